Source: an optimization exercise on an open RTL-to-GDS flow (aim: small area, a short achievable clock period and few clock cycles per item). Production flows keep margins and buffers that such runs may drop. At most, simulation tests tie the RTL to the original design; equivalence was not proved. Runs are listed by start time; runs that overlapped did not see each other's results, and the first one shown may already differ from the original design. Some runs may be left out. An edit can pass the tests and still lose a function that they never use. The RTL of runs 2 to 5, 7 to 10 and 14 was laid out without a check of its function. No activity file was given, so power comes from the tool's default toggle rates.

### flow/constraint.sdc
create_clock -name core_clock -period 10.0 [get_ports {clk}]
set_input_delay 2.0000 -clock core_clock [delete_from_list [all_inputs] [get_ports {clk}]]
set_output_delay 2.0000 -clock core_clock [all_outputs]
set_load 0.01 [all_outputs]
### flow/run.sh
#!/bin/bash
# synth_recipe.tcl (not shown) runs the flow's synth.tcl, then flattens the netlist and writes it again
# the make line also repeats each setting of config.mk as NAME=value (left out here)
make -C /OpenROAD-flow-scripts/flow DESIGN_CONFIG=/design/flow/config.mk WORK_HOME=/design/flow/orfs CLKGATE_MAP_FILE= SYNTH_SCRIPT=/design/flow/synth_recipe.tcl finish
### flow/config.mk
export PLATFORM = sky130hd
export DESIGN_NAME = selective_repeat_sender_window_top
export DESIGN_NICKNAME = selective_repeat_sender_window_top
export VERILOG_FILES = /design/flow/design.v
export SDC_FILE = /design/flow/constraint.sdc
export NUM_CORES = 4
export LEC_CHECK = 0
export CAP_MARGIN = 20
export CORE_MARGIN = 2
export CORE_UTILIZATION = 40
export PLACE_DENSITY = 0.6
export SLEW_MARGIN = 20
### flow/design.v
package srsw_pkg;
    localparam int SEQ_COUNT = 32;
    localparam int SEQ_W     = $clog2(SEQ_COUNT);
    localparam int SEQ_W1    = SEQ_W + 1;
    localparam int SEQ_FIELD_W = 5;
    localparam int BLOCK_W     = 24;
    localparam int WSIZE_W     = 5;
    localparam int TIMEOUT_W   = 10;
    localparam int TIMER_W     = 11;
    localparam int CFG_IDX_W   = 1;
    localparam int CFG_W       = 10;
    localparam int CMP_W = ((SEQ_W > SEQ_FIELD_W) ? SEQ_W : SEQ_FIELD_W) + 1;
    localparam logic [TIMER_W-1:0] TIMER_MAX = {TIMER_W{1'b1}};
    localparam logic [CFG_IDX_W-1:0] REG_WINDOW_SIZE = 1'd0;
    localparam logic [CFG_IDX_W-1:0] REG_TIMEOUT     = 1'd1;
    localparam logic OP_ACK  = 1'b0;
    localparam logic OP_TICK = 1'b1;
    typedef struct packed {
        logic                   opcode;
        logic [SEQ_FIELD_W-1:0] ack_seq;
    } item_t;
    typedef struct packed {
        logic [SEQ_FIELD_W-1:0] packet_seq;
        logic [BLOCK_W-1:0]     payload_block;
        logic                   is_resend;
    } result_t;
    typedef struct packed {
        logic [TIMER_W-1:0] timer;
        logic               acked;
    } slot_t;
    typedef enum logic [1:0] {
        ST_IDLE,
        ST_ACK,
        ST_TICK,
        ST_ALIGN
    } state_t;
    function automatic logic [SEQ_W-1:0] seq_add(input logic [SEQ_W-1:0] a,
                                                 input logic [SEQ_W-1:0] b);
        logic [SEQ_W1-1:0] s;
        s = {1'b0, a} + {1'b0, b};
        if (s >= SEQ_W1'(SEQ_COUNT))
        begin
            s = s - SEQ_W1'(SEQ_COUNT);
        end
        seq_add = s[SEQ_W-1:0];
    endfunction
    function automatic logic [SEQ_W-1:0] seq_dist(input logic [SEQ_W-1:0] from,
                                                  input logic [SEQ_W-1:0] to);
        logic [SEQ_W1-1:0] d;
        d = {1'b0, to} + SEQ_W1'(SEQ_COUNT) - {1'b0, from};
        if (d >= SEQ_W1'(SEQ_COUNT))
        begin
            d = d - SEQ_W1'(SEQ_COUNT);
        end
        seq_dist = d[SEQ_W-1:0];
    endfunction
endpackage
module srsw_cell (
    input  logic            clk,
    input  logic            rst_n,
    input  logic            shift,
    input  srsw_pkg::slot_t din,
    output srsw_pkg::slot_t q
);
    srsw_pkg::slot_t slot_reg;
    srsw_pkg::slot_t slot_next;
    always_comb
    begin
        slot_next = shift ? din : slot_reg;
    end
    always_ff @(posedge clk or negedge rst_n)
    begin
        if (!rst_n)
        begin
            slot_reg <= '0;
        end
        else
        begin
            slot_reg <= slot_next;
        end
    end
    assign q = slot_reg;
endmodule
module selective_repeat_sender_window_top (
    input  logic                                 clk,
    input  logic                                 rst_n,
    input  logic                                 start,
    output logic                                 busy,
    input  logic [5:0]                           item,      
    input  logic                                 cfg_we,
    input  logic [srsw_pkg::CFG_IDX_W-1:0]       cfg_idx,
    input  logic [srsw_pkg::CFG_W-1:0]           cfg_data,
    output logic                                 result_valid,
    output logic [29:0]                          result     
);
    srsw_pkg::item_t   item_s;
    assign item_s = item;
    localparam int N     = srsw_pkg::SEQ_COUNT;
    localparam int SW    = srsw_pkg::SEQ_W;
    localparam int CW    = srsw_pkg::CMP_W;
    localparam int BW    = srsw_pkg::BLOCK_W;
    localparam int TW    = srsw_pkg::TIMER_W;
    srsw_pkg::state_t        state_reg, state_next;
    logic [SW-1:0]           k_reg, k_next;             
    logic [SW-1:0]           head_reg, head_next;       
    logic [SW-1:0]           base_reg, base_next;
    logic [SW-1:0]           nseq_reg, nseq_next;       
    logic [BW-1:0]           deliv_reg, deliv_next;
    logic [SW-1:0]           cnt_reg, cnt_next;         
    logic [SW-1:0]           ack_s_reg, ack_s_next;
    logic                    ack_ok_reg, ack_ok_next;
    logic                    slide_reg, slide_next;
    logic [SW-1:0]           slcnt_reg, slcnt_next;
    logic                    found_reg, found_next;
    logic [SW-1:0]           foff_reg, foff_next;
    logic [SW-1:0]           fseq_reg, fseq_next;
    logic                    rv_reg, rv_next;
    srsw_pkg::result_t       res_reg, res_next;
    logic [srsw_pkg::WSIZE_W-1:0]   ws_reg;
    logic [srsw_pkg::TIMEOUT_W-1:0] to_reg;
    localparam int SLW   = TW + 1;                      
    logic [N-1:0][SLW-1:0]   cell_q;
    logic [N-1:0][SLW-1:0]   cell_d;
    srsw_pkg::slot_t         head_q;                    
    srsw_pkg::slot_t         head_new;
    logic                    shift;
    for (genvar i = 0; i < N; i++)
    begin : g_ring
        if (i == N - 1)
        begin : g_tail
            assign cell_d[i] = head_new;
        end
        else
        begin : g_mid
            assign cell_d[i] = cell_q[i+1];
        end
        srsw_cell u_cell (
            .clk   (clk),
            .rst_n (rst_n),
            .shift (shift),
            .din   (cell_d[i]),
            .q     (cell_q[i])
        );
    end
    assign head_q = cell_q[0];
    logic [SW-1:0] cnt_now;
    logic [CW-1:0] ack_ext;
    logic [SW-1:0] ack_s_in;
    logic          in_win;
    logic          last;
    logic          mark;
    logic          acked_eff;
    logic [TW-1:0] t_inc;
    logic          expired;
    logic [CW-1:0] eff_win;
    logic          room;
    always_comb
    begin
        cnt_now  = srsw_pkg::seq_dist(base_reg, nseq_reg);
        ack_ext  = CW'(item_s.ack_seq);
        ack_s_in = SW'(item_s.ack_seq);
        in_win   = k_reg < cnt_reg;
        last     = k_reg == SW'(N - 1);
        mark     = ack_ok_reg && (head_reg == ack_s_reg);
        acked_eff = head_q.acked | mark;
        t_inc    = (head_q.timer == srsw_pkg::TIMER_MAX) ? head_q.timer
                                                          : head_q.timer + TW'(1);
        expired  = t_inc > TW'(to_reg);
        eff_win  = (CW'(ws_reg) > CW'(N - 1)) ? CW'(N - 1) : CW'(ws_reg);
        room     = CW'(cnt_reg) < eff_win;
    end
    always_comb
    begin
        state_next  = state_reg;
        k_next      = k_reg;
        head_next   = head_reg;
        base_next   = base_reg;
        nseq_next   = nseq_reg;
        deliv_next  = deliv_reg;
        cnt_next    = cnt_reg;
        ack_s_next  = ack_s_reg;
        ack_ok_next = ack_ok_reg;
        slide_next  = slide_reg;
        slcnt_next  = slcnt_reg;
        found_next  = found_reg;
        foff_next   = foff_reg;
        fseq_next   = fseq_reg;
        rv_next     = 1'b0;
        res_next    = res_reg;
        head_new    = head_q;
        shift       = 1'b0;
        case (state_reg)
            srsw_pkg::ST_IDLE:
            begin
                if (start)
                begin
                    k_next      = '0;
                    cnt_next    = cnt_now;
                    ack_s_next  = ack_s_in;
                    ack_ok_next = (ack_ext < CW'(N)) &&
                                  (srsw_pkg::seq_dist(base_reg, ack_s_in) < cnt_now);
                    slide_next  = ack_ok_next && (ack_s_in == base_reg);
                    slcnt_next  = '0;
                    found_next  = 1'b0;
                    state_next  = (item_s.opcode == srsw_pkg::OP_TICK) ? srsw_pkg::ST_TICK
                                                                     : srsw_pkg::ST_ACK;
                end
            end
            srsw_pkg::ST_ACK:
            begin
                shift     = 1'b1;
                head_next = srsw_pkg::seq_add(head_reg, SW'(1));
                k_next    = k_reg + SW'(1);
                if (slide_reg && in_win && acked_eff)
                begin
                    head_new   = '0;
                    slcnt_next = slcnt_reg + SW'(1);
                end
                else
                begin
                    slide_next     = 1'b0;
                    head_new.acked = acked_eff;
                end
                if (last)
                begin
                    base_next  = srsw_pkg::seq_add(base_reg, slcnt_next);
                    deliv_next = deliv_reg + BW'(slcnt_next);
                    state_next = (slcnt_next != '0) ? srsw_pkg::ST_ALIGN
                                                    : srsw_pkg::ST_IDLE;
                end
            end
            srsw_pkg::ST_TICK:
            begin
                shift     = 1'b1;
                head_next = srsw_pkg::seq_add(head_reg, SW'(1));
                k_next    = k_reg + SW'(1);
                if (in_win && !head_q.acked)
                begin
                    if (expired && !found_reg)
                    begin
                        found_next     = 1'b1;
                        foff_next      = k_reg;
                        fseq_next      = head_reg;
                        head_new.timer = '0;
                    end
                    else
                    begin
                        head_new.timer = t_inc;
                    end
                end
                if (last)
                begin
                    state_next = srsw_pkg::ST_IDLE;
                    if (found_next)
                    begin
                        rv_next                = 1'b1;
                        res_next.packet_seq    = srsw_pkg::SEQ_FIELD_W'(fseq_next);
                        res_next.payload_block = deliv_reg + BW'(foff_next);
                        res_next.is_resend     = 1'b1;
                    end
                    else if (room)
                    begin
                        rv_next                = 1'b1;
                        res_next.packet_seq    = srsw_pkg::SEQ_FIELD_W'(nseq_reg);
                        res_next.payload_block = deliv_reg + BW'(cnt_reg);
                        res_next.is_resend     = 1'b0;
                        nseq_next              = srsw_pkg::seq_add(nseq_reg, SW'(1));
                    end
                end
            end
            srsw_pkg::ST_ALIGN:
            begin
                shift     = 1'b1;
                head_next = srsw_pkg::seq_add(head_reg, SW'(1));
                if (head_next == base_reg)
                begin
                    state_next = srsw_pkg::ST_IDLE;
                end
            end
            default:
            begin
                state_next = srsw_pkg::ST_IDLE;
            end
        endcase
    end
    always_ff @(posedge clk or negedge rst_n)
    begin
        if (!rst_n)
        begin
            state_reg  <= srsw_pkg::ST_IDLE;
            k_reg      <= '0;
            head_reg   <= '0;
            base_reg   <= '0;
            nseq_reg   <= '0;
            deliv_reg  <= '0;
            ack_ok_reg <= 1'b0;
            slide_reg  <= 1'b0;
            slcnt_reg  <= '0;
            found_reg  <= 1'b0;
            rv_reg     <= 1'b0;
            ws_reg     <= srsw_pkg::WSIZE_W'(7);
            to_reg     <= srsw_pkg::TIMEOUT_W'(20);
        end
        else
        begin
            state_reg  <= state_next;
            k_reg      <= k_next;
            head_reg   <= head_next;
            base_reg   <= base_next;
            nseq_reg   <= nseq_next;
            deliv_reg  <= deliv_next;
            ack_ok_reg <= ack_ok_next;
            slide_reg  <= slide_next;
            slcnt_reg  <= slcnt_next;
            found_reg  <= found_next;
            rv_reg     <= rv_next;
            if (cfg_we)
            begin
                case (cfg_idx)
                    srsw_pkg::REG_WINDOW_SIZE: ws_reg <= cfg_data[srsw_pkg::WSIZE_W-1:0];
                    srsw_pkg::REG_TIMEOUT:     to_reg <= cfg_data[srsw_pkg::TIMEOUT_W-1:0];
                    default:                   ;
                endcase
            end
        end
    end
    always_ff @(posedge clk)
    begin
        cnt_reg   <= cnt_next;
        ack_s_reg <= ack_s_next;
        foff_reg  <= foff_next;
        fseq_reg  <= fseq_next;
        res_reg   <= res_next;
    end
    assign busy         = state_reg != srsw_pkg::ST_IDLE;
    assign result_valid = rv_reg;
    assign result       = res_reg;
endmodule
==> run summary, run 1 <==
* Status: no timing/DRC/antenna violations
* Yosys cell types at between 60 and 70
* Most frequent cells in the layout: dfrtp_1 (449), mux2_2 (399), nand2_1 (73)
* Post-Route Utilization at 0.464
* CP Data Arrival Time at 6440 ps
* Clock Pin Slew Worst Setup and Hold Paths at 60 ps
* Max FFs per register at 384
* Number of global-route vias before repair at 12100
* Number of filler instances in the final layout at 4706
* Biggest fanout along the worst timing path at 16
* Post-synthesis share of cell area spent on xor and xnor gates at 0.0369
* Hold crit path type: reg -> reg
* Final Wtd Congestion at 0.827
* TritonCTS Buffers at 53
* DRC errors left at 0
* Cells along the critical path: ha_1 -> and2_1 -> nand4b_1 -> nand4_1 -> xnor2_1 -> ha_1 -> and4_1 -> a21boi_1 -> o211ai_1 -> a211oi_4 -> mux2_2 -> nor2_1 -> a21oi_1 -> ha_1 -> a21o_1 -> a21oi_1 -> o21bai_1 -> a21oi_1 -> nand2b_1 -> nor2_1 -> xor2_1
* Fraction of layout cells with a size suffix above 1 at 0.317
* Total number of vias at 11643
* Routed wirelength normalized by instance count at 15.4 um
* Setup total negative slack at 0 ps
* CTS tree: done
* Number of sinks driven by the clock tree at 504
* Remaining Overflow, GRT at 0
* Sum of net half-perimeters after detailed placement at 22.4 mm
* Family of cells with the greatest summed delay on the critical path: compound AO/OA/AOI/OAI gates
* Post-Syn Nets at 1610
* Worst path required time at 10350 ps
* Number of post-CTS setup repair buffers at 0
* Post-DRT Antenna Nets at 0
* I/O pin cnt at 53
* Row count at 84
* Synthesized instance count at 1527
* Total global routing track utilization at 0.133
* Delay contributed by the slowest stage of the critical path at 850 ps
* Cell Pwr Density at 236 nW/um^2
* Non-filler cells in the finished layout at 2308
* Clk root buf: clkbuf_16
* Number of synthesized flops with an enable pin at 50
* Share of synthesized area occupied by flip-flops and latches at 0.599
* Drt via density at 5.04
* Max rail drop VDD at 0.233 mV
* # Max-Cap Violations at 0
* Number of antenna violations at the first check in global routing at 0
* Dpl cells at 2212
* Slew at the pin with the worst max-slew slack at roughly 960 ps
* Hold buffer count at cts at 0
* Simple-gate share of the synthesized area at 0.0505
* Category of the most critical setup path: reg -> reg
* Setup repair after global routing missed its margin: no
* Area of the die at 55500 um^2
* Most used flip-flop cell after synthesis: dfrtp_1
* Count of buffering cells on the critical path with inverters included at 0
* Area of combinational cells with multiple inputs at roughly 8200 um^2
* Overall routed net length at ~36 mm
* Share of the synthesized area in compound gates (AO/OA/AOI/OAI) at 0.0425
* Final worst clock skew at 27.5 ps
* Total design power at 5780 uW
* Static Leak at 0.0119 uW
* Effective utilization at floorplan at 0.407
* Wire length of the first global-routing pass at 61.4 mm
* Number of hold violations in the final report at 0
* First-pass DRT Iterations at 5
* Placeable core region at 52800 um^2
* Highest Clock Rate at between 0.15 and 0.2 GHz
* Buffer depth of the longest clock path at 3
* Final-stage net count at about 1700
* Combined area of all synthesized cells at between 20000 and 25000 um^2
* Final period util at 0.609
* Kind of launch point of the worst setup path: register
* Number of synthesized register bits at just over 500
* Average cell area after synthesis at 14.1 um^2
* Number of input and output port buffers inserted at 52
* Post-synthesis mux area share at 0.213
* Resized cells post-CTS at 0
* Number of diodes added for antenna fixing at 0
* Min Hold Slack at 483 ps
* Final setup viols at 0
* Area added between synthesis and finish at 13.9%
* Synth warnings at 2
* Final period demand of the worst path at 6090 ps
* Synthesized-area fraction occupied by adder cells at 0.0379
* Crit end category: register
* Register area at 12900 um^2
* Most common cell after layout, fill and taps aside: dfrtp_1
* Die span in x at 236 um
* Worst-case headroom to the max-slew limit at 0.362
* Maximum number of pins on one net before global-route repair at 185
* Crit-path slowest cell: a211oi_4
* Total count of max-transition violations in the final report at 0
* Die Height at around 240 um
* Total number of H-tree levels at 2
* Number of violations reported at the end of detailed-routing iteration 0 at roughly 600
* Combinational family with the most area after synthesis: multiplexers
* Share of async-settable or async-resettable flops after synthesis at 0.901
* Clock latency reported for the late side of the worst-skew pair at 610 ps
==> stage by stage <==
stage	cell area, um^2	setup WS [ps]
floorplan	21500	4840
global placement	22700	3960
detailed placement	22700	3830
CTS	24400	3830
global route	24500	3380
finish	24500	3910
==> power breakdown <==
group,switching [uW],internal (uW)
combinational,790,650
clock,808,1120
sequential,121,2290
total,1720,4060
==> layout make-up <==
| type | count | share of cell area |
|---|---|---|
| clock buffers | 77 | 0.0628 |
| clock inverters | 18 | 0.00783 |
| inverters | 45 | 0.00691 |
| multi-input cells | 914 | 0.335 |
| flip-flops and latches | 504 | 0.526 |
| well taps | 688 | 0.0352 |
| repair buffers | 62 | 0.0264 |
==> worst reg2reg max path, cell delays in order, from the launching register on <==
cell and delay, ps:
dfrtp_1 480, ha_1 250, and2_1 170, nand4b_1 410, nand4_1 350, xnor2_1 110, ha_1 290, and4_1 230
a21boi_1 170, o211ai_1 200, a211oi_4 850, mux2_2 440, nor2_1 90, a21oi_1 80, ha_1 320, a21o_1 170
a21oi_1 220, o21bai_1 90, a21oi_1 340, nand2b_1 310, nor2_1 110, xor2_1 150
==> cells by family after synthesis <==
family / Yosys count
AOI/OAI and AO/OA: 140
xor gates and xnor gates: 89
adders and majority gates: 62
buffers and inverters: 109
DFF: 504
muxes: 406
and+or+nand+nor: 217
==> metal layers <==
metal	GRT usage	vias to the layer above	share of wire
met5	0	-	0
met4	0.0481	0	0.023
met3	0.0246	59	0.036
met2	0.217	153	0.47
met1	0.177	5919	0.47
li1	-	5512	-
==> synthesized netlist by cell type (all sizes together), types with 17 or more instances <==
master  number  area, um^2
xor2        48         420
a21oi       38         190
clkbuf      57         214
xnor2       40         350
nor2        45         181
edfxtp      50        1500
o21ai       39         195
nand3       17        85.1
inv         45         169
dfrtp      449       11200
ha          57         713
mux2       401        4520
nand2       73         274
==> path summary, 6_finish.rpt <==
| path | start | end | cells past startpoint | slack, ps |
|---|---|---|---|---|
| worst min register to register | g_ring[16].u_cell.slot_reg[10] | g_ring[15].u_cell.slot_reg[10] | 1 | 480 |
| max in group asynchronous | rst_n | g_ring[26].u_cell.slot_reg[7] | 3 | 6560 |
| min in group asynchronous | rst_n | base_reg[1] | 1 | 1380 |
| worst max-delay path | g_ring[0].u_cell.slot_reg[1] | res_reg[24] | 21 | 3910 |
| worst min-delay path | g_ring[16].u_cell.slot_reg[10] | g_ring[15].u_cell.slot_reg[10] | 1 | 480 |
| worst max register to register | g_ring[0].u_cell.slot_reg[1] | res_reg[24] | 21 | 3910 |
Testbench counts, summed over its fixed seeds: cycles 106,709, items 3,200.
==> inputs of run 2 (changes only) <==
==> flow/design.v (replaced) <==
package srsw_pkg;
    localparam int SEQ_COUNT = 32;
    localparam int SEQ_W     = 5;
    localparam int BLOCK_W   = 24;
    localparam int HI_W      = BLOCK_W - SEQ_W;    
    localparam int WSIZE_W   = 5;
    localparam int TIMEOUT_W = 10;
    localparam int TIMER_W   = 11;
    localparam int CFG_IDX_W = 1;
    localparam int CFG_W     = 10;
    localparam logic [CFG_IDX_W-1:0] REG_WINDOW_SIZE = 1'd0;
    localparam logic [CFG_IDX_W-1:0] REG_TIMEOUT     = 1'd1;
    localparam logic OP_ACK  = 1'b0;
    localparam logic OP_TICK = 1'b1;
endpackage
module srsw_cell (
    input  logic       clk,
    input  logic       live,       
    input  logic [9:0] n1,         
    input  logic [9:0] n0,
    input  logic       tz,         
    input  logic       rmode,      
    input  logic       rfirst,     
    input  logic       do_tick,    
    input  logic       do_mark,    
    input  logic       hit,        
    input  logic       fresh,      
    output logic       pend,       
    output logic       exp,        
    output logic       acked
);
    logic [10:0] timer;
    logic [10:0] t_next;
    logic        ge;
    logic        acked_r;
    logic        eq;
    logic        inc;
    logic        clr;
    assign pend  = live & ~acked_r;
    assign exp   = pend & ge;
    assign acked = acked_r;
    assign inc   = do_tick & pend;
    assign clr   = fresh | hit;
    always_comb
    begin
        logic c;
        eq = 1'b1;
        for (int i = 0; i < 10; i++)
        begin
            eq = eq & (timer[i] ? n1[i] : n0[i]);
        end
        c = inc;
        for (int i = 0; i < 10; i++)
        begin
            t_next[i] = ~clr & (timer[i] ^ c);
            c         = c & timer[i];
        end
        t_next[10] = ~clr & (timer[10] | c);
    end
    always_ff @(posedge clk)
    begin
        timer <= t_next;
        if (clr)
        begin
            ge <= tz;
        end
        else if (inc || rmode)
        begin
            ge <= (rfirst ? timer[10] : ge) | eq;
        end
        acked_r <= ~fresh & (acked_r | (do_mark & live));
    end
endmodule
module selective_repeat_sender_window_top (
    input  logic                                 clk,
    input  logic                                 rst_n,
    input  logic                                 start,
    output logic                                 busy,
    input  logic [5:0]                           item,      
    input  logic                                 cfg_we,
    input  logic [srsw_pkg::CFG_IDX_W-1:0]       cfg_idx,
    input  logic [srsw_pkg::CFG_W-1:0]           cfg_data,
    output logic                                 result_valid,
    output logic [29:0]                          result     
);
    localparam int N  = srsw_pkg::SEQ_COUNT;
    localparam int SW = srsw_pkg::SEQ_W;
    localparam int HW = srsw_pkg::HI_W;
    function automatic logic [N-1:0] therm(input logic [SW-1:0] b);
        logic [N-1:0] t;
        for (int p = 0; p < N; p++)
        begin
            logic r;
            r = 1'b1;
            for (int i = 0; i < SW; i++)
            begin
                r = ((p >> i) & 1) ? (~b[i] | r) : (~b[i] & r);
            end
            t[p] = r;
        end
        therm = t;
    endfunction
    function automatic logic [N-1:0] decode(input logic [SW-1:0] b);
        logic [N-1:0] t;
        for (int p = 0; p < N; p++)
        begin
            t[p] = b == SW'(p);
        end
        decode = t;
    endfunction
    function automatic logic lt5(input logic [SW-1:0] a, input logic [SW-1:0] b);
        logic r;
        r = 1'b0;
        for (int i = 0; i < SW; i++)
        begin
            r = (~a[i] & b[i]) | (~(a[i] ^ b[i]) & r);
        end
        lt5 = r;
    endfunction
    function automatic logic [N-1:0] below(input logic [N-1:0] v);
        logic [N-1:0] x;
        x = v;
        x = x | (x << 1);
        x = x | (x << 2);
        x = x | (x << 4);
        x = x | (x << 8);
        x = x | (x << 16);
        below = x << 1;
    endfunction
    function automatic logic [SW-1:0] encode(input logic [N-1:0] oh);
        logic [SW-1:0] r;
        r = '0;
        for (int p = 0; p < N; p++)
        begin
            r = r | (oh[p] ? SW'(p) : SW'(0));
        end
        encode = r;
    endfunction
    logic          v0;
    logic          op0;
    logic [SW-1:0] s0;
    always_ff @(posedge clk or negedge rst_n)
    begin
        if (!rst_n)
        begin
            v0 <= 1'b0;
        end
        else
        begin
            v0 <= start && !busy_reg;
        end
    end
    always_ff @(posedge clk)
    begin
        op0 <= item[5];
        s0  <= item[4:0];
    end
    assign busy = busy_reg;
    logic [SW-1:0] base_reg;
    logic [SW-1:0] nxt_reg;
    logic [HW-1:0] hi_reg;
    logic [4:0]    ws_reg;
    logic [9:0]    to_reg;       
    logic          tz_reg;       
    logic [3:0]    rstep;        
    logic [3:0]    rstep_next;
    logic          busy_reg;
    logic [9:0]    n1_reg;       
    logic [9:0]    n0_reg;
    logic [9:0]    n1_next;
    logic [9:0]    n0_next;
    logic          rmode;
    logic          rfirst;
    logic [N-1:0]  live_reg;
    logic [N-1:0]  atb_reg;      
    logic          room_reg;     
    logic [SW-1:0] lo_reg;       
    logic          rv_reg;
    logic [29:0]   res_reg;
    logic do_tick, do_ack;
    assign do_tick = v0 && op0;
    assign do_ack  = v0 && !op0;
    logic [N-1:0] pend, expd, ackd;
    logic [N-1:0] hit, fresh, mark;
    for (genvar p = 0; p < N; p++)
    begin : g_slot
        srsw_cell u_cell (
            .clk     (clk),
            .live    (live_reg[p]),
            .n1      (n1_reg),
            .n0      (n0_reg),
            .tz      (tz_reg),
            .rmode   (rmode),
            .rfirst  (rfirst),
            .do_tick (do_tick),
            .do_mark (mark[p]),
            .hit     (hit[p]),
            .fresh   (fresh[p]),
            .pend    (pend[p]),
            .exp     (expd[p]),
            .acked   (ackd[p])
        );
    end
    logic [N-1:0]  exp_h, first;
    logic          any_h, any_e;
    logic [SW-1:0] fseq;
    logic          sent;
    logic [N-1:0]  dnxt;
    logic [N-1:0]  gt_b, zs, zs_h, bz_h, bz, zfirst, atb_new, passed;
    logic          any_zh;
    logic          slide;
    logic [SW-1:0] cnt, cnt1, lo;
    logic          room_c, room_1, room_s;
    logic [N-1:0]  roomvec, from_lo, past_n;
    always_comb
    begin
        exp_h = expd & atb_reg;
        any_h = |exp_h;
        any_e = |expd;
        first = expd & ((atb_reg & ~below(exp_h)) | (~atb_reg & ~below(expd) & {N{~any_h}}));
        fseq  = encode(first);
        dnxt  = decode(nxt_reg);
        sent  = do_tick && !any_e && room_reg;
        gt_b    = {atb_reg[N-2:0], 1'b0};
        zs      = ~(ackd & live_reg);
        zs_h    = zs & gt_b;
        any_zh  = |zs_h;
        bz_h    = below(zs_h);
        bz      = below(zs);
        zfirst  = any_zh ? (zs_h & ~bz_h) : (zs & ~bz);
        atb_new = any_zh ? (zs_h | bz_h) : (zs | bz);
        passed  = any_zh ? (atb_reg & ~atb_new) : (atb_reg | ~atb_new);
        slide   = do_ack && (s0 == base_reg) && (base_reg != nxt_reg);
        cnt     = nxt_reg - base_reg;
        cnt1    = cnt + SW'(1);
        room_c  = lt5(cnt, ws_reg);
        room_1  = lt5(cnt1, ws_reg);
        lo      = nxt_reg - ws_reg + SW'(1);
        from_lo = therm(lo_reg);
        past_n  = therm(nxt_reg) & ~dnxt;
        if (ws_reg == '0)
        begin
            roomvec = '0;
        end
        else if (lt5(nxt_reg, lo_reg))
        begin
            roomvec = from_lo | ~past_n;
        end
        else
        begin
            roomvec = from_lo & ~past_n;
        end
        room_s  = |(zfirst & roomvec);
        for (int p = 0; p < N; p++)
        begin
            hit[p]   = do_tick && first[p];
            fresh[p] = sent && dnxt[p];
            mark[p]  = do_ack && (s0 == SW'(p));
        end
    end
    assign rmode  = rstep >= 4'd2;
    assign rfirst = rstep == 4'd2;
    always_comb
    begin
        logic [9:0] r;
        if (rstep == 4'd1)
        begin
            rstep_next = (base_reg != nxt_reg) ? 4'd2 : 4'd0;
        end
        else if (rstep == 4'd12 || rstep == 4'd0)
        begin
            rstep_next = 4'd0;
        end
        else
        begin
            rstep_next = rstep + 4'd1;
        end
        r = to_reg - 10'd1;
        n1_next = r;
        n0_next = ~r;
        if (rstep_next == 4'd12)
        begin
            n1_next = to_reg;
            n0_next = ~to_reg;
        end
        else if (rstep_next >= 4'd2)
        begin
            for (int j = 0; j < 10; j++)
            begin
                if (j > 11 - int'(rstep_next))
                begin
                    n1_next[j] = to_reg[j];
                    n0_next[j] = ~to_reg[j];
                end
                else if (j == 11 - int'(rstep_next))
                begin
                    n1_next[j] = ~to_reg[j];
                    n0_next[j] = 1'b0;
                end
                else
                begin
                    n1_next[j] = 1'b1;
                    n0_next[j] = 1'b1;
                end
            end
        end
    end
    always_ff @(posedge clk)
    begin
        n1_reg <= n1_next;
        n0_reg <= n0_next;
    end
    logic [HW-1:0] hi_inc;
    assign hi_inc = hi_reg + HW'(1);
    always_ff @(posedge clk or negedge rst_n)
    begin
        if (!rst_n)
        begin
            base_reg    <= '0;
            nxt_reg     <= '0;
            hi_reg      <= '0;
            ws_reg      <= 5'd7;
            to_reg      <= 10'd20;
            tz_reg      <= 1'b0;
            rstep       <= 4'd0;
            busy_reg    <= 1'b0;
            live_reg    <= '0;
            atb_reg     <= '1;
            room_reg    <= 1'b1;
            lo_reg      <= 5'd26;
            rv_reg      <= 1'b0;
        end
        else
        begin
            rv_reg <= do_tick && (any_e || room_reg);
            if (sent)
            begin
                nxt_reg  <= nxt_reg + SW'(1);
                live_reg <= live_reg | dnxt;
            end
            if (slide)
            begin
                base_reg <= encode(zfirst);
                atb_reg  <= atb_new;
                live_reg <= live_reg & ~passed;
                if (!any_zh)
                begin
                    hi_reg <= hi_inc;
                end
            end
            room_reg <= slide ? room_s : (sent ? room_1 : room_c);
            lo_reg   <= sent ? lo_reg + SW'(1) : lo;
            rstep <= rstep_next;
            if (rstep == 4'd1)
            begin
                busy_reg <= base_reg != nxt_reg;
            end
            else if (rstep_next == 4'd12)
            begin
                busy_reg <= 1'b0;
            end
            if (cfg_we)
            begin
                if (cfg_idx == srsw_pkg::REG_WINDOW_SIZE)
                begin
                    ws_reg <= cfg_data[4:0];
                end
                else
                begin
                    to_reg   <= cfg_data;
                    tz_reg   <= cfg_data == '0;
                    rstep    <= 4'd1;
                    busy_reg <= (base_reg != nxt_reg) || v0;
                end
            end
        end
    end
    always_ff @(posedge clk)
    begin
        if (any_e)
        begin
            res_reg <= {fseq, (any_h ? hi_reg : hi_inc), fseq, 1'b1};
        end
        else
        begin
            res_reg <= {nxt_reg, (lt5(nxt_reg, base_reg) ? hi_inc : hi_reg), nxt_reg, 1'b0};
        end
    end
    assign result_valid = rv_reg;
    assign result       = res_reg;
endmodule
==> flow/flow/run.sh (new file) <==
#!/bin/bash
export SETUP_SLACK_MARGIN=6.5
bash standard.sh > standard.log 2>&1
==> flow/standard.sh (new file) <==
#!/bin/bash
# synth_recipe.tcl (not shown) runs the flow's synth.tcl, then flattens the netlist and writes it again
# the make line also repeats each setting of config.mk as NAME=value (left out here)
make -C /OpenROAD-flow-scripts/flow DESIGN_CONFIG=/design/flow/config.mk WORK_HOME=/design/flow/orfs CLKGATE_MAP_FILE= SYNTH_SCRIPT=/design/flow/synth_recipe.tcl "${@:-finish}"
--- a/flow/config.mk
+++ b/flow/config.mk
@@ -7,6 +7,6 @@
 export LEC_CHECK = 0
 export CAP_MARGIN = 20
 export CORE_MARGIN = 2
-export CORE_UTILIZATION = 40
-export PLACE_DENSITY = 0.6
+export CORE_UTILIZATION = 60
+export PLACE_DENSITY = 0.75
 export SLEW_MARGIN = 20
removed: flow/run.sh
==> run 2 against run 1 <==
Against the previous run:
- still clean
- core utilization is 28 points higher
- first-iteration DRC count grew to 5.8 times the previous value
- clock power is 27% higher
- fmax is 62% higher
- sequential share of layout area is 22 points lower
- non-clock buffer count is 241 higher
- critical endpoint is now room_reg
- largest power group is now combinational cells
- highest routed layer is now met5
==> run summary, run 2 <==
* Placeable core region at 56600 um^2 (was 52800 um^2)
* Setup repair after global routing missed its margin: yes (was no)
* Buffer depth of the longest clock path at 3 (unchanged)
* Cell type contributing the most total cell area after synthesis: dfxtp_1 (was dfrtp_1)
* Total number of H-tree levels at 3 (was 2)
* Wire length of the first global-routing pass at 191 mm (was 61.4 mm)
* Portion of synthesized cell area occupied by the leading cell type at 0.253 (was 0.523)
* P_sw at 5120 uW (was 1720 uW)
* Final setup viols at 0 (unchanged)
* Number of hold violations in the final report at 0 (unchanged)
* CTS tree: done (unchanged)
* Number of antenna violations at the first check in global routing at 11 (was 0)
* Number of input and output port buffers inserted at 52 (unchanged)
* Register-to-register setup slack at 6230 ps (was 3910 ps)
* Category of the most critical setup path: reg -> reg (unchanged)
* Cell types occupying the most area after synthesis: dfxtp_1 (25%), ha_1 (14%), mux2i_1 (9.3%), dfrtp_1 (5.9%), and2_1 (5.7%) (was dfrtp_1 (52%), mux2_2 (21%), edfxtp_1 (7.0%), ha_1 (3.3%), xor2_1 (2.0%))
* TritonCTS Buffers at 66 (was 53)
* Summed area of non-filler cells in the final layout at 42000 um^2 (was 24500 um^2)
* Clk root buf: clkbuf_16 (unchanged)
* Combinational power share at 0.511 (was 0.249)
* Fraction of layout cells with a size suffix above 1 at 0.232 (was 0.317)
* Final worst clock skew at 27.8 ps (was 27.5 ps)
* Number of sinks driven by the clock tree at 589 (was 504)
* Drt via density at 6.90 (was 5.04)
* Synth warnings at 2 (unchanged)
* Share of synthesized area occupied by flip-flops and latches at 0.370 (was 0.599)
* Final Wtd Congestion at 1.12 (was 0.827)
* Area added between synthesis and finish at 21.7% (was 13.9%)
* Yosys cell types at 93 (was 68)
* Most frequent cells in the layout: dfxtp_1 (423), ha_1 (370), mux2i_1 (322) (was dfrtp_1 (449), mux2_2 (399), nand2_1 (73))
* Sum of net half-perimeters after detailed placement at 85.1 mm (was 22.4 mm)
* Total number of vias at 32103 (was 11643)
* DRC errors left at 0 (unchanged)
* Number of global-route vias before repair at 30890 (was 12100)
* Max rail drop VDD at 0.590 mV (was 0.233 mV)
* Area of the die at 59400 um^2 (was 55500 um^2)
* Clock Pin Slew Worst Setup and Hold Paths at 60 ps (about the same)
* Most used flip-flop cell after synthesis: dfxtp_1 (was dfrtp_1)
* CP Data Arrival Time at 4330 ps (was 6440 ps)
* Maximum number of pins on one net before global-route repair at 53 (was 185)
* Power Internal at 6180 uW (was 4060 uW)
* I/O pin cnt at 53 (unchanged)
* Final period util at 0.377 (was 0.609)
* Most common cell after layout, fill and taps aside: dfxtp_1 (was dfrtp_1)
* Top-count cell post-synth: dfxtp_1 (was dfrtp_1)
* Post-Route Utilization at 0.742 (was 0.464)
* # Max-Cap Violations at 0 (unchanged)
* Power share of the sequential group at 0.272 (was 0.417)
* Routed wirelength normalized by instance count at 29.8 um (was 15.4 um)
* Post-DRT Antenna Nets at 0 (unchanged)
* Synthesized instance count at 3663 (was 1527)
* Number of synthesized register bits at 589 (was 504)
* Row count at 87 (was 84)
* Hold crit path type: reg -> reg (unchanged)
* Post-Syn Nets at 4059 (was 1610)
* Slew at the pin with the worst max-slew slack at 1080 ps (was 956 ps)
* Clock group share of total power at 0.217 (was 0.334)
* Remaining Overflow, GRT at 0 (unchanged)
* Effective utilization at floorplan at 0.609 (was 0.407)
* Highest Clock Rate at 0.265 GHz (was 0.164 GHz)
* Post-placement cell area at 35600 um^2 (was 22700 um^2)
* Total count of max-transition violations in the final report at 0 (unchanged)
* Die span in x at 244 um (was 236 um)
* Status: no timing/DRC/antenna violations (unchanged)
* Crit end category: register (unchanged)
* Die Height at 244 um (was 236 um)
* Final-stage net count at 4241 (was 1663)
* Combined area of all synthesized cells at 34500 um^2 (was 21500 um^2)
* Leading cell types by count after synthesis: dfxtp_1 (435), ha_1 (373), nor2_1 (358) (was dfrtp_1 (449), mux2_2 (399), nand2_1 (73))
* Average cell area after synthesis at 9.41 um^2 (was 14.1 um^2)
* Worst-case headroom to the max-slew limit at 0.277 (was 0.362)
* Overall routed net length at 139 mm (was 35.6 mm)
* Max FFs per register at 352 (was 384)
* Static Leak at 0.0188 uW (was 0.0119 uW)
* Share of async-settable or async-resettable flops after synthesis at 0.207 (was 0.901)
* Kind of launch point of the worst setup path: register (unchanged)
* Final period demand of the worst path at 3770 ps (was 6090 ps)
* Hold buffer count at cts at 0 (unchanged)
* Setup total negative slack at 0 ps (unchanged)
* Number of violations reported at the end of detailed-routing iteration 0 at 3490 (was 601)
* Cell Pwr Density at 269 nW/um^2 (was 236 nW/um^2)
* First-pass DRT Iterations at 8 (was 5)
* Total global routing track utilization at 0.425 (was 0.133)
* Switching Fraction at 0.453 (was 0.298)
* Number of synthesized flops with an enable pin at 32 (was 50)
* Biggest fanout along the worst timing path at 13 (was 16)
* Clock latency reported for the late side of the worst-skew pair at 640 ps (was 610 ps)
* Worst path required time at 10560 ps (was 10350 ps)
## run 2: cell types whose count changed in the layout (fill, tap and decap cells not counted), sizes merged, moves of 316 or more
| cell | change |
|---|---|
| ha | +316 |
| and2 | +332 |
| mux2 | -357 |
| mux2i | +317 |
| dfxtp | +435 |
| nor2 | +318 |
| dfrtp | -368 |
## run 2: critical path, cell delays in order, from the launching register on
cell and delay [ps]:
dfrtp_4 470, clkinvlp_4 120, ha_1 340, a21oi_2 180, a31oi_2 160, nor2_2 190
buf_12 170, o32a_1 150, a21oi_2 80, o211ai_1 270, o2111ai_2 210, or4_1 530
or4_1 550, a31o_2 260
## run 2: worst paths after layout
path / startpoint / end / depth (start not counted)
setup / recovery: nxt_reg[2] / room_reg / 13
hold / removal: g_slot[25].u_cell.timer[10] / g_slot[25].u_cell.timer[10] / 1
setup reg to reg: nxt_reg[2] / room_reg / 13
hold reg to reg: g_slot[25].u_cell.timer[10] / g_slot[25].u_cell.timer[10] / 1
max in group asynchronous: rst_n / nxt_reg[4] / 2
min in group asynchronous: rst_n / hi_reg[11] / 1
## run 2: final cells by class
class / count / area (um^2)
well taps: 756 / 946
clock buffers: 106 / 1970
inverters: 46 / 190
repair buffers: 303 / 3320
flip-flops and latches: 589 / 12800
diodes: 2 / 5.00
fillers: 3696 / 14600
multi-input cells: 2839 / 22600
clock inverters: 13 / 143
## run 2: kinds of logic after synthesis
group                    count (synthesis)  share of synthesized area
XOR/XNOR                                58                     0.0147
AO/OA/AOI/OAI                          560                      0.108
buffers and inverters                  242                     0.0286
multiplexers                           366                      0.108
flip-flops                             589                      0.370
adder cells (fa/ha/maj)                389                      0.141
AND/OR/NAND/NOR                       1459                      0.229
## run 2: power groups by stage
stage	sequential (uW)	combinational, uW	clock [uW]
detailed placement	3120	4410	0
CTS	3040	5070	2430
global placement	3110	4380	0
floorplan	2920	2950	0
finish	3070	5780	2450
global route	3080	5980	2530
## run 2: through the flow
stage          setup slack [ps]  total power (uW)  std cells  hold slack, ps
2_1_floorplan              6470              5870       3663             424
3_3_place_gp               5050              7480       4325             434
3_5_place_dp               5040              7530       4325             440
4_1_cts                    6260             10500       4560             454
5_1_grt                    6220             11600       4653             482
6_report                   6230             11300       4654             460
## run 2: timing repair
item / CTS / global route
endpoints found under the hold margin: 0 / 0
pin swaps: 128 / 214
gates cloned: 11 / 14
setup buffers: 105 / 78
resized for setup: 291 / 327
setup endpoints to repair: 581 / 405
## run 2: routing by layer
metal / routed length [um] / vias to the layer above / GRT usage
met5: 197 / - / 0
met4: 11100 / 8 / 0.246
met3: 15700 / 731 / 0.0977
met2: 61000 / 2243 / 0.670
met1: 51000 / 15545 / 0.532
li1: - / 13576 / -
==> inputs of run 3 (changes only) <==
--- a/flow/design.v
+++ b/flow/design.v
@@ -86,55 +86,20 @@
     localparam int N  = srsw_pkg::SEQ_COUNT;
     localparam int SW = srsw_pkg::SEQ_W;
     localparam int HW = srsw_pkg::HI_W;
-    function automatic logic [N-1:0] therm(input logic [SW-1:0] b);
-        logic [N-1:0] t;
-        for (int p = 0; p < N; p++)
+    function automatic logic [6:0] penc64(input logic [63:0] x);
+        logic [63:0]      v;
+        logic [63:0][5:0] ix;
+        v  = x;
+        ix = '0;
+        for (int l = 0; l < 6; l++)
         begin
-            logic r;
-            r = 1'b1;
-            for (int i = 0; i < SW; i++)
+            for (int j = 0; j < (64 >> (l + 1)); j++)
             begin
-                r = ((p >> i) & 1) ? (~b[i] | r) : (~b[i] & r);
+                ix[j] = v[2*j] ? ix[2*j] : (ix[2*j+1] | 6'(1 << l));
+                v[j]  = v[2*j] | v[2*j+1];
             end
-            t[p] = r;
-        end
-        therm = t;
-    endfunction
-    function automatic logic [N-1:0] decode(input logic [SW-1:0] b);
-        logic [N-1:0] t;
-        for (int p = 0; p < N; p++)
-        begin
-            t[p] = b == SW'(p);
-        end
-        decode = t;
-    endfunction
-    function automatic logic lt5(input logic [SW-1:0] a, input logic [SW-1:0] b);
-        logic r;
-        r = 1'b0;
-        for (int i = 0; i < SW; i++)
-        begin
-            r = (~a[i] & b[i]) | (~(a[i] ^ b[i]) & r);
-        end
-        lt5 = r;
-    endfunction
-    function automatic logic [N-1:0] below(input logic [N-1:0] v);
-        logic [N-1:0] x;
-        x = v;
-        x = x | (x << 1);
-        x = x | (x << 2);
-        x = x | (x << 4);
-        x = x | (x << 8);
-        x = x | (x << 16);
-        below = x << 1;
-    endfunction
-    function automatic logic [SW-1:0] encode(input logic [N-1:0] oh);
-        logic [SW-1:0] r;
-        r = '0;
-        for (int p = 0; p < N; p++)
-        begin
-            r = r | (oh[p] ? SW'(p) : SW'(0));
         end
-        encode = r;
+        penc64 = {v[0], ix[0]};
     endfunction
     logic          v0;
     logic          op0;
@@ -171,22 +136,31 @@
     logic [9:0]    n0_next;
     logic          rmode;
     logic          rfirst;
-    logic [N-1:0]  live_reg;
-    logic [N-1:0]  atb_reg;      
-    logic          room_reg;     
-    logic [SW-1:0] lo_reg;       
     logic          rv_reg;
     logic [29:0]   res_reg;
     logic do_tick, do_ack;
     assign do_tick = v0 && op0;
     assign do_ack  = v0 && !op0;
+    logic [N-1:0] ge_b, gt_b, lt_n, live;
     logic [N-1:0] pend, expd, ackd;
     logic [N-1:0] hit, fresh, mark;
+    logic         nwrap;
+    always_comb
+    begin
+        for (int p = 0; p < N; p++)
+        begin
+            ge_b[p] = SW'(p) >= base_reg;
+            lt_n[p] = SW'(p) < nxt_reg;
+        end
+        gt_b  = {ge_b[N-2:0], 1'b0};
+        nwrap = nxt_reg < base_reg;
+        live  = nwrap ? (ge_b | lt_n) : (ge_b & lt_n);
+    end
     for (genvar p = 0; p < N; p++)
     begin : g_slot
         srsw_cell u_cell (
             .clk     (clk),
-            .live    (live_reg[p]),
+            .live    (live[p]),
             .n1      (n1_reg),
             .n0      (n0_reg),
             .tz      (tz_reg),
@@ -201,60 +175,30 @@
             .acked   (ackd[p])
         );
     end
-    logic [N-1:0]  exp_h, first;
-    logic          any_h, any_e;
+    logic [6:0]    tsel;
+    logic          any_e;
+    logic          fwrap;
     logic [SW-1:0] fseq;
-    logic          sent;
-    logic [N-1:0]  dnxt;
-    logic [N-1:0]  gt_b, zs, zs_h, bz_h, bz, zfirst, atb_new, passed;
-    logic          any_zh;
+    logic [SW-1:0] cnt;
+    logic          room;
+    logic [N-1:0]  zs;
+    logic [6:0]    zsel;
     logic          slide;
-    logic [SW-1:0] cnt, cnt1, lo;
-    logic          room_c, room_1, room_s;
-    logic [N-1:0]  roomvec, from_lo, past_n;
     always_comb
     begin
-        exp_h = expd & atb_reg;
-        any_h = |exp_h;
-        any_e = |expd;
-        first = expd & ((atb_reg & ~below(exp_h)) | (~atb_reg & ~below(expd) & {N{~any_h}}));
-        fseq  = encode(first);
-        dnxt  = decode(nxt_reg);
-        sent  = do_tick && !any_e && room_reg;
-        gt_b    = {atb_reg[N-2:0], 1'b0};
-        zs      = ~(ackd & live_reg);
-        zs_h    = zs & gt_b;
-        any_zh  = |zs_h;
-        bz_h    = below(zs_h);
-        bz      = below(zs);
-        zfirst  = any_zh ? (zs_h & ~bz_h) : (zs & ~bz);
-        atb_new = any_zh ? (zs_h | bz_h) : (zs | bz);
-        passed  = any_zh ? (atb_reg & ~atb_new) : (atb_reg | ~atb_new);
-        slide   = do_ack && (s0 == base_reg) && (base_reg != nxt_reg);
-        cnt     = nxt_reg - base_reg;
-        cnt1    = cnt + SW'(1);
-        room_c  = lt5(cnt, ws_reg);
-        room_1  = lt5(cnt1, ws_reg);
-        lo      = nxt_reg - ws_reg + SW'(1);
-        from_lo = therm(lo_reg);
-        past_n  = therm(nxt_reg) & ~dnxt;
-        if (ws_reg == '0)
-        begin
-            roomvec = '0;
-        end
-        else if (lt5(nxt_reg, lo_reg))
-        begin
-            roomvec = from_lo | ~past_n;
-        end
-        else
-        begin
-            roomvec = from_lo & ~past_n;
-        end
-        room_s  = |(zfirst & roomvec);
+        tsel  = penc64({expd, expd & ge_b});
+        any_e = tsel[6];
+        fwrap = tsel[5];
+        fseq  = tsel[4:0];
+        cnt   = nxt_reg - base_reg;
+        room  = cnt < ws_reg;
+        zs    = ~(ackd & live);
+        zsel  = penc64({zs, zs & gt_b});
+        slide = do_ack && (s0 == base_reg) && (cnt != '0);
         for (int p = 0; p < N; p++)
         begin
-            hit[p]   = do_tick && first[p];
-            fresh[p] = sent && dnxt[p];
+            hit[p]   = do_tick && any_e && (fseq == SW'(p));
+            fresh[p] = do_tick && !any_e && room && (nxt_reg == SW'(p));
             mark[p]  = do_ack && (s0 == SW'(p));
         end
     end
@@ -324,32 +268,23 @@
             tz_reg      <= 1'b0;
             rstep       <= 4'd0;
             busy_reg    <= 1'b0;
-            live_reg    <= '0;
-            atb_reg     <= '1;
-            room_reg    <= 1'b1;
-            lo_reg      <= 5'd26;
             rv_reg      <= 1'b0;
         end
         else
         begin
-            rv_reg <= do_tick && (any_e || room_reg);
-            if (sent)
+            rv_reg <= do_tick && (any_e || room);
+            if (do_tick && !any_e && room)
             begin
-                nxt_reg  <= nxt_reg + SW'(1);
-                live_reg <= live_reg | dnxt;
+                nxt_reg <= nxt_reg + SW'(1);
             end
             if (slide)
             begin
-                base_reg <= encode(zfirst);
-                atb_reg  <= atb_new;
-                live_reg <= live_reg & ~passed;
-                if (!any_zh)
+                base_reg <= zsel[4:0];
+                if (zsel[5])
                 begin
                     hi_reg <= hi_inc;
                 end
             end
-            room_reg <= slide ? room_s : (sent ? room_1 : room_c);
-            lo_reg   <= sent ? lo_reg + SW'(1) : lo;
             rstep <= rstep_next;
             if (rstep == 4'd1)
             begin
@@ -379,11 +314,11 @@
     begin
         if (any_e)
         begin
-            res_reg <= {fseq, (any_h ? hi_reg : hi_inc), fseq, 1'b1};
+            res_reg <= {fseq, (fwrap ? hi_inc : hi_reg), fseq, 1'b1};
         end
         else
         begin
-            res_reg <= {nxt_reg, (lt5(nxt_reg, base_reg) ? hi_inc : hi_reg), nxt_reg, 1'b0};
+            res_reg <= {nxt_reg, (nwrap ? hi_inc : hi_reg), nxt_reg, 1'b0};
         end
     end
     assign result_valid = rv_reg;
==> run 3 against run 2 <==
Against the previous run:
- via count is 6.1% lower
- clock-buffer cell count decreased by 28
- worst setup slack got worse by 1100 ps
- sequential share of layout area is 4.5 points lower
- synthesized area decreased by 11%
- largest power group unchanged
- highest routed layer unchanged
==> run summary, run 3 <==
* Status: no timing/DRC/antenna violations (unchanged)
* Final-stage net count at 3985 (was 4241)
* Max rail drop VDD at 0.512 mV (was 0.590 mV)
* Sum of net half-perimeters after detailed placement at 71.1 mm (was 85.1 mm)
* TritonCTS Buffers at 55 (was 66)
* Synthesized instance count at 3238 (was 3663)
* Crit end category: register (unchanged)
* Row count at 83 (was 87)
* Final worst clock skew at 39.5 ps (was 27.8 ps)
* Kind of launch point of the worst setup path: register (unchanged)
* Met1 usage in global routing at 0.521 (was 0.532)
* DRC errors left at 0 (unchanged)
* Max FFs per register at 352 (unchanged)
* Effective utilization at floorplan at 0.603 (was 0.609)
* Cell type contributing the most total cell area after synthesis: dfxtp_1 (unchanged)
* Share of synthesized area occupied by flip-flops and latches at 0.356 (was 0.370)
* Clock Pin Slew Worst Setup and Hold Paths at 60 ps (about the same)
* Total number of H-tree levels at 2 (was 3)
* Area added between synthesis and finish at 36.9% (was 21.7%)
* Die span in x at 231 um (was 244 um)
* Wire length of the first global-routing pass at 180 mm (was 191 mm)
* Overall routed net length at 132 mm (was 139 mm)
* Number of hold violations in the final report at 0 (unchanged)
* Number of synthesized flops with an enable pin at 32 (unchanged)
* Number of sinks driven by the clock tree at 519 (was 589)
* Hold Crit Endpoint: g_slot[21].u_cell.timer[10] (was g_slot[25].u_cell.timer[10])
* Maximum number of pins on one net before global-route repair at 53 (unchanged)
* Worst-case headroom to the max-slew limit at 0.0925 (was 0.277)
* Hold Path Cell Cnt at 1 (unchanged)
* Drt via density at 6.94 (was 6.90)
* Cell Pwr Density at 373 nW/um^2 (was 269 nW/um^2)
* Number of antenna violations at the first check in global routing at 6 (was 11)
* Total number of vias at 30160 (was 32103)
* Cell types occupying the most area after synthesis: dfxtp_1 (28%), ha_1 (14%), mux2i_1 (9.4%), and2_1 (6.9%), dfrtp_1 (3.8%) (was dfxtp_1 (25%), ha_1 (14%), mux2i_1 (9.3%), dfrtp_1 (5.9%), and2_1 (5.7%))
* Yosys cell types at 103 (was 93)
* Final Wtd Congestion at 1.06 (was 1.12)
* Setup repair after global routing missed its margin: yes (unchanged)
* Combined area of all synthesized cells at 30800 um^2 (was 34500 um^2)
* Synth warnings at 2 (unchanged)
* Leading cell types by count after synthesis: dfxtp_1 (435), ha_1 (345), and2_1 (340) (was dfxtp_1 (435), ha_1 (373), nor2_1 (358))
* R2R cell count at 17 (was 13)
* Number of violations reported at the end of detailed-routing iteration 0 at 3531 (was 3490)
* Portion of synthesized cell area occupied by the leading cell type at 0.283 (was 0.253)
* CTS tree: done (unchanged)
* Final period util at 0.485 (was 0.377)
* Total global routing track utilization at 0.447 (was 0.425)
* Total count of max-transition violations in the final report at 0 (unchanged)
* Post-Syn Nets at 3605 (was 4059)
* Routed wirelength normalized by instance count at 30.5 um (was 29.8 um)
* Number of global-route vias before repair at 29641 (was 30890)
* Buffer depth of the longest clock path at 3 (unchanged)
* FF-to-FF End: g_slot[19].u_cell.ge (was room_reg)
* Reg-to-Reg Start: nxt_reg[1] (was nxt_reg[2])
* Placeable core region at 51100 um^2 (was 56600 um^2)
* Register-to-register setup slack at 5150 ps (was 6230 ps)
* Share of async-settable or async-resettable flops after synthesis at 0.100 (was 0.207)
* Setup total negative slack at 0 ps (unchanged)
* Clk root buf: clkbuf_16 (unchanged)
* CP Data Arrival Time at 5240 ps (was 4330 ps)
* # Max-Cap Violations at 0 (unchanged)
* Die Height at 231 um (was 244 um)
* Remaining Overflow, GRT at 0 (unchanged)
* Average cell area after synthesis at 9.52 um^2 (was 9.41 um^2)
* Number of synthesized register bits at 519 (was 589)
* Static Leak at 0.0185 uW (was 0.0188 uW)
* Met3 track demand over resource in global routing at 0.117 (was 0.0977)
* Hold crit path type: reg -> reg (unchanged)
* Top-count cell post-synth: dfxtp_1 (unchanged)
* Critical Path Start: nxt_reg[1] (was nxt_reg[2])
* Number of diodes added for antenna fixing at 0 (was 2)
* Hold wc startpoint: g_slot[21].u_cell.timer[10] (was g_slot[25].u_cell.timer[10])
* Final setup viols at 0 (unchanged)
* First-pass DRT Iterations at 8 (unchanged)
* Worst path required time at 10390 ps (was 10560 ps)
* Clock latency reported for the late side of the worst-skew pair at 660 ps (was 640 ps)
* Biggest fanout along the worst timing path at 17 (was 13)
* Hold buffer count at cts at 0 (unchanged)
* Category of the most critical setup path: reg -> reg (unchanged)
* Slew at the pin with the worst max-slew slack at 1360 ps (was 1080 ps)
* Most frequent cells in the layout: dfxtp_1 (435), mux2i_1 (288), nor2_1 (249) (was dfxtp_1 (423), ha_1 (370), mux2i_1 (322))
* Area of the die at 53200 um^2 (was 59400 um^2)
* Highest Clock Rate at 0.206 GHz (was 0.265 GHz)
* Min Hold Slack at 458 ps (was 460 ps)
* Number of input and output port buffers inserted at 52 (unchanged)
* Final period demand of the worst path at 4850 ps (was 3770 ps)
* Most used flip-flop cell after synthesis: dfxtp_1 (unchanged)
* Post-DRT Antenna Nets at 0 (unchanged)
* I/O pin cnt at 53 (unchanged)
* Fraction of layout cells with a size suffix above 1 at 0.360 (was 0.232)
* Grt peak-use layer: met2 (unchanged)
* Global-route track usage on met2 at 0.717 (was 0.670)
* Most common cell after layout, fill and taps aside: dfxtp_1 (unchanged)
run 3: how the worst max path moves through the flow:
| stage | to | slack, ps | cells past startpoint |
|---|---|---|---|
| 2_1_floorplan | g_slot[6].u_cell.ge | 5710 | 18 |
| 3_5_place_dp | g_slot[24].u_cell.ge | 3150 | 14 |
| 6_report | g_slot[19].u_cell.ge | 5150 | 17 |
| 3_3_place_gp | g_slot[24].u_cell.ge | 3260 | 14 |
| 5_1_grt | g_slot[19].u_cell.ge | 5110 | 17 |
| 4_1_cts | g_slot[23].u_cell.ge | 5500 | 17 |
run 3: critical path, cell delays in order, from the launching register on:
cell	delay, ps
dfrtp_2	420
buf_4	160
bufbuf_16	320
fa_1	470
a21o_1	230
a21oi_1	340
xnor2_1	210
ha_1	270
o21ai_0	120
nand2_1	420
nor3_4	400
buf_4	170
buf_6	90
buf_6	90
nand3_4	170
nor3_4	270
a21oi_4	110
mux2_2	300
run 3: final cells by class:
type | count | area (um^2)
Inverter | 34 | 159
Sequential cell | 519 | 11000
Timing Repair Buffer | 511 | 5560
Clock buffer | 78 | 1580
Clock inverter | 25 | 223
Multi-Input combinational cell | 2497 | 22800
Tap cell | 680 | 851
Fill cell | 2704 | 8890
run 3: kinds of logic (layout without fill, tap and decap cells):
| family | after synthesis | count (layout) | share of synthesized area |
|---|---|---|---|
| and+or+nand+nor | 1162 | 1164 | 0.201 |
| buffers and inverters | 226 | 648 | 0.0327 |
| adders and majority gates | 347 | 347 | 0.141 |
| DFF | 519 | 519 | 0.356 |
| AOI/OAI and AO/OA | 563 | 565 | 0.131 |
| xor gates and xnor gates | 50 | 50 | 0.0142 |
| muxes | 371 | 371 | 0.124 |
run 3: timing repair:
action,CTS,global route
pin swaps,250,247
setup buffers,265,114
resized for setup,668,394
setup endpoints to repair,534,517
cloned,29,8
run 3: per-layer routing:
metal	routed length (um)	share of wire
met1	46100	0.35
met2	58300	0.44
met3	15100	0.11
met4	12900	0.098
met5	56	0.00042
run 3: stage by stage:
step / setup slack (ps) / utilization / area (um^2) / instances / power, uW
floorplan: 5710 / - / 31600 / 3238 / 6750
global placement: 3260 / 0.632 / 32300 / 3825 / 8500
detailed placement: 3150 / 0.632 / 32300 / 3825 / 8580
CTS: 5500 / 0.779 / 39800 / 4222 / 13800
global route: 5110 / 0.826 / 42200 / 4344 / 16000
finish: 5150 / 0.826 / 42200 / 4344 / 15700
run 3: report_power, final:
part | switching, uW | internal (uW)
logic | 6180 | 4710
registers | 317 | 2440
clock network | 931 | 1160
==> inputs of run 4 (changes only) <==
--- a/flow/design.v
+++ b/flow/design.v
@@ -86,20 +86,55 @@
     localparam int N  = srsw_pkg::SEQ_COUNT;
     localparam int SW = srsw_pkg::SEQ_W;
     localparam int HW = srsw_pkg::HI_W;
-    function automatic logic [6:0] penc64(input logic [63:0] x);
-        logic [63:0]      v;
-        logic [63:0][5:0] ix;
-        v  = x;
-        ix = '0;
-        for (int l = 0; l < 6; l++)
+    function automatic logic [N-1:0] therm(input logic [SW-1:0] b);
+        logic [N-1:0] t;
+        for (int p = 0; p < N; p++)
         begin
-            for (int j = 0; j < (64 >> (l + 1)); j++)
+            logic r;
+            r = 1'b1;
+            for (int i = 0; i < SW; i++)
             begin
-                ix[j] = v[2*j] ? ix[2*j] : (ix[2*j+1] | 6'(1 << l));
-                v[j]  = v[2*j] | v[2*j+1];
+                r = ((p >> i) & 1) ? (~b[i] | r) : (~b[i] & r);
             end
+            t[p] = r;
+        end
+        therm = t;
+    endfunction
+    function automatic logic [N-1:0] decode(input logic [SW-1:0] b);
+        logic [N-1:0] t;
+        for (int p = 0; p < N; p++)
+        begin
+            t[p] = b == SW'(p);
+        end
+        decode = t;
+    endfunction
+    function automatic logic lt5(input logic [SW-1:0] a, input logic [SW-1:0] b);
+        logic r;
+        r = 1'b0;
+        for (int i = 0; i < SW; i++)
+        begin
+            r = (~a[i] & b[i]) | (~(a[i] ^ b[i]) & r);
+        end
+        lt5 = r;
+    endfunction
+    function automatic logic [N-1:0] below(input logic [N-1:0] v);
+        logic [N-1:0] x;
+        x = v;
+        x = x | (x << 1);
+        x = x | (x << 2);
+        x = x | (x << 4);
+        x = x | (x << 8);
+        x = x | (x << 16);
+        below = x << 1;
+    endfunction
+    function automatic logic [SW-1:0] encode(input logic [N-1:0] oh);
+        logic [SW-1:0] r;
+        r = '0;
+        for (int p = 0; p < N; p++)
+        begin
+            r = r | (oh[p] ? SW'(p) : SW'(0));
         end
-        penc64 = {v[0], ix[0]};
+        encode = r;
     endfunction
     logic          v0;
     logic          op0;
@@ -136,31 +171,26 @@
     logic [9:0]    n0_next;
     logic          rmode;
     logic          rfirst;
+    logic [N-1:0]  live_reg;
+    logic [N-1:0]  atb_reg;      
+    logic          room_reg;     
+    logic [SW-1:0] lo_reg;       
+    logic          rv1_reg;      
+    logic          rs1_reg;
+    logic          wrap1_reg;
+    logic [N-1:0]  seq1_reg;     
     logic          rv_reg;
     logic [29:0]   res_reg;
     logic do_tick, do_ack;
     assign do_tick = v0 && op0;
     assign do_ack  = v0 && !op0;
-    logic [N-1:0] ge_b, gt_b, lt_n, live;
     logic [N-1:0] pend, expd, ackd;
     logic [N-1:0] hit, fresh, mark;
-    logic         nwrap;
-    always_comb
-    begin
-        for (int p = 0; p < N; p++)
-        begin
-            ge_b[p] = SW'(p) >= base_reg;
-            lt_n[p] = SW'(p) < nxt_reg;
-        end
-        gt_b  = {ge_b[N-2:0], 1'b0};
-        nwrap = nxt_reg < base_reg;
-        live  = nwrap ? (ge_b | lt_n) : (ge_b & lt_n);
-    end
     for (genvar p = 0; p < N; p++)
     begin : g_slot
         srsw_cell u_cell (
             .clk     (clk),
-            .live    (live[p]),
+            .live    (live_reg[p]),
             .n1      (n1_reg),
             .n0      (n0_reg),
             .tz      (tz_reg),
@@ -175,30 +205,46 @@
             .acked   (ackd[p])
         );
     end
-    logic [6:0]    tsel;
-    logic          any_e;
-    logic          fwrap;
-    logic [SW-1:0] fseq;
-    logic [SW-1:0] cnt;
-    logic          room;
-    logic [N-1:0]  zs;
-    logic [6:0]    zsel;
+    logic [N-1:0]  exp_h, first;
+    logic          any_h, any_e;
+    logic          sent;
+    logic [N-1:0]  dnxt;
+    logic [N-1:0]  gt_b, zs, zs_h, bz_h, bz, zfirst, atb_new, passed;
+    logic          any_zh;
     logic          slide;
+    logic [SW-1:0] cnt, cnt1, lo;
+    logic          room_c, room_1, room_s;
+    logic [N-1:0]  from_lo, short_of_lo;
     always_comb
     begin
-        tsel  = penc64({expd, expd & ge_b});
-        any_e = tsel[6];
-        fwrap = tsel[5];
-        fseq  = tsel[4:0];
-        cnt   = nxt_reg - base_reg;
-        room  = cnt < ws_reg;
-        zs    = ~(ackd & live);
-        zsel  = penc64({zs, zs & gt_b});
-        slide = do_ack && (s0 == base_reg) && (cnt != '0);
+        exp_h = expd & atb_reg;
+        any_h = |exp_h;
+        any_e = |expd;
+        first = expd & ((atb_reg & ~below(exp_h)) | (~atb_reg & ~below(expd) & {N{~any_h}}));
+        dnxt  = decode(nxt_reg);
+        sent  = do_tick && !any_e && room_reg;
+        gt_b    = {atb_reg[N-2:0], 1'b0};
+        zs      = ~(ackd & live_reg);
+        zs_h    = zs & gt_b;
+        any_zh  = |zs_h;
+        bz_h    = below(zs_h);
+        bz      = below(zs);
+        zfirst  = any_zh ? (zs_h & ~bz_h) : (zs & ~bz);
+        atb_new = any_zh ? (zs_h | bz_h) : (zs | bz);
+        passed  = any_zh ? (atb_reg & ~atb_new) : (atb_reg | ~atb_new);
+        slide   = do_ack && (s0 == base_reg) && (base_reg != nxt_reg);
+        cnt     = nxt_reg - base_reg;
+        cnt1    = cnt + SW'(1);
+        room_c  = lt5(cnt, ws_reg);
+        room_1  = lt5(cnt1, ws_reg);
+        lo      = nxt_reg - ws_reg + SW'(1);
+        from_lo = therm(lo_reg);
+        short_of_lo = lt5(base_reg, lo_reg) ? (gt_b & ~from_lo) : (gt_b | ~from_lo);
+        room_s  = room_reg || !(|(zs & short_of_lo));
         for (int p = 0; p < N; p++)
         begin
-            hit[p]   = do_tick && any_e && (fseq == SW'(p));
-            fresh[p] = do_tick && !any_e && room && (nxt_reg == SW'(p));
+            hit[p]   = do_tick && first[p];
+            fresh[p] = sent && dnxt[p];
             mark[p]  = do_ack && (s0 == SW'(p));
         end
     end
@@ -268,23 +314,34 @@
             tz_reg      <= 1'b0;
             rstep       <= 4'd0;
             busy_reg    <= 1'b0;
+            live_reg    <= '0;
+            atb_reg     <= '1;
+            room_reg    <= 1'b1;
+            lo_reg      <= 5'd26;
+            rv1_reg     <= 1'b0;
             rv_reg      <= 1'b0;
         end
         else
         begin
-            rv_reg <= do_tick && (any_e || room);
-            if (do_tick && !any_e && room)
+            rv1_reg <= do_tick && (any_e || room_reg);
+            rv_reg  <= rv1_reg;
+            if (sent)
             begin
-                nxt_reg <= nxt_reg + SW'(1);
+                nxt_reg  <= nxt_reg + SW'(1);
+                live_reg <= live_reg | dnxt;
             end
             if (slide)
             begin
-                base_reg <= zsel[4:0];
-                if (zsel[5])
+                base_reg <= encode(zfirst);
+                atb_reg  <= atb_new;
+                live_reg <= live_reg & ~passed;
+                if (!any_zh)
                 begin
                     hi_reg <= hi_inc;
                 end
             end
+            room_reg <= slide ? room_s : (sent ? room_1 : room_c);
+            lo_reg   <= sent ? lo_reg + SW'(1) : lo;
             rstep <= rstep_next;
             if (rstep == 4'd1)
             begin
@@ -310,16 +367,14 @@
             end
         end
     end
+    logic [SW-1:0] rseq;
+    assign rseq = encode(seq1_reg);
     always_ff @(posedge clk)
     begin
-        if (any_e)
-        begin
-            res_reg <= {fseq, (fwrap ? hi_inc : hi_reg), fseq, 1'b1};
-        end
-        else
-        begin
-            res_reg <= {nxt_reg, (nwrap ? hi_inc : hi_reg), nxt_reg, 1'b0};
-        end
+        rs1_reg   <= any_e;
+        seq1_reg  <= any_e ? first : dnxt;
+        wrap1_reg <= any_e ? !any_h : lt5(nxt_reg, base_reg);
+        res_reg   <= {rseq, (wrap1_reg ? hi_inc : hi_reg), rseq, rs1_reg};
     end
     assign result_valid = rv_reg;
     assign result       = res_reg;
==> run 4 against run 3 <==
Against the previous run:
- wire length is 6.0% lower
- first-iteration DRC count fell by 16%
- final cell count is 3.8% higher
- fmax is 36% higher
- critical path type unchanged
- register-to-register slack better by 1300 ps
- core utilization down 15 points
- design area fell by 8.1%
- sequential share of layout area rose by 8.6 points
- non-clock buffer count down 398
- worst hold slack worse by 130 ps
- sequential cell count is 104 higher
==> run summary, run 4 <==
* Delay contributed by the slowest stage of the critical path at 540 ps (was 470 ps)
* Number of global-route vias before repair at 30080 (was 29641)
* I/O pin cnt at 53 (unchanged)
* Total number of vias at 29975 (was 30160)
* Most frequent cells in the layout: dfxtp_1 (468), ha_1 (370), nor2_1 (369) (was dfxtp_1 (435), mux2i_1 (288), nor2_1 (249))
* Slew at the pin with the worst max-slew slack at 1010 ps (was 1360 ps)
* DRC errors left at 0 (unchanged)
* Combinational power share at 0.461 (was 0.692)
* Synthesized instance count at 3701 (was 3238)
* Placeable core region at 57700 um^2 (was 51100 um^2)
* TritonCTS Buffers at 69 (was 55)
* Fraction of layout cells with a size suffix above 1 at 0.0977 (was 0.360)
* Total number of H-tree levels at 3 (was 2)
* Clock group share of total power at 0.237 (was 0.133)
* Total global routing track utilization at 0.409 (was 0.447)
* Final-stage net count at 4082 (was 3985)
* Worst path required time at 10490 ps (was 10390 ps)
* Grt peak-use layer: met2 (unchanged)
* Met1 usage in global routing at 0.495 (was 0.521)
* Die Height at 246 um (was 231 um)
* Share of synthesized area occupied by flip-flops and latches at 0.384 (was 0.356)
* Final worst clock skew at 24.3 ps (was 39.5 ps)
* Met3 track demand over resource in global routing at 0.0985 (was 0.117)
* Total count of max-transition violations in the final report at 0 (unchanged)
* Routed wirelength normalized by instance count at 27.6 um (was 30.5 um)
* Power share of the sequential group at 0.302 (was 0.175)
* Effective utilization at floorplan at 0.607 (was 0.603)
* Setup total negative slack at 0 ps (unchanged)
* Worst-case headroom to the max-slew limit at 0.327 (was 0.0925)
* Number of sinks driven by the clock tree at 623 (was 519)
* Overall routed net length at 124 mm (was 132 mm)
* Final period util at 0.356 (was 0.485)
* Max FFs per register at 352 (unchanged)
* Global-route track usage on met2 at 0.668 (was 0.717)
* Final Wtd Congestion at 1.11 (was 1.06)
* Max rail drop VDD at 0.415 mV (was 0.512 mV)
* Total design power at 10700 uW (was 15700 uW)
* Clock Pin Slew Worst Setup and Hold Paths at 60 ps (about the same)
* Die span in x at 246 um (was 231 um)
* Clk root buf: clkbuf_16 (unchanged)
* Area added between synthesis and finish at 10.8% (was 36.9%)
* Switching Fraction at 0.451 (was 0.472)
* Number of violations reported at the end of detailed-routing iteration 0 at 2967 (was 3531)
* Buffer depth of the longest clock path at 3 (unchanged)
* Post-DRT Antenna Nets at 0 (unchanged)
* Most common cell after layout, fill and taps aside: dfxtp_1 (unchanged)
* Category of the most critical setup path: reg -> reg (unchanged)
* Cell type contributing the most total cell area after synthesis: dfxtp_1 (unchanged)
* Number of synthesized register bits at 623 (was 519)
* Status: no timing/DRC/antenna violations (unchanged)
* Summed area of non-filler cells in the final layout at 38800 um^2 (was 42200 um^2)
* Static Leak at 0.0174 uW (was 0.0185 uW)
* Synth warnings at 2 (unchanged)
* CTS tree: done (unchanged)
* Wire length of the first global-routing pass at 185 mm (was 180 mm)
* First-pass DRT Iterations at 6 (was 8)
* Most used flip-flop cell after synthesis: dfxtp_1 (unchanged)
* Final setup viols at 0 (unchanged)
* Post-placement worst setup slack at 5960 ps (was 3150 ps)
* Sum of net half-perimeters after detailed placement at 85.1 mm (was 71.1 mm)
* Yosys cell types at 88 (was 103)
* Post-Syn Nets at 4094 (was 3605)
* Fin worst setup slack at 6440 ps (was 5150 ps)
* Combined area of all synthesized cells at 35000 um^2 (was 30800 um^2)
* Share of async-settable or async-resettable flops after synthesis at 0.197 (was 0.100)
* Number of diodes added for antenna fixing at 0 (unchanged)
* Cells along the critical path: a21boi_2 -> a2111oi_4 -> nand4b_2 -> nor2_1 -> buf_4 -> nand2_1 -> buf_4 -> a32o_1 -> a2111oi_2 -> o211ai_1 -> a2bb2oi_1 (was buf_4 -> bufbuf_16 -> fa_1 -> a21o_1 -> a21oi_1 -> xnor2_1 -> ha_1 -> o21ai_0 -> nand2_1 -> nor3_4 -> buf_4 -> buf_6 -> buf_6 -> nand3_4 -> nor3_4 -> a21oi_4 -> mux2_2)
* Crit end category: register (unchanged)
* Kind of launch point of the worst setup path: register (unchanged)
* Maximum number of pins on one net before global-route repair at 71 (was 53)
* Number of input and output port buffers inserted at 52 (unchanged)
* Post-placement cell area at 36100 um^2 (was 32300 um^2)
* Hold buffer count at cts at 0 (unchanged)
* Drt via density at 6.65 (was 6.94)
* Row count at 88 (was 83)
* Final period demand of the worst path at 3560 ps (was 4850 ps)
* CP Data Arrival Time at 4050 ps (was 5240 ps)
* Remaining Overflow, GRT at 0 (unchanged)
* P_sw at 4830 uW (was 7430 uW)
* Cell types occupying the most area after synthesis: dfxtp_1 (27%), ha_1 (13%), mux2i_1 (9.1%), and2_1 (6.1%), dfrtp_1 (5.9%) (was dfxtp_1 (28%), ha_1 (14%), mux2i_1 (9.4%), and2_1 (6.9%), dfrtp_1 (3.8%))
* Average cell area after synthesis at 9.46 um^2 (was 9.52 um^2)
* Clock latency reported for the late side of the worst-skew pair at 630 ps (was 660 ps)
* Highest Clock Rate at 0.281 GHz (was 0.206 GHz)
* Hold crit path type: reg -> reg (unchanged)
* Number of hold violations in the final report at 0 (unchanged)
* Setup repair after global routing missed its margin: yes (unchanged)
* Biggest fanout along the worst timing path at 20 (was 17)
* Power Internal at 5880 uW (was 8300 uW)
* Crit-path slowest cell: a2111oi_4 (was fa_1)
* # Max-Cap Violations at 0 (unchanged)
* Most frequent CP cell: buf_4
* Post-Route Utilization at 0.672 (was 0.826)
* Cell Pwr Density at 276 nW/um^2 (was 373 nW/um^2)
* Area of the die at 60300 um^2 (was 53200 um^2)
* Number of antenna violations at the first check in global routing at 7 (was 6)
* Number of synthesized flops with an enable pin at 32 (unchanged)
* Leading cell types by count after synthesis: dfxtp_1 (468), nor2_1 (381), ha_1 (370) (was dfxtp_1 (435), ha_1 (345), and2_1 (340))
* Top-count cell post-synth: dfxtp_1 (unchanged)
* Portion of synthesized cell area occupied by the leading cell type at 0.267 (was 0.283)
-- run 4: cell types whose count changed after synthesis, sizes merged, moves of 24 or more --
cell | previous run | this run
nand4b | 4 | 28
ha | 345 | 370
nand2 | 166 | 238
buf | 71 | 24
or3 | 10 | 36
nand4 | 20 | 51
mux2 | 83 | 58
clkbuf | 121 | 172
nand2b | 59 | 34
mux2i | 288 | 318
dfstp | 5 | 41
nor2 | 287 | 383
dfxtp | 435 | 468
dfrtp | 47 | 82
-- run 4: per-layer routing --
metal / share of wire / vias up
met3: 0.099 / 523
li1: - / 13257
met5: 0.00010 / -
met2: 0.46 / 1632
met1: 0.38 / 14561
met4: 0.065 / 2
-- run 4: worst paths after layout --
kind / start / to / slack, ps / cells past startpoint
worst min-delay path: rs1_reg / res_reg[0] / 330 / 0
worst max-delay path: atb_reg[22] / base_reg[2] / 6440 / 11
min in group asynchronous: rst_n / live_reg[20] / 1380 / 1
worst max register to register: atb_reg[22] / base_reg[2] / 6440 / 11
max in group asynchronous: rst_n / nxt_reg[1] / 7170 / 2
worst min register to register: rs1_reg / res_reg[0] / 330 / 0
-- run 4: final cells by class --
| type | count | area, um^2 |
|---|---|---|
| repair buffers | 113 | 1000 |
| flip-flops and latches | 623 | 13500 |
| inverters | 47 | 176 |
| clock buffers | 100 | 2000 |
| multi-input cells | 2835 | 21000 |
| fillers | 4568 | 18900 |
| clock inverters | 27 | 250 |
| well taps | 765 | 957 |
-- run 4: power by group through the flow --
stage | sequential, uW | combinational, uW | clock [uW]
2_1_floorplan | 3070 | 3000 | 0
3_3_place_gp | 3250 | 4530 | 0
3_5_place_dp | 3260 | 4600 | 0
4_1_cts | 3210 | 4660 | 2560
5_1_grt | 3250 | 5180 | 2650
6_report | 3240 | 4940 | 2540
-- run 4: repair_timing --
item	CTS	global route
resized for setup	39	67
hold endpoints to repair	0	0
endpoints found under the setup margin	331	172
pin swaps	1	7
setup buffers	1	12
-- run 4: stage by stage --
stage               hold slack [ps]  cells
floorplan                       310   3701
global route                    329   4510
global placement                311   4370
CTS                             328   4498
detailed placement              315   4370
finish                          325   4510
-- run 4: cell families after synthesis --
logic type / Yosys count / synth area share
AND/OR/NAND/NOR: 1459 / 0.222
flip-flops: 623 / 0.384
AO/OA/AOI/OAI: 564 / 0.107
multiplexers: 376 / 0.110
adder cells (fa/ha/maj): 376 / 0.134
buffers and inverters: 243 / 0.0272
XOR/XNOR: 60 / 0.0150
-- run 4: critical path: cells and delay by family, from the launching register on --
family	cells	cell delay [ps]
AO/OA/AOI/OAI	6	1860
AND/OR/NAND/NOR	3	590
buffers and inverters	2	530
flip-flops	1	420
==> inputs of run 5 (changes only) <==
==> flow/flow/run.sh (replaced) <==
#!/bin/bash
export SETUP_SLACK_MARGIN=6.5
export TNS_END_PERCENT=0
bash standard.sh > standard.log 2>&1
==> run 5 against run 4 <==
Against the previous run:
- sequential cell count unchanged
- synthesized area unchanged
- power down 0.65%
- non-clock buffer count down 12
- still clean on timing, DRC and antenna
==> run summary, run 5 <==
* Status: no timing/DRC/antenna violations (unchanged)
* Average cell area after synthesis at 9.46 um^2 (unchanged)
* Power Internal at 5860 uW (was 5880 uW)
* I/O pin cnt at 53 (unchanged)
* Number of filler instances in the final layout at 4616 (was 4568)
* Total number of H-tree levels at 3 (unchanged)
* Row count at 88 (unchanged)
* Synthesized instance count at 3701 (unchanged)
* Non-filler cells in the finished layout at 4499 (was 4510)
* Clock group share of total power at 0.239 (was 0.237)
* Static Leak at 0.0171 uW (was 0.0174 uW)
* Cell type contributing the most total cell area after synthesis: dfxtp_1 (unchanged)
* Post-placement worst setup slack at 5960 ps (unchanged)
* Effective utilization at floorplan at 0.607 (unchanged)
* Hold Crit Endpoint: res_reg[0] (unchanged)
* Number of antenna violations at the first check in global routing at 7 (unchanged)
* Hold Path Cell Cnt at 0 (unchanged)
* Slew at the pin with the worst max-slew slack at 1050 ps (was 1010 ps)
* Category of the most critical setup path: reg -> reg (unchanged)
* Fin worst setup slack at 6250 ps (was 6440 ps)
* Share of async-settable or async-resettable flops after synthesis at 0.197 (unchanged)
* Wire length of the first global-routing pass at 185 mm (about the same)
* Leading cell types by count after synthesis: dfxtp_1 (468), nor2_1 (381), ha_1 (370) (unchanged)
* Final worst clock skew at 21.9 ps (was 24.3 ps)
* Number of synthesized register bits at 623 (unchanged)
* Most common cell after layout, fill and taps aside: dfxtp_1 (unchanged)
* Combinational power share at 0.458 (was 0.461)
* Buffer depth of the longest clock path at 3 (unchanged)
* Combined area of all synthesized cells at 35000 um^2 (unchanged)
* Number of input and output port buffers inserted at 52 (unchanged)
* TritonCTS Buffers at 69 (unchanged)
* Total number of vias at 29843 (was 29975)
* Switching Fraction at 0.450 (was 0.451)
* CTS tree: done (unchanged)
* Max rail drop VDD at 0.418 mV (was 0.415 mV)
* Hold crit path type: reg -> reg (unchanged)
* Total global routing track utilization at 0.409 (about the same)
* Drt via density at 6.63 (was 6.65)
* Area of combinational cells with multiple inputs at 20700 um^2 (was 21000 um^2)
* Top-count cell post-synth: dfxtp_1 (unchanged)
* Final period util at 0.375 (was 0.356)
* Share of synthesized area occupied by flip-flops and latches at 0.384 (unchanged)
* Hold buffer count at cts at 0 (unchanged)
* Area added between synthesis and finish at 9.81% (was 10.8%)
* Final setup viols at 0 (unchanged)
* Crit end category: register (unchanged)
* Number of synthesized flops with an enable pin at 32 (unchanged)
* Maximum number of pins on one net before global-route repair at 71 (unchanged)
* Max FFs per register at 352 (unchanged)
* Portion of synthesized cell area occupied by the leading cell type at 0.267 (unchanged)
* Final Wtd Congestion at 1.11 (unchanged)
* Most frequent cells in the layout: dfxtp_1 (468), nor2_1 (378), ha_1 (370) (was dfxtp_1 (468), ha_1 (370), nor2_1 (369))
* Setup total negative slack at 0 ps (unchanged)
* # Max-Cap Violations at 0 (unchanged)
* Post-DRT Antenna Nets at 0 (unchanged)
* Dpl cells at 4370 (unchanged)
* Remaining Overflow, GRT at 0 (unchanged)
* Cell types occupying the most area after synthesis: dfxtp_1 (27%), ha_1 (13%), mux2i_1 (9.1%), and2_1 (6.1%), dfrtp_1 (5.9%) (unchanged)
* Setup repair after global routing missed its margin: yes (unchanged)
* Die Height at 246 um (unchanged)
* Total design power at 10600 uW (was 10700 uW)
* Routed wirelength normalized by instance count at 27.6 um (about the same)
* Sum of net half-perimeters after detailed placement at 85.1 mm (unchanged)
* Worst path required time at 10500 ps (was 10490 ps)
* Fraction of layout cells with a size suffix above 1 at 0.0838 (was 0.0977)
* Register-to-register setup slack at 6250 ps (was 6440 ps)
* Number of sinks driven by the clock tree at 623 (unchanged)
* Final-stage net count at 4070 (was 4082)
* Summed area of non-filler cells in the final layout at 38500 um^2 (was 38800 um^2)
* Clock Pin Slew Worst Setup and Hold Paths at 60 ps (about the same)
* Highest Clock Rate at 0.267 GHz (was 0.281 GHz)
* Register area at 13500 um^2 (about the same)
* Yosys cell types at 88 (unchanged)
* Worst-case headroom to the max-slew limit at 0.298 (was 0.327)
* Synth warnings at 2 (unchanged)
* First-pass DRT Iterations at 7 (was 6)
* Number of hold violations in the final report at 0 (unchanged)
* Final period demand of the worst path at 3750 ps (was 3560 ps)
* Biggest fanout along the worst timing path at 8 (was 20)
* P_sw at 4790 uW (was 4830 uW)
* Clock latency reported for the late side of the worst-skew pair at 630 ps (about the same)
* Overall routed net length at 124 mm (about the same)
* Most used flip-flop cell after synthesis: dfxtp_1 (unchanged)
* Area of the die at 60300 um^2 (unchanged)
* Post-placement cell area at 36100 um^2 (unchanged)
* Post-Syn Nets at 4094 (unchanged)
* Die span in x at 246 um (unchanged)
* R2R cell count at 9 (was 11)
* FF-to-FF End: base_reg[1] (was base_reg[2])
* Number of global-route vias before repair at 30062 (was 30080)
* Total count of max-transition violations in the final report at 0 (unchanged)
* Cell Pwr Density at 277 nW/um^2 (was 276 nW/um^2)
* Hold wc startpoint: rs1_reg (unchanged)
* Kind of launch point of the worst setup path: register (unchanged)
* Number of violations reported at the end of detailed-routing iteration 0 at 2931 (was 2967)
* DRC errors left at 0 (unchanged)
* Reg-to-Reg Start: atb_reg[17] (was atb_reg[22])
* Placeable core region at 57700 um^2 (unchanged)
* Clk root buf: clkbuf_16 (unchanged)
* CP Data Arrival Time at 4250 ps (was 4050 ps)
* Power share of the sequential group at 0.304 (was 0.302)
==> run 5: cell counts after synthesis <==
Identical to the previous run, type by type.
==> run 5: worst max path at each step <==
| stage | from | slack, ps | end |
|---|---|---|---|
| after CTS | live_reg[1] | 6350 | g_slot[15].u_cell.ge |
| after global routing | live_reg[12] | 6210 | base_reg[4] |
| after detailed placement | live_reg[7] | 5960 | base_reg[4] |
| final | atb_reg[17] | 6250 | base_reg[1] |
| after floorplan | v0 | 6560 | g_slot[11].u_cell.timer[9] |
| after global placement | live_reg[7] | 5950 | base_reg[2] |
==> run 5: per-stage QoR <==
step,hold slack (ps),util
detailed placement,315,0.626
CTS,328,0.666
global placement,311,0.626
finish,325,0.667
global route,329,0.667
floorplan,310,-
==> run 5: cell families (layout without fill, tap and decap cells) <==
family | after synthesis | after routing | share of synthesized area
multiplexers | 376 | 376 | 0.110
flip-flops | 623 | 623 | 0.384
AND/OR/NAND/NOR | 1459 | 1459 | 0.222
XOR/XNOR | 60 | 60 | 0.0150
adder cells (fa/ha/maj) | 376 | 376 | 0.134
buffers and inverters | 243 | 275 | 0.0272
AO/OA/AOI/OAI | 564 | 564 | 0.107
other | 0 | 1 | 0
==> run 5: power by group through the flow <==
stage | registers, uW | clock network (uW) | logic, uW
after global placement | 3250 | 0 | 4530
after global routing | 3250 | 2650 | 5120
after CTS | 3210 | 2560 | 4650
final | 3240 | 2540 | 4870
after floorplan | 3070 | 0 | 3000
after detailed placement | 3260 | 0 | 4600
==> run 5: layout make-up <==
type,instances,share of cell area
Multi-Input combinational cell,2835,0.539
Tap cell,765,0.0249
Sequential cell,623,0.350
Timing Repair Buffer,101,0.0232
Antenna cell,1,0.0000651
Clock inverter,27,0.00651
Inverter,47,0.00459
Clock buffer,100,0.0519
==> run 5: routing by layer <==
layer  track usage  part of all wire  up-vias  wire length, um
li1              -                 -    13238                -
met1         0.492              0.38    14569            47200
met2         0.669              0.46     1551            57600
met3         0.103             0.097      481            12100
met4         0.225             0.059        4             7330
met5             0           0.00019        -               24
==> run 5: worst max-delay path, cell delays in order, from the launching register on <==
cell and delay (ps):
dfstp_2 620, a21boi_0 640, nor2_1 290, nand3_1 310
nor3_1 190, a32o_1 300, nand3b_1 270, a2111oi_0 700
and3_1 280, a21oi_2 40
==> run 5: what timing repair did <==
action | 4_1_cts | 5_1_grt
setup endpoints to repair | 331 | 318
pin swaps | 1 | 0
setup buffers | 1 | 0
gates resized for setup | 8 | 21
==> inputs of run 6 (changes only) <==
--- a/flow/design.v
+++ b/flow/design.v
@@ -60,14 +60,8 @@
     always_ff @(posedge clk)
     begin
         timer <= t_next;
-        if (clr)
-        begin
-            ge <= tz;
-        end
-        else if (inc || rmode)
-        begin
-            ge <= (rfirst ? timer[10] : ge) | eq;
-        end
+        ge <= (clr & tz) | (~clr & (inc | rmode) & ((rfirst ? timer[10] : ge) | eq))
+                         | (~clr & ~(inc | rmode) & ge);
         acked_r <= ~fresh & (acked_r | (do_mark & live));
     end
 endmodule
==> flow/flow/run.sh (replaced) <==
#!/bin/bash
export SETUP_SLACK_MARGIN=6.5
bash standard.sh > standard.log 2>&1
==> run 6 against run 5 <==
Against the previous run:
- still clean
- synthesized area decreased by 0.62%
- clock skew increased by 16 ps
- sequential share of layout area decreased by 1.2 points
- critical endpoint is now room_reg
- highest routed layer unchanged
==> run summary, run 6 <==
* CP Data Arrival Time at 4170 ps (was 4250 ps)
* Yosys cell types at 87 (was 88)
* Kind of launch point of the worst setup path: register (unchanged)
* CTS tree: done (unchanged)
* Total global routing track utilization at 0.403 (was 0.409)
* Area of the die at 60000 um^2 (was 60300 um^2)
* Final setup viols at 0 (unchanged)
* R2R cell count at 10 (was 9)
* Total number of vias at 29770 (was 29843)
* Clock Pin Slew Worst Setup and Hold Paths at 70 ps (was 60 ps)
* Most frequent cells in the layout: dfxtp_1 (486), ha_1 (371), and2_1 (332) (was dfxtp_1 (468), nor2_1 (378), ha_1 (370))
* Cells along the critical path: inv_1 -> ha_1 -> nor2b_1 -> o211ai_1 -> nand4b_1 -> a2111oi_0 -> nand4_1 -> a211oi_1 -> o211a_1 -> a31o_2 (was a21boi_0 -> nor2_1 -> nand3_1 -> nor3_1 -> a32o_1 -> nand3b_1 -> a2111oi_0 -> and3_1 -> a21oi_2)
* Fraction of layout cells with a size suffix above 1 at 0.102 (was 0.0838)
* Number of violations reported at the end of detailed-routing iteration 0 at 3554 (was 2931)
* Delay contributed by the slowest stage of the critical path at 660 ps (was 700 ps)
* FF-to-FF End: room_reg (was base_reg[1])
* Fin worst setup slack at 6420 ps (was 6250 ps)
* Biggest fanout along the worst timing path at 16 (was 8)
* Combined area of all synthesized cells at 34800 um^2 (was 35000 um^2)
* Worst-case headroom to the max-slew limit at 0.235 (was 0.298)
* Simple-gate share of the synthesized area at 0.218 (was 0.222)
* Final-stage net count at 4101 (was 4070)
* Number of synthesized flops with an enable pin at 0 (was 32)
* Post-synthesis mux area share at 0.105 (was 0.110)
* Buffer depth of the longest clock path at 3 (unchanged)
* Clock latency reported for the late side of the worst-skew pair at 660 ps (was 630 ps)
* Share of synthesized area occupied by flip-flops and latches at 0.377 (was 0.384)
* Status: no timing/DRC/antenna violations (unchanged)
* Hold wc startpoint: rs1_reg (unchanged)
* Post-Route Utilization at 0.678 (was 0.667)
* Static Leak at 0.0171 uW (about the same)
* Die span in x at 245 um (was 246 um)
* Number of antenna violations at the first check in global routing at 5 (was 7)
* Share of the synthesized area in compound gates (AO/OA/AOI/OAI) at 0.119 (was 0.107)
* Portion of synthesized cell area occupied by the leading cell type at 0.288 (was 0.267)
* Final Wtd Congestion at 1.07 (was 1.11)
* Routed wirelength normalized by instance count at 27.0 um (was 27.6 um)
* Drt via density at 6.58 (was 6.63)
* Synth warnings at 2 (unchanged)
* First-pass DRT Iterations at 6 (was 7)
* Final period demand of the worst path at 3580 ps (was 3750 ps)
* Row count at 88 (unchanged)
* Max FFs per register at 352 (unchanged)
* Die Height at 245 um (was 246 um)
* Family of cells with the greatest summed delay on the critical path: compound AO/OA/AOI/OAI gates (unchanged)
* DRC errors left at 0 (unchanged)
* Average cell area after synthesis at 9.36 um^2 (was 9.46 um^2)
* Number of global-route vias before repair at 28840 (was 30062)
* Max rail drop VDD at 0.217 mV (was 0.418 mV)
* # Max-Cap Violations at 0 (unchanged)
* Hold crit path type: reg -> reg (unchanged)
* Post-synthesis share of cell area spent on xor and xnor gates at 0.0153 (was 0.0150)
* Most common cell after layout, fill and taps aside: dfxtp_1 (unchanged)
* Total design power at 10400 uW (was 10600 uW)
* Share of async-settable or async-resettable flops after synthesis at 0.197 (unchanged)
* Setup repair after global routing missed its margin: yes (unchanged)
* Most used flip-flop cell after synthesis: dfxtp_1 (unchanged)
* Synthesized-area fraction occupied by adder cells at 0.136 (was 0.134)
* Category of the most critical setup path: reg -> reg (unchanged)
* Post-Syn Nets at 4111 (was 4094)
* Number of hold violations in the final report at 0 (unchanged)
* Reg-to-Reg Start: lo_reg[1] (was atb_reg[17])
* Wire length of the first global-routing pass at 182 mm (was 185 mm)
* Number of sinks driven by the clock tree at 623 (unchanged)
* Crit end category: register (unchanged)
* Sum of net half-perimeters after detailed placement at 84.1 mm (was 85.1 mm)
* Cell Pwr Density at 266 nW/um^2 (was 277 nW/um^2)
* Combinational family with the most area after synthesis: simple AND/OR/NAND/NOR gates (unchanged)
* Effective utilization at floorplan at 0.606 (was 0.607)
* TritonCTS Buffers at 70 (was 69)
* Count of buffering cells on the critical path with inverters included at 1 (was 0)
* Overall routed net length at 122 mm (was 124 mm)
* Number of synthesized register bits at 623 (unchanged)
* Number of input and output port buffers inserted at 52 (unchanged)
* Post-DRT Antenna Nets at 0 (unchanged)
* Total count of max-transition violations in the final report at 0 (unchanged)
* Clk root buf: clkbuf_16 (unchanged)
* Remaining Overflow, GRT at 0 (unchanged)
* I/O pin cnt at 53 (unchanged)
* Crit-path slowest cell: a2111oi_0 (unchanged)
* Hold Path Cell Cnt at 0 (unchanged)
* Top-count cell post-synth: dfxtp_1 (unchanged)
* Synthesized instance count at 3717 (was 3701)
* Final worst clock skew at 38.2 ps (was 21.9 ps)
* Slew at the pin with the worst max-slew slack at 1150 ps (was 1050 ps)
* Area added between synthesis and finish at 11.9% (was 9.81%)
* Post-placement worst setup slack at 5460 ps (was 5960 ps)
* Hold Crit Endpoint: res_reg[0] (unchanged)
* Register-to-register setup slack at 6420 ps (was 6250 ps)
* Cell types occupying the most area after synthesis: dfxtp_1 (29%), ha_1 (13%), mux2i_1 (9.2%), and2_1 (6.0%), dfrtp_1 (5.9%) (was dfxtp_1 (27%), ha_1 (13%), mux2i_1 (9.1%), and2_1 (6.1%), dfrtp_1 (5.9%))
* Worst path required time at 10590 ps (was 10500 ps)
* Total number of H-tree levels at 3 (unchanged)
* Final period util at 0.358 (was 0.375)
* Cell type contributing the most total cell area after synthesis: dfxtp_1 (unchanged)
* Maximum number of pins on one net before global-route repair at 70 (was 71)
* Setup total negative slack at 0 ps (unchanged)
* Placeable core region at 57500 um^2 (was 57700 um^2)
* Leading cell types by count after synthesis: dfxtp_1 (500), ha_1 (371), and2_1 (332) (was dfxtp_1 (468), nor2_1 (381), ha_1 (370))
* Highest Clock Rate at 0.280 GHz (was 0.267 GHz)
==> run 6: area by class of cell <==
class | instances | area, um^2
antenna | 1 | 2.50
clock buffer | 98 | 2010
clock inverter | 27 | 350
fill | 4629 | 18500
inverter | 47 | 176
multi-input combinational | 2838 | 21200
sequential | 623 | 13200
tap | 765 | 957
timing repair buffer | 127 | 1140
==> run 6: worst max path at each step <==
stage / start / to / slack [ps] / depth (start not counted)
after floorplan: v0 / g_slot[23].u_cell.timer[9] / 6870 / 15
after global placement: live_reg[6] / g_slot[31].u_cell.ge / 5530 / 7
after detailed placement: live_reg[6] / g_slot[31].u_cell.ge / 5460 / 7
after CTS: atb_reg[0] / g_slot[23].u_cell.ge / 6470 / 8
after global routing: live_reg[6] / g_slot[30].u_cell.ge / 6430 / 10
final: lo_reg[1] / room_reg / 6420 / 10
==> run 6: repair_timing <==
item / in CTS / in global routing
setup endpoints to repair: 521 / 231
pin swaps: 4 / 4
setup buffers: 14 / 7
gates resized for setup: 65 / 65
cloned: 1 / 2
hold buffers: 0 / 0
==> run 6: routing by layer <==
layer	part of all wire	global-route usage
met4	0.071	0.246
met5	0.000082	0
met3	0.10	0.0996
met2	0.43	0.610
met1	0.40	0.518
==> run 6: metrics by stage <==
step,cell area (um^2),hold slack (ps),instances
floorplan,34800,310,3717
global placement,35900,312,4375
detailed placement,35900,312,4375
CTS,38600,335,4515
global route,39000,348,4525
finish,39000,339,4526
==> run 6: kinds of logic (layout without fill, tap and decap cells) <==
logic type / count (synthesis) / in the layout
adders and majority gates: 378 / 378
buffers and inverters: 258 / 299
xor gates and xnor gates: 61 / 61
other: 0 / 1
muxes: 359 / 359
and+or+nand+nor: 1419 / 1421
AOI/OAI and AO/OA: 619 / 619
DFF: 623 / 623
==> run 6: power by group <==
part / total [uW] / internal (uW) / switching, uW
clock network: 2660 / 1570 / 1090
registers: 3290 / 2760 / 527
logic: 4410 / 1440 / 2970
total: 10400 / 5770 / 4590
Testbench counts for the RTL of run 6, summed over its fixed seeds: cycles 3,216, items 3,200.
==> inputs of run 7 (changes only) <==
--- a/flow/design.v
+++ b/flow/design.v
@@ -102,15 +102,6 @@
         end
         decode = t;
     endfunction
-    function automatic logic lt5(input logic [SW-1:0] a, input logic [SW-1:0] b);
-        logic r;
-        r = 1'b0;
-        for (int i = 0; i < SW; i++)
-        begin
-            r = (~a[i] & b[i]) | (~(a[i] ^ b[i]) & r);
-        end
-        lt5 = r;
-    endfunction
     function automatic logic [N-1:0] below(input logic [N-1:0] v);
         logic [N-1:0] x;
         x = v;
@@ -150,7 +141,6 @@
         s0  <= item[4:0];
     end
     assign busy = busy_reg;
-    logic [SW-1:0] base_reg;
     logic [SW-1:0] nxt_reg;
     logic [HW-1:0] hi_reg;
     logic [4:0]    ws_reg;
@@ -203,10 +193,12 @@
     logic          any_h, any_e;
     logic          sent;
     logic [N-1:0]  dnxt;
-    logic [N-1:0]  gt_b, zs, zs_h, bz_h, bz, zfirst, atb_new, passed;
+    logic [N-1:0]  gt_b, zs, zs_h, bz_h, bz, atb_new, passed;
     logic          any_zh;
     logic          slide;
-    logic [SW-1:0] cnt, cnt1, lo;
+    logic [SW-1:0] lo;
+    logic [N-1:0]  b1, dlo, dlo_c;
+    logic          nonempty;
     logic          room_c, room_1, room_s;
     logic [N-1:0]  from_lo, short_of_lo;
     always_comb
@@ -223,17 +215,18 @@
         any_zh  = |zs_h;
         bz_h    = below(zs_h);
         bz      = below(zs);
-        zfirst  = any_zh ? (zs_h & ~bz_h) : (zs & ~bz);
         atb_new = any_zh ? (zs_h | bz_h) : (zs | bz);
         passed  = any_zh ? (atb_reg & ~atb_new) : (atb_reg | ~atb_new);
-        slide   = do_ack && (s0 == base_reg) && (base_reg != nxt_reg);
-        cnt     = nxt_reg - base_reg;
-        cnt1    = cnt + SW'(1);
-        room_c  = lt5(cnt, ws_reg);
-        room_1  = lt5(cnt1, ws_reg);
+        b1       = atb_reg & ~gt_b;      
+        nonempty = |live_reg;
+        slide    = |(mark & b1 & live_reg);
         lo      = nxt_reg - ws_reg + SW'(1);
+        dlo     = decode(lo_reg);
+        dlo_c   = decode(lo);
+        room_c  = (ws_reg != '0) && !(|(dlo_c & ~b1 & (live_reg | dnxt)));
+        room_1  = room_reg && !(|(dlo & b1));
         from_lo = therm(lo_reg);
-        short_of_lo = lt5(base_reg, lo_reg) ? (gt_b & ~from_lo) : (gt_b | ~from_lo);
+        short_of_lo = (|(dlo & gt_b)) ? (gt_b & ~from_lo) : (gt_b | ~from_lo);
         room_s  = room_reg || !(|(zs & short_of_lo));
         for (int p = 0; p < N; p++)
         begin
@@ -249,7 +242,7 @@
         logic [9:0] r;
         if (rstep == 4'd1)
         begin
-            rstep_next = (base_reg != nxt_reg) ? 4'd2 : 4'd0;
+            rstep_next = nonempty ? 4'd2 : 4'd0;
         end
         else if (rstep == 4'd12 || rstep == 4'd0)
         begin
@@ -300,7 +293,6 @@
     begin
         if (!rst_n)
         begin
-            base_reg    <= '0;
             nxt_reg     <= '0;
             hi_reg      <= '0;
             ws_reg      <= 5'd7;
@@ -326,7 +318,6 @@
             end
             if (slide)
             begin
-                base_reg <= encode(zfirst);
                 atb_reg  <= atb_new;
                 live_reg <= live_reg & ~passed;
                 if (!any_zh)
@@ -339,7 +330,7 @@
             rstep <= rstep_next;
             if (rstep == 4'd1)
             begin
-                busy_reg <= base_reg != nxt_reg;
+                busy_reg <= nonempty;
             end
             else if (rstep_next == 4'd12)
             begin
@@ -356,7 +347,7 @@
                     to_reg   <= cfg_data;
                     tz_reg   <= cfg_data == '0;
                     rstep    <= 4'd1;
-                    busy_reg <= (base_reg != nxt_reg) || v0;
+                    busy_reg <= nonempty || v0;
                 end
             end
         end
@@ -367,7 +358,7 @@
     begin
         rs1_reg   <= any_e;
         seq1_reg  <= any_e ? first : dnxt;
-        wrap1_reg <= any_e ? !any_h : lt5(nxt_reg, base_reg);
+        wrap1_reg <= any_e ? !any_h : !(|(dnxt & atb_reg));
         res_reg   <= {rseq, (wrap1_reg ? hi_inc : hi_reg), rseq, rs1_reg};
     end
     assign result_valid = rv_reg;
==> run 7 against run 6 <==
Against the previous run:
- still clean
- clock power decreased by 5%
- final cell count increased by 1.8%
- sequential power decreased by about 10%
- global-route usage increased by 5.4 points
- register-to-register slack got worse by 20 ps
- clock skew decreased by 5.1 ps
- highest routed layer unchanged
==> run summary, run 7 <==
* Status: no timing/DRC/antenna violations (unchanged)
* Effective utilization at floorplan at 0.604 (was 0.606)
* Cell type contributing the most total cell area after synthesis: dfxtp_1 (unchanged)
* Final period demand of the worst path at 3600 ps (was 3580 ps)
* Total number of vias at 31940 (was 29770)
* Area added between synthesis and finish at 11.6% (was 11.9%)
* Number of filler instances in the final layout at 4676 (was 4629)
* DRC errors left at 0 (unchanged)
* Post-Syn Nets at 4204 (was 4111)
* Slew at the pin with the worst max-slew slack at 1050 ps (was 1150 ps)
* Area of combinational cells with multiple inputs at 21700 um^2 (was 21200 um^2)
* Sum of net half-perimeters after detailed placement at 95.1 mm (was 84.1 mm)
* Worst-case headroom to the max-slew limit at 0.296 (was 0.235)
* Most common cell after layout, fill and taps aside: dfxtp_1 (unchanged)
* Die span in x at 247 um (was 245 um)
* Number of global-route vias before repair at 30770 (was 28840)
* Top-count cell post-synth: dfxtp_1 (unchanged)
* Placeable core region at 58700 um^2 (was 57500 um^2)
* Wire length of the first global-routing pass at 203 mm (was 182 mm)
* Number of sinks driven by the clock tree at 618 (was 623)
* Static Leak at 0.0174 uW (was 0.0171 uW)
* Combined area of all synthesized cells at 35400 um^2 (was 34800 um^2)
* Final-stage net count at 4147 (was 4101)
* Setup repair after global routing missed its margin: yes (unchanged)
* CTS tree: done (unchanged)
* Worst path required time at 10510 ps (was 10590 ps)
* Number of hold violations in the final report at 0 (unchanged)
* Maximum number of pins on one net before global-route repair at 61 (was 70)
* Final period util at 0.360 (was 0.358)
* Number of synthesized register bits at 618 (was 623)
* Number of antenna violations at the first check in global routing at 7 (was 5)
* Die Height at 247 um (was 245 um)
* Max rail drop VDD at 0.538 mV (was 0.217 mV)
* Highest Clock Rate at 0.278 GHz (was 0.280 GHz)
* Buffer depth of the longest clock path at 3 (unchanged)
* Total number of H-tree levels at 3 (unchanged)
* Final Wtd Congestion at 1.12 (was 1.07)
* Hold crit path type: reg -> reg (unchanged)
* Category of the most critical setup path: reg -> reg (unchanged)
* Post-DRT Antenna Nets at 0 (unchanged)
* Final setup viols at 0 (unchanged)
* Number of synthesized flops with an enable pin at 0 (unchanged)
* Overall routed net length at 141 mm (was 122 mm)
* Fin worst setup slack at 6400 ps (was 6420 ps)
* Leading cell types by count after synthesis: dfxtp_1 (500), ha_1 (352), and2_1 (342) (was dfxtp_1 (500), ha_1 (371), and2_1 (332))
* Routed wirelength normalized by instance count at 30.6 um (was 27.0 um)
* Most frequent cells in the layout: dfxtp_1 (474), ha_1 (352), and2_1 (340) (was dfxtp_1 (486), ha_1 (371), and2_1 (332))
* # Max-Cap Violations at 0 (unchanged)
* Remaining Overflow, GRT at 0 (unchanged)
* Post-placement worst setup slack at 5310 ps (was 5460 ps)
* Cell Pwr Density at 231 nW/um^2 (was 266 nW/um^2)
* Number of violations reported at the end of detailed-routing iteration 0 at 4008 (was 3554)
* Clk root buf: clkbuf_16 (unchanged)
* Synthesized instance count at 3830 (was 3717)
* Share of async-settable or async-resettable flops after synthesis at 0.191 (was 0.197)
* Clock Pin Slew Worst Setup and Hold Paths at 70 ps (about the same)
* Synth warnings at 2 (unchanged)
* Portion of synthesized cell area occupied by the leading cell type at 0.283 (was 0.288)
* I/O pin cnt at 53 (unchanged)
* Number of input and output port buffers inserted at 52 (unchanged)
* Total global routing track utilization at 0.457 (was 0.403)
* Setup total negative slack at 0 ps (unchanged)
* Kind of launch point of the worst setup path: register (unchanged)
* Biggest fanout along the worst timing path at 41 (was 16)
* TritonCTS Buffers at 69 (was 70)
* Share of synthesized area occupied by flip-flops and latches at 0.367 (was 0.377)
* First-pass DRT Iterations at 8 (was 6)
* CP Data Arrival Time at 4110 ps (was 4170 ps)
* Drt via density at 6.93 (was 6.58)
* Area of the die at 61000 um^2 (was 60000 um^2)
* Clock latency reported for the late side of the worst-skew pair at 620 ps (was 660 ps)
* Crit end category: register (unchanged)
* Yosys cell types at 93 (was 87)
* Row count at 89 (was 88)
* Cell types occupying the most area after synthesis: dfxtp_1 (28%), ha_1 (12%), mux2i_1 (9.2%), and2_1 (6.0%), dfrtp_1 (5.4%) (was dfxtp_1 (29%), ha_1 (13%), mux2i_1 (9.2%), and2_1 (6.0%), dfrtp_1 (5.9%))
* Fraction of layout cells with a size suffix above 1 at 0.122 (was 0.102)
* Register area at 13100 um^2 (was 13200 um^2)
* Final worst clock skew at 33.1 ps (was 38.2 ps)
* Max FFs per register at 352 (unchanged)
* Most used flip-flop cell after synthesis: dfxtp_1 (unchanged)
* Average cell area after synthesis at 9.25 um^2 (was 9.36 um^2)
* Total count of max-transition violations in the final report at 0 (unchanged)
==> run 7: cell count changes after synthesis, sizes merged, moves of 19 or more <==
cell     delta
nor2       -44
nor4       +67
nor2b      +27
clkbuf     +38
nand3      +27
a21oi      -22
nand2b     +21
ha         -19
nor3       -38
o2111ai    +23
buf        +22
o22a       -23
==> run 7: through the flow <==
stage | total power (uW) | instances | hold slack [ps] | utilization | area, um^2
detailed placement | 6290 | 4436 | 312 | 0.618 | 36200
global route | 9380 | 4600 | 329 | 0.673 | 39500
CTS | 8850 | 4581 | 320 | 0.664 | 38900
floorplan | 4940 | 3830 | 310 | - | 35400
finish | 9120 | 4606 | 323 | 0.673 | 39500
global placement | 6260 | 4436 | 310 | 0.618 | 36200
==> run 7: cells by family after synthesis <==
group	after synthesis	synth area share
xor gates and xnor gates	45	0.0111
adders and majority gates	353	0.125
buffers and inverters	318	0.0359
DFF	618	0.367
AOI/OAI and AO/OA	649	0.126
muxes	380	0.109
and+or+nand+nor	1467	0.225
==> run 7: layout make-up <==
cell class	count	share of cell area
clock buffer	109	0.0529
tap	773	0.0245
sequential	618	0.331
clock inverter	16	0.00355
antenna	6	0.000380
multi-input combinational	2895	0.550
inverter	47	0.00446
timing repair buffer	142	0.0326
==> run 7: final timing paths <==
path	from	to	slack (ps)	cells past startpoint
setup / recovery	atb_reg[8]	live_reg[23]	6400	8
hold / removal	rs1_reg	res_reg[0]	320	0
setup reg to reg	atb_reg[8]	live_reg[23]	6400	8
hold reg to reg	rs1_reg	res_reg[0]	320	0
max in group asynchronous	rst_n	nxt_reg[3]	6980	2
min in group asynchronous	rst_n	hi_reg[10]	1500	1
==> run 7: timing repair <==
item                       CTS  global route
pin swaps                   12            16
hold buffers                 0             0
setup endpoints to repair  558           315
gates cloned                 0             1
resized for setup           89           110
setup buffers               20            18
==> run 7: power breakdown <==
group / switching [uW] / total (uW) / internal [uW]
combinational: 2550 / 3650 / 1090
sequential: 262 / 2950 / 2680
clock: 1060 / 2520 / 1470
total: 3870 / 9120 / 5240
==> run 7: worst max-delay path, stage by stage (launching register included) <==
cell and delay (ps):
dfstp_2 780, nor2b_1 710, a41oi_1 250, nand4_1 210
nor4_2 100, bufbuf_16 330, nor3_4 360, o211ai_1 460
o21a_1 250
==> run 7: per-layer routing <==
metal | track usage | up-vias | share of wire
li1 | - | 13804 | -
met1 | 0.553 | 15298 | 0.38
met2 | 0.685 | 2179 | 0.42
met3 | 0.157 | 655 | 0.12
met4 | 0.304 | 4 | 0.079
met5 | 0 | - | 0.00043
==> inputs of run 8 (changes only) <==
--- a/flow/config.mk
+++ b/flow/config.mk
@@ -8,5 +8,7 @@
 export CAP_MARGIN = 20
 export CORE_MARGIN = 2
 export CORE_UTILIZATION = 60
+export CTS_BUF_LIST = sky130_fd_sc_hd__clkbuf_8
+export CTS_CLUSTER_SIZE = 24
 export PLACE_DENSITY = 0.75
 export SLEW_MARGIN = 20
==> run 8 against run 7 <==
Against the previous run:
- via count rose by 0.37%
- design area fell by 0.12%
- worst setup slack got worse by 82 ps
- critical endpoint unchanged
==> run summary, run 8 <==
* Effective utilization at floorplan at 0.604 (unchanged)
* Crit end category: register (unchanged)
* Share of async-settable or async-resettable flops after synthesis at 0.191 (unchanged)
* Final period util at 0.368 (was 0.360)
* Area of the die at 61000 um^2 (unchanged)
* Area added between synthesis and finish at 11.4% (was 11.6%)
* Number of violations reported at the end of detailed-routing iteration 0 at 3690 (was 4008)
* Routed wirelength normalized by instance count at 30.2 um (was 30.6 um)
* Average cell area after synthesis at 9.25 um^2 (unchanged)
* Top-count cell post-synth: dfxtp_1 (unchanged)
* Combined area of all synthesized cells at 35400 um^2 (unchanged)
* I/O pin cnt at 53 (unchanged)
* Number of antenna violations at the first check in global routing at 7 (unchanged)
* Cell Pwr Density at 228 nW/um^2 (was 231 nW/um^2)
* Post-DRT Antenna Nets at 0 (unchanged)
* Worst-case headroom to the max-slew limit at 0.271 (was 0.296)
* CP Data Arrival Time at 4310 ps (was 4110 ps)
* Worst path required time at 10630 ps (was 10510 ps)
* Final worst clock skew at 34.7 ps (was 33.1 ps)
* Crit-path slowest cell: dfstp_2 (unchanged)
* Hold buffer count at cts at 0 (unchanged)
* Number of synthesized register bits at 618 (unchanged)
* Portion of synthesized cell area occupied by the leading cell type at 0.283 (unchanged)
* Final period demand of the worst path at 3680 ps (was 3600 ps)
* Clock Pin Slew Worst Setup and Hold Paths at 70 ps (about the same)
* Setup total negative slack at 0 ps (unchanged)
* Die Height at 247 um (unchanged)
* Clk root buf: clkbuf_8 (was clkbuf_16)
* Post-placement cell area at 36200 um^2 (unchanged)
* Delay contributed by the slowest stage of the critical path at 790 ps (was 780 ps)
* Wire length of the first global-routing pass at 203 mm (about the same)
* Drt via density at 6.86 (was 6.93)
* Cells along the critical path: nor2b_1 -> a41oi_1 -> nand4_1 -> nor4_4 -> bufbuf_16 -> nor3_4 -> o211ai_1 -> o21a_1 (was nor2b_1 -> a41oi_1 -> nand4_1 -> nor4_2 -> bufbuf_16 -> nor3_4 -> o211ai_1 -> o21a_1)
* Most common cell after layout, fill and taps aside: dfxtp_1 (unchanged)
* Setup repair after global routing missed its margin: yes (unchanged)
* Total number of vias at 32059 (was 31940)
* Number of synthesized flops with an enable pin at 0 (unchanged)
* Leading cell types by count after synthesis: dfxtp_1 (500), ha_1 (352), and2_1 (342) (unchanged)
* Biggest fanout along the worst timing path at 41 (unchanged)
* Most used flip-flop cell after synthesis: dfxtp_1 (unchanged)
* Post-Syn Nets at 4204 (unchanged)
* Total global routing track utilization at 0.456 (was 0.457)
* CTS tree: done (unchanged)
* Placeable core region at 58700 um^2 (unchanged)
* Buffer depth of the longest clock path at 3 (unchanged)
* Slew at the pin with the worst max-slew slack at 1090 ps (was 1050 ps)
* Total number of H-tree levels at 3 (unchanged)
* Maximum number of pins on one net before global-route repair at 61 (unchanged)
* Highest Clock Rate at 0.272 GHz (was 0.278 GHz)
* TritonCTS Buffers at 105 (was 69)
* Status: no timing/DRC/antenna violations (unchanged)
* Overall routed net length at 141 mm (about the same)
* Share of synthesized area occupied by flip-flops and latches at 0.367 (unchanged)
* Clock latency reported for the late side of the worst-skew pair at 750 ps (was 620 ps)
* Cell type contributing the most total cell area after synthesis: dfxtp_1 (unchanged)
* Remaining Overflow, GRT at 0 (unchanged)
* Synth warnings at 2 (unchanged)
* Category of the most critical setup path: reg -> reg (unchanged)
* Most frequent cells in the layout: dfxtp_1 (475), ha_1 (352), and2_1 (340) (was dfxtp_1 (474), ha_1 (352), and2_1 (340))
* Hold crit path type: reg -> reg (unchanged)
* Number of input and output port buffers inserted at 52 (unchanged)
* First-pass DRT Iterations at 10 (was 8)
* Max rail drop VDD at 0.536 mV (was 0.538 mV)
* Final-stage net count at 4182 (was 4147)
* Total count of max-transition violations in the final report at 0 (unchanged)
* Sum of net half-perimeters after detailed placement at 95.1 mm (unchanged)
* DRC errors left at 0 (unchanged)
* Static Leak at 0.0175 uW (was 0.0174 uW)
* Max FFs per register at 352 (unchanged)
* Fraction of layout cells with a size suffix above 1 at 0.132 (was 0.122)
* Kind of launch point of the worst setup path: register (unchanged)
* Summed area of non-filler cells in the final layout at 39500 um^2 (about the same)
* Min Hold Slack at 330 ps (was 323 ps)
* Number of global-route vias before repair at 31225 (was 30770)
* Cell types occupying the most area after synthesis: dfxtp_1 (28%), ha_1 (12%), mux2i_1 (9.2%), and2_1 (6.0%), dfrtp_1 (5.4%) (unchanged)
* Row count at 89 (unchanged)
* Final Wtd Congestion at 1.12 (unchanged)
* Final setup viols at 0 (unchanged)
* Synthesized instance count at 3830 (unchanged)
* Yosys cell types at 93 (unchanged)
* Die span in x at 247 um (unchanged)
* Number of hold violations in the final report at 0 (unchanged)
* Number of sinks driven by the clock tree at 618 (unchanged)
* # Max-Cap Violations at 0 (unchanged)
==> run 8: cell counts after synthesis <==
Identical to the previous run, type by type.
==> run 8: report_power, final <==
part	leakage [uW]	switching, uW	internal [uW]
registers	0.00548	270	2680
logic	0.0107	2560	1090
clock network	0.00127	1090	1290
==> run 8: layout make-up <==
cell class | instances | area [um^2]
Antenna cell | 8 | 20.0
Multi-Input combinational cell | 2894 | 21800
Inverter | 47 | 176
Sequential cell | 618 | 13100
Clock buffer | 134 | 1840
Clock inverter | 58 | 373
Fill cell | 4728 | 19200
Timing Repair Buffer | 142 | 1250
Tap cell | 773 | 967
==> run 8: stage by stage <==
step / worst slack [ps] / util / total power [uW] / instances
finish: 6320 / 0.673 / 8980 / 4674
global route: 6400 / 0.672 / 9240 / 4668
CTS: 6500 / 0.663 / 8690 / 4647
detailed placement: 5310 / 0.618 / 6290 / 4436
global placement: 5300 / 0.618 / 6260 / 4436
floorplan: 6780 / - / 4940 / 3830
==> run 8: worst paths after layout <==
path | start | slack, ps | to | cells past startpoint
setup reg to reg | atb_reg[8] | 6320 | live_reg[23] | 8
max in group asynchronous | rst_n | 7110 | live_reg[3] | 2
hold reg to reg | rs1_reg | 330 | res_reg[0] | 0
hold / removal | rs1_reg | 330 | res_reg[0] | 0
setup / recovery | atb_reg[8] | 6320 | live_reg[23] | 8
min in group asynchronous | rst_n | 1380 | hi_reg[10] | 1
==> run 8: kinds of logic after synthesis <==
group,Yosys count,synth area share
adders and majority gates,353,0.125
buffers and inverters,318,0.0359
AOI/OAI and AO/OA,649,0.126
xor gates and xnor gates,45,0.0111
and+or+nand+nor,1467,0.225
DFF,618,0.367
muxes,380,0.109
==> run 8: critical path: cells and delay by family, from the launching register on <==
kind	cells	cell delay (ps)
and+or+nand+nor	4	1430
AOI/OAI and AO/OA	3	990
DFF	1	790
buffers and inverters	1	340
==> run 8: repair_timing <==
item | 4_1_cts | 5_1_grt
setup buffers | 19 | 19
setup endpoints to repair | 577 | 312
gates resized for setup | 110 | 89
pin swaps | 12 | 11
==> run 8: layer usage <==
metal,GRT usage,wire length [um],up-vias
met2,0.671,58900,2190
met4,0.315,11400,2
li1,-,-,13881
met1,0.554,53100,15316
met5,0,19,-
met3,0.166,17800,670
==> inputs of run 9 (changes only) <==
--- a/flow/design.v
+++ b/flow/design.v
@@ -29,8 +29,8 @@
     output logic       exp,        
     output logic       acked
 );
-    logic [10:0] timer;
-    logic [10:0] t_next;
+    logic [9:0]  timer;
+    logic [9:0]  t_next;
     logic        ge;
     logic        acked_r;
     logic        eq;
@@ -49,18 +49,17 @@
         begin
             eq = eq & (timer[i] ? n1[i] : n0[i]);
         end
-        c = inc;
+        c = inc & ~(&timer);
         for (int i = 0; i < 10; i++)
         begin
             t_next[i] = ~clr & (timer[i] ^ c);
             c         = c & timer[i];
         end
-        t_next[10] = ~clr & (timer[10] | c);
     end
     always_ff @(posedge clk)
     begin
         timer <= t_next;
-        ge <= (clr & tz) | (~clr & (inc | rmode) & ((rfirst ? timer[10] : ge) | eq))
+        ge <= (clr & tz) | (~clr & (inc | rmode) & ((ge & ~rfirst) | eq))
                          | (~clr & ~(inc | rmode) & ge);
         acked_r <= ~fresh & (acked_r | (do_mark & live));
     end
@@ -102,6 +101,15 @@
         end
         decode = t;
     endfunction
+    function automatic logic lt5(input logic [SW-1:0] a, input logic [SW-1:0] b);
+        logic r;
+        r = 1'b0;
+        for (int i = 0; i < SW; i++)
+        begin
+            r = (~a[i] & b[i]) | (~(a[i] ^ b[i]) & r);
+        end
+        lt5 = r;
+    endfunction
     function automatic logic [N-1:0] below(input logic [N-1:0] v);
         logic [N-1:0] x;
         x = v;
@@ -141,6 +149,7 @@
         s0  <= item[4:0];
     end
     assign busy = busy_reg;
+    logic [SW-1:0] base_reg;
     logic [SW-1:0] nxt_reg;
     logic [HW-1:0] hi_reg;
     logic [4:0]    ws_reg;
@@ -193,12 +202,10 @@
     logic          any_h, any_e;
     logic          sent;
     logic [N-1:0]  dnxt;
-    logic [N-1:0]  gt_b, zs, zs_h, bz_h, bz, atb_new, passed;
+    logic [N-1:0]  gt_b, zs, zs_h, bz_h, bz, zfirst, atb_new, passed;
     logic          any_zh;
     logic          slide;
-    logic [SW-1:0] lo;
-    logic [N-1:0]  b1, dlo, dlo_c;
-    logic          nonempty;
+    logic [SW-1:0] cnt, cnt1, lo;
     logic          room_c, room_1, room_s;
     logic [N-1:0]  from_lo, short_of_lo;
     always_comb
@@ -215,18 +222,17 @@
         any_zh  = |zs_h;
         bz_h    = below(zs_h);
         bz      = below(zs);
+        zfirst  = any_zh ? (zs_h & ~bz_h) : (zs & ~bz);
         atb_new = any_zh ? (zs_h | bz_h) : (zs | bz);
         passed  = any_zh ? (atb_reg & ~atb_new) : (atb_reg | ~atb_new);
-        b1       = atb_reg & ~gt_b;      
-        nonempty = |live_reg;
-        slide    = |(mark & b1 & live_reg);
+        slide   = do_ack && (s0 == base_reg) && (base_reg != nxt_reg);
+        cnt     = nxt_reg - base_reg;
+        cnt1    = cnt + SW'(1);
+        room_c  = lt5(cnt, ws_reg);
+        room_1  = lt5(cnt1, ws_reg);
         lo      = nxt_reg - ws_reg + SW'(1);
-        dlo     = decode(lo_reg);
-        dlo_c   = decode(lo);
-        room_c  = (ws_reg != '0) && !(|(dlo_c & ~b1 & (live_reg | dnxt)));
-        room_1  = room_reg && !(|(dlo & b1));
         from_lo = therm(lo_reg);
-        short_of_lo = (|(dlo & gt_b)) ? (gt_b & ~from_lo) : (gt_b | ~from_lo);
+        short_of_lo = lt5(base_reg, lo_reg) ? (gt_b & ~from_lo) : (gt_b | ~from_lo);
         room_s  = room_reg || !(|(zs & short_of_lo));
         for (int p = 0; p < N; p++)
         begin
@@ -242,7 +248,7 @@
         logic [9:0] r;
         if (rstep == 4'd1)
         begin
-            rstep_next = nonempty ? 4'd2 : 4'd0;
+            rstep_next = (base_reg != nxt_reg) ? 4'd2 : 4'd0;
         end
         else if (rstep == 4'd12 || rstep == 4'd0)
         begin
@@ -293,6 +299,7 @@
     begin
         if (!rst_n)
         begin
+            base_reg    <= '0;
             nxt_reg     <= '0;
             hi_reg      <= '0;
             ws_reg      <= 5'd7;
@@ -318,6 +325,7 @@
             end
             if (slide)
             begin
+                base_reg <= encode(zfirst);
                 atb_reg  <= atb_new;
                 live_reg <= live_reg & ~passed;
                 if (!any_zh)
@@ -330,7 +338,7 @@
             rstep <= rstep_next;
             if (rstep == 4'd1)
             begin
-                busy_reg <= nonempty;
+                busy_reg <= base_reg != nxt_reg;
             end
             else if (rstep_next == 4'd12)
             begin
@@ -347,7 +355,7 @@
                     to_reg   <= cfg_data;
                     tz_reg   <= cfg_data == '0;
                     rstep    <= 4'd1;
-                    busy_reg <= nonempty || v0;
+                    busy_reg <= (base_reg != nxt_reg) || v0;
                 end
             end
         end
@@ -358,7 +366,7 @@
     begin
         rs1_reg   <= any_e;
         seq1_reg  <= any_e ? first : dnxt;
-        wrap1_reg <= any_e ? !any_h : !(|(dnxt & atb_reg));
+        wrap1_reg <= any_e ? !any_h : lt5(nxt_reg, base_reg);
         res_reg   <= {rseq, (wrap1_reg ? hi_inc : hi_reg), rseq, rs1_reg};
     end
     assign result_valid = rv_reg;
--- a/flow/config.mk
+++ b/flow/config.mk
@@ -8,7 +8,5 @@
 export CAP_MARGIN = 20
 export CORE_MARGIN = 2
 export CORE_UTILIZATION = 60
-export CTS_BUF_LIST = sky130_fd_sc_hd__clkbuf_8
-export CTS_CLUSTER_SIZE = 24
 export PLACE_DENSITY = 0.75
 export SLEW_MARGIN = 20
==> run 9 against run 8 <==
Against the previous run:
- still clean
- clock-buffer cell count decreased by 38
- register-to-register slack improved by 120 ps
- worst setup slack improved by 120 ps
==> run summary, run 9 <==
* Status: no timing/DRC/antenna violations (unchanged)
* Fin worst setup slack at 6440 ps (was 6320 ps)
* Hold buffer count at cts at 0 (unchanged)
* Cell type contributing the most total cell area after synthesis: dfxtp_1 (unchanged)
* TritonCTS Buffers at 67 (was 105)
* Post-DRT Antenna Nets at 0 (unchanged)
* Synth warnings at 2 (unchanged)
* Final period util at 0.356 (was 0.368)
* Total number of vias at 30907 (was 32059)
* Static Leak at 0.0165 uW (was 0.0175 uW)
* Slew at the pin with the worst max-slew slack at 1180 ps (was 1090 ps)
* Wire length of the first global-routing pass at 192 mm (was 203 mm)
* Buffer depth of the longest clock path at 3 (unchanged)
* Most used flip-flop cell after synthesis: dfxtp_1 (unchanged)
* Cells along the critical path: a21boi_1 -> a211oi_2 -> nand4_1 -> buf_4 -> nor3_4 -> buf_6 -> a32oi_1 -> nand2_1 -> nor4_2 -> a22oi_1 (was nor2b_1 -> a41oi_1 -> nand4_1 -> nor4_4 -> bufbuf_16 -> nor3_4 -> o211ai_1 -> o21a_1)
* Hold crit path type: reg -> reg (unchanged)
* Maximum number of pins on one net before global-route repair at 72 (was 61)
* Crit end category: register (unchanged)
* Number of synthesized register bits at 591 (was 618)
* Number of synthesized flops with an enable pin at 0 (unchanged)
* Number of global-route vias before repair at 31218 (was 31225)
* Clk root buf: clkbuf_16 (was clkbuf_8)
* Area of the die at 58600 um^2 (was 61000 um^2)
* Most common cell after layout, fill and taps aside: dfxtp_1 (unchanged)
* Dpl cells at 4270 (was 4436)
* Number of filler instances in the final layout at 4394 (was 4728)
* Share of synthesized area occupied by flip-flops and latches at 0.367 (about the same)
* Clock Pin Slew Worst Setup and Hold Paths at 60 ps (was 70 ps)
* Combined area of all synthesized cells at 34000 um^2 (was 35400 um^2)
* Kind of launch point of the worst setup path: register (unchanged)
* Highest Clock Rate at 0.281 GHz (was 0.272 GHz)
* Biggest fanout along the worst timing path at 27 (was 41)
* Non-filler cells in the finished layout at 4416 (was 4674)
* Yosys cell types at 92 (was 93)
* Overall routed net length at 129 mm (was 141 mm)
* Final period demand of the worst path at 3560 ps (was 3680 ps)
* Placeable core region at 56200 um^2 (was 58700 um^2)
* Number of sinks driven by the clock tree at 591 (was 618)
* Final worst clock skew at 30.9 ps (was 34.7 ps)
* Family of cells with the greatest summed delay on the critical path: compound AO/OA/AOI/OAI gates (was simple AND/OR/NAND/NOR gates)
* CTS tree: done (unchanged)
* I/O pin cnt at 53 (unchanged)
* Most frequent cells in the layout: dfxtp_1 (468), ha_1 (338), and2_1 (335) (was dfxtp_1 (475), ha_1 (352), and2_1 (340))
* Delay contributed by the slowest stage of the critical path at 760 ps (was 790 ps)
* Leading cell types by count after synthesis: dfxtp_1 (468), ha_1 (339), and2_1 (336) (was dfxtp_1 (500), ha_1 (352), and2_1 (342))
* Post-Syn Nets at 3968 (was 4204)
* Count of buffering cells on the critical path with inverters included at 2 (was 1)
* Effective utilization at floorplan at 0.606 (was 0.604)
* Die span in x at 242 um (was 247 um)
* Crit-path slowest cell: a21boi_1 (was dfstp_2)
* Setup total negative slack at 0 ps (unchanged)
* Top-count cell post-synth: dfxtp_1 (unchanged)
* DRC errors left at 0 (unchanged)
* # Max-Cap Violations at 0 (unchanged)
* Final Wtd Congestion at 1.13 (was 1.12)
* Average cell area after synthesis at 9.43 um^2 (was 9.25 um^2)
* Total number of H-tree levels at 3 (unchanged)
* Max FFs per register at 320 (was 352)
* Synthesized instance count at 3606 (was 3830)
* Final setup viols at 0 (unchanged)
* Number of hold violations in the final report at 0 (unchanged)
* Category of the most critical setup path: reg -> reg (unchanged)
* Total global routing track utilization at 0.430 (was 0.456)
* Max rail drop VDD at 0.290 mV (was 0.536 mV)
* Share of async-settable or async-resettable flops after synthesis at 0.208 (was 0.191)
* Fraction of layout cells with a size suffix above 1 at 0.100 (was 0.132)
* Area added between synthesis and finish at 11.9% (was 11.4%)
* Routed wirelength normalized by instance count at 29.3 um (was 30.2 um)
* Die Height at 242 um (was 247 um)
* Drt via density at 7.00 (was 6.86)
* Number of antenna violations at the first check in global routing at 3 (was 7)
* Total count of max-transition violations in the final report at 0 (unchanged)
* Cell types occupying the most area after synthesis: dfxtp_1 (28%), ha_1 (12%), mux2i_1 (9.4%), and2_1 (6.2%), dfrtp_1 (6.0%) (was dfxtp_1 (28%), ha_1 (12%), mux2i_1 (9.2%), and2_1 (6.0%), dfrtp_1 (5.4%))
* Number of violations reported at the end of detailed-routing iteration 0 at 3042 (was 3690)
* Portion of synthesized cell area occupied by the leading cell type at 0.275 (was 0.283)
* Row count at 87 (was 89)
* CP Data Arrival Time at 4010 ps (was 4310 ps)
* Number of diodes added for antenna fixing at 0 (was 8)
* Worst-case headroom to the max-slew limit at 0.214 (was 0.271)
* Final-stage net count at 3973 (was 4182)
* Clock latency reported for the late side of the worst-skew pair at 620 ps (was 750 ps)
* Cell Pwr Density at 272 nW/um^2 (was 228 nW/um^2)
* Sum of net half-perimeters after detailed placement at 90.7 mm (was 95.1 mm)
* Remaining Overflow, GRT at 0 (unchanged)
* Number of input and output port buffers inserted at 52 (unchanged)
* Setup repair after global routing missed its margin: yes (unchanged)
* Worst path required time at 10450 ps (was 10630 ps)
* First-pass DRT Iterations at 6 (was 10)
* Post-placement worst setup slack at 5740 ps (was 5310 ps)
* Min Hold Slack at 333 ps (was 330 ps)
==> run 9: cell types whose count changed in the layout (fill, tap and decap cells not counted), moves of 25 or more <==
cell       change
clkbuf_8     -117
clkbuf_16     +70
nand4_1       +54
nor2_1        -47
xor2_1        +44
nor3_1        +39
nand3_1       -36
nand2b_1      -32
a211oi_1      +30
o2111ai_1     -30
o21a_1        -27
dfxtp_2       -25
inv_1         -25
nor2b_1       -25
==> run 9: kinds of logic after synthesis <==
family / count (synthesis) / share of synthesized area
compound gates: 604 / 0.124
xor+xnor: 91 / 0.0234
fa+ha+maj: 343 / 0.126
buf+inv: 253 / 0.0295
flops: 591 / 0.367
mux: 357 / 0.107
simple gates: 1367 / 0.222
==> run 9: power breakdown <==
group | internal, uW | switching (uW) | leakage [uW]
Clock | 1540 | 1040 | 0.00114
Combinational | 1510 | 3190 | 0.0100
Sequential | 2640 | 417 | 0.00531
==> run 9: worst paths after layout <==
| check | from | endpoint | slack (ps) | depth (start not counted) |
|---|---|---|---|---|
| max | atb_reg[0] | base_reg[1] | 6440 | 10 |
| min | rs1_reg | res_reg[0] | 330 | 0 |
| max reg2reg | atb_reg[0] | base_reg[1] | 6440 | 10 |
| min reg2reg | rs1_reg | res_reg[0] | 330 | 0 |
| max in group asynchronous | rst_n | to_reg[3] | 6970 | 2 |
| min in group asynchronous | rst_n | live_reg[5] | 1480 | 1 |
==> run 9: cell type report <==
type                            count  area, um^2  share of cell area
Sequential cell                   591       12500               0.329
Tap cell                          756         946              0.0249
Timing Repair Buffer              134        1160              0.0306
Multi-Input combinational cell   2762       20900               0.550
Clock inverter                     22         290             0.00763
Clock buffer                       96        2020              0.0531
Inverter                           55         206             0.00542
==> run 9: what timing repair did <==
item | CTS | global route
endpoints found under the setup margin | 430 | 371
setup buffers | 15 | 12
pin swaps | 10 | 9
gates resized for setup | 52 | 58
==> run 9: per-stage QoR <==
step | total power [uW] | area, um^2 | utilization
finish | 10300 | 38100 | 0.678
global route | 10600 | 38100 | 0.678
CTS | 9970 | 37700 | 0.671
global placement | 7270 | 35100 | 0.625
floorplan | 5630 | 34000 | -
detailed placement | 7320 | 35100 | 0.625
==> run 9: layer usage <==
metal  GRT usage  wire length (um)  vias to the layer above
met1       0.517             47700                    14928
li1            -                 -                    13303
met4       0.285              9780                        6
met2       0.677             56900                     2011
met3       0.116             15000                      659
met5           0                41                        -
==> inputs of run 10 (changes only) <==
--- a/flow/design.v
+++ b/flow/design.v
@@ -15,6 +15,7 @@
 endpackage
 module srsw_cell (
     input  logic       clk,
+    input  logic       rst_n,
     input  logic       live,       
     input  logic [9:0] n1,         
     input  logic [9:0] n0,
@@ -31,16 +32,20 @@
 );
     logic [9:0]  timer;
     logic [9:0]  t_next;
-    logic        ge;
+    logic        exp_r;
+    logic        mk;
+    logic        upd;
     logic        acked_r;
     logic        eq;
     logic        inc;
     logic        clr;
     assign pend  = live & ~acked_r;
-    assign exp   = pend & ge;
+    assign exp   = exp_r;
     assign acked = acked_r;
     assign inc   = do_tick & pend;
     assign clr   = fresh | hit;
+    assign mk    = do_mark & live;
+    assign upd   = inc | (rmode & pend);
     always_comb
     begin
         logic c;
@@ -59,9 +64,19 @@
     always_ff @(posedge clk)
     begin
         timer <= t_next;
-        ge <= (clr & tz) | (~clr & (inc | rmode) & ((ge & ~rfirst) | eq))
-                         | (~clr & ~(inc | rmode) & ge);
-        acked_r <= ~fresh & (acked_r | (do_mark & live));
+        acked_r <= ~fresh & (acked_r | mk);
+    end
+    always_ff @(posedge clk or negedge rst_n)
+    begin
+        if (!rst_n)
+        begin
+            exp_r <= 1'b0;
+        end
+        else
+        begin
+            exp_r <= (clr & tz) | (~clr & ~mk & upd & ((exp_r & ~rfirst) | eq))
+                                | (~clr & ~mk & ~upd & exp_r);
+        end
     end
 endmodule
 module selective_repeat_sender_window_top (
@@ -101,15 +116,6 @@
         end
         decode = t;
     endfunction
-    function automatic logic lt5(input logic [SW-1:0] a, input logic [SW-1:0] b);
-        logic r;
-        r = 1'b0;
-        for (int i = 0; i < SW; i++)
-        begin
-            r = (~a[i] & b[i]) | (~(a[i] ^ b[i]) & r);
-        end
-        lt5 = r;
-    endfunction
     function automatic logic [N-1:0] below(input logic [N-1:0] v);
         logic [N-1:0] x;
         x = v;
@@ -149,7 +155,6 @@
         s0  <= item[4:0];
     end
     assign busy = busy_reg;
-    logic [SW-1:0] base_reg;
     logic [SW-1:0] nxt_reg;
     logic [HW-1:0] hi_reg;
     logic [4:0]    ws_reg;
@@ -183,6 +188,7 @@
     begin : g_slot
         srsw_cell u_cell (
             .clk     (clk),
+            .rst_n   (rst_n),
             .live    (live_reg[p]),
             .n1      (n1_reg),
             .n0      (n0_reg),
@@ -202,10 +208,12 @@
     logic          any_h, any_e;
     logic          sent;
     logic [N-1:0]  dnxt;
-    logic [N-1:0]  gt_b, zs, zs_h, bz_h, bz, zfirst, atb_new, passed;
+    logic [N-1:0]  gt_b, zs, zs_h, bz_h, bz, atb_new, passed;
     logic          any_zh;
     logic          slide;
-    logic [SW-1:0] cnt, cnt1, lo;
+    logic [SW-1:0] lo;
+    logic [N-1:0]  b1, dlo, dlo_c;
+    logic          nonempty;
     logic          room_c, room_1, room_s;
     logic [N-1:0]  from_lo, short_of_lo;
     always_comb
@@ -222,17 +230,18 @@
         any_zh  = |zs_h;
         bz_h    = below(zs_h);
         bz      = below(zs);
-        zfirst  = any_zh ? (zs_h & ~bz_h) : (zs & ~bz);
         atb_new = any_zh ? (zs_h | bz_h) : (zs | bz);
         passed  = any_zh ? (atb_reg & ~atb_new) : (atb_reg | ~atb_new);
-        slide   = do_ack && (s0 == base_reg) && (base_reg != nxt_reg);
-        cnt     = nxt_reg - base_reg;
-        cnt1    = cnt + SW'(1);
-        room_c  = lt5(cnt, ws_reg);
-        room_1  = lt5(cnt1, ws_reg);
+        b1       = atb_reg & ~gt_b;      
+        nonempty = |live_reg;
+        slide    = |(mark & b1 & live_reg);
         lo      = nxt_reg - ws_reg + SW'(1);
+        dlo     = decode(lo_reg);
+        dlo_c   = decode(lo);
+        room_c  = (ws_reg != '0) && !(|(dlo_c & ~b1 & (live_reg | dnxt)));
+        room_1  = room_reg && !(|(dlo & b1));
         from_lo = therm(lo_reg);
-        short_of_lo = lt5(base_reg, lo_reg) ? (gt_b & ~from_lo) : (gt_b | ~from_lo);
+        short_of_lo = (|(dlo & gt_b)) ? (gt_b & ~from_lo) : (gt_b | ~from_lo);
         room_s  = room_reg || !(|(zs & short_of_lo));
         for (int p = 0; p < N; p++)
         begin
@@ -248,7 +257,7 @@
         logic [9:0] r;
         if (rstep == 4'd1)
         begin
-            rstep_next = (base_reg != nxt_reg) ? 4'd2 : 4'd0;
+            rstep_next = nonempty ? 4'd2 : 4'd0;
         end
         else if (rstep == 4'd12 || rstep == 4'd0)
         begin
@@ -299,7 +308,6 @@
     begin
         if (!rst_n)
         begin
-            base_reg    <= '0;
             nxt_reg     <= '0;
             hi_reg      <= '0;
             ws_reg      <= 5'd7;
@@ -325,7 +333,6 @@
             end
             if (slide)
             begin
-                base_reg <= encode(zfirst);
                 atb_reg  <= atb_new;
                 live_reg <= live_reg & ~passed;
                 if (!any_zh)
@@ -338,7 +345,7 @@
             rstep <= rstep_next;
             if (rstep == 4'd1)
             begin
-                busy_reg <= base_reg != nxt_reg;
+                busy_reg <= nonempty;
             end
             else if (rstep_next == 4'd12)
             begin
@@ -355,7 +362,7 @@
                     to_reg   <= cfg_data;
                     tz_reg   <= cfg_data == '0;
                     rstep    <= 4'd1;
-                    busy_reg <= (base_reg != nxt_reg) || v0;
+                    busy_reg <= nonempty || v0;
                 end
             end
         end
@@ -366,7 +373,7 @@
     begin
         rs1_reg   <= any_e;
         seq1_reg  <= any_e ? first : dnxt;
-        wrap1_reg <= any_e ? !any_h : lt5(nxt_reg, base_reg);
+        wrap1_reg <= any_e ? !any_h : !(|(dnxt & atb_reg));
         res_reg   <= {rseq, (wrap1_reg ? hi_inc : hi_reg), rseq, rs1_reg};
     end
     assign result_valid = rv_reg;
==> run 10 against run 9 <==
Against the previous run:
- global-route usage grew 1.3 points
- synthesized cell count grew 6.3%
- core utilization shrank 0.80 points
- largest power group unchanged
- sequential share of layout area decreased by 0.23 points
- largest cell class unchanged
- worst hold slack worse by 5.4 ps
- final cell count is 3.8% higher
- via count grew 3.7%
- still clean
- wire length is 4.4% higher
- sequential cell count is 5 lower
- clock skew up 0.51 ps
- sequential power shrank 9.5%
==> run summary, run 10 <==
* Status: no timing/DRC/antenna violations (unchanged)
* First-pass DRT Iterations at 8 (was 6)
* Clk root buf: clkbuf_16 (unchanged)
* I/O pin cnt at 53 (unchanged)
* Max rail drop VDD at 0.382 mV (was 0.290 mV)
* Category of the most critical setup path: reg -> reg (unchanged)
* R2R cell count at 9 (was 10)
* Area of combinational cells with multiple inputs at 21300 um^2 (was 20900 um^2)
* Static Leak at 0.0163 uW (was 0.0165 uW)
* Fin worst setup slack at 6480 ps (was 6440 ps)
* Leading cell types by count after synthesis: dfxtp_1 (436), ha_1 (320), and2_1 (288) (was dfxtp_1 (468), ha_1 (339), and2_1 (336))
* Number of input and output port buffers inserted at 52 (unchanged)
* Setup total negative slack at 0 ps (unchanged)
* Yosys cell types at 94 (was 92)
* Remaining Overflow, GRT at 0 (unchanged)
* Most common cell after layout, fill and taps aside: dfxtp_1 (unchanged)
* Number of sinks driven by the clock tree at 586 (was 591)
* Crit end category: register (unchanged)
* Number of synthesized register bits at 586 (was 591)
* Portion of synthesized cell area occupied by the leading cell type at 0.251 (was 0.275)
* Share of the synthesized area in compound gates (AO/OA/AOI/OAI) at 0.135 (was 0.124)
* Final-stage net count at 4105 (was 3973)
* Final Wtd Congestion at 1.12 (was 1.13)
* Register-to-register setup slack at 6480 ps (was 6440 ps)
* Clock group share of total power at 0.293 (was 0.250)
* Synthesized instance count at 3834 (was 3606)
* Number of hold violations in the final report at 0 (unchanged)
* Register area at 12600 um^2 (was 12500 um^2)
* Combined area of all synthesized cells at 34800 um^2 (was 34000 um^2)
* Power share of the sequential group at 0.308 (was 0.296)
* Row count at 88 (was 87)
* Average cell area after synthesis at 9.07 um^2 (was 9.43 um^2)
* Placeable core region at 57500 um^2 (was 56200 um^2)
* Final worst clock skew at 31.4 ps (was 30.9 ps)
* DRC errors left at 0 (unchanged)
* Worst-case headroom to the max-slew limit at 0.270 (was 0.214)
* Combinational family with the most area after synthesis: simple AND/OR/NAND/NOR gates (unchanged)
* Biggest fanout along the worst timing path at 59 (was 27)
* Post-synthesis share of cell area spent on xor and xnor gates at 0.0199 (was 0.0234)
* Clock Pin Slew Worst Setup and Hold Paths at 60 ps (about the same)
* Most frequent cells in the layout: dfxtp_1 (423), ha_1 (318), and2_1 (288) (was dfxtp_1 (468), ha_1 (338), and2_1 (335))
* Total number of H-tree levels at 3 (unchanged)
* Post-DRT Antenna Nets at 0 (unchanged)
* Post-synthesis mux area share at 0.101 (was 0.107)
* Routed wirelength normalized by instance count at 29.5 um (was 29.3 um)
* Top-count cell post-synth: dfxtp_1 (unchanged)
* Met3 track demand over resource in global routing at 0.128 (was 0.116)
* Power Internal at 5200 uW (was 5690 uW)
* Number of global-route vias before repair at 31202 (was 31218)
* Overall routed net length at 135 mm (was 129 mm)
* Slew at the pin with the worst max-slew slack at 1090 ps (was 1180 ps)
* Delay contributed by the slowest stage of the critical path at 690 ps (was 760 ps)
* Fraction of layout cells with a size suffix above 1 at 0.101 (was 0.100)
* Area added between synthesis and finish at 10.6% (was 11.9%)
* P_sw at 3780 uW (was 4650 uW)
* Synthesized-area fraction occupied by adder cells at 0.116 (was 0.126)
* Maximum number of pins on one net before global-route repair at 87 (was 72)
* Combinational power share at 0.399 (was 0.455)
* Global-route track usage on met2 at 0.660 (was 0.677)
* Wire length of the first global-routing pass at 199 mm (was 192 mm)
* Max FFs per register at 320 (unchanged)
* Total global routing track utilization at 0.443 (was 0.430)
* Hold Path Cell Cnt at 0 (unchanged)
* Share of async-settable or async-resettable flops after synthesis at 0.256 (was 0.208)
* CTS tree: done (unchanged)
* Hold Crit Endpoint: res_reg[0] (unchanged)
* Kind of launch point of the worst setup path: register (unchanged)
* Hold buffer count at cts at 0 (unchanged)
* Effective utilization at floorplan at 0.605 (was 0.606)
* Switching Fraction at 0.421 (was 0.450)
* Sum of net half-perimeters after detailed placement at 92.2 mm (was 90.7 mm)
* Clock latency reported for the late side of the worst-skew pair at 640 ps (was 620 ps)
* Synth warnings at 2 (unchanged)
* Drt via density at 6.99 (was 7.00)
* Critical Path Start: atb_reg[24] (was atb_reg[0])
* Crit-path slowest cell: dfstp_2 (was a21boi_1)
* Min Hold Slack at 328 ps (was 333 ps)
* Number of antenna violations at the first check in global routing at 10 (was 3)
* Area of the die at 59900 um^2 (was 58600 um^2)
* Die Height at 245 um (was 242 um)
* Cells along the critical path: nor2b_1 -> a32o_1 -> a32o_1 -> or4_1 -> or4_2 -> buf_8 -> nand2_2 -> o21ai_0 -> nand2_1 (was a21boi_1 -> a211oi_2 -> nand4_1 -> buf_4 -> nor3_4 -> buf_6 -> a32oi_1 -> nand2_1 -> nor4_2 -> a22oi_1)
* Simple-gate share of the synthesized area at 0.232 (was 0.222)
* Number of filler instances in the final layout at 4732 (was 4394)
* Final period util at 0.352 (was 0.356)
* Grt peak-use layer: met2 (unchanged)
* # Max-Cap Violations at 0 (unchanged)
* Post-Syn Nets at 4176 (was 3968)
* Hold crit path type: reg -> reg (unchanged)
* Total count of max-transition violations in the final report at 0 (unchanged)
* TritonCTS Buffers at 67 (unchanged)
* CP Data Arrival Time at 4070 ps (was 4010 ps)
* Share of synthesized area occupied by flip-flops and latches at 0.360 (was 0.367)
* Total number of vias at 32054 (was 30907)
* Buffer depth of the longest clock path at 3 (unchanged)
* Cell types occupying the most area after synthesis: dfxtp_1 (25%), ha_1 (12%), dfrtp_1 (7.8%), mux2i_1 (7.8%), and2_1 (5.2%) (was dfxtp_1 (28%), ha_1 (12%), mux2i_1 (9.4%), and2_1 (6.2%), dfrtp_1 (6.0%))
* Worst path required time at 10560 ps (was 10450 ps)
* Most frequent CP cell: a32o_1
* Die span in x at 245 um (was 242 um)
* Hold wc startpoint: rs1_reg (unchanged)
* FF-to-FF End: live_reg[17] (was base_reg[1])
* Number of synthesized flops with an enable pin at 0 (unchanged)
* Post-placement worst setup slack at 5720 ps (was 5740 ps)
* Met1 usage in global routing at 0.549 (was 0.517)
* Number of violations reported at the end of detailed-routing iteration 0 at 4186 (was 3042)
* Most used flip-flop cell after synthesis: dfxtp_1 (unchanged)
* Cell type contributing the most total cell area after synthesis: dfxtp_1 (unchanged)
* Reg-to-Reg Start: atb_reg[24] (was atb_reg[0])
* Highest Clock Rate at 0.284 GHz (was 0.281 GHz)
* Setup repair after global routing missed its margin: yes (unchanged)
* Final setup viols at 0 (unchanged)
* Cell Pwr Density at 233 nW/um^2 (was 272 nW/um^2)
* Final period demand of the worst path at 3520 ps (was 3560 ps)
-- run 10: cell types whose count changed after synthesis, moves of 32 or more --
cell,delta
o211ai_1,+34
a211oi_1,-33
mux2i_1,-50
o21ai_0,+58
nand2b_1,+76
nor3_1,+81
nand3b_1,-34
dfxtp_1,-32
nand3_1,+52
nor2b_1,+36
clkbuf_1,+51
nor2_1,-42
and2_1,-48
-- run 10: through the flow --
stage	area, um^2	utilization	total power, uW	std cells
after floorplan	34800	-	4840	3834
after global placement	35700	0.621	6040	4450
after detailed placement	35700	0.621	6040	4450
after CTS	38200	0.665	8730	4579
after global routing	38500	0.670	9230	4583
final	38500	0.670	8980	4584
-- run 10: power groups by stage --
stage | Combinational, uW | Sequential (uW) | Clock [uW]
after floorplan | 2160 | 2680 | 0
after global placement | 3250 | 2790 | 0
after detailed placement | 3250 | 2790 | 0
after CTS | 3350 | 2750 | 2640
after global routing | 3720 | 2770 | 2740
final | 3580 | 2770 | 2630
-- run 10: layer usage --
layer	vias to the layer above	routed length (um)
met4	6	11400
met5	-	45
met2	2235	56800
met3	686	16800
li1	13936	-
met1	15191	50200
-- run 10: worst max path at each step --
stage	end	slack [ps]	depth (start not counted)
4_1_cts	g_slot[6].u_cell.exp_r	6460	9
5_1_grt	live_reg[10]	6430	9
3_5_place_dp	g_slot[0].u_cell.exp_r	5720	9
6_report	live_reg[17]	6480	9
3_3_place_gp	g_slot[0].u_cell.exp_r	5830	9
2_1_floorplan	g_slot[10].u_cell.timer[9]	6580	16
-- run 10: critical path: cells and delay by family (launching register included) --
family          cells  cell delay [ps]
buf+inv             1              250
compound gates      3              750
flops               1              690
simple gates        5             1710
-- run 10: timing repair --
item | 4_1_cts | 5_1_grt
cloned | 0 | 0
pin swaps | 2 | 7
setup buffers | 5 | 4
endpoints found under the setup margin | 378 | 204
gates resized for setup | 64 | 52
-- run 10: cell families (layout without fill, tap and decap cells) --
logic type / Yosys count / count (layout)
other cells: 0 / 1
simple gates: 1487 / 1487
xor+xnor: 79 / 79
buf+inv: 319 / 303
fa+ha+maj: 321 / 321
compound gates: 701 / 701
flops: 586 / 586
mux: 341 / 341
-- run 10: area by class of cell --
class | count | share of cell area
diodes | 1 | 0.0000650
clock buffers | 95 | 0.0500
clock inverters | 29 | 0.0110
inverters | 62 | 0.00654
multi-input cells | 2929 | 0.555
flip-flops and latches | 586 | 0.326
well taps | 765 | 0.0249
repair buffers | 117 | 0.0266
==> inputs of run 11 (changes only) <==
--- a/flow/design.v
+++ b/flow/design.v
@@ -116,6 +116,15 @@
         end
         decode = t;
     endfunction
+    function automatic logic lt5(input logic [SW-1:0] a, input logic [SW-1:0] b);
+        logic r;
+        r = 1'b0;
+        for (int i = 0; i < SW; i++)
+        begin
+            r = (~a[i] & b[i]) | (~(a[i] ^ b[i]) & r);
+        end
+        lt5 = r;
+    endfunction
     function automatic logic [N-1:0] below(input logic [N-1:0] v);
         logic [N-1:0] x;
         x = v;
@@ -155,6 +164,7 @@
         s0  <= item[4:0];
     end
     assign busy = busy_reg;
+    logic [SW-1:0] base_reg;
     logic [SW-1:0] nxt_reg;
     logic [HW-1:0] hi_reg;
     logic [4:0]    ws_reg;
@@ -208,12 +218,10 @@
     logic          any_h, any_e;
     logic          sent;
     logic [N-1:0]  dnxt;
-    logic [N-1:0]  gt_b, zs, zs_h, bz_h, bz, atb_new, passed;
+    logic [N-1:0]  gt_b, zs, zs_h, bz_h, bz, zfirst, atb_new, passed;
     logic          any_zh;
     logic          slide;
-    logic [SW-1:0] lo;
-    logic [N-1:0]  b1, dlo, dlo_c;
-    logic          nonempty;
+    logic [SW-1:0] cnt, cnt1, lo;
     logic          room_c, room_1, room_s;
     logic [N-1:0]  from_lo, short_of_lo;
     always_comb
@@ -230,18 +238,17 @@
         any_zh  = |zs_h;
         bz_h    = below(zs_h);
         bz      = below(zs);
+        zfirst  = any_zh ? (zs_h & ~bz_h) : (zs & ~bz);
         atb_new = any_zh ? (zs_h | bz_h) : (zs | bz);
         passed  = any_zh ? (atb_reg & ~atb_new) : (atb_reg | ~atb_new);
-        b1       = atb_reg & ~gt_b;      
-        nonempty = |live_reg;
-        slide    = |(mark & b1 & live_reg);
+        slide   = do_ack && (s0 == base_reg) && (base_reg != nxt_reg);
+        cnt     = nxt_reg - base_reg;
+        cnt1    = cnt + SW'(1);
+        room_c  = lt5(cnt, ws_reg);
+        room_1  = lt5(cnt1, ws_reg);
         lo      = nxt_reg - ws_reg + SW'(1);
-        dlo     = decode(lo_reg);
-        dlo_c   = decode(lo);
-        room_c  = (ws_reg != '0) && !(|(dlo_c & ~b1 & (live_reg | dnxt)));
-        room_1  = room_reg && !(|(dlo & b1));
         from_lo = therm(lo_reg);
-        short_of_lo = (|(dlo & gt_b)) ? (gt_b & ~from_lo) : (gt_b | ~from_lo);
+        short_of_lo = lt5(base_reg, lo_reg) ? (gt_b & ~from_lo) : (gt_b | ~from_lo);
         room_s  = room_reg || !(|(zs & short_of_lo));
         for (int p = 0; p < N; p++)
         begin
@@ -257,7 +264,7 @@
         logic [9:0] r;
         if (rstep == 4'd1)
         begin
-            rstep_next = nonempty ? 4'd2 : 4'd0;
+            rstep_next = (base_reg != nxt_reg) ? 4'd2 : 4'd0;
         end
         else if (rstep == 4'd12 || rstep == 4'd0)
         begin
@@ -308,6 +315,7 @@
     begin
         if (!rst_n)
         begin
+            base_reg    <= '0;
             nxt_reg     <= '0;
             hi_reg      <= '0;
             ws_reg      <= 5'd7;
@@ -333,6 +341,7 @@
             end
             if (slide)
             begin
+                base_reg <= encode(zfirst);
                 atb_reg  <= atb_new;
                 live_reg <= live_reg & ~passed;
                 if (!any_zh)
@@ -345,7 +354,7 @@
             rstep <= rstep_next;
             if (rstep == 4'd1)
             begin
-                busy_reg <= nonempty;
+                busy_reg <= base_reg != nxt_reg;
             end
             else if (rstep_next == 4'd12)
             begin
@@ -362,7 +371,7 @@
                     to_reg   <= cfg_data;
                     tz_reg   <= cfg_data == '0;
                     rstep    <= 4'd1;
-                    busy_reg <= nonempty || v0;
+                    busy_reg <= (base_reg != nxt_reg) || v0;
                 end
             end
         end
@@ -373,7 +382,7 @@
     begin
         rs1_reg   <= any_e;
         seq1_reg  <= any_e ? first : dnxt;
-        wrap1_reg <= any_e ? !any_h : !(|(dnxt & atb_reg));
+        wrap1_reg <= any_e ? !any_h : lt5(nxt_reg, base_reg);
         res_reg   <= {rseq, (wrap1_reg ? hi_inc : hi_reg), rseq, rs1_reg};
     end
     assign result_valid = rv_reg;
==> run 11 against run 10 <==
Against the previous run:
- synthesized area fell by 1.7%
- highest routed layer unchanged
- clock power shrank 5%
- final cell count shrank 3.3%
- power is 14% higher
- clock-buffer cell count increased by 4
- wire length fell by 9.2%
- critical endpoint is now base_reg[2]
==> run summary, run 11 <==
* CP Data Arrival Time at 4010 ps (was 4070 ps)
* Yosys cell types at 103 (was 94)
* Row count at 87 (was 88)
* Final period demand of the worst path at 3550 ps (was 3520 ps)
* Max rail drop VDD at 0.303 mV (was 0.382 mV)
* First-pass DRT Iterations at 9 (was 8)
* Total number of H-tree levels at 3 (unchanged)
* CTS tree: done (unchanged)
* Register-to-register setup slack at 6450 ps (was 6480 ps)
* Area of the die at 59000 um^2 (was 59900 um^2)
* Hold buffer count at cts at 0 (unchanged)
* Number of synthesized flops with an enable pin at 0 (unchanged)
* Share of synthesized area occupied by flip-flops and latches at 0.370 (was 0.360)
* Area added between synthesis and finish at 10.3% (was 10.6%)
* Fraction of layout cells with a size suffix above 1 at 0.101 (about the same)
* Effective utilization at floorplan at 0.607 (was 0.605)
* Synth warnings at 2 (unchanged)
* Overall routed net length at 123 mm (was 135 mm)
* Cell type contributing the most total cell area after synthesis: dfxtp_1 (unchanged)
* Top-count cell post-synth: dfxtp_1 (unchanged)
* I/O pin cnt at 53 (unchanged)
* Drt via density at 6.85 (was 6.99)
* Leading cell types by count after synthesis: dfxtp_1 (436), ha_1 (339), and2_1 (324) (was dfxtp_1 (436), ha_1 (320), and2_1 (288))
* Post-DRT Antenna Nets at 0 (unchanged)
* Number of global-route vias before repair at 30256 (was 31202)
* Setup total negative slack at 0 ps (unchanged)
* Post-placement worst setup slack at 5790 ps (was 5720 ps)
* # Max-Cap Violations at 0 (unchanged)
* Highest Clock Rate at 0.281 GHz (was 0.284 GHz)
* Die span in x at 243 um (was 245 um)
* Number of hold violations in the final report at 0 (unchanged)
* Maximum number of pins on one net before global-route repair at 97 (was 87)
* Post-Syn Nets at 4008 (was 4176)
* Cell Pwr Density at 270 nW/um^2 (was 233 nW/um^2)
* Clk root buf: clkbuf_16 (unchanged)
* Final period util at 0.355 (was 0.352)
* Number of input and output port buffers inserted at 52 (unchanged)
* Final Wtd Congestion at 1.05 (was 1.12)
* Number of sinks driven by the clock tree at 591 (was 586)
* Total count of max-transition violations in the final report at 0 (unchanged)
* Total number of vias at 30356 (was 32054)
* Synthesized instance count at 3646 (was 3834)
* Slew at the pin with the worst max-slew slack at 1260 ps (was 1090 ps)
* Final setup viols at 0 (unchanged)
* Die Height at 243 um (was 245 um)
* Portion of synthesized cell area occupied by the leading cell type at 0.255 (was 0.251)
* Most used flip-flop cell after synthesis: dfxtp_1 (unchanged)
* Wire length of the first global-routing pass at 184 mm (was 199 mm)
* Biggest fanout along the worst timing path at 9 (was 59)
* Clock latency reported for the late side of the worst-skew pair at 620 ps (was 640 ps)
* Final worst clock skew at 25.0 ps (was 31.4 ps)
* Setup repair after global routing missed its margin: yes (unchanged)
* Kind of launch point of the worst setup path: register (unchanged)
* DRC errors left at 0 (unchanged)
* Clock Pin Slew Worst Setup and Hold Paths at 60 ps (about the same)
* Buffer depth of the longest clock path at 3 (unchanged)
* Category of the most critical setup path: reg -> reg (unchanged)
* Min Hold Slack at 346 ps (was 328 ps)
* Fin worst setup slack at 6450 ps (was 6480 ps)
* Most frequent cells in the layout: dfxtp_1 (436), ha_1 (339), and2_1 (321) (was dfxtp_1 (423), ha_1 (318), and2_1 (288))
* Sum of net half-perimeters after detailed placement at 85.9 mm (was 92.2 mm)
* Placeable core region at 56400 um^2 (was 57500 um^2)
* Share of async-settable or async-resettable flops after synthesis at 0.262 (was 0.256)
* Status: no timing/DRC/antenna violations (unchanged)
* Combined area of all synthesized cells at 34200 um^2 (was 34800 um^2)
* Average cell area after synthesis at 9.39 um^2 (was 9.07 um^2)
* Hold crit path type: reg -> reg (unchanged)
* Total global routing track utilization at 0.408 (was 0.443)
* TritonCTS Buffers at 67 (unchanged)
* Routed wirelength normalized by instance count at 27.7 um (was 29.5 um)
* Number of synthesized register bits at 591 (was 586)
* Number of antenna violations at the first check in global routing at 3 (was 10)
* Static Leak at 0.0163 uW (about the same)
* Worst path required time at 10460 ps (was 10560 ps)
* Remaining Overflow, GRT at 0 (unchanged)
* Crit end category: register (unchanged)
* Max FFs per register at 320 (unchanged)
* Number of violations reported at the end of detailed-routing iteration 0 at 3307 (was 4186)
* Post-Route Utilization at 0.669 (was 0.670)
* Final-stage net count at 3986 (was 4105)
* Cell types occupying the most area after synthesis: dfxtp_1 (26%), ha_1 (12%), dfrtp_1 (8.3%), mux2i_1 (8.0%), and2_1 (5.9%) (was dfxtp_1 (25%), ha_1 (12%), dfrtp_1 (7.8%), mux2i_1 (7.8%), and2_1 (5.2%))
* Most common cell after layout, fill and taps aside: dfxtp_1 (unchanged)
* Worst-case headroom to the max-slew limit at 0.158 (was 0.270)
-- run 11: repair_timing --
item	4_1_cts	5_1_grt
setup buffers	4	6
endpoints found under the setup margin	406	355
pin swaps	3	5
cloned	1	0
gates resized for setup	47	38
-- run 11: area by class of cell --
cell class	count	area, um^2
diodes	1	2.50
clock inverters	23	275
well taps	756	946
fillers	4434	18600
inverters	51	195
flip-flops and latches	591	12700
multi-input cells	2811	20800
clock buffers	99	1930
repair buffers	102	907
-- run 11: logic make-up after synthesis --
group,after synthesis,synth area share
simple gates,1428,0.226
xor+xnor,91,0.0233
fa+ha+maj,342,0.125
mux,333,0.0996
buf+inv,245,0.0300
flops,591,0.370
compound gates,616,0.126
-- run 11: final timing paths --
path                            depth (start not counted)  startpoint                       to
worst max-delay path                                    8  atb_reg[1]              base_reg[2]
worst min-delay path                                    0     rv1_reg                   rv_reg
worst max register to register                          8  atb_reg[1]              base_reg[2]
worst min register to register                          0     rv1_reg                   rv_reg
max in group asynchronous                               2       rst_n   g_slot[5].u_cell.exp_r
min in group asynchronous                               1       rst_n  g_slot[26].u_cell.exp_r
-- run 11: worst max-delay path, stage by stage, from the launching register on --
cell	delay [ps]
dfstp_2	650
a21boi_0	500
nor4_2	130
nand3_1	530
nor2_1	320
a32oi_2	360
o2111ai_1	270
or4_1	480
a2bb2oi_1	160
-- run 11: power by group --
group | switching [uW] | internal [uW] | total [uW]
clock network | 1030 | 1450 | 2490
logic | 3300 | 1470 | 4760
registers | 355 | 2590 | 2950
total | 4690 | 5510 | 10200
-- run 11: metrics by stage --
| step | cells | instance area (um^2) | power, uW |
|---|---|---|---|
| after detailed placement | 4300 | 35200 | 7400 |
| after global placement | 4299 | 35200 | 7350 |
| after floorplan | 3646 | 34200 | 5750 |
| after CTS | 4427 | 37500 | 9920 |
| final | 4434 | 37700 | 10200 |
| after global routing | 4433 | 37700 | 10500 |
-- run 11: layer usage --
layer  global-route usage  vias up  wire, um  share of wire
li1                     -    13329         -              -
met3               0.0788      568     12100          0.098
met2                0.641     1829     54200           0.44
met1                0.507    14626     46900           0.38
met5                    0        -        26        0.00021
met4                0.281        4      9520          0.078
Testbench counts for the RTL of run 11, summed over its fixed seeds: cycles 3,216, items 3,200.
==> inputs of run 12 (changes only) <==
--- a/flow/config.mk
+++ b/flow/config.mk
@@ -8,5 +8,7 @@
 export CAP_MARGIN = 20
 export CORE_MARGIN = 2
 export CORE_UTILIZATION = 60
+export CTS_CLUSTER_DIAMETER = 100
+export CTS_CLUSTER_SIZE = 28
 export PLACE_DENSITY = 0.75
 export SLEW_MARGIN = 20
==> run 12 against run 11 <==
Against the previous run:
- still clean
- sequential cell count is the same
- critical path depth grew 2
- worst setup slack gained 2.6 ps
- synthesized cell count is the same
- critical path type unchanged
- largest cell class unchanged
==> run summary, run 12 <==
* Top-count cell post-synth: dfxtp_1 (unchanged)
* Final worst clock skew at 42.7 ps (was 25.0 ps)
* Share of synthesized area occupied by flip-flops and latches at 0.370 (unchanged)
* Row count at 87 (unchanged)
* Number of diodes added for antenna fixing at 0 (was 1)
* Post-Syn Nets at 4008 (unchanged)
* Effective utilization at floorplan at 0.607 (unchanged)
* Number of sinks driven by the clock tree at 591 (unchanged)
* Final setup viols at 0 (unchanged)
* Worst path required time at 10470 ps (was 10460 ps)
* Hold Path Cell Cnt at 0 (unchanged)
* Remaining Overflow, GRT at 0 (unchanged)
* Die span in x at 243 um (unchanged)
* Area added between synthesis and finish at 6.64% (was 10.3%)
* Synth warnings at 2 (unchanged)
* Post-Route Utilization at 0.647 (was 0.669)
* Most common cell after layout, fill and taps aside: dfxtp_1 (unchanged)
* Number of synthesized flops with an enable pin at 0 (unchanged)
* Final Wtd Congestion at 1.05 (unchanged)
* Post-placement cell area at 35200 um^2 (unchanged)
* Status: no timing/DRC/antenna violations (unchanged)
* Yosys cell types at 103 (unchanged)
* Share of async-settable or async-resettable flops after synthesis at 0.262 (unchanged)
* Setup total negative slack at 0 ps (unchanged)
* Post-DRT Antenna Nets at 0 (unchanged)
* First-pass DRT Iterations at 10 (was 9)
* Placeable core region at 56400 um^2 (unchanged)
* R2R cell count at 10 (was 8)
* TritonCTS Buffers at 27 (was 67)
* Cell types occupying the most area after synthesis: dfxtp_1 (26%), ha_1 (12%), dfrtp_1 (8.3%), mux2i_1 (8.0%), and2_1 (5.9%) (unchanged)
* CTS tree: done (unchanged)
* # Max-Cap Violations at 0 (unchanged)
* Clk root buf: clkbuf_16 (unchanged)
* Final period util at 0.355 (about the same)
* Combined area of all synthesized cells at 34200 um^2 (unchanged)
* Hold crit path type: reg -> reg (unchanged)
* Final-stage net count at 3954 (was 3986)
* Kind of launch point of the worst setup path: register (unchanged)
* Total number of H-tree levels at 1 (was 3)
* Setup repair after global routing missed its margin: yes (unchanged)
* Number of violations reported at the end of detailed-routing iteration 0 at 3171 (was 3307)
* Total count of max-transition violations in the final report at 0 (unchanged)
* Average cell area after synthesis at 9.39 um^2 (unchanged)
* Portion of synthesized cell area occupied by the leading cell type at 0.255 (unchanged)
* Leading cell types by count after synthesis: dfxtp_1 (436), ha_1 (339), and2_1 (324) (unchanged)
* Buffer depth of the longest clock path at 3 (unchanged)
* Overall routed net length at 121 mm (was 123 mm)
* Wire length of the first global-routing pass at 182 mm (was 184 mm)
* Number of hold violations in the final report at 0 (unchanged)
* Max rail drop VDD at 0.282 mV (was 0.303 mV)
* Summed area of non-filler cells in the final layout at 36500 um^2 (was 37700 um^2)
* Final period demand of the worst path at 3550 ps (about the same)
* Number of input and output port buffers inserted at 52 (unchanged)
* Fraction of layout cells with a size suffix above 1 at 0.0881 (was 0.101)
* DRC errors left at 0 (unchanged)
* Total number of vias at 29955 (was 30356)
* Clock latency reported for the late side of the worst-skew pair at 650 ps (was 620 ps)
* Routed wirelength normalized by instance count at 27.7 um (about the same)
* Slew at the pin with the worst max-slew slack at 1210 ps (was 1260 ps)
* Synthesized instance count at 3646 (unchanged)
* Number of global-route vias before repair at 29811 (was 30256)
* Sum of net half-perimeters after detailed placement at 85.9 mm (unchanged)
* Cell type contributing the most total cell area after synthesis: dfxtp_1 (unchanged)
* Total global routing track utilization at 0.401 (was 0.408)
* Max FFs per register at 320 (unchanged)
* FF-to-FF End: base_reg[2] (unchanged)
* Area of the die at 59000 um^2 (unchanged)
* Hold buffer count at cts at 0 (unchanged)
* Highest Clock Rate at 0.282 GHz (was 0.281 GHz)
* Clock Pin Slew Worst Setup and Hold Paths at 110 ps (was 60 ps)
* Number of antenna violations at the first check in global routing at 0 (was 3)
* CP Data Arrival Time at 4020 ps (was 4010 ps)
* Hold wc startpoint: rv1_reg (unchanged)
* Register-to-register setup slack at 6450 ps (about the same)
* I/O pin cnt at 53 (unchanged)
* Static Leak at 0.0157 uW (was 0.0163 uW)
* Most frequent cells in the layout: dfxtp_1 (436), ha_1 (339), and2_1 (322) (was dfxtp_1 (436), ha_1 (339), and2_1 (321))
* Cell Pwr Density at 250 nW/um^2 (was 270 nW/um^2)
* Number of synthesized register bits at 591 (unchanged)
* Drt via density at 6.86 (was 6.85)
* Die Height at 243 um (unchanged)
* Category of the most critical setup path: reg -> reg (unchanged)
* Most used flip-flop cell after synthesis: dfxtp_1 (unchanged)
* Worst-case headroom to the max-slew limit at 0.190 (was 0.158)
* Maximum number of pins on one net before global-route repair at 97 (unchanged)
* Crit end category: register (unchanged)
* Hold Crit Endpoint: rv_reg (unchanged)
* Reg-to-Reg Start: nxt_reg[4] (was atb_reg[1])
* Biggest fanout along the worst timing path at 5 (was 9)
[run 12: cell count changes in the layout (fill, tap and decap cells not counted), moves of 5 or more]
| cell | delta |
|---|---|
| clkbuf_16 | -42 |
| buf_4 | +8 |
| clkdlybuf4s50_1 | -5 |
| clkinv_2 | -7 |
| clkbuf_1 | -14 |
[run 12: where the power goes]
part	total (uW)	internal, uW	switching, uW
clock	1390	561	830
sequential	2940	2590	346
combinational	4790	1490	3300
[run 12: through the flow]
stage	total power [uW]	cells	hold WS, ps	setup slack, ps
detailed placement	7400	4300	337	5790
CTS	8820	4358	361	6360
global route	9430	4367	380	6410
global placement	7350	4299	332	5890
finish	9120	4367	360	6450
floorplan	5750	3646	310	6850
[run 12: cells by family (layout without fill, tap and decap cells)]
logic type | count (synthesis) | in the layout | synth area share
compound gates | 616 | 616 | 0.126
xor+xnor | 91 | 91 | 0.0233
mux | 333 | 333 | 0.0996
fa+ha+maj | 342 | 342 | 0.125
flops | 591 | 591 | 0.370
simple gates | 1428 | 1429 | 0.226
buf+inv | 245 | 209 | 0.0300
[run 12: repair_timing]
item	in CTS	in global routing
resized for setup	50	43
setup buffers	9	9
setup endpoints to repair	408	347
pin swaps	3	4
gates cloned	1	0
[run 12: worst max-delay path: stages (launching register included)]
cell        delay (ps)
dfrtp_1            520
clkinvlp_4         270
ha_1               380
and3_1             220
nand3_1            210
and4_1             370
o31ai_1            120
a31o_1             230
nand4b_1           330
or4_1              590
a2bb2oi_1          160
[run 12: per-layer routing]
metal / share of wire / track usage / vias to the layer above
met2: 0.44 / 0.638 / 1728
li1: - / - / 13218
met1: 0.39 / 0.505 / 14516
met3: 0.093 / 0.0669 / 493
met4: 0.076 / 0.259 / 0
met5: 0 / 0 / -
[run 12: final cells by class]
class / count / area (um^2)
clock buffer: 39 / 772
clock inverter: 9 / 98.8
fill: 4611 / 19900
inverter: 51 / 195
multi-input combinational: 2811 / 20800
sequential: 591 / 12700
tap: 756 / 946
timing repair buffer: 110 / 972
[run 12: how the worst max path moves through the flow]
stage	slack [ps]	end	depth (start not counted)	start
final	6450	base_reg[2]	10	nxt_reg[4]
after global routing	6410	base_reg[1]	8	live_reg[9]
after CTS	6360	base_reg[1]	8	live_reg[5]
after detailed placement	5790	g_slot[1].u_cell.timer[6]	9	g_slot[25].u_cell.exp_r
after global placement	5890	g_slot[10].u_cell.exp_r	9	g_slot[25].u_cell.exp_r
after floorplan	6850	g_slot[11].u_cell.timer[9]	15	v0
==> inputs of run 13 (changes only) <==
--- a/flow/config.mk
+++ b/flow/config.mk
@@ -9,6 +9,6 @@
 export CORE_MARGIN = 2
 export CORE_UTILIZATION = 60
 export CTS_CLUSTER_DIAMETER = 100
-export CTS_CLUSTER_SIZE = 28
+export CTS_CLUSTER_SIZE = 22
 export PLACE_DENSITY = 0.75
 export SLEW_MARGIN = 20
==> run 13 against run 12 <==
Against the previous run:
- still clean on timing, DRC and antenna
- fmax is essentially flat
- sequential cell count is the same
- wire length is essentially flat
- design area grew 0.34%
- critical endpoint unchanged
- largest cell class unchanged
- highest routed layer is now met5
==> run summary, run 13 <==
* Number of violations reported at the end of detailed-routing iteration 0 at 3199 (was 3171)
* Drt via density at 6.84 (was 6.86)
* Number of synthesized flops with an enable pin at 0 (unchanged)
* Sum of net half-perimeters after detailed placement at 85.9 mm (unchanged)
* Cells along the critical path: a21boi_2 -> a2111oi_4 -> nand3_1 -> nor2_1 -> a32oi_2 -> o2111ai_1 -> or4_1 -> a2bb2oi_1 (was clkinvlp_4 -> ha_1 -> and3_1 -> nand3_1 -> and4_1 -> o31ai_1 -> a31o_1 -> nand4b_1 -> or4_1 -> a2bb2oi_1)
* Post-placement cell area at 35200 um^2 (unchanged)
* Die span in x at 243 um (unchanged)
* Post-Route Utilization at 0.649 (was 0.647)
* Share of synthesized area occupied by flip-flops and latches at 0.370 (unchanged)
* Overall routed net length at 121 mm (about the same)
* Highest Clock Rate at 0.282 GHz (about the same)
* Average cell area after synthesis at 9.39 um^2 (unchanged)
* Max rail drop VDD at 0.348 mV (was 0.282 mV)
* Post-DRT Antenna Nets at 0 (unchanged)
* Amount of wire on met3 after detailed routing at 11.6 mm (was 11.2 mm)
* Maximum number of pins on one net before global-route repair at 97 (unchanged)
* Status: no timing/DRC/antenna violations (unchanged)
* Power share of the sequential group at 0.319 (was 0.322)
* Fraction of layout cells with a size suffix above 1 at 0.0875 (was 0.0881)
* Total length of routed met2 wires at 53.0 mm (was 53.4 mm)
* Max FFs per register at 320 (unchanged)
* Crit end category: register (unchanged)
* First-pass DRT Iterations at 6 (was 10)
* Hold crit path type: reg -> reg (unchanged)
* Number of sinks driven by the clock tree at 591 (unchanged)
* Total count of max-transition violations in the final report at 0 (unchanged)
* DRC errors left at 0 (unchanged)
* Synthesized instance count at 3646 (unchanged)
* Cell Pwr Density at 252 nW/um^2 (was 250 nW/um^2)
* Number of global-route vias before repair at 29914 (was 29811)
* Final setup viols at 0 (unchanged)
* Cell types occupying the most area after synthesis: dfxtp_1 (26%), ha_1 (12%), dfrtp_1 (8.3%), mux2i_1 (8.0%), and2_1 (5.9%) (unchanged)
* P_sw at 4480 uW (about the same)
* Portion of synthesized cell area occupied by the leading cell type at 0.255 (unchanged)
* Synth warnings at 2 (unchanged)
* CP Data Arrival Time at 3990 ps (was 4020 ps)
* Post-Syn Nets at 4008 (unchanged)
* Most used flip-flop cell after synthesis: dfxtp_1 (unchanged)
* Area of the die at 59000 um^2 (unchanged)
* Setup total negative slack at 0 ps (unchanged)
* Biggest fanout along the worst timing path at 10 (was 5)
* Total number of vias at 29880 (was 29955)
* Number of hold violations in the final report at 0 (unchanged)
* Slew at the pin with the worst max-slew slack at 1260 ps (was 1210 ps)
* Leading cell types by count after synthesis: dfxtp_1 (436), ha_1 (339), and2_1 (324) (unchanged)
* Power Internal at 4740 uW (was 4640 uW)
* Kind of launch point of the worst setup path: register (unchanged)
* CTS tree: done (unchanged)
* Final Wtd Congestion at 1.05 (unchanged)
* TritonCTS Buffers at 34 (was 27)
* Final period util at 0.355 (about the same)
* Yosys cell types at 103 (unchanged)
* Clock Pin Slew Worst Setup and Hold Paths at 90 ps (was 110 ps)
* Crit-path slowest cell: dfstp_2 (was or4_1)
* Number of antenna violations at the first check in global routing at 2 (was 0)
* Category of the most critical setup path: reg -> reg (unchanged)
* Register area at 12700 um^2 (unchanged)
* Final worst clock skew at 30.8 ps (was 42.7 ps)
* Row count at 87 (unchanged)
* Post-route met1 wirelength at 46.5 mm (was 47.0 mm)
* Most frequent cells in the layout: dfxtp_1 (436), ha_1 (339), and2_1 (322) (unchanged)
* Number of input and output port buffers inserted at 52 (unchanged)
* Uppermost signal routing layer after detailed routing: met5 (was met4)
* Area added between synthesis and finish at 7.01% (was 6.64%)
* Clock group share of total power at 0.165 (was 0.152)
* Worst path required time at 10440 ps (was 10470 ps)
* Effective utilization at floorplan at 0.607 (unchanged)
* Hold buffer count at cts at 0 (unchanged)
* Most common cell after layout, fill and taps aside: dfxtp_1 (unchanged)
* Buffer depth of the longest clock path at 3 (unchanged)
* Combined area of all synthesized cells at 34200 um^2 (unchanged)
* Remaining Overflow, GRT at 0 (unchanged)
* Cell type contributing the most total cell area after synthesis: dfxtp_1 (unchanged)
* Wire length of the first global-routing pass at 182 mm (about the same)
* Summed area of non-filler cells in the final layout at 36600 um^2 (was 36500 um^2)
* Share of async-settable or async-resettable flops after synthesis at 0.262 (unchanged)
* Total global routing track utilization at 0.403 (was 0.401)
* Setup repair after global routing missed its margin: no (was yes)
* Top-count cell post-synth: dfxtp_1 (unchanged)
* Final-stage net count at 3956 (was 3954)
* Number of synthesized register bits at 591 (unchanged)
* Worst-case headroom to the max-slew limit at 0.157 (was 0.190)
* Critical Path Start: atb_reg[4] (was nxt_reg[4])
* Reg-to-Reg Start: atb_reg[4] (was nxt_reg[4])
* Final period demand of the worst path at 3550 ps (about the same)
* Placeable core region at 56400 um^2 (unchanged)
* Routed wirelength normalized by instance count at 27.6 um (was 27.7 um)
* Clock latency reported for the late side of the worst-skew pair at 600 ps (was 650 ps)
* Total number of H-tree levels at 2 (was 1)
* Hold wc startpoint: rv1_reg (unchanged)
* Delay contributed by the slowest stage of the critical path at 650 ps (was 590 ps)
* Combinational power share at 0.517 (was 0.526)
* Clk root buf: clkbuf_16 (unchanged)
* Number of diodes added for antenna fixing at 0 (unchanged)
* Static Leak at 0.0157 uW (about the same)
* Switching Fraction at 0.485 (was 0.491)
* Area of combinational cells with multiple inputs at 20900 um^2 (was 20800 um^2)
* Number of filler instances in the final layout at 4608 (was 4611)
* # Max-Cap Violations at 0 (unchanged)
* Die Height at 243 um (unchanged)
* I/O pin cnt at 53 (unchanged)
run 13: area by class of cell:
cell class / count / area share
multi-input combinational: 2811 / 0.569
sequential: 591 / 0.346
timing repair buffer: 105 / 0.0260
clock buffer: 49 / 0.0259
tap: 756 / 0.0258
inverter: 51 / 0.00533
clock inverter: 6 / 0.00164
run 13: power groups by stage:
stage          clock network, uW  registers, uW  logic [uW]
5_1_grt                     1610           2960        4980
2_1_floorplan                  0           2780        2970
6_report                    1520           2940        4760
4_1_cts                     1530           2920        4510
3_5_place_dp                   0           2970        4430
3_3_place_gp                   0           2960        4390
run 13: stage by stage:
stage          hold WS, ps  total power [uW]  cells  worst slack, ps
5_1_grt                375              9550   4369             6500
2_1_floorplan          310              5750   3646             6850
3_3_place_gp           332              7350   4299             5890
6_report               355              9220   4369             6450
3_5_place_dp           337              7400   4300             5790
4_1_cts                357              8960   4363             6490
run 13: logic make-up after synthesis:
logic type,count (synthesis),synth area share
AND/OR/NAND/NOR,1428,0.226
AO/OA/AOI/OAI,616,0.126
flip-flops,591,0.370
adder cells (fa/ha/maj),342,0.125
multiplexers,333,0.0996
buffers and inverters,245,0.0300
XOR/XNOR,91,0.0233
run 13: worst max-delay path: cells and delay by family (launching register included):
kind / cells / cell delay (ps)
DFF: 1 / 650
and+or+nand+nor: 3 / 1280
AOI/OAI and AO/OA: 5 / 1450
run 13: final timing paths:
| check | depth (start not counted) | to | slack, ps |
|---|---|---|---|
| min | 0 | rv_reg | 360 |
| min reg2reg | 0 | rv_reg | 360 |
| max in group asynchronous | 2 | g_slot[1].u_cell.exp_r | 7010 |
| max reg2reg | 8 | base_reg[2] | 6450 |
| min in group asynchronous | 1 | g_slot[27].u_cell.exp_r | 1500 |
| max | 8 | base_reg[2] | 6450 |
run 13: routing by layer:
| metal | vias to the layer above | track usage |
|---|---|---|
| met4 | 4 | 0.276 |
| li1 | 13233 | - |
| met1 | 14436 | 0.503 |
| met3 | 515 | 0.0776 |
| met2 | 1692 | 0.633 |
| met5 | - | 0 |
run 13: what timing repair did:
| action | in CTS | in global routing |
|---|---|---|
| gates cloned | 1 | 0 |
| endpoints found under the setup margin | 405 | 357 |
| setup buffers | 7 | 6 |
| pin swaps | 3 | 3 |
| resized for setup | 42 | 40 |
==> inputs of run 14 (changes only) <==
==> flow/design.v: back to that of run 10 <==
==> run 14 against run 13 <==
Against the previous run:
- core utilization down 0.14 points
- first-iteration DRC count up 28%
- still clean on timing, DRC and antenna
- non-clock buffer count up 18
- sequential power down 6%
- fmax up 1.2%
- critical path depth down 1
- sequential share of layout area down 0.86 points
- clock-buffer cell count down 1
- sequential cell count down 5
==> run summary, run 14 <==
* CP Data Arrival Time at 4020 ps (was 3990 ps)
* Crit-path slowest cell: nor2b_1 (was dfstp_2)
* Static Leak at 0.0157 uW (about the same)
* Yosys cell types at 94 (was 103)
* Die span in x at 245 um (was 243 um)
* Leading cell types by count after synthesis: dfxtp_1 (436), ha_1 (320), and2_1 (288) (was dfxtp_1 (436), ha_1 (339), and2_1 (324))
* Maximum number of pins on one net before global-route repair at 87 (was 97)
* Synth warnings at 2 (unchanged)
* Die Height at 245 um (was 243 um)
* Total number of vias at 31484 (was 29880)
* Wire length of the first global-routing pass at 195 mm (was 182 mm)
* TritonCTS Buffers at 35 (was 34)
* Portion of synthesized cell area occupied by the leading cell type at 0.251 (was 0.255)
* Setup total negative slack at 0 ps (unchanged)
* Share of async-settable or async-resettable flops after synthesis at 0.256 (was 0.262)
* Highest Clock Rate at 0.285 GHz (was 0.282 GHz)
* Buffer depth of the longest clock path at 3 (unchanged)
* Final Wtd Congestion at 1.12 (was 1.05)
* Clock Pin Slew Worst Setup and Hold Paths at 100 ps (was 90 ps)
* Number of sinks driven by the clock tree at 586 (was 591)
* CTS tree: done (unchanged)
* Overall routed net length at 132 mm (was 121 mm)
* Share of synthesized area occupied by flip-flops and latches at 0.360 (was 0.370)
* Total number of H-tree levels at 2 (unchanged)
* Cell Pwr Density at 212 nW/um^2 (was 252 nW/um^2)
* Synthesized instance count at 3834 (was 3646)
* Total global routing track utilization at 0.432 (was 0.403)
* Post-Route Utilization at 0.648 (was 0.649)
* Area of the die at 59900 um^2 (was 59000 um^2)
* Clk root buf: clkbuf_16 (unchanged)
* Final worst clock skew at 42.3 ps (was 30.8 ps)
* Cells along the critical path: inv_1 -> ha_1 -> nor2b_1 -> nand2_1 -> nor2_2 -> nor2_1 -> mux2_2 (was a21boi_2 -> a2111oi_4 -> nand3_1 -> nor2_1 -> a32oi_2 -> o2111ai_1 -> or4_1 -> a2bb2oi_1)
* Biggest fanout along the worst timing path at 10 (unchanged)
* Routed wirelength normalized by instance count at 29.2 um (was 27.6 um)
* Delay contributed by the slowest stage of the critical path at 930 ps (was 650 ps)
* First-pass DRT Iterations at 6 (unchanged)
* Category of the most critical setup path: reg -> reg (unchanged)
* Total count of max-transition violations in the final report at 0 (unchanged)
* Worst path required time at 10500 ps (was 10440 ps)
* Status: no timing/DRC/antenna violations (unchanged)
* Most common cell after layout, fill and taps aside: dfxtp_1 (unchanged)
* Non-filler cells in the finished layout at 4521 (was 4369)
* Hold crit path type: reg -> reg (unchanged)
* Number of violations reported at the end of detailed-routing iteration 0 at 4103 (was 3199)
* Row count at 88 (was 87)
* Final setup viols at 0 (unchanged)
* Number of hold violations in the final report at 0 (unchanged)
* Final period demand of the worst path at 3510 ps (was 3550 ps)
* Remaining Overflow, GRT at 0 (unchanged)
* Max FFs per register at 320 (unchanged)
* Final-stage net count at 4079 (was 3956)
* Drt via density at 6.96 (was 6.84)
* Combined area of all synthesized cells at 34800 um^2 (was 34200 um^2)
* Average cell area after synthesis at 9.07 um^2 (was 9.39 um^2)
* Area added between synthesis and finish at 7.03% (was 7.01%)
* Number of synthesized flops with an enable pin at 0 (unchanged)
* Cell type contributing the most total cell area after synthesis: dfxtp_1 (unchanged)
* Crit end category: register (unchanged)
* Worst-case headroom to the max-slew limit at 0.274 (was 0.157)
* Fraction of layout cells with a size suffix above 1 at 0.0876 (was 0.0875)
* Number of global-route vias before repair at 30405 (was 29914)
* Number of diodes added for antenna fixing at 0 (unchanged)
* DRC errors left at 0 (unchanged)
* # Max-Cap Violations at 0 (unchanged)
* Kind of launch point of the worst setup path: register (unchanged)
* Cell types occupying the most area after synthesis: dfxtp_1 (25%), ha_1 (12%), dfrtp_1 (7.8%), mux2i_1 (7.8%), and2_1 (5.2%) (was dfxtp_1 (26%), ha_1 (12%), dfrtp_1 (8.3%), mux2i_1 (8.0%), and2_1 (5.9%))
* Max rail drop VDD at 0.381 mV (was 0.348 mV)
* Post-Syn Nets at 4176 (was 4008)
* Placeable core region at 57500 um^2 (was 56400 um^2)
* Dpl cells at 4450 (was 4300)
* Slew at the pin with the worst max-slew slack at 1090 ps (was 1260 ps)
* I/O pin cnt at 53 (unchanged)
* Sum of net half-perimeters after detailed placement at 92.2 mm (was 85.9 mm)
* Effective utilization at floorplan at 0.605 (was 0.607)
* Top-count cell post-synth: dfxtp_1 (unchanged)
* Number of antenna violations at the first check in global routing at 10 (was 2)
* Hold buffer count at cts at 0 (unchanged)
* Setup repair after global routing missed its margin: yes (was no)
* Most used flip-flop cell after synthesis: dfxtp_1 (unchanged)
* Number of input and output port buffers inserted at 52 (unchanged)
* Most frequent cells in the layout: dfxtp_1 (421), ha_1 (318), and2_1 (288) (was dfxtp_1 (436), ha_1 (339), and2_1 (322))
* Final period util at 0.351 (was 0.355)
* Clock latency reported for the late side of the worst-skew pair at 610 ps (was 600 ps)
* Number of synthesized register bits at 586 (was 591)
* Post-DRT Antenna Nets at 0 (unchanged)
==> run 14: cell types whose count changed after synthesis, moves of 19 or more <==
cell	change
clkbuf_1	+60
nand3_1	+42
and2_1	-36
nor2b_1	+32
a21oi_1	+30
a22oi_1	+23
xor2_1	-20
ha_1	-19
==> run 14: per-stage QoR <==
step / hold WS [ps] / power (uW) / setup WS, ps / area [um^2]
after global placement: 327 / 6040 / 5830 / 35700
after CTS: 334 / 7680 / 6440 / 37000
after global routing: 338 / 8150 / 6430 / 37200
after floorplan: 310 / 4840 / 6580 / 34800
after detailed placement: 312 / 6040 / 5720 / 35700
final: 336 / 7880 / 6490 / 37200
==> run 14: logic make-up after synthesis <==
group | share of synthesized area
xor+xnor | 0.0199
fa+ha+maj | 0.116
mux | 0.101
compound gates | 0.135
flops | 0.360
simple gates | 0.232
buf+inv | 0.0366
==> run 14: final timing paths <==
path                            slack (ps)       start  cells after the start                     end
worst max-delay path                  6490  nxt_reg[0]                      7  g_slot[8].u_cell.exp_r
worst min-delay path                   340     rs1_reg                      0              res_reg[0]
worst max register to register        6490  nxt_reg[0]                      7  g_slot[8].u_cell.exp_r
worst min register to register         340     rs1_reg                      0              res_reg[0]
max in group asynchronous             6990       rst_n                      2                      v0
min in group asynchronous             1490       rst_n                      1              hi_reg[11]
==> run 14: report_power, final <==
group	internal (uW)	switching [uW]
Combinational	1130	2420
Sequential	2510	245
Clock	703	869
Total	4340	3540
==> run 14: metal layers <==
layer,vias up,track usage,routed length (um)
met4,6,0.299,10700
met2,2039,0.649,56000
li1,13869,-,-
met3,543,0.120,15400
met1,15027,0.538,49900
met5,-,0,38
==> run 14: worst max-delay path, delay by kind of cell, from the launching register on <==
kind | cells | cell delay [ps]
adder cells (fa/ha/maj) | 1 | 550
buffers and inverters | 1 | 130
flip-flops | 1 | 440
multiplexers | 1 | 310
AND/OR/NAND/NOR | 4 | 1990
==> run 14: layout make-up <==
class	count	area, um^2
Clock buffer	48	967
Clock inverter	8	118
Fill cell	4874	20200
Inverter	62	248
Multi-Input combinational cell	2929	21300
Sequential cell	586	12600
Tap cell	765	957
Timing Repair Buffer	123	1090
==> run 14: repair_timing <==
action	4_1_cts	5_1_grt
setup endpoints to repair	378	197
resized for setup	65	47
endpoints found under the hold margin	0	0
setup buffers	7	8
pin swaps	3	6
==> inputs of run 15 (changes only) <==
==> flow/design.v: back to that of run 11 <==
--- a/flow/config.mk
+++ b/flow/config.mk
@@ -7,8 +7,8 @@
 export LEC_CHECK = 0
 export CAP_MARGIN = 20
 export CORE_MARGIN = 2
-export CORE_UTILIZATION = 60
+export CORE_UTILIZATION = 66
 export CTS_CLUSTER_DIAMETER = 100
 export CTS_CLUSTER_SIZE = 22
-export PLACE_DENSITY = 0.75
+export PLACE_DENSITY = 0.8
 export SLEW_MARGIN = 20
==> run 15 against run 14 <==
Against the previous run:
- largest cell class unchanged
- still clean
- synthesized cell count shrank 4.9%
- critical endpoint is now base_reg[1]
- final cell count shrank 5.0%
- highest routed layer unchanged
- sequential share of layout area grew 1.1 points
==> run summary, run 15 <==
* Max rail drop VDD at 0.454 mV (was 0.381 mV)
* Worst path required time at 10590 ps (was 10500 ps)
* Die Height at 232 um (was 245 um)
* Most frequent CP cell: nand4_1
* R2R cell count at 8 (was 7)
* TritonCTS Buffers at 31 (was 35)
* Number of violations reported at the end of detailed-routing iteration 0 at 4235 (was 4103)
* Non-filler cells in the finished layout at 4293 (was 4521)
* Cell type contributing the most total cell area after synthesis: dfxtp_1 (unchanged)
* Die span in x at 232 um (was 245 um)
* Post-Syn Nets at 4008 (was 4176)
* Share of synthesized area occupied by flip-flops and latches at 0.370 (was 0.360)
* Maximum number of pins on one net before global-route repair at 71 (was 87)
* Total count of max-transition violations in the final report at 0 (unchanged)
* Final period util at 0.351 (about the same)
* Final Wtd Congestion at 1.09 (was 1.12)
* Sum of net half-perimeters after detailed placement at 90.4 mm (was 92.2 mm)
* Crit-path slowest cell: nor4_1 (was nor2b_1)
* Register-to-register setup slack at 6490 ps (about the same)
* Crit end category: register (unchanged)
* Critical Path Start: live_reg[1] (was nxt_reg[0])
* Clock latency reported for the late side of the worst-skew pair at 670 ps (was 610 ps)
* Setup repair after global routing missed its margin: no (was yes)
* Critical path destination: base_reg[1] (was g_slot[8].u_cell.exp_r)
* Area of combinational cells with multiple inputs at 20800 um^2 (was 21300 um^2)
* Number of filler instances in the final layout at 3620 (was 4874)
* Slew at the pin with the worst max-slew slack at 1200 ps (was 1090 ps)
* Total global routing track utilization at 0.475 (was 0.432)
* Category of the most critical setup path: reg -> reg (unchanged)
* Static Leak at 0.0157 uW (about the same)
* Highest Clock Rate at 0.285 GHz (about the same)
* Average cell area after synthesis at 9.39 um^2 (was 9.07 um^2)
* Area added between synthesis and finish at 6.31% (was 7.03%)
* CP Data Arrival Time at 4100 ps (was 4020 ps)
* Combined area of all synthesized cells at 34200 um^2 (was 34800 um^2)
* Final worst clock skew at 19.5 ps (was 42.3 ps)
* Leading cell types by count after synthesis: dfxtp_1 (436), ha_1 (339), and2_1 (324) (was dfxtp_1 (436), ha_1 (320), and2_1 (288))
* Synth warnings at 2 (unchanged)
* Status: no timing/DRC/antenna violations (unchanged)
* Final period demand of the worst path at 3510 ps (about the same)
* Remaining Overflow, GRT at 0 (unchanged)
* Number of input and output port buffers inserted at 52 (unchanged)
* Number of hold violations in the final report at 0 (unchanged)
* Portion of synthesized cell area occupied by the leading cell type at 0.255 (was 0.251)
* Synthesized instance count at 3646 (was 3834)
* Routed wirelength normalized by instance count at 30.0 um (was 29.2 um)
* CTS tree: done (unchanged)
* Number of synthesized flops with an enable pin at 0 (unchanged)
* Final-stage net count at 3956 (was 4079)
* Row count at 83 (was 88)
* I/O pin cnt at 53 (unchanged)
* Buffer depth of the longest clock path at 3 (unchanged)
* Placeable core region at 51300 um^2 (was 57500 um^2)
* Summed area of non-filler cells in the final layout at 36400 um^2 (was 37200 um^2)
* Most used flip-flop cell after synthesis: dfxtp_1 (unchanged)
* Reg-to-Reg Start: live_reg[1] (was nxt_reg[0])
* Most common cell after layout, fill and taps aside: dfxtp_1 (unchanged)
* Post-placement cell area at 35100 um^2 (was 35700 um^2)
* Share of async-settable or async-resettable flops after synthesis at 0.262 (was 0.256)
* Kind of launch point of the worst setup path: register (unchanged)
* Total number of vias at 31270 (was 31484)
* Number of global-route vias before repair at 31841 (was 30405)
* Drt via density at 7.28 (was 6.96)
* Hold crit path type: reg -> reg (unchanged)
* Wire length of the first global-routing pass at 193 mm (was 195 mm)
* Post-DRT Antenna Nets at 0 (unchanged)
* Number of synthesized register bits at 591 (was 586)
* Clock Pin Slew Worst Setup and Hold Paths at 100 ps (about the same)
* Top-count cell post-synth: dfxtp_1 (unchanged)
* Setup total negative slack at 0 ps (unchanged)
* Overall routed net length at 129 mm (was 132 mm)
* Fraction of layout cells with a size suffix above 1 at 0.0878 (was 0.0876)
* FF-to-FF End: base_reg[1] (was g_slot[8].u_cell.exp_r)
* Biggest fanout along the worst timing path at 9 (was 10)
* Number of antenna violations at the first check in global routing at 4 (was 10)
* Most frequent cells in the layout: dfxtp_1 (435), ha_1 (339), and2_1 (325) (was dfxtp_1 (421), ha_1 (318), and2_1 (288))
* Max FFs per register at 320 (unchanged)
* Final setup viols at 0 (unchanged)
* Clk root buf: clkbuf_16 (unchanged)
* Cell Pwr Density at 256 nW/um^2 (was 212 nW/um^2)
* Yosys cell types at 103 (was 94)
* DRC errors left at 0 (unchanged)
* Area of the die at 53700 um^2 (was 59900 um^2)
* Cell types occupying the most area after synthesis: dfxtp_1 (26%), ha_1 (12%), dfrtp_1 (8.3%), mux2i_1 (8.0%), and2_1 (5.9%) (was dfxtp_1 (25%), ha_1 (12%), dfrtp_1 (7.8%), mux2i_1 (7.8%), and2_1 (5.2%))
* Dpl cells at 4223 (was 4450)
* Hold buffer count at cts at 0 (unchanged)
* Min Hold Slack at 383 ps (was 336 ps)
* Delay contributed by the slowest stage of the critical path at 740 ps (was 930 ps)
* Worst-case headroom to the max-slew limit at 0.197 (was 0.274)
* Total number of H-tree levels at 1 (was 2)
* Fin worst setup slack at 6490 ps (about the same)
* Post-placement worst setup slack at 5760 ps (was 5720 ps)
* Cells along the critical path: nand4_1 -> nor4_1 -> nand4_1 -> or4_1 -> a21boi_0 -> a21o_1 -> nor4b_1 -> a32oi_1 (was inv_1 -> ha_1 -> nor2b_1 -> nand2_1 -> nor2_2 -> nor2_1 -> mux2_2)
* Number of sinks driven by the clock tree at 591 (was 586)
* # Max-Cap Violations at 0 (unchanged)
* First-pass DRT Iterations at 7 (was 6)
* Effective utilization at floorplan at 0.667 (was 0.605)
* Register area at 12700 um^2 (was 12600 um^2)
[run 15: cell count changes in the layout (fill, tap and decap cells not counted), moves of 15 or more]
cell | before | now
a21oi_1 | 125 | 96
a22oi_1 | 36 | 13
and2_1 | 288 | 325
clkdlybuf4s50_1 | 40 | 19
dlygate4sd2_1 | 9 | 30
ha_1 | 318 | 339
nand3_1 | 99 | 58
nor2b_1 | 42 | 11
nor4_1 | 84 | 69
o21ai_0 | 153 | 136
xor2_1 | 34 | 55
[run 15: layout make-up]
class	count	area share
Inverter	51	0.00537
Clock buffer	46	0.0235
Timing Repair Buffer	108	0.0255
Antenna cell	2	0.000138
Clock inverter	4	0.00138
Sequential cell	591	0.348
Tap cell	680	0.0234
Multi-Input combinational cell	2811	0.573
[run 15: how the worst min path moves through the flow]
stage	startpoint	end	slack, ps	cells after the start
final	rv1_reg	rv_reg	380	0
after global routing	rv1_reg	rv_reg	390	0
after CTS	rv1_reg	rv_reg	390	0
after detailed placement	rv1_reg	rv_reg	370	0
after global placement	rv1_reg	rv_reg	370	0
after floorplan	rs1_reg	res_reg[0]	310	0
[run 15: critical path, delay by kind of cell (launching register included)]
family	cells	cell delay (ps)
DFF	1	500
and+or+nand+nor	5	2230
AOI/OAI and AO/OA	3	690
[run 15: what timing repair did]
action,in CTS,in global routing
setup endpoints to repair,426,338
setup buffers,5,12
gates cloned,1,0
pin swaps,3,5
gates resized for setup,48,49
[run 15: where the power goes]
group | leakage [uW] | switching [uW] | internal, uW
Sequential | 0.00549 | 350 | 2590
Clock | 0.000436 | 837 | 598
Combinational | 0.00980 | 3450 | 1500
Total | 0.0157 | 4640 | 4690
[run 15: kinds of logic after synthesis]
| kind of cell | Yosys count | share of synthesized area |
|---|---|---|
| AND/OR/NAND/NOR | 1428 | 0.226 |
| AO/OA/AOI/OAI | 616 | 0.126 |
| flip-flops | 591 | 0.370 |
| adder cells (fa/ha/maj) | 342 | 0.125 |
| multiplexers | 333 | 0.0996 |
| buffers and inverters | 245 | 0.0300 |
| XOR/XNOR | 91 | 0.0233 |
[run 15: metrics by stage]
step / utilization / power [uW]
finish: 0.709 / 9320
global route: 0.709 / 9580
CTS: 0.703 / 8890
detailed placement: 0.683 / 7420
global placement: 0.683 / 7330
floorplan: - / 5750
[run 15: metal layers]
metal,share of wire,global-route usage,vias to the layer above
li1,-,-,13218
met1,0.35,0.554,14941
met2,0.44,0.758,2322
met3,0.11,0.117,785
met4,0.089,0.352,4
met5,0.00019,0,-
Testbench counts for the RTL of run 15, summed over its fixed seeds: cycles 3,216, items 3,200.

==> port drivers added, routing unchanged <==
In the flow no input, the clock included, has a driving cell. The finished layouts below were timed again as built, in two steps.
Step 1 assumes that a clkbuf_16 drives the clock port and a buf_2 every other input.
Step 2 times the ports against the registers' clock, not the clock port: input delays grow and output delays shrink by t, the midpoint of the rising clock arrivals with the driver on.
a / b / c = ideal / step 1 / step 2; a / b = the first two.
run | t (ns) | slack for setup (ns) | hold WS [ns] | worst setup path after step 2 | cell pins on the clock port's net
run 1 | 0.655 | 3.906 / 3.906 / 3.906 | 0.483 / 0.483 / 0.483 | register to register | 1
run 2 | 0.690 | 6.229 / 6.229 / 6.229 | 0.460 / 0.460 / 0.460 | register to register | 1
run 3 | 0.701 | 5.154 / 5.154 / 5.154 | 0.458 / 0.458 / 0.458 | register to register | 1
run 4 | 0.685 | 6.444 / 6.444 / 6.294 | 0.325 / 0.325 / 0.325 | input to register | 1
run 5 | 0.684 | 6.254 / 6.254 / 6.254 | 0.325 / 0.325 / 0.325 | register to register | 1
run 6 | 0.701 | 6.423 / 6.423 / 6.337 | 0.339 / 0.339 / 0.339 | input to register | 1
run 7 | 0.671 | 6.401 / 6.401 / 6.222 | 0.323 / 0.323 / 0.323 | input to register | 1
run 8 | 0.796 | 6.320 / 6.320 / 6.233 | 0.330 / 0.330 / 0.330 | input to register | 1
run 9 | 0.673 | 6.442 / 6.442 / 6.336 | 0.333 / 0.333 / 0.333 | input, reset recovery | 1
run 10 | 0.693 | 6.485 / 6.468 / 6.363 | 0.328 / 0.328 / 0.328 | input, reset recovery | 1
run 11 | 0.675 | 6.447 / 6.447 / 6.338 | 0.346 / 0.346 / 0.346 | input, reset recovery | 1
run 12 | 0.697 | 6.450 / 6.404 / 6.350 | 0.360 / 0.360 / 0.360 | input, reset recovery | 1
run 13 | 0.649 | 6.448 / 6.448 / 6.371 | 0.355 / 0.355 / 0.355 | input, reset recovery | 1
run 14 | 0.653 | 6.488 / 6.488 / 6.365 | 0.336 / 0.336 / 0.336 | input, reset recovery | 1
run 15 | 0.736 | 6.494 / 6.494 / 6.147 | 0.383 / 0.383 / 0.383 | input, reset recovery | 1
After both steps every run listed still meets setup and hold. The setup slack of run 15, which loses most, moves by 0.000 ns with the drivers and by -0.347 ns with both steps. Setup slack includes reset recovery checks.
